This is an optimization exercise on Yosys and OpenROAD, whose aim is small area and a short achievable clock period, not a production implementation.
RTL that was checked went through simulation tests only; none was proved equivalent to the original.
The runs stand in the order in which they began. Some may have run side by side, so a run need not build on the results above it, and the first need not be the original design.
Some runs may be left out. An edit can pass the tests and still lose a function that they never use.
Only the layout flow was run in runs 2 and 3; the RTL was not checked for function there.
Power is estimated from default activity; no workload was simulated.

<file path="flow/run.sh">
#!/bin/bash
# synth_recipe.tcl (not shown) runs the flow's synth.tcl, then flattens the netlist and writes it again
# the make line also repeats each setting of config.mk as NAME=value (left out here)
make -C /OpenROAD-flow-scripts/flow DESIGN_CONFIG=/design/flow/config.mk WORK_HOME=/design/flow/orfs CLKGATE_MAP_FILE= SYNTH_SCRIPT=/design/flow/synth_recipe.tcl finish
</file>
<file path="flow/constraint.sdc">
create_clock -name core_clock -period 5.5 [get_ports {clk}]
set_input_delay 1.1000 -clock core_clock [delete_from_list [all_inputs] [get_ports {clk}]]
set_output_delay 1.1000 -clock core_clock [all_outputs]
set_load 0.01 [all_outputs]
</file>
<file path="flow/design.v">
package rv32i_pkg;
    localparam int xlen = 32;
    typedef logic [xlen-1:0] word_t;
    typedef logic [4:0]      reg_idx_t;
    typedef enum logic [6:0] {
        opc_op     = 7'b0110011,
        opc_op_imm = 7'b0010011,
        opc_lui    = 7'b0110111
    } opcode_e;
    typedef enum logic [3:0] {
        alu_add    = 4'd0,
        alu_sub    = 4'd1,
        alu_sll    = 4'd2,
        alu_slt    = 4'd3,
        alu_sltu   = 4'd4,
        alu_xor    = 4'd5,
        alu_srl    = 4'd6,
        alu_sra    = 4'd7,
        alu_or     = 4'd8,
        alu_and    = 4'd9,
        alu_pass_b = 4'd10
    } alu_op_e;
    typedef union packed {
        struct packed {
            logic [6:0] funct7;
            reg_idx_t   rs2;
            reg_idx_t   rs1;
            logic [2:0] funct3;
            reg_idx_t   rd;
            logic [6:0] opcode;
        } r;
        struct packed {
            logic [11:0] imm;
            reg_idx_t    rs1;
            logic [2:0]  funct3;
            reg_idx_t    rd;
            logic [6:0]  opcode;
        } i;
        struct packed {
            logic [19:0] imm;
            reg_idx_t    rd;
            logic [6:0]  opcode;
        } u;
    } instr_u;
endpackage
`timescale 1ns/1ps
module reg_file #(
    parameter int NUM_REGS = 32
) (
    input  logic               clk,
    input  logic               rst_n,
    input  rv32i_pkg::reg_idx_t rs1,
    input  rv32i_pkg::reg_idx_t rs2,
    output rv32i_pkg::word_t   rs1_data,
    output rv32i_pkg::word_t   rs2_data,
    input  logic               wr_en,
    input  rv32i_pkg::reg_idx_t wr_rd,
    input  rv32i_pkg::word_t   wr_data
);
    rv32i_pkg::word_t regs [0:NUM_REGS-1];
    logic  wr_hit;
    assign wr_hit = wr_en && (wr_rd != '0) && (int'(wr_rd) < NUM_REGS);
    always_ff @(posedge clk) begin
        if (!rst_n) begin
            for (int i = 0; i < NUM_REGS; i++) begin
                regs[i] <= '0;
            end
        end else if (wr_hit) begin
            regs[wr_rd] <= wr_data;
        end
    end
    function automatic rv32i_pkg::word_t read_port(rv32i_pkg::reg_idx_t idx);
        if (idx == 5'd0 || int'(idx) >= NUM_REGS) begin
            read_port = 32'd0;
        end else if (wr_hit && wr_rd == idx) begin
            read_port = wr_data;
        end else begin
            read_port = regs[idx];
        end
    endfunction
    assign rs1_data = read_port(rs1);
    assign rs2_data = read_port(rs2);
endmodule
`timescale 1ns/1ps
module decode_stage (
    input  logic                clk,
    input  logic                rst_n,
    input  logic                instr_valid,
    input  rv32i_pkg::word_t    instr,
    output rv32i_pkg::reg_idx_t rs1,
    output rv32i_pkg::reg_idx_t rs2,
    input  rv32i_pkg::word_t    rs1_data,
    input  rv32i_pkg::word_t    rs2_data,
    output logic                id_ex_valid,
    output rv32i_pkg::reg_idx_t id_ex_rd,
    output rv32i_pkg::reg_idx_t id_ex_rs1,
    output rv32i_pkg::reg_idx_t id_ex_rs2,
    output rv32i_pkg::word_t    id_ex_rs1_data,
    output rv32i_pkg::word_t    id_ex_rs2_data,
    output rv32i_pkg::word_t    id_ex_imm,
    output logic                id_ex_use_imm,
    output rv32i_pkg::alu_op_e  id_ex_alu_op
);
    rv32i_pkg::instr_u  iw;
    logic    supported;
    logic    use_imm_d;
    rv32i_pkg::alu_op_e alu_op_d;
    rv32i_pkg::word_t   imm_d;
    assign iw = instr;
    assign rs1 = iw.r.rs1;
    assign rs2 = iw.r.rs2;
    always_comb begin
        supported = 1'b0;
        use_imm_d = 1'b0;
        alu_op_d  = rv32i_pkg::alu_add;
        imm_d     = {{20{iw.i.imm[11]}}, iw.i.imm};
        case (iw.r.opcode)
            rv32i_pkg::opc_op: begin
                supported = 1'b1;
                case (iw.r.funct3)
                    3'b000:  alu_op_d = iw.r.funct7[5] ? rv32i_pkg::alu_sub : rv32i_pkg::alu_add;
                    3'b001:  alu_op_d = rv32i_pkg::alu_sll;
                    3'b010:  alu_op_d = rv32i_pkg::alu_slt;
                    3'b011:  alu_op_d = rv32i_pkg::alu_sltu;
                    3'b100:  alu_op_d = rv32i_pkg::alu_xor;
                    3'b101:  alu_op_d = iw.r.funct7[5] ? rv32i_pkg::alu_sra : rv32i_pkg::alu_srl;
                    3'b110:  alu_op_d = rv32i_pkg::alu_or;
                    default: alu_op_d = rv32i_pkg::alu_and;
                endcase
            end
            rv32i_pkg::opc_op_imm: begin
                supported = 1'b1;
                use_imm_d = 1'b1;
                case (iw.i.funct3)
                    3'b000:  alu_op_d = rv32i_pkg::alu_add;
                    3'b001:  alu_op_d = rv32i_pkg::alu_sll;
                    3'b010:  alu_op_d = rv32i_pkg::alu_slt;
                    3'b011:  alu_op_d = rv32i_pkg::alu_sltu;
                    3'b100:  alu_op_d = rv32i_pkg::alu_xor;
                    3'b101:  alu_op_d = iw.r.funct7[5] ? rv32i_pkg::alu_sra : rv32i_pkg::alu_srl;
                    3'b110:  alu_op_d = rv32i_pkg::alu_or;
                    default: alu_op_d = rv32i_pkg::alu_and;
                endcase
            end
            rv32i_pkg::opc_lui: begin
                supported = 1'b1;
                use_imm_d = 1'b1;
                alu_op_d  = rv32i_pkg::alu_pass_b;
                imm_d     = {iw.u.imm, 12'b0};
            end
            default: begin
                supported = 1'b0;
            end
        endcase
    end
    always_ff @(posedge clk) begin
        if (!rst_n) begin
            id_ex_valid <= 1'b0;
        end else begin
            id_ex_valid <= instr_valid && supported && (iw.r.rd != '0);
        end
    end
    always_ff @(posedge clk) begin
        id_ex_rd       <= iw.r.rd;
        id_ex_rs1      <= rs1;
        id_ex_rs2      <= rs2;
        id_ex_rs1_data <= rs1_data;
        id_ex_rs2_data <= rs2_data;
        id_ex_imm      <= imm_d;
        id_ex_use_imm  <= use_imm_d;
        id_ex_alu_op   <= alu_op_d;
    end
endmodule
`timescale 1ns/1ps
module execute_stage (
    input  logic                clk,
    input  logic                rst_n,
    input  logic                id_ex_valid,
    input  rv32i_pkg::reg_idx_t id_ex_rd,
    input  rv32i_pkg::reg_idx_t id_ex_rs1,
    input  rv32i_pkg::reg_idx_t id_ex_rs2,
    input  rv32i_pkg::word_t    id_ex_rs1_data,
    input  rv32i_pkg::word_t    id_ex_rs2_data,
    input  rv32i_pkg::word_t    id_ex_imm,
    input  logic                id_ex_use_imm,
    input  rv32i_pkg::alu_op_e  id_ex_alu_op,
    output logic                wb_valid,
    output rv32i_pkg::reg_idx_t wb_rd,
    output rv32i_pkg::word_t    wb_data
);
    logic       fwd_a;
    logic       fwd_b;
    rv32i_pkg::word_t      op_a;
    rv32i_pkg::word_t      op_b_reg;
    rv32i_pkg::word_t      op_b;
    logic [4:0] shamt;
    rv32i_pkg::word_t      alu_res;
    assign fwd_a = wb_valid && (wb_rd != '0) && (wb_rd == id_ex_rs1);
    assign fwd_b = wb_valid && (wb_rd != '0) && (wb_rd == id_ex_rs2);
    assign op_a     = fwd_a ? wb_data : id_ex_rs1_data;
    assign op_b_reg = fwd_b ? wb_data : id_ex_rs2_data;
    assign op_b     = id_ex_use_imm ? id_ex_imm : op_b_reg;
    assign shamt = op_b[4:0];
    always_comb begin
        case (id_ex_alu_op)
            rv32i_pkg::alu_add:    alu_res = op_a + op_b;
            rv32i_pkg::alu_sub:    alu_res = op_a - op_b;
            rv32i_pkg::alu_sll:    alu_res = op_a << shamt;
            rv32i_pkg::alu_slt:    alu_res = rv32i_pkg::word_t'($signed(op_a) < $signed(op_b));
            rv32i_pkg::alu_sltu:   alu_res = rv32i_pkg::word_t'(op_a < op_b);
            rv32i_pkg::alu_xor:    alu_res = op_a ^ op_b;
            rv32i_pkg::alu_srl:    alu_res = op_a >> shamt;
            rv32i_pkg::alu_sra:    alu_res = rv32i_pkg::word_t'($signed(op_a) >>> shamt);
            rv32i_pkg::alu_or:     alu_res = op_a | op_b;
            rv32i_pkg::alu_and:    alu_res = op_a & op_b;
            rv32i_pkg::alu_pass_b: alu_res = op_b;
            default:    alu_res = '0;
        endcase
    end
    always_ff @(posedge clk) begin
        if (!rst_n) begin
            wb_valid <= 1'b0;
        end else begin
            wb_valid <= id_ex_valid;
        end
    end
    always_ff @(posedge clk) begin
        wb_rd   <= id_ex_rd;
        wb_data <= alu_res;
    end
endmodule
`timescale 1ns/1ps
module rv32i_core #(
    parameter int NUM_REGS = 32
) (
    input  logic                clk,
    input  logic                rst_n,
    input  logic                instr_valid,
    input  rv32i_pkg::word_t    instr,
    output logic                wb_valid,
    output rv32i_pkg::reg_idx_t wb_rd,
    output rv32i_pkg::word_t    wb_data
);
    rv32i_pkg::reg_idx_t rs1_idx;
    rv32i_pkg::reg_idx_t rs2_idx;
    rv32i_pkg::word_t    rs1_data;
    rv32i_pkg::word_t    rs2_data;
    logic     id_ex_valid;
    rv32i_pkg::reg_idx_t id_ex_rd;
    rv32i_pkg::reg_idx_t id_ex_rs1;
    rv32i_pkg::reg_idx_t id_ex_rs2;
    rv32i_pkg::word_t    id_ex_rs1_data;
    rv32i_pkg::word_t    id_ex_rs2_data;
    rv32i_pkg::word_t    id_ex_imm;
    logic     id_ex_use_imm;
    rv32i_pkg::alu_op_e  id_ex_alu_op;
    reg_file #(
        .NUM_REGS (NUM_REGS)
    ) u_reg_file (
        .clk      (clk),
        .rst_n    (rst_n),
        .rs1      (rs1_idx),
        .rs2      (rs2_idx),
        .rs1_data (rs1_data),
        .rs2_data (rs2_data),
        .wr_en    (wb_valid),
        .wr_rd    (wb_rd),
        .wr_data  (wb_data)
    );
    decode_stage u_decode_stage (
        .clk         (clk),
        .rst_n       (rst_n),
        .instr_valid (instr_valid),
        .instr       (instr),
        .rs1         (rs1_idx),
        .rs2         (rs2_idx),
        .rs1_data    (rs1_data),
        .rs2_data    (rs2_data),
        .id_ex_valid (id_ex_valid),
        .id_ex_rd (id_ex_rd),
        .id_ex_rs1 (id_ex_rs1),
        .id_ex_rs2 (id_ex_rs2),
        .id_ex_rs1_data (id_ex_rs1_data),
        .id_ex_rs2_data (id_ex_rs2_data),
        .id_ex_imm (id_ex_imm),
        .id_ex_use_imm (id_ex_use_imm),
        .id_ex_alu_op (id_ex_alu_op)
    );
    execute_stage u_execute_stage (
        .clk      (clk),
        .rst_n    (rst_n),
        .id_ex_valid (id_ex_valid),
        .id_ex_rd (id_ex_rd),
        .id_ex_rs1 (id_ex_rs1),
        .id_ex_rs2 (id_ex_rs2),
        .id_ex_rs1_data (id_ex_rs1_data),
        .id_ex_rs2_data (id_ex_rs2_data),
        .id_ex_imm (id_ex_imm),
        .id_ex_use_imm (id_ex_use_imm),
        .id_ex_alu_op (id_ex_alu_op),
        .wb_valid (wb_valid),
        .wb_rd    (wb_rd),
        .wb_data  (wb_data)
    );
endmodule
</file>
<file path="flow/config.mk">
export PLATFORM = sky130hd
export DESIGN_NAME = rv32i_core
export DESIGN_NICKNAME = rv32i_core
export VERILOG_FILES = /design/flow/design.v
export SDC_FILE = /design/flow/constraint.sdc
export NUM_CORES = 4
export LEC_CHECK = 0
export CAP_MARGIN = 20
export CORE_MARGIN = 2
export CORE_UTILIZATION = 40
export SLEW_MARGIN = 20
</file>
==> summary.txt, run 1 <==
* Run status: no timing/DRC/antenna violations
* Worst-case vdd ir drop at 0.3341 mV
* Die span in y at 418.8 um
* Final core occ at 0.4545
* Category of the most critical setup path: flip-flop to flip-flop
* Total negative setup slack at 0 ns
* Maximum fanout encountered on the critical timing path at 35
* Dominant cell by count in the synthesized netlist: sky130_fd_sc_hd__edfxtp_1
* Sequential share of the synthesized area at 0.4918
* Maximum buffer depth of the clock tree at 3
* Initial antenna violation count at 25
* Primary FF master, synth: sky130_fd_sc_hd__edfxtp_1
* Setup Viol. Count Final at 0
* Final weighted congestion in routability-driven placement at slightly above 1
* Number of hold-slack violations in the final timing report at 0
* Power density over the cells at 335.8 mW/mm2
* Placed wire-length estimate after detailed placement at 175100 um
* Final global-route overflow total at 0
* Synthesized area per cell at 13.14 um2
* Std-Cell Rows at 152
* Post-Route WL at ~270000 um
* Total number of nets in the final design at around 5400
* Post-DRT Antenna Nets at 0
* Yosys Warn Count at 3
* Most used standard cells in the synthesized netlist: sky130_fd_sc_hd__edfxtp_1, sky130_fd_sc_hd__and2_1, sky130_fd_sc_hd__mux4_2, sky130_fd_sc_hd__clkbuf_1, sky130_fd_sc_hd__nor2_1
* Relative contribution of the clock network to total power at 0.334
* Share of post-route cells with drive strength above 1 at 0.2348
* Std-Cell Core Area at 0.1714 mm2
* Fill cell count at 15180
* Post-synth cell types at around 90
* Net switching power at 8.932 mW
* Area enclosed by the die boundary at 0.1754 mm2
* Area of the mapped netlist at 0.06883 mm2
* Cell types with the largest area share after synthesis: sky130_fd_sc_hd__edfxtp_1, sky130_fd_sc_hd__mux4_2, sky130_fd_sc_hd__and2_1, sky130_fd_sc_hd__dfxtp_1, sky130_fd_sc_hd__mux2i_1
* Number of buffers inserted by port buffering at 72
* CTS H-tree depth at 4
* Clock tree from TritonCTS: built
* Number of storage elements in the synthesis netlist at 1179
* CP required at 6.15 ns
* Clock buffer count from CTS at 135
* Max_slew headroom at 0.1504
* Smallest setup slack after layout at around 0.28 ns
* Clock latency of the later-clocked register in the worst-skew pair at 0.80 ns
* Routed wire per std cell at between 30 and 40 um
* Max Clk Rate at approximately 190 MHz
* Number of max-capacitance violations reported at 0
* Post-synth top area cell: sky130_fd_sc_hd__edfxtp_1
* Global-route usage over all layers at 0.3082
* Share of flip-flops with an asynchronous set or reset at 0
* Leak Pwr at around 28 nW
* Area of all sequential standard cells at 0.03385 mm2
* Kind of capture point of the worst setup path: flip-flop
* Number of global-route vias before repair at 48250
* Count of boundary I/O pins at 73
* Part of the power in combinational logic at 0.261
* Largest net degree at the start of global routing at 76
* CP Launch Type: flip-flop
* Placed cell count at around 7400
* Multi-input combinational cell area at 0.03328 mm2
* Period utilization at 0.9483
* Iter 0 DRT Violations at just over 7000
* Sequential Power Share at 0.405
* Gate count after technology mapping at 5237
* Cell internal power dissipation at 17.21 mW
* Class of the tightest hold or removal check: flip-flop to flip-flop
* Arr. time, crit path at 5.87 ns
* Final setup skew at 0.04881 ns
* Non-filler instance count after layout at 7636
* Global-route wire length before repair at 379500 um
* Number of enable flip-flop cells after synthesis at 1024
* Count of vias placed by the detailed router at 48900
* Layout-stage area growth over the synthesis result at 13.14%
* Area share of the largest cell type after synthesis at 0.4467
* Ratio of routed vias to standard cells at 6.404
* Effective utilization at floorplan at 0.4017
* DRC Markers at 0
* First-pass iteration count of the detailed router at 6
* Clock transition time at the flip-flop clock pins of the worst setup and hold paths at 0.06 ns
* RSZ-0062 raised after global routing: no
* Sinks on the clock net at 1179
* Transition time of the tightest slew-check pin at 1.270 ns
* Setup WS pre-CTS at roughly 0.18 ns
* Clock Root Buffer: sky130_fd_sc_hd__clkbuf_16
* Power consumption at between 20 and 30 mW
* Switching fraction of total power at 0.3416
* Final number of max-transition violations at 0
* Die width at 418.8 um
* Final critical delay including setup and external delays at roughly 5.2 ns
area by class of cell:
cell class                 count  area share
sequential                  1179      0.4347
multi-input combinational   3450      0.4274
clock buffer                 170     0.04586
timing repair buffer         355     0.04194
tap                         2310     0.03712
clock inverter                64    0.007921
inverter                      97    0.004676
antenna                       11   0.0003535
path summary, 6_finish.rpt:
| check | from | to | slack, ns | depth (start not counted) |
|---|---|---|---|---|
| worst max-delay path | u_execute_stage.wb_rd[2] | u_execute_stage.wb_data[0] | 0.28 | 20 |
| worst min-delay path | u_decode_stage.id_ex_rd[1] | u_execute_stage.wb_rd[1] | 0.33 | 0 |
| worst max register to register | u_execute_stage.wb_rd[2] | u_execute_stage.wb_data[0] | 0.28 | 20 |
| worst min register to register | u_decode_stage.id_ex_rd[1] | u_execute_stage.wb_rd[1] | 0.33 | 0 |
flip-flops by register name, indices dropped and copies added, names as in the netlist, 5 cells and up:
signal,cells
u_reg_file.regs,1024
u_decode_stage.id_ex_imm,32
u_decode_stage.id_ex_rs1_data,32
u_decode_stage.id_ex_rs2_data,32
u_execute_stage.wb_data,32
u_decode_stage.id_ex_rd,5
u_decode_stage.id_ex_rs1,5
u_decode_stage.id_ex_rs2,5
u_execute_stage.wb_rd,5
power by group through the flow:
stage	clock network, mW	registers, mW	logic [mW]
2_1_floorplan	0	10.6	3.85
3_5_place_dp	0	10.8	6.65
5_1_grt	9.12	10.6	7.13
6_report	8.73	10.6	6.83
4_1_cts	8.79	10.6	6.66
3_3_place_gp	0	10.7	6.64
layer usage:
layer / vias to the layer above / global-route usage / wire, um
met5: - / 0 / 23
met4: 4 / 0.1683 / 16650
li1: 19930 / - / -
met2: 2965 / 0.4868 / 126000
met1: 25350 / 0.4009 / 102800
met3: 648 / 0.05985 / 26420
repair_timing:
item,CTS,global route
gates resized for setup,0,4
setup buffers,0,2
hold buffers,0,0
setup endpoints to repair,0,8
placed cells by master (no fill, tap or decap), types with 13 or more instances in the layout:
cell / Yosys / layout
sky130_fd_sc_hd__conb_1: 1 / 32
sky130_fd_sc_hd__nand2_1: 210 / 209
sky130_fd_sc_hd__edfxtp_1: 1024 / 1024
sky130_fd_sc_hd__o21ai_0: 175 / 140
sky130_fd_sc_hd__a22oi_1: 19 / 19
sky130_fd_sc_hd__and2_1: 972 / 972
sky130_fd_sc_hd__nor2_4: 0 / 35
sky130_fd_sc_hd__nor2_1: 262 / 225
sky130_fd_sc_hd__a221oi_1: 29 / 29
sky130_fd_sc_hd__o21bai_1: 20 / 20
sky130_fd_sc_hd__o21ai_4: 0 / 32
sky130_fd_sc_hd__clkbuf_1: 429 / 30
sky130_fd_sc_hd__o221ai_1: 22 / 22
sky130_fd_sc_hd__nand3_1: 42 / 40
sky130_fd_sc_hd__nand4_1: 21 / 21
sky130_fd_sc_hd__nor3_1: 71 / 68
sky130_fd_sc_hd__mux2_2: 31 / 31
sky130_fd_sc_hd__mux4_2: 643 / 643
sky130_fd_sc_hd__ha_1: 96 / 96
sky130_fd_sc_hd__inv_1: 92 / 90
sky130_fd_sc_hd__clkinv_2: 0 / 14
sky130_fd_sc_hd__a21o_1: 37 / 37
sky130_fd_sc_hd__clkinv_1: 3 / 33
sky130_fd_sc_hd__a221o_1: 13 / 13
sky130_fd_sc_hd__a211oi_1: 83 / 83
sky130_fd_sc_hd__clkbuf_16: 0 / 136
sky130_fd_sc_hd__a31oi_1: 27 / 27
sky130_fd_sc_hd__buf_4: 13 / 259
sky130_fd_sc_hd__mux2i_1: 213 / 213
sky130_fd_sc_hd__dfxtp_1: 155 / 154
sky130_fd_sc_hd__buf_12: 0 / 27
sky130_fd_sc_hd__a21oi_1: 162 / 162
sky130_fd_sc_hd__o22ai_1: 20 / 20
sky130_fd_sc_hd__and3_1: 14 / 14
sky130_fd_sc_hd__clkdlybuf4s50_1: 0 / 61
sky130_fd_sc_hd__nor2b_1: 22 / 21
sky130_fd_sc_hd__o211ai_1: 28 / 28
sky130_fd_sc_hd__xnor2_1: 16 / 16
per-stage QoR:
stage | hold slack, ns | cell area (um2)
after floorplan | 0.3096 | 68950
after global routing | 0.3447 | 77840
after global placement | 0.3179 | 73510
after CTS | 0.3360 | 77810
after detailed placement | 0.3238 | 73620
final | 0.3315 | 77870
worst max-delay path, stage by stage (launching register included):
cell,delay [ns]
sky130_fd_sc_hd__dfxtp_1,0.43
sky130_fd_sc_hd__buf_4,0.22
sky130_fd_sc_hd__xnor2_1,0.14
sky130_fd_sc_hd__nand4_1,0.23
sky130_fd_sc_hd__nor2_4,0.42
sky130_fd_sc_hd__buf_4,0.27
sky130_fd_sc_hd__buf_4,0.41
sky130_fd_sc_hd__mux2i_1,0.66
sky130_fd_sc_hd__inv_1,0.15
sky130_fd_sc_hd__ha_1,0.33
sky130_fd_sc_hd__inv_1,0.20
sky130_fd_sc_hd__o21ai_0,0.21
sky130_fd_sc_hd__a21oi_1,0.17
sky130_fd_sc_hd__o21ai_0,0.09
sky130_fd_sc_hd__a21oi_1,0.19
sky130_fd_sc_hd__nor2_1,0.10
sky130_fd_sc_hd__o21ai_0,0.15
sky130_fd_sc_hd__nor2_1,0.05
sky130_fd_sc_hd__o21ai_0,0.14
sky130_fd_sc_hd__a21oi_1,0.11
sky130_fd_sc_hd__or3_1,0.40
cell families after synthesis:
| family | count (synthesis) | synth area share |
|---|---|---|
| compound gates | 734 | 0.07046 |
| xor+xnor | 26 | 0.003308 |
| fa+ha+maj | 98 | 0.01803 |
| buf+inv | 640 | 0.03630 |
| flops | 1179 | 0.4918 |
| mux | 887 | 0.2464 |
| other cells | 1 | 0.00005448 |
| simple gates | 1672 | 0.1336 |
==> run 2, diff against run 1 <==
==> flow/design.v (replaced) <==
package rv32i_pkg;
    localparam int xlen = 32;
    typedef logic [xlen-1:0] word_t;
    typedef logic [4:0]      reg_idx_t;
    localparam logic [6:0] opc_op     = 7'b0110011;
    localparam logic [6:0] opc_op_imm = 7'b0010011;
    localparam logic [6:0] opc_lui    = 7'b0110111;
    typedef struct packed {
        logic sub;     
        logic add;     
        logic slt;     
        logic uns;     
        logic sll;     
        logic srl;     
        logic sra;     
        logic lxor;
        logic lor;
        logic land;
    } alu_ctl_t;
endpackage
`timescale 1ns/1ps
module reg_file (
    input  logic                clk,
    input  logic                rst_n,
    input  rv32i_pkg::reg_idx_t rs1,
    input  rv32i_pkg::reg_idx_t rs2,
    output rv32i_pkg::word_t    rs1_data,
    output rv32i_pkg::word_t    rs2_data,
    input  logic                wr_en,       
    input  rv32i_pkg::reg_idx_t wr_rd,
    input  rv32i_pkg::word_t    wr_data
);
    rv32i_pkg::word_t regs [1:31];
    rv32i_pkg::word_t wdata;
    logic [31:1]      we;
    assign wdata = rst_n ? wr_data : '0;
    genvar i;
    generate
        for (i = 1; i < 32; i++) begin : g_reg
            assign we[i] = wr_en && (wr_rd == i);
            always_ff @(posedge clk) begin
                if (!rst_n || we[i]) regs[i] <= wdata;
            end
        end
    endgenerate
    function automatic rv32i_pkg::word_t read_port(rv32i_pkg::reg_idx_t idx);
        rv32i_pkg::word_t acc;
        acc = '0;
        for (int k = 1; k < 32; k++) begin
            acc = acc | ({32{idx == k}} & regs[k]);
        end
        if (wr_en && wr_rd == idx) acc = wr_data;
        read_port = acc;
    endfunction
    assign rs1_data = read_port(rs1);
    assign rs2_data = read_port(rs2);
endmodule
`timescale 1ns/1ps
module decode_stage (
    input  logic                clk,
    input  logic                rst_n,
    input  logic                instr_valid,
    input  rv32i_pkg::word_t    instr,
    output rv32i_pkg::reg_idx_t rs1,
    output rv32i_pkg::reg_idx_t rs2,
    input  rv32i_pkg::word_t    rs1_data,
    input  rv32i_pkg::word_t    rs2_data,
    output logic                id_ex_valid,
    output rv32i_pkg::reg_idx_t id_ex_rd,
    output rv32i_pkg::word_t    id_ex_a,
    output rv32i_pkg::word_t    id_ex_b,
    output logic                id_ex_fwd_a,
    output logic                id_ex_fwd_b,
    output rv32i_pkg::alu_ctl_t id_ex_ctl
);
    logic [6:0] opcode;
    logic [2:0] f3;
    logic [4:0] rd;
    logic       is_op, is_imm, is_lui;
    rv32i_pkg::alu_ctl_t ctl;
    rv32i_pkg::word_t    imm, a_d, b_d;
    assign opcode = instr[6:0];
    assign f3     = instr[14:12];
    assign rd     = instr[11:7];
    assign rs1    = instr[19:15];
    assign rs2    = instr[24:20];
    assign is_op  = opcode == rv32i_pkg::opc_op;
    assign is_imm = opcode == rv32i_pkg::opc_op_imm;
    assign is_lui = opcode == rv32i_pkg::opc_lui;
    always_comb begin
        ctl = '0;
        if (is_lui) begin
            ctl.add = 1'b1;
        end else begin
            ctl.sub  = (f3 == 3'b000 && is_op && instr[30]) || f3 == 3'b010 || f3 == 3'b011;
            ctl.add  = f3 == 3'b000;
            ctl.slt  = f3 == 3'b010 || f3 == 3'b011;
            ctl.uns  = f3 == 3'b011;
            ctl.sll  = f3 == 3'b001;
            ctl.srl  = f3 == 3'b101;
            ctl.sra  = instr[30];
            ctl.lxor = f3 == 3'b100;
            ctl.lor  = f3 == 3'b110;
            ctl.land = f3 == 3'b111;
        end
    end
    assign imm = is_lui ? {instr[31:12], 12'b0} : {{20{instr[31]}}, instr[31:20]};
    assign a_d = is_lui ? '0 : rs1_data;
    assign b_d = (is_op ? rs2_data : imm) ^ {32{ctl.sub}};
    always_ff @(posedge clk) begin
        if (!rst_n) begin
            id_ex_valid <= 1'b0;
        end else begin
            id_ex_valid <= instr_valid && (is_op || is_imm || is_lui) && rd != '0;
        end
    end
    always_ff @(posedge clk) begin
        id_ex_rd    <= rd;
        id_ex_a     <= a_d;
        id_ex_b     <= b_d;
        id_ex_fwd_a <= id_ex_valid && id_ex_rd == rs1 && !is_lui;
        id_ex_fwd_b <= id_ex_valid && id_ex_rd == rs2 && is_op;
        id_ex_ctl   <= ctl;
    end
endmodule
`timescale 1ns/1ps
module execute_stage (
    input  logic                clk,
    input  logic                rst_n,
    input  logic                id_ex_valid,
    input  rv32i_pkg::reg_idx_t id_ex_rd,
    input  rv32i_pkg::word_t    id_ex_a,
    input  rv32i_pkg::word_t    id_ex_b,
    input  logic                id_ex_fwd_a,
    input  logic                id_ex_fwd_b,
    input  rv32i_pkg::alu_ctl_t id_ex_ctl,
    output logic                wb_valid,
    output rv32i_pkg::reg_idx_t wb_rd,
    output rv32i_pkg::word_t    wb_data
);
    rv32i_pkg::alu_ctl_t c;
    rv32i_pkg::word_t    a, b, sum, res;
    logic [4:0]          sh;
    logic                b31, lt;
    rv32i_pkg::word_t    sll_r, sr_r;
    assign c = id_ex_ctl;
    assign a = id_ex_fwd_a ? wb_data : id_ex_a;
    assign b = id_ex_fwd_b ? (wb_data ^ {32{c.sub}}) : id_ex_b;
    assign sum = a + b + {31'b0, c.sub};
    assign b31 = ~b[31];
    assign lt  = (a[31] != b31) ? (c.uns ? b31 : a[31]) : sum[31];
    assign sh    = b[4:0];
    assign sll_r = a << sh;
    assign sr_r  = rv32i_pkg::word_t'($signed({c.sra & a[31], a}) >>> sh);
    assign res = ({32{c.add}}  & sum)
               | ({32{c.slt}}  & {31'b0, lt})
               | ({32{c.sll}}  & sll_r)
               | ({32{c.srl}}  & sr_r)
               | ({32{c.lxor}} & (a ^ b))
               | ({32{c.lor}}  & (a | b))
               | ({32{c.land}} & (a & b));
    always_ff @(posedge clk) begin
        if (!rst_n) begin
            wb_valid <= 1'b0;
        end else begin
            wb_valid <= id_ex_valid;
        end
    end
    always_ff @(posedge clk) begin
        wb_rd   <= id_ex_rd;
        wb_data <= res;
    end
endmodule
`timescale 1ns/1ps
module rv32i_core (
    input  logic                clk,
    input  logic                rst_n,
    input  logic                instr_valid,
    input  rv32i_pkg::word_t    instr,
    output logic                wb_valid,
    output rv32i_pkg::reg_idx_t wb_rd,
    output rv32i_pkg::word_t    wb_data
);
    rv32i_pkg::reg_idx_t rs1_idx, rs2_idx;
    rv32i_pkg::word_t    rs1_data, rs2_data;
    logic                id_ex_valid;
    rv32i_pkg::reg_idx_t id_ex_rd;
    rv32i_pkg::word_t    id_ex_a, id_ex_b;
    logic                id_ex_fwd_a, id_ex_fwd_b;
    rv32i_pkg::alu_ctl_t id_ex_ctl;
    reg_file u_reg_file (
        .clk      (clk),
        .rst_n    (rst_n),
        .rs1      (rs1_idx),
        .rs2      (rs2_idx),
        .rs1_data (rs1_data),
        .rs2_data (rs2_data),
        .wr_en    (wb_valid),
        .wr_rd    (wb_rd),
        .wr_data  (wb_data)
    );
    decode_stage u_decode_stage (
        .clk         (clk),
        .rst_n       (rst_n),
        .instr_valid (instr_valid),
        .instr       (instr),
        .rs1         (rs1_idx),
        .rs2         (rs2_idx),
        .rs1_data    (rs1_data),
        .rs2_data    (rs2_data),
        .id_ex_valid (id_ex_valid),
        .id_ex_rd    (id_ex_rd),
        .id_ex_a     (id_ex_a),
        .id_ex_b     (id_ex_b),
        .id_ex_fwd_a (id_ex_fwd_a),
        .id_ex_fwd_b (id_ex_fwd_b),
        .id_ex_ctl   (id_ex_ctl)
    );
    execute_stage u_execute_stage (
        .clk         (clk),
        .rst_n       (rst_n),
        .id_ex_valid (id_ex_valid),
        .id_ex_rd    (id_ex_rd),
        .id_ex_a     (id_ex_a),
        .id_ex_b     (id_ex_b),
        .id_ex_fwd_a (id_ex_fwd_a),
        .id_ex_fwd_b (id_ex_fwd_b),
        .id_ex_ctl   (id_ex_ctl),
        .wb_valid    (wb_valid),
        .wb_rd       (wb_rd),
        .wb_data     (wb_data)
    );
endmodule
==> run 2 against run 1 <==
First-iteration DRC count grew 68%. Sequential share of layout area is 8.6 points higher. Sequential power is 9% higher. Largest cell class unchanged. Worst hold slack improved by 0.064 ns. Critical endpoint is now u_execute_stage.wb_data[28].
==> summary.txt, run 2 <==
* Run status: no timing/DRC/antenna violations (unchanged)
* CTS H-tree depth at 3 (was 4)
* Hold buffer count at CTS at 0 (unchanged)
* Area of the mapped netlist at 0.05308 mm2 (was 0.06883 mm2)
* Final setup skew at 0.06646 ns (was 0.04881 ns)
* Post-cts gate resize count at 0 (unchanged)
* Dominant cell by count in the synthesized netlist: sky130_fd_sc_hd__edfxtp_1 (unchanged)
* Post-DRT Antenna Nets at 0 (unchanged)
* Post-synth cell types at 86 (was 89)
* Std-Cell Rows at 133 (was 152)
* Number of enable flip-flop cells after synthesis at 992 (was 1024)
* Relative contribution of the clock network to total power at 0.343 (was 0.334)
* Number of flip-flops in the largest register at 992 (was 1024)
* Sequential Power Share at 0.487 (was 0.405)
* Clock tree from TritonCTS: built (unchanged)
* Worst R2R Start: u_decode_stage.id_ex_fwd_a (was u_execute_stage.wb_rd[2])
* CP Launch Type: flip-flop (unchanged)
* Number of buffers inserted by port buffering at 72 (unchanged)
* Largest net degree at the start of global routing at 63 (was 76)
* Std-Cell Core Area at 0.1316 mm2 (was 0.1714 mm2)
* Clock latency of the later-clocked register in the worst-skew pair at 0.81 ns (was 0.80 ns)
* Largest delay contributor family on the critical path: compound AO/OA/AOI/OAI gates (was buffers and inverters)
* Maximum buffer depth of the clock tree at 3 (unchanged)
* Smallest setup slack after layout at 0.8266 ns (was 0.2842 ns)
* Global-route wire length before repair at 382200 um (was 379500 um)
* Cell at the slowest stage of the critical path: sky130_fd_sc_hd__a221oi_1 (was sky130_fd_sc_hd__mux2i_1)
* Category of the most critical setup path: flip-flop to flip-flop (unchanged)
* Yosys Warn Count at 4 (was 3)
* Global-route usage over all layers at 0.4108 (was 0.3082)
* Post-synth top area cell: sky130_fd_sc_hd__edfxtp_1 (unchanged)
* Number of storage elements in the synthesis netlist at 1112 (was 1179)
* Die span in y at 368.3 um (was 418.8 um)
* Most used standard cells in the synthesized netlist: sky130_fd_sc_hd__edfxtp_1, sky130_fd_sc_hd__a22oi_1, sky130_fd_sc_hd__nand2_1, sky130_fd_sc_hd__clkbuf_1, sky130_fd_sc_hd__a21oi_1 (was sky130_fd_sc_hd__edfxtp_1, sky130_fd_sc_hd__and2_1, sky130_fd_sc_hd__mux4_2, sky130_fd_sc_hd__clkbuf_1, sky130_fd_sc_hd__nor2_1)
* Clock Root Buffer: sky130_fd_sc_hd__clkbuf_16 (unchanged)
* Start point of the critical path: u_decode_stage.id_ex_fwd_a (was u_execute_stage.wb_rd[2])
* Final global-route overflow total at 0 (unchanged)
* Setup WS pre-CTS at 0.6462 ns (was 0.1795 ns)
* Leak Pwr at 22.16 nW (was 28.13 nW)
* Max Clk Rate at 214.0 MHz (was 191.7 MHz)
* Clock transition time at the flip-flop clock pins of the worst setup and hold paths at 0.06 ns (about the same)
* Critical hold path startpoint: u_decode_stage.id_ex_rd[0] (was u_decode_stage.id_ex_rd[1])
* Routed wire per std cell at 45.82 um (was 35.60 um)
* Transition time of the tightest slew-check pin at 1.234 ns (was 1.270 ns)
* Cell internal power dissipation at 16.45 mW (was 17.21 mW)
* Maximum fanout encountered on the critical timing path at 24 (was 35)
* Sequential share of the synthesized area at 0.6064 (was 0.4918)
* Max incr delay on CP at 0.66 ns (about the same)
* Area share of the largest cell type after synthesis at 0.5612 (was 0.4467)
* Part of the power in combinational logic at 0.169 (was 0.261)
* Final number of max-transition violations at 0 (unchanged)
* Number of hold-slack violations in the final timing report at 0 (unchanged)
* Ratio of routed vias to standard cells at 7.662 (was 6.404)
* CP required at 6.17 ns (was 6.15 ns)
* Initial antenna violation count at 19 (was 25)
* Class of the tightest hold or removal check: flip-flop to flip-flop (unchanged)
* Count of boundary I/O pins at 73 (unchanged)
* Register with the highest flop count: u_reg_file.regs (unchanged)
* Area enclosed by the die boundary at 0.1356 mm2 (was 0.1754 mm2)
* DRC Markers at 0 (unchanged)
* Iter 0 DRT Violations at 12000 (was 7151)
* First-pass iteration count of the detailed router at 13 (was 6)
* Die width at 368.3 um (was 418.8 um)
* Total number of nets in the final design at 4508 (was 5351)
* Number of max-capacitance violations reported at 0 (unchanged)
* Kind of capture point of the worst setup path: flip-flop (unchanged)
* Primary FF master, synth: sky130_fd_sc_hd__edfxtp_1 (unchanged)
* Post-Route WL at 287800 um (was 271800 um)
* Synthesized area per cell at 12.39 um2 (was 13.14 um2)
* Total negative setup slack at 0 ns (unchanged)
* Gate count after technology mapping at 4285 (was 5237)
* RSZ-0062 raised after global routing: no (unchanged)
* Arr. time, crit path at 5.34 ns (was 5.87 ns)
* Worst-case vdd ir drop at 0.2572 mV (was 0.3341 mV)
* Effective utilization at floorplan at 0.4033 (was 0.4017)
* Number of global-route vias before repair at 44850 (was 48250)
* Max_slew headroom at 0.1771 (was 0.1504)
* Period utilization at 0.8497 (was 0.9483)
* Layout-stage area growth over the synthesis result at 16.42% (was 13.14%)
* Clock buffer count from CTS at 115 (was 135)
* Chain of cells forming the critical path: buf_4, mux2i_1, inv_1, ha_1, a21oi_1, o21ai_0, a221oi_1, o21ai_0, a21oi_1, a211o_1, nor4_1, or4_1 (was buf_4, xnor2_1, nand4_1, nor2_4, buf_4, buf_4, mux2i_1, inv_1, ha_1, inv_1, o21ai_0, a21oi_1, o21ai_0, a21oi_1, nor2_1, o21ai_0, nor2_1, o21ai_0, a21oi_1, or3_1)
* Final weighted congestion in routability-driven placement at 1.056 (was 1.019)
* Switching fraction of total power at 0.3106 (was 0.3416)
* Setup Viol. Count Final at 0 (unchanged)
* Count of vias placed by the detailed router at 48130 (was 48900)
* Share of post-route cells with drive strength above 1 at 0.1349 (was 0.2348)
* Share of flip-flops with an asynchronous set or reset at 0 (unchanged)
* Most common library cell in the layout ignoring fill and taps: sky130_fd_sc_hd__edfxtp_1 (unchanged)
* Power density over the cells at 386.0 mW/mm2 (was 335.8 mW/mm2)
* Net switching power at 7.408 mW (was 8.932 mW)
* Post-CTS setup buffer count at 0 (unchanged)
* Critical path buffers and inverters at 2 (was 5)
* Sinks on the clock net at 1112 (was 1179)
* Most frequent cells in the layout: sky130_fd_sc_hd__edfxtp_1, sky130_fd_sc_hd__a22oi_1, sky130_fd_sc_hd__nand2_1 (was sky130_fd_sc_hd__edfxtp_1, sky130_fd_sc_hd__and2_1, sky130_fd_sc_hd__mux4_2)
* Final critical delay including setup and external delays at 4.673 ns (was 5.216 ns)
* Placed wire-length estimate after detailed placement at 173800 um (was 175100 um)
* Cell types with the largest area share after synthesis: sky130_fd_sc_hd__edfxtp_1, sky130_fd_sc_hd__a22oi_1, sky130_fd_sc_hd__dfxtp_1, sky130_fd_sc_hd__a221oi_1, sky130_fd_sc_hd__a22o_1 (was sky130_fd_sc_hd__edfxtp_1, sky130_fd_sc_hd__mux4_2, sky130_fd_sc_hd__and2_1, sky130_fd_sc_hd__dfxtp_1, sky130_fd_sc_hd__mux2i_1)
## run 2: stage by stage
step / hold WS (ns) / area [um2] / utilization / cells / power (mW)
3_5_place_dp: 0.3898 / 57860 / 0.4396 / 6044 / 15.49
5_1_grt: 0.4110 / 61750 / 0.4692 / 6263 / 24.27
3_3_place_gp: 0.3889 / 57830 / 0.4393 / 6043 / 15.49
2_1_floorplan: 0.3730 / 53080 / - / 4285 / 13.26
4_1_cts: 0.3937 / 61750 / 0.4691 / 6262 / 23.48
6_report: 0.3951 / 61800 / 0.4695 / 6281 / 23.85
## run 2: per-layer routing
layer	wire [um]	up-vias	global-route usage
met1	95390	23090	0.4927
met3	49160	1732	0.1891
met4	26960	16	0.2929
met2	115700	5607	0.5777
met5	546	-	0.02493
li1	-	17680	-
## run 2: cell type report
type / count / area [um2]
Antenna cell: 19 / 47.55
Inverter: 84 / 317.8
Sequential cell: 1112 / 32200
Clock buffer: 168 / 3289
Multi-Input combinational cell: 2758 / 19950
Fill cell: 11600 / 69830
Clock inverter: 50 / 601.8
Tap cell: 1755 / 2196
Timing Repair Buffer: 335 / 3201
## run 2: path summary, 6_finish.rpt
path	endpoint	slack (ns)	depth (start not counted)
min reg2reg	u_execute_stage.wb_rd[0]	0.40	0
min	u_execute_stage.wb_rd[0]	0.40	0
max	u_execute_stage.wb_data[28]	0.83	12
max reg2reg	u_execute_stage.wb_data[28]	0.83	12
## run 2: cell families (layout without fill, tap and decap cells)
logic type | after synthesis | after routing | share of synthesized area
AO/OA/AOI/OAI | 1554 | 1554 | 0.2156
XOR/XNOR | 97 | 97 | 0.01636
adder cells (fa/ha/maj) | 67 | 67 | 0.01607
buffers and inverters | 415 | 637 | 0.03194
flip-flops | 1112 | 1112 | 0.6064
multiplexers | 148 | 148 | 0.03158
other | 0 | 19 | 0
AND/OR/NAND/NOR | 892 | 892 | 0.08205
## run 2: power groups by stage
stage / logic, mW / registers, mW / clock network, mW
2_1_floorplan: 2.10 / 11.2 / 0
5_1_grt: 4.14 / 11.6 / 8.51
3_3_place_gp: 3.81 / 11.7 / 0
4_1_cts: 3.84 / 11.5 / 8.14
3_5_place_dp: 3.83 / 11.7 / 0
6_report: 4.04 / 11.6 / 8.19
==> run 3, diff against run 2 <==
--- a/flow/design.v
+++ b/flow/design.v
@@ -100,3 +100,3 @@
             ctl.srl  = f3 == 3'b101;
-            ctl.sra  = instr[30];
+            ctl.sra  = f3 == 3'b101 && instr[30];
             ctl.lxor = f3 == 3'b100;
@@ -138,3 +138,6 @@
     output rv32i_pkg::reg_idx_t wb_rd,
-    output rv32i_pkg::word_t    wb_data
+    output rv32i_pkg::word_t    wb_data,
+    output logic                wr_en,
+    output rv32i_pkg::reg_idx_t wr_rd,
+    output rv32i_pkg::word_t    wr_data
 );
@@ -144,16 +147,58 @@
     logic                b31, lt;
-    rv32i_pkg::word_t    sll_r, sr_r;
+    logic [4:0]          rot_amt;
+    rv32i_pkg::word_t    rot, keep, keep_l, shft_r;
+    logic                fill;
+    logic                wr_en_n;
+    rv32i_pkg::reg_idx_t wr_rd_n;
+    rv32i_pkg::word_t    wr_data_n;
     assign c = id_ex_ctl;
-    assign a = id_ex_fwd_a ? wb_data : id_ex_a;
-    assign b = id_ex_fwd_b ? (wb_data ^ {32{c.sub}}) : id_ex_b;
-    assign sum = a + b + {31'b0, c.sub};
+    assign wr_en   = ~wr_en_n;
+    assign wr_rd   = ~wr_rd_n;
+    assign wr_data = ~wr_data_n;
+    assign a = id_ex_fwd_a ? wr_data : id_ex_a;
+    assign b = id_ex_fwd_b ? (wr_data ^ {32{c.sub}}) : id_ex_b;
+    function automatic rv32i_pkg::word_t add_pp(rv32i_pkg::word_t x, rv32i_pkg::word_t y,
+                                                logic cin);
+        logic [31:0] g, p, gg, pp;
+        g  = x & y;
+        p  = x ^ y;
+        gg = g;
+        pp = p;
+        gg[0] = g[0] | (p[0] & cin);
+        for (int l = 0; l < 5; l++) begin
+            for (int i = 0; i < 32; i++) begin
+                if (((i >> l) & 1) == 1) begin
+                    gg[i] = gg[i] | (pp[i] & gg[((i >> l) << l) - 1]);
+                    pp[i] = pp[i] & pp[((i >> l) << l) - 1];
+                end
+            end
+        end
+        add_pp = p ^ {gg[30:0], cin};
+    endfunction
+    assign sum = add_pp(a, b, c.sub);
     assign b31 = ~b[31];
     assign lt  = (a[31] != b31) ? (c.uns ? b31 : a[31]) : sum[31];
-    assign sh    = b[4:0];
-    assign sll_r = a << sh;
-    assign sr_r  = rv32i_pkg::word_t'($signed({c.sra & a[31], a}) >>> sh);
+    assign sh = b[4:0];
+    assign rot_amt[0] = sh[0];
+    assign rot_amt[1] = sh[1] ^ (c.sll & sh[0]);
+    assign rot_amt[2] = sh[2] ^ (c.sll & |sh[1:0]);
+    assign rot_amt[3] = sh[3] ^ (c.sll & |sh[2:0]);
+    assign rot_amt[4] = sh[4] ^ (c.sll & |sh[3:0]);
+    always_comb begin
+        rot = a;
+        for (int k = 0; k < 5; k++) begin
+            if (rot_amt[k]) rot = (rot >> (1 << k)) | (rot << (32 - (1 << k)));
+        end
+    end
+    always_comb begin
+        for (int j = 0; j < 32; j++) begin
+            keep_l[j] = sh <= 5'(j);
+            keep[j]   = c.sll ? keep_l[j] : keep_l[31 - j];
+        end
+    end
+    assign fill   = c.sra & a[31];
+    assign shft_r = (keep & rot) | (~keep & {32{fill}});
     assign res = ({32{c.add}}  & sum)
                | ({32{c.slt}}  & {31'b0, lt})
-               | ({32{c.sll}}  & sll_r)
-               | ({32{c.srl}}  & sr_r)
+               | ({32{c.sll | c.srl}} & shft_r)
                | ({32{c.lxor}} & (a ^ b))
@@ -164,9 +209,13 @@
             wb_valid <= 1'b0;
+            wr_en_n  <= 1'b1;
         end else begin
             wb_valid <= id_ex_valid;
-        end
-    end
-    always_ff @(posedge clk) begin
-        wb_rd   <= id_ex_rd;
-        wb_data <= res;
+            wr_en_n  <= ~id_ex_valid;
+        end
+    end
+    always_ff @(posedge clk) begin
+        wb_rd     <= id_ex_rd;
+        wb_data   <= res;
+        wr_rd_n   <= ~id_ex_rd;
+        wr_data_n <= ~res;
     end
@@ -190,2 +239,5 @@
     rv32i_pkg::alu_ctl_t id_ex_ctl;
+    logic                wr_en;
+    rv32i_pkg::reg_idx_t wr_rd;
+    rv32i_pkg::word_t    wr_data;
     reg_file u_reg_file (
@@ -197,5 +249,5 @@
         .rs2_data (rs2_data),
-        .wr_en    (wb_valid),
-        .wr_rd    (wb_rd),
-        .wr_data  (wb_data)
+        .wr_en    (wr_en),
+        .wr_rd    (wr_rd),
+        .wr_data  (wr_data)
     );
@@ -230,3 +282,6 @@
         .wb_rd       (wb_rd),
-        .wb_data     (wb_data)
+        .wb_data     (wb_data),
+        .wr_en       (wr_en),
+        .wr_rd       (wr_rd),
+        .wr_data     (wr_data)
     );
--- a/flow/config.mk
+++ b/flow/config.mk
@@ -9,3 +9,5 @@
 export CORE_MARGIN = 2
-export CORE_UTILIZATION = 40
+export CORE_UTILIZATION = 33
+export PLACE_DENSITY = 0.42
+export SETUP_SLACK_MARGIN = 2.5
 export SLEW_MARGIN = 20
==> run 3 against run 2 <==
Combinational power grew 24%. Critical endpoint is now u_execute_stage.wb_data[29]. Worst setup slack gained 0.91 ns. Largest cell class unchanged. Maximum frequency grew 24%. Wire length grew 11%. Synthesized area grew 1.6%. Largest power group unchanged. Die area grew 23%. Flip-flop and latch count grew 38.
==> summary.txt, run 3 <==
* Run status: no timing/DRC/antenna violations (unchanged)
* Global-route wire length before repair at 416900 um (was 382200 um)
* Smallest setup slack after layout at 1.735 ns (was 0.8266 ns)
* Total negative setup slack at 0 ns (unchanged)
* RSZ-0062 raised after global routing: yes (was no)
* Worst R2R Start: u_execute_stage.wr_data_n[0] (was u_decode_stage.id_ex_fwd_a)
* Share of post-route cells with drive strength above 1 at 0.2661 (was 0.1349)
* Clock transition time at the flip-flop clock pins of the worst setup and hold paths at 0.07 ns (was 0.06 ns)
* Kind of capture point of the worst setup path: flip-flop (unchanged)
* Post-synth cell types at 86 (unchanged)
* Area of the mapped netlist at 0.05394 mm2 (was 0.05308 mm2)
* Final global-route overflow total at 0 (unchanged)
* Primary FF master, synth: sky130_fd_sc_hd__edfxtp_1 (unchanged)
* Largest family of logic cells by synthesized area: compound AO/OA/AOI/OAI gates (unchanged)
* Std-Cell Core Area at 0.1626 mm2 (was 0.1316 mm2)
* Number of flip-flops in the largest register at 992 (unchanged)
* Area share of the largest cell type after synthesis at 0.5523 (was 0.5612)
* Maximum buffer depth of the clock tree at 3 (unchanged)
* Cell internal power dissipation at 18.19 mW (was 16.45 mW)
* Synthesized area per cell at 12.92 um2 (was 12.39 um2)
* Number of buffers inserted by port buffering at 72 (unchanged)
* Hold buffer count at CTS at 0 (unchanged)
* First-pass iteration count of the detailed router at 10 (was 13)
* Count of boundary I/O pins at 73 (unchanged)
* Switching fraction of total power at 0.3056 (was 0.3106)
* Clock tree from TritonCTS: built (unchanged)
* Relative contribution of the clock network to total power at 0.355 (was 0.343)
* Placement-stage cell area at 0.05966 mm2 (was 0.05786 mm2)
* Ratio of routed vias to standard cells at 6.943 (was 7.662)
* Share of synthesized cell area in and, or, nand and nor gates at 0.07748 (was 0.08205)
* Effective utilization at floorplan at 0.3317 (was 0.4033)
* Fill cell count at 15110 (was 11600)
* Iter 0 DRT Violations at 10130 (was 12000)
* Worst hold stages at 0 (unchanged)
* Layout-stage area growth over the synthesis result at 27.45% (was 16.42%)
* Net switching power at 8.002 mW (was 7.408 mW)
* Most common library cell in the layout ignoring fill and taps: sky130_fd_sc_hd__edfxtp_1 (unchanged)
* Clock latency of the later-clocked register in the worst-skew pair at 0.81 ns (about the same)
* Total number of nets in the final design at 4693 (was 4508)
* CP Launch Type: flip-flop (unchanged)
* Post-synth top area cell: sky130_fd_sc_hd__edfxtp_1 (unchanged)
* Most frequent cells in the layout: sky130_fd_sc_hd__edfxtp_1, sky130_fd_sc_hd__a22oi_1, sky130_fd_sc_hd__buf_4 (was sky130_fd_sc_hd__edfxtp_1, sky130_fd_sc_hd__a22oi_1, sky130_fd_sc_hd__nand2_1)
* Worst Hold Path EP: u_execute_stage.wb_rd[0] (unchanged)
* Max_slew headroom at 0.1809 (was 0.1771)
* Final critical delay including setup and external delays at 3.765 ns (was 4.673 ns)
* Portion of netlist area occupied by mux cells at 0.05120 (was 0.03158)
* Synthesized-area fraction occupied by ao, oa, aoi and oai cells at 0.1932 (was 0.2156)
* Transition time of the tightest slew-check pin at 1.229 ns (was 1.234 ns)
* Maximum fanout encountered on the critical timing path at 4 (was 24)
* Final number of max-transition violations at 0 (unchanged)
* Die span in y at 408.3 um (was 368.3 um)
* Area enclosed by the die boundary at 0.1667 mm2 (was 0.1356 mm2)
* Routed wire per std cell at 46.52 um (was 45.82 um)
* CP required at 6.24 ns (was 6.17 ns)
* Power density over the cells at 381.0 mW/mm2 (was 386.0 mW/mm2)
* Number of hold-slack violations in the final timing report at 0 (unchanged)
* Number of max-capacitance violations reported at 0 (unchanged)
* Setup Viol. Count Final at 0 (unchanged)
* Sequential Power Share at 0.453 (was 0.487)
* Worst reg-to-reg path cell count at 18 (was 12)
* Initial antenna violation count at 20 (was 19)
* Post-DRT Antenna Nets at 0 (unchanged)
* Most used standard cells in the synthesized netlist: sky130_fd_sc_hd__edfxtp_1, sky130_fd_sc_hd__a22oi_1, sky130_fd_sc_hd__clkbuf_1, sky130_fd_sc_hd__nand2_1, sky130_fd_sc_hd__a221oi_1 (was sky130_fd_sc_hd__edfxtp_1, sky130_fd_sc_hd__a22oi_1, sky130_fd_sc_hd__nand2_1, sky130_fd_sc_hd__clkbuf_1, sky130_fd_sc_hd__a21oi_1)
* Arr. time, crit path at 4.50 ns (was 5.34 ns)
* Fraction of the mapped netlist area in adder cells at 0.01707 (was 0.01607)
* DRC Markers at 0 (unchanged)
* Critical hold path startpoint: u_decode_stage.id_ex_rd[0] (unchanged)
* Parity-gate share of the synthesized area counting xor and xnor cells at 0.01751 (was 0.01636)
* Count of vias placed by the detailed router at 47780 (was 48130)
* CTS H-tree depth at 4 (was 3)
* Period utilization at 0.6845 (was 0.8497)
* Gate count after technology mapping at 4176 (was 4285)
* Die width at 408.3 um (was 368.3 um)
* Leak Pwr at 25.18 nW (was 22.16 nW)
* Std-Cell Rows at 148 (was 133)
* Number of enable flip-flop cells after synthesis at 992 (unchanged)
* Final weighted congestion in routability-driven placement at 0.9492 (was 1.056)
* Number of global-route vias before repair at 44710 (was 44850)
* Post-Route WL at 320100 um (was 287800 um)
* Final setup skew at 0.03731 ns (was 0.06646 ns)
* Yosys Warn Count at 4 (unchanged)
* Sinks on the clock net at 1150 (was 1112)
* Start point of the critical path: u_execute_stage.wr_data_n[0] (was u_decode_stage.id_ex_fwd_a)
* Class of the tightest hold or removal check: flip-flop to flip-flop (unchanged)
* Part of the power in combinational logic at 0.191 (was 0.169)
* Worst-case vdd ir drop at 0.2511 mV (was 0.2572 mV)
* Largest net degree at the start of global routing at 39 (was 63)
* Clock buffer count from CTS at 132 (was 115)
* Dominant cell by count in the synthesized netlist: sky130_fd_sc_hd__edfxtp_1 (unchanged)
* Clock Root Buffer: sky130_fd_sc_hd__clkbuf_16 (unchanged)
* Sequential share of the synthesized area at 0.6109 (was 0.6064)
* Final instance area at 0.06874 mm2 (was 0.06180 mm2)
* Share of flip-flops with an asynchronous set or reset at 0 (unchanged)
* Setup slack of the worst register-to-register path at 1.74 ns (was 0.83 ns)
* Setup WS pre-CTS at 0.5806 ns (was 0.6462 ns)
* Max Clk Rate at 265.6 MHz (was 214.0 MHz)
* Number of storage elements in the synthesis netlist at 1150 (was 1112)
* Cell types with the largest area share after synthesis: sky130_fd_sc_hd__edfxtp_1, sky130_fd_sc_hd__a22oi_1, sky130_fd_sc_hd__dfxtp_1, sky130_fd_sc_hd__a221oi_1, sky130_fd_sc_hd__a22o_1 (unchanged)
* Placed wire-length estimate after detailed placement at 188600 um (was 173800 um)
* Register with the highest flop count: u_reg_file.regs (unchanged)
* Global-route usage over all layers at 0.3711 (was 0.4108)
* Category of the most critical setup path: flip-flop to flip-flop (unchanged)
* Critical register-to-register path endpoint: u_execute_stage.wb_data[29] (was u_execute_stage.wb_data[28])
==> run 3: changes by cell type after synthesis, moves of 38 or more <==
cell,change
sky130_fd_sc_hd__o21ai_0,-80
sky130_fd_sc_hd__mux2_2,+68
sky130_fd_sc_hd__inv_1,+39
sky130_fd_sc_hd__nor2_1,-50
sky130_fd_sc_hd__a211oi_1,-41
sky130_fd_sc_hd__a21oi_1,-109
sky130_fd_sc_hd__dfxtp_1,+38
==> run 3: routing by layer <==
layer	track usage	part of all wire	vias up
met5	0	0.00061	-
met4	0.2287	0.079	26
met3	0.1358	0.13	1344
met2	0.5550	0.43	4600
met1	0.4547	0.36	23990
li1	-	-	17820
==> run 3: worst max-delay path by stage <==
| stage | slack [ns] | cells past startpoint | to |
|---|---|---|---|
| 6_report | 1.74 | 18 | u_execute_stage.wb_data[29] |
| 2_1_floorplan | 1.80 | 4 | u_reg_file.regs[28][0] |
| 3_5_place_dp | 0.58 | 10 | u_decode_stage.id_ex_a[28] |
| 4_1_cts | 1.78 | 15 | u_execute_stage.wr_data_n[16] |
| 3_3_place_gp | 0.49 | 9 | u_decode_stage.id_ex_a[31] |
| 5_1_grt | 1.69 | 18 | u_execute_stage.wb_data[29] |
==> run 3: layout make-up <==
type                            count  area [um2]  share of cell area
Clock inverter                     67       850.8             0.01238
Timing Repair Buffer              597        6175             0.08983
Multi-Input combinational cell   2588       21870              0.3181
Tap cell                         2175        2721             0.03959
Inverter                          117       473.0            0.006880
Antenna cell                       12       30.03           0.0004369
Clock buffer                      173        3623             0.05271
Timing Repair inverter              2       13.76           0.0002002
Sequential cell                  1150       32980              0.4798
==> run 3: timing repair <==
item,CTS,global route
pin swaps,127,74
endpoints found under the hold margin,0,0
endpoints found under the setup margin,148,101
resized for setup,373,116
cloned,11,1
setup buffers,207,39
==> run 3: logic make-up (layout without fill, tap and decap cells) <==
| kind of cell | count (synthesis) | after routing |
|---|---|---|
| AO/OA/AOI/OAI | 1350 | 1350 |
| flip-flops | 1150 | 1150 |
| AND/OR/NAND/NOR | 835 | 839 |
| buffers and inverters | 442 | 956 |
| multiplexers | 228 | 228 |
| XOR/XNOR | 101 | 101 |
| adder cells (fa/ha/maj) | 70 | 70 |
| other | 0 | 12 |
==> run 3: power by group through the flow <==
stage / Clock [mW] / Sequential, mW / Combinational, mW
after floorplan: 0 / 11.4 / 2.17
after global placement: 0 / 12.0 / 3.97
after detailed placement: 0 / 11.9 / 3.96
after CTS: 9.35 / 11.8 / 4.63
after global routing: 9.69 / 11.9 / 5.16
final: 9.30 / 11.9 / 5.01
==> run 3: critical path: stages, from the launching register on <==
cell	delay [ns]
sky130_fd_sc_hd__dfxtp_4	0.37
sky130_fd_sc_hd__xnor2_2	0.12
sky130_fd_sc_hd__mux2_4	0.32
sky130_fd_sc_hd__inv_16	0.07
sky130_fd_sc_hd__fa_2	0.18
sky130_fd_sc_hd__inv_2	0.04
sky130_fd_sc_hd__fa_2	0.39
sky130_fd_sc_hd__a211oi_4	0.29
sky130_fd_sc_hd__o21a_2	0.22
sky130_fd_sc_hd__buf_6	0.12
sky130_fd_sc_hd__nor4_4	0.03
sky130_fd_sc_hd__buf_6	0.15
sky130_fd_sc_hd__o21ai_4	0.17
sky130_fd_sc_hd__a21oi_4	0.10
sky130_fd_sc_hd__o21a_1	0.21
sky130_fd_sc_hd__buf_6	0.13
sky130_fd_sc_hd__o21a_4	0.20
sky130_fd_sc_hd__o31ai_4	0.38
sky130_fd_sc_hd__buf_4	0.19
==> run 3: per-stage QoR <==
step                      utilization  power, mW  hold WS [ns]  cells
after floorplan                     -      13.61        0.3846   4176
after global placement         0.3665      15.95        0.4862   6367
after detailed placement       0.3670      15.88        0.4788   6370
after CTS                      0.4166      25.75        0.4874   6828
after global routing           0.4226      26.74        0.4889   6870
final                          0.4228      26.19        0.4725   6881
==> run 4, diff against run 3 <==
--- a/flow/design.v
+++ b/flow/design.v
@@ -138,6 +138,3 @@
     output rv32i_pkg::reg_idx_t wb_rd,
-    output rv32i_pkg::word_t    wb_data,
-    output logic                wr_en,
-    output rv32i_pkg::reg_idx_t wr_rd,
-    output rv32i_pkg::word_t    wr_data
+    output rv32i_pkg::word_t    wb_data
 );
@@ -150,30 +147,6 @@
     logic                fill;
-    logic                wr_en_n;
-    rv32i_pkg::reg_idx_t wr_rd_n;
-    rv32i_pkg::word_t    wr_data_n;
     assign c = id_ex_ctl;
-    assign wr_en   = ~wr_en_n;
-    assign wr_rd   = ~wr_rd_n;
-    assign wr_data = ~wr_data_n;
-    assign a = id_ex_fwd_a ? wr_data : id_ex_a;
-    assign b = id_ex_fwd_b ? (wr_data ^ {32{c.sub}}) : id_ex_b;
-    function automatic rv32i_pkg::word_t add_pp(rv32i_pkg::word_t x, rv32i_pkg::word_t y,
-                                                logic cin);
-        logic [31:0] g, p, gg, pp;
-        g  = x & y;
-        p  = x ^ y;
-        gg = g;
-        pp = p;
-        gg[0] = g[0] | (p[0] & cin);
-        for (int l = 0; l < 5; l++) begin
-            for (int i = 0; i < 32; i++) begin
-                if (((i >> l) & 1) == 1) begin
-                    gg[i] = gg[i] | (pp[i] & gg[((i >> l) << l) - 1]);
-                    pp[i] = pp[i] & pp[((i >> l) << l) - 1];
-                end
-            end
-        end
-        add_pp = p ^ {gg[30:0], cin};
-    endfunction
-    assign sum = add_pp(a, b, c.sub);
+    assign a = id_ex_fwd_a ? wb_data : id_ex_a;
+    assign b = id_ex_fwd_b ? (wb_data ^ {32{c.sub}}) : id_ex_b;
+    assign sum = a + b + {31'b0, c.sub};
     assign b31 = ~b[31];
@@ -209,13 +182,9 @@
             wb_valid <= 1'b0;
-            wr_en_n  <= 1'b1;
         end else begin
             wb_valid <= id_ex_valid;
-            wr_en_n  <= ~id_ex_valid;
-        end
-    end
-    always_ff @(posedge clk) begin
-        wb_rd     <= id_ex_rd;
-        wb_data   <= res;
-        wr_rd_n   <= ~id_ex_rd;
-        wr_data_n <= ~res;
+        end
+    end
+    always_ff @(posedge clk) begin
+        wb_rd   <= id_ex_rd;
+        wb_data <= res;
     end
@@ -239,5 +208,2 @@
     rv32i_pkg::alu_ctl_t id_ex_ctl;
-    logic                wr_en;
-    rv32i_pkg::reg_idx_t wr_rd;
-    rv32i_pkg::word_t    wr_data;
     reg_file u_reg_file (
@@ -249,5 +215,5 @@
         .rs2_data (rs2_data),
-        .wr_en    (wr_en),
-        .wr_rd    (wr_rd),
-        .wr_data  (wr_data)
+        .wr_en    (wb_valid),
+        .wr_rd    (wb_rd),
+        .wr_data  (wb_data)
     );
@@ -282,6 +248,3 @@
         .wb_rd       (wb_rd),
-        .wb_data     (wb_data),
-        .wr_en       (wr_en),
-        .wr_rd       (wr_rd),
-        .wr_data     (wr_data)
+        .wb_data     (wb_data)
     );
--- a/flow/config.mk
+++ b/flow/config.mk
@@ -10,3 +10,2 @@
 export CORE_UTILIZATION = 33
-export PLACE_DENSITY = 0.42
 export SETUP_SLACK_MARGIN = 2.5
==> run 4 against run 3 <==
Largest power group unchanged. Critical path depth fell by 2. Still clean on timing, DRC and antenna. Critical path type unchanged. Critical endpoint is now u_execute_stage.wb_data[10]. Global-route usage fell by 3.3 points. Die area fell by 2.6%. Cell area fell by 4.6%. Worst setup slack got worse by 0.017 ns. Via count rose by 2.4%. Cell count fell by 1.8%. Maximum frequency fell by 0.46%. Register-to-register slack got worse by 0.02 ns. Non-clock buffer count fell by 22. Worst hold slack got worse by 0.047 ns. Sequential power barely moved.
==> summary.txt, run 4 <==
* Share of post-route cells with drive strength above 1 at 0.2266 (was 0.2661)
* Maximum fanout encountered on the critical timing path at 7 (was 4)
* Kind of capture point of the worst setup path: flip-flop (unchanged)
* Global-route usage over all layers at 0.3376 (was 0.3711)
* CP Launch Type: flip-flop (unchanged)
* Std-Cell Core Area at 0.1582 mm2 (was 0.1626 mm2)
* Layout-stage area growth over the synthesis result at 24.85% (was 27.45%)
* Number of global-route vias before repair at 44980 (was 44710)
* Die width at 402.9 um (was 408.3 um)
* Critical hold path startpoint: u_decode_stage.id_ex_rd[4] (was u_decode_stage.id_ex_rd[0])
* Effective utilization at floorplan at 0.3319 (was 0.3317)
* CTS H-tree depth at 3 (was 4)
* Final Hold Slack at 0.4257 ns (was 0.4725 ns)
* Most common library cell in the layout ignoring fill and taps: sky130_fd_sc_hd__edfxtp_1 (unchanged)
* Max_slew headroom at 0.1349 (was 0.1809)
* Post-Route WL at 286500 um (was 320100 um)
* Share of synthesized cell area in and, or, nand and nor gates at 0.07863 (was 0.07748)
* Worst Hold Path EP: u_execute_stage.wb_rd[4] (was u_execute_stage.wb_rd[0])
* Critical register-to-register path endpoint: u_execute_stage.wb_data[10] (was u_execute_stage.wb_data[29])
* Number of flip-flops in the largest register at 992 (unchanged)
* Final weighted congestion in routability-driven placement at 1.024 (was 0.9492)
* Area enclosed by the die boundary at 0.1623 mm2 (was 0.1667 mm2)
* Total negative setup slack at 0 ns (unchanged)
* Ratio of routed vias to standard cells at 7.239 (was 6.943)
* Area share of the largest cell type after synthesis at 0.5673 (was 0.5523)
* Transition time of the tightest slew-check pin at 1.298 ns (was 1.229 ns)
* Worst R2R Start: u_decode_stage.id_ex_fwd_a (was u_execute_stage.wr_data_n[0])
* GR Layer Usage met3 at 0.1710 (was 0.1358)
* Primary FF master, synth: sky130_fd_sc_hd__edfxtp_1 (unchanged)
* Largest family of logic cells by synthesized area: compound AO/OA/AOI/OAI gates (unchanged)
* Most frequent cells in the layout: sky130_fd_sc_hd__edfxtp_1, sky130_fd_sc_hd__a22oi_1, sky130_fd_sc_hd__buf_4 (unchanged)
* Fraction of the mapped netlist area in adder cells at 0.01601 (was 0.01707)
* Fill cell count at 14530 (was 15110)
* Multi-input combinational cell area at 0.02082 mm2 (was 0.02187 mm2)
* Sequential share of the synthesized area at 0.6131 (was 0.6109)
* Final number of max-transition violations at 0 (unchanged)
* Setup slack of the worst register-to-register path at 1.72 ns (was 1.74 ns)
* Post-synth cell types at 79 (was 86)
* RSZ-0062 raised after global routing: yes (unchanged)
* Category of the most critical setup path: flip-flop to flip-flop (unchanged)
* Count of boundary I/O pins at 73 (unchanged)
* Leak Pwr at 23.66 nW (was 25.18 nW)
* Chain of cells forming the critical path: buf_12, mux2i_4, fa_2, buf_6, inv_2, fa_2, a21o_1, a211oi_2, o21bai_2, buf_4, a21o_1, a21oi_2, o21bai_1, xor2_1, a21oi_2, o211ai_1 (was xnor2_2, mux2_4, inv_16, fa_2, inv_2, fa_2, a211oi_4, o21a_2, buf_6, nor4_4, buf_6, o21ai_4, a21oi_4, o21a_1, buf_6, o21a_4, o31ai_4, buf_4)
* Most used standard cells in the synthesized netlist: sky130_fd_sc_hd__edfxtp_1, sky130_fd_sc_hd__a22oi_1, sky130_fd_sc_hd__nand2_1, sky130_fd_sc_hd__clkbuf_1, sky130_fd_sc_hd__a21oi_1 (was sky130_fd_sc_hd__edfxtp_1, sky130_fd_sc_hd__a22oi_1, sky130_fd_sc_hd__clkbuf_1, sky130_fd_sc_hd__nand2_1, sky130_fd_sc_hd__a221oi_1)
* Clock transition time at the flip-flop clock pins of the worst setup and hold paths at 0.06 ns (was 0.07 ns)
* Cell types with the largest area share after synthesis: sky130_fd_sc_hd__edfxtp_1, sky130_fd_sc_hd__a22oi_1, sky130_fd_sc_hd__dfxtp_1, sky130_fd_sc_hd__a221oi_1, sky130_fd_sc_hd__mux2i_1 (was sky130_fd_sc_hd__edfxtp_1, sky130_fd_sc_hd__a22oi_1, sky130_fd_sc_hd__dfxtp_1, sky130_fd_sc_hd__a221oi_1, sky130_fd_sc_hd__a22o_1)
* CP required at 6.02 ns (was 6.24 ns)
* Sinks on the clock net at 1112 (was 1150)
* Final setup skew at 0.02809 ns (was 0.03731 ns)
* Setup Viol. Count Final at 0 (unchanged)
* Setup WS pre-CTS at 0.2305 ns (was 0.5806 ns)
* Count of vias placed by the detailed router at 48910 (was 47780)
* Clock latency of the later-clocked register in the worst-skew pair at 0.74 ns (was 0.81 ns)
* Synthesized-area fraction occupied by ao, oa, aoi and oai cells at 0.2060 (was 0.1932)
* Register with the highest flop count: u_reg_file.regs (unchanged)
* Smallest setup slack after layout at 1.718 ns (was 1.735 ns)
* Worst reg-to-reg path cell count at 16 (was 18)
* Run status: no timing/DRC/antenna violations (unchanged)
* Period utilization at 0.6876 (was 0.6845)
* Worst-case vdd ir drop at 0.3347 mV (was 0.2511 mV)
* Area of the mapped netlist at 0.05251 mm2 (was 0.05394 mm2)
* DRC Markers at 0 (unchanged)
* Power density over the cells at 375.1 mW/mm2 (was 381.0 mW/mm2)
* Arr. time, crit path at 4.31 ns (was 4.50 ns)
* Largest net degree at the start of global routing at 41 (was 39)
* Worst hold stages at 0 (unchanged)
* First-pass iteration count of the detailed router at 13 (was 10)
* Dominant cell by count in the synthesized netlist: sky130_fd_sc_hd__edfxtp_1 (unchanged)
* Number of max-capacitance violations reported at 0 (unchanged)
* Parity-gate share of the synthesized area counting xor and xnor cells at 0.01770 (was 0.01751)
* Clock tree from TritonCTS: built (unchanged)
* Maximum buffer depth of the clock tree at 3 (unchanged)
* Final core occ at 0.4144 (was 0.4228)
* Global routing usage on met1 at 0.4200 (was 0.4547)
* Share of flip-flops with an asynchronous set or reset at 0 (unchanged)
* Global-route wire length before repair at 379200 um (was 416900 um)
* Clock buffer count from CTS at 114 (was 132)
* Post-DRT Antenna Nets at 0 (unchanged)
* Number of hold-slack violations in the final timing report at 0 (unchanged)
* Routed wire per std cell at 42.39 um (was 46.52 um)
* Max incr delay on CP at 0.44 ns (was 0.39 ns)
* Max Clk Rate at 264.4 MHz (was 265.6 MHz)
* Portion of netlist area occupied by mux cells at 0.03786 (was 0.05120)
* Number of storage elements in the synthesis netlist at 1112 (was 1150)
* Number of enable flip-flop cells after synthesis at 992 (unchanged)
* Initial antenna violation count at 20 (unchanged)
* Placed wire-length estimate after detailed placement at 171500 um (was 188600 um)
* Fraction of met2 tracks used by global routing at 0.4559 (was 0.5550)
* Class of the tightest hold or removal check: flip-flop to flip-flop (unchanged)
* Final global-route overflow total at 0 (unchanged)
* Total number of nets in the final design at 4669 (was 4693)
* Yosys Warn Count at 4 (unchanged)
* Most used routing layer: met2 (unchanged)
* Iter 0 DRT Violations at 12960 (was 10130)
* Gate count after technology mapping at 4198 (was 4176)
* Std-Cell Rows at 146 (was 148)
* Die span in y at 402.9 um (was 408.3 um)
* Post-synth top area cell: sky130_fd_sc_hd__edfxtp_1 (unchanged)
* Number of buffers inserted by port buffering at 72 (unchanged)
* Area of all sequential standard cells at 0.03228 mm2 (was 0.03298 mm2)
* Final critical delay including setup and external delays at 3.782 ns (was 3.765 ns)
* Synthesized area per cell at 12.51 um2 (was 12.92 um2)
* Cell at the slowest stage of the critical path: sky130_fd_sc_hd__dfxtp_4 (was sky130_fd_sc_hd__fa_2)
* Clock Root Buffer: sky130_fd_sc_hd__clkbuf_16 (unchanged)
[run 4: cell types whose count changed in the layout (fill, tap and decap cells not counted), sizes merged, moves of 18 or more]
| cell | delta |
|---|---|
| mux2 | -83 |
| nor2b | -29 |
| a22oi | +41 |
| inv | -28 |
| o21ai | +72 |
| a21oi | +98 |
| nand2 | +36 |
| a311o | -20 |
| a221oi | -49 |
| nor3 | -18 |
| a311oi | +21 |
| buf | -24 |
| nor2 | +62 |
| dfxtp | -38 |
[run 4: cells by family after synthesis]
family | after synthesis
xor gates and xnor gates | 101
AOI/OAI and AO/OA | 1477
DFF | 1112
and+or+nand+nor | 868
muxes | 158
buffers and inverters | 416
adders and majority gates | 66
[run 4: how the worst max path moves through the flow]
stage          depth (start not counted)  slack, ns                     endpoint                         from
6_report                              16       1.72  u_execute_stage.wb_data[10]   u_decode_stage.id_ex_fwd_a
5_1_grt                               17       1.67   u_execute_stage.wb_data[0]  u_decode_stage.id_ex_ctl[9]
4_1_cts                               14       1.82  u_execute_stage.wb_data[18]   u_decode_stage.id_ex_fwd_a
3_5_place_dp                          11       0.23   u_decode_stage.id_ex_b[23]                    instr[22]
3_3_place_gp                          11       0.28   u_decode_stage.id_ex_b[23]                    instr[22]
2_1_floorplan                          4       1.75       u_reg_file.regs[15][0]     u_execute_stage.wb_valid
[run 4: layout make-up]
type                       count  area share
antenna                       17   0.0006489
inverter                      94    0.005687
sequential                  1112      0.4924
tap                         2072     0.03954
multi-input combinational   2671      0.3175
clock inverter                66     0.01120
clock buffer                 150     0.04714
timing repair buffer         575     0.08590
[run 4: routing by layer]
metal	wire length, um	up-vias
met2	110200	5816
met3	54050	1774
met5	564	-
li1	-	17790
met1	95910	23500
met4	25710	32
[run 4: where the power goes]
group          leakage, nW  total (mW)  internal, mW  switching (mW)
Sequential            11.2        11.8          10.7            1.08
Combinational         10.6        4.75          1.67            3.08
Clock                 1.85        8.09          4.61            3.47
Total                 23.7        24.6          17.0            7.63
[run 4: stage by stage]
| stage | total power [mW] | area [um2] | cells |
|---|---|---|---|
| 2_1_floorplan | 13.45 | 52830 | 4198 |
| 3_3_place_gp | 15.68 | 58300 | 6322 |
| 3_5_place_dp | 15.69 | 58360 | 6324 |
| 4_1_cts | 24.05 | 64740 | 6699 |
| 5_1_grt | 24.99 | 65520 | 6742 |
| 6_report | 24.59 | 65560 | 6757 |
[run 4: critical path: cells and delay by family (launching register included)]
| family | cells | cell delay [ns] |
|---|---|---|
| compound gates | 8 | 1.47 |
| flops | 1 | 0.44 |
| mux | 1 | 0.38 |
| fa+ha+maj | 2 | 0.68 |
| buf+inv | 4 | 0.43 |
| xor+xnor | 1 | 0.15 |
[run 4: what timing repair did]
item / 4_1_cts / 5_1_grt
setup buffers: 156 / 40
hold buffers: 0 / 0
pin swaps: 74 / 54
endpoints found under the setup margin: 219 / 81
hold endpoints to repair: 0 / 0
gates cloned: 3 / 1
resized for setup: 293 / 109
==> run 5, diff against run 4 <==
--- a/flow/config.mk
+++ b/flow/config.mk
@@ -10,2 +10,6 @@
 export CORE_UTILIZATION = 33
+export CTS_BUF_LIST = sky130_fd_sc_hd__clkbuf_8
+export CTS_CLUSTER_DIAMETER = 50
+export CTS_CLUSTER_SIZE = 22
+export PLACE_DENSITY = 0.42
 export SETUP_SLACK_MARGIN = 2.5
==> run 5 against run 4 <==
Still clean on timing, DRC and antenna. Synthesized area did not move. Sequential power is essentially flat. Sequential share of layout area grew 0.27 points. Flip-flop and latch count stayed put. Cell area down 0.44%. Synthesized cell count did not move. Non-clock buffer count is 36 higher. Maximum frequency increased by 4.0%. Via count decreased by 3.3%. Register-to-register slack gained 0.15 ns. Clock-buffer cell count is 2 lower. Worst setup slack better by 0.15 ns.
==> summary.txt, run 5 <==
* Final global-route overflow total at 0 (unchanged)
* Post-synth cell types at 79 (unchanged)
* Count of vias placed by the detailed router at 47310 (was 48910)
* Number of max-capacitance violations reported at 0 (unchanged)
* Class of the tightest hold or removal check: flip-flop to flip-flop (unchanged)
* Power density over the cells at 361.8 mW/mm2 (was 375.1 mW/mm2)
* Dominant cell by count in the synthesized netlist: sky130_fd_sc_hd__edfxtp_1 (unchanged)
* Setup slack of the worst register-to-register path at 1.86 ns (was 1.72 ns)
* Clock transition time at the flip-flop clock pins of the worst setup and hold paths at 0.06 ns (about the same)
* Final critical delay including setup and external delays at 3.637 ns (was 3.782 ns)
* Worst Hold Path EP: u_execute_stage.wb_rd[3] (was u_execute_stage.wb_rd[4])
* Power consumption at 23.61 mW (was 24.59 mW)
* Kind of capture point of the worst setup path: flip-flop (unchanged)
* Synthesized area per cell at 12.51 um2 (unchanged)
* Layout-stage area growth over the synthesis result at 24.30% (was 24.85%)
* Final setup skew at 0.05967 ns (was 0.02809 ns)
* Category of the most critical setup path: flip-flop to flip-flop (unchanged)
* Largest net degree at the start of global routing at 48 (was 41)
* DRC Markers at 0 (unchanged)
* Most common library cell in the layout ignoring fill and taps: sky130_fd_sc_hd__edfxtp_1 (unchanged)
* Gate count after technology mapping at 4198 (unchanged)
* Most used standard cells in the synthesized netlist: sky130_fd_sc_hd__edfxtp_1, sky130_fd_sc_hd__a22oi_1, sky130_fd_sc_hd__nand2_1, sky130_fd_sc_hd__clkbuf_1, sky130_fd_sc_hd__a21oi_1 (unchanged)
* Fraction of met2 tracks used by global routing at 0.5495 (was 0.4559)
* Final instance area at 0.06527 mm2 (was 0.06556 mm2)
* GR Layer Usage met3 at 0.1243 (was 0.1710)
* Post-synth top area cell: sky130_fd_sc_hd__edfxtp_1 (unchanged)
* Initial antenna violation count at 21 (was 20)
* Std-Cell Rows at 146 (unchanged)
* Number of global-route vias before repair at 44420 (was 44980)
* Area share of the largest cell type after synthesis at 0.5673 (unchanged)
* Placed wire-length estimate after detailed placement at 191200 um (was 171500 um)
* Number of storage elements in the synthesis netlist at 1112 (unchanged)
* Run status: no timing/DRC/antenna violations (unchanged)
* Transition time of the tightest slew-check pin at 1.213 ns (was 1.298 ns)
* Area of the mapped netlist at 0.05251 mm2 (unchanged)
* Arr. time, crit path at 4.44 ns (was 4.31 ns)
* Worst reg-to-reg path cell count at 16 (unchanged)
* Clock Root Buffer: sky130_fd_sc_hd__clkbuf_8 (was sky130_fd_sc_hd__clkbuf_16)
* CP Launch Type: flip-flop (unchanged)
* Total negative setup slack at 0 ns (unchanged)
* Global routing usage on met1 at 0.4854 (was 0.4200)
* Post-Route WL at 314100 um (was 286500 um)
* Die span in y at 402.9 um (unchanged)
* Placed cell count at 6314 (was 6324)
* Critical hold path startpoint: u_decode_stage.id_ex_rd[3] (was u_decode_stage.id_ex_rd[4])
* Worst-case vdd ir drop at 0.2477 mV (was 0.3347 mV)
* Std-Cell Core Area at 0.1582 mm2 (unchanged)
* Clock tree from TritonCTS: built (unchanged)
* Ratio of routed vias to standard cells at 6.939 (was 7.239)
* Count of boundary I/O pins at 73 (unchanged)
* Placement-stage cell area at 0.05841 mm2 (was 0.05836 mm2)
* Yosys Warn Count at 4 (unchanged)
* CTS H-tree depth at 4 (was 3)
* Share of flip-flops with an asynchronous set or reset at 0 (unchanged)
* Setup Viol. Count Final at 0 (unchanged)
* Worst hold stages at 0 (unchanged)
* Final weighted congestion in routability-driven placement at 0.9656 (was 1.024)
* Global-route wire length before repair at 411500 um (was 379200 um)
* Max_slew headroom at 0.1915 (was 0.1349)
* Most frequent cells in the layout: sky130_fd_sc_hd__edfxtp_1, sky130_fd_sc_hd__a22oi_1, sky130_fd_sc_hd__buf_4 (unchanged)
* Number of buffers inserted by port buffering at 72 (unchanged)
* Effective utilization at floorplan at 0.3319 (unchanged)
* Maximum fanout encountered on the critical timing path at 6 (was 7)
* Worst R2R Start: u_decode_stage.id_ex_fwd_a (unchanged)
* Final Hold Slack at 0.4636 ns (was 0.4257 ns)
* Clock latency of the later-clocked register in the worst-skew pair at 0.98 ns (was 0.74 ns)
* Critical register-to-register path endpoint: u_execute_stage.wb_data[0] (was u_execute_stage.wb_data[10])
* Post-DRT Antenna Nets at 0 (unchanged)
* Register with the highest flop count: u_reg_file.regs (unchanged)
* Number of flip-flops in the largest register at 992 (unchanged)
* Iter 0 DRT Violations at 9806 (was 12960)
* Period utilization at 0.6612 (was 0.6876)
* Non-filler instance count after layout at 6818 (was 6757)
* RSZ-0062 raised after global routing: yes (unchanged)
* Cell types with the largest area share after synthesis: sky130_fd_sc_hd__edfxtp_1, sky130_fd_sc_hd__a22oi_1, sky130_fd_sc_hd__dfxtp_1, sky130_fd_sc_hd__a221oi_1, sky130_fd_sc_hd__mux2i_1 (unchanged)
* Max Clk Rate at 275.0 MHz (was 264.4 MHz)
* Sequential share of the synthesized area at 0.6131 (unchanged)
* Area enclosed by the die boundary at 0.1623 mm2 (unchanged)
* Number of hold-slack violations in the final timing report at 0 (unchanged)
* First-pass iteration count of the detailed router at 12 (was 13)
* Maximum buffer depth of the clock tree at 3 (unchanged)
* Number of enable flip-flop cells after synthesis at 992 (unchanged)
* Primary FF master, synth: sky130_fd_sc_hd__edfxtp_1 (unchanged)
* Leak Pwr at 23.67 nW (was 23.66 nW)
* Sinks on the clock net at 1112 (unchanged)
* Die width at 402.9 um (unchanged)
* Final number of max-transition violations at 0 (unchanged)
* Share of post-route cells with drive strength above 1 at 0.2462 (was 0.2266)
* Total number of nets in the final design at 4727 (was 4669)
* Routed wire per std cell at 46.08 um (was 42.39 um)
* CP required at 6.31 ns (was 6.02 ns)
* Most used routing layer: met2 (unchanged)
* Clock buffer count from CTS at 137 (was 114)
* Global-route usage over all layers at 0.3760 (was 0.3376)
==> run 5: cell counts after synthesis <==
No cell type changed its count.
==> run 5: cell type report <==
class | instances | area, um2
fillers | 14800 | 92930
flip-flops and latches | 1112 | 32310
multi-input cells | 2670 | 20890
repair buffers | 611 | 5961
well taps | 2072 | 2592
clock buffers | 148 | 2037
clock inverters | 105 | 1097
inverters | 94 | 366.6
diodes | 6 | 15.01
==> run 5: what timing repair did <==
item / 4_1_cts / 5_1_grt
endpoints found under the setup margin: 446 / 71
setup buffers: 163 / 75
cloned: 5 / 2
gates resized for setup: 316 / 125
hold buffers: 0 / 0
pin swaps: 78 / 61
==> run 5: power by group <==
part / total, mW / internal (mW) / switching, mW
Clock: 6.92 / 3.07 / 3.85
Sequential: 11.7 / 10.7 / 0.991
Combinational: 5.03 / 1.79 / 3.24
Total: 23.6 / 15.5 / 8.08
==> run 5: how the worst max path moves through the flow <==
stage                                start                          to  cells after the start
2_1_floorplan     u_execute_stage.wb_valid      u_reg_file.regs[15][0]                      4
3_3_place_gp                     instr[21]  u_decode_stage.id_ex_b[21]                     12
3_5_place_dp                     instr[21]  u_decode_stage.id_ex_b[21]                     12
4_1_cts        u_decode_stage.id_ex_ctl[9]  u_execute_stage.wb_data[0]                     16
5_1_grt        u_decode_stage.id_ex_ctl[9]  u_execute_stage.wb_data[0]                     16
6_report        u_decode_stage.id_ex_fwd_a  u_execute_stage.wb_data[0]                     16
==> run 5: cell families (layout without fill, tap and decap cells) <==
family	after synthesis	after routing	synth area share
AO/OA/AOI/OAI	1477	1477	0.2060
flip-flops	1112	1112	0.6131
AND/OR/NAND/NOR	868	868	0.07863
buffers and inverters	416	958	0.03076
multiplexers	158	158	0.03786
XOR/XNOR	101	101	0.01770
adder cells (fa/ha/maj)	66	66	0.01601
other	0	6	0
==> run 5: per-layer routing <==
layer  up-vias  share of wire
met2      4505           0.42
met3      1144           0.13
met4        18          0.073
li1      17910              -
met5         -        0.00033
met1     23730           0.37
==> run 5: metrics by stage <==
step | util | setup slack (ns)
2_1_floorplan | - | 1.751
3_3_place_gp | 0.3689 | -0.1215
3_5_place_dp | 0.3692 | -0.01199
4_1_cts | 0.4049 | 1.856
5_1_grt | 0.4125 | 1.778
6_report | 0.4126 | 1.863
==> run 5: critical path: stages, from the launching register on <==
cell                        delay [ns]
sky130_fd_sc_hd__dfxtp_4          0.38
sky130_fd_sc_hd__buf_12           0.14
sky130_fd_sc_hd__buf_16           0.12
sky130_fd_sc_hd__buf_4            0.13
sky130_fd_sc_hd__mux2i_1          0.11
sky130_fd_sc_hd__buf_4            0.21
sky130_fd_sc_hd__ha_1             0.40
sky130_fd_sc_hd__nand4_1          0.22
sky130_fd_sc_hd__a2111oi_4        0.25
sky130_fd_sc_hd__buf_6            0.19
sky130_fd_sc_hd__nor4_4           0.05
sky130_fd_sc_hd__o211ai_1         0.31
sky130_fd_sc_hd__a41oi_2          0.19
sky130_fd_sc_hd__o211ai_1         0.22
sky130_fd_sc_hd__buf_4            0.19
sky130_fd_sc_hd__a211oi_1         0.07
sky130_fd_sc_hd__or3_1            0.31
==> run 6, diff against run 5 <==
--- a/flow/design.v
+++ b/flow/design.v
@@ -10,2 +10,3 @@
         logic add;     
+        logic nadd;    
         logic slt;     
@@ -95,3 +96,4 @@
             ctl.sub  = (f3 == 3'b000 && is_op && instr[30]) || f3 == 3'b010 || f3 == 3'b011;
-            ctl.add  = f3 == 3'b000;
+            ctl.add  = f3 == 3'b000 && !(is_op && instr[30]);
+            ctl.nadd = f3 == 3'b000 && is_op && instr[30];
             ctl.slt  = f3 == 3'b010 || f3 == 3'b011;
@@ -107,4 +109,4 @@
     assign imm = is_lui ? {instr[31:12], 12'b0} : {{20{instr[31]}}, instr[31:20]};
-    assign a_d = is_lui ? '0 : rs1_data;
-    assign b_d = (is_op ? rs2_data : imm) ^ {32{ctl.sub}};
+    assign a_d = is_lui ? '0 : (rs1_data ^ {32{ctl.sub}});
+    assign b_d = is_op ? rs2_data : imm;
     always_ff @(posedge clk) begin
@@ -143,3 +145,3 @@
     logic [4:0]          sh;
-    logic                b31, lt;
+    logic                a31, lt;
     logic [4:0]          rot_amt;
@@ -148,7 +150,31 @@
     assign c = id_ex_ctl;
-    assign a = id_ex_fwd_a ? wb_data : id_ex_a;
-    assign b = id_ex_fwd_b ? (wb_data ^ {32{c.sub}}) : id_ex_b;
-    assign sum = a + b + {31'b0, c.sub};
-    assign b31 = ~b[31];
-    assign lt  = (a[31] != b31) ? (c.uns ? b31 : a[31]) : sum[31];
+    assign a = id_ex_fwd_a ? (wb_data ^ {32{c.sub}}) : id_ex_a;
+    assign b = id_ex_fwd_b ? wb_data : id_ex_b;
+    function automatic rv32i_pkg::word_t add_ks(rv32i_pkg::word_t x, rv32i_pkg::word_t y);
+        logic [31:0] g, p, gg, pp, ng, np;
+        g  = x & y;
+        p  = x ^ y;
+        gg = g;
+        pp = p;
+        gg[1] = g[1] | ((p[1] & x[0]) & y[0]);
+        pp[1] = p[1] & p[0];
+        for (int i = 2; i < 32; i++) begin
+            gg[i] = g[i] | (p[i] & g[i-1]);
+            pp[i] = p[i] & p[i-1];
+        end
+        for (int l = 1; l < 5; l++) begin
+            ng = gg;
+            np = pp;
+            for (int i = (1 << l); i < 32; i++) begin
+                ng[i] = gg[i] | (pp[i] & gg[i - (1 << l)]);
+                np[i] = pp[i] & pp[i - (1 << l)];
+            end
+            gg = ng;
+            pp = np;
+        end
+        add_ks = p ^ {gg[30:0], 1'b0};
+    endfunction
+    assign sum = add_ks(a, b);
+    assign a31 = ~a[31];
+    assign lt  = (a31 != b[31]) ? (c.uns ? b[31] : a31) : ~sum[31];
     assign sh = b[4:0];
@@ -174,2 +200,3 @@
     assign res = ({32{c.add}}  & sum)
+               | ({32{c.nadd}} & ~sum)
                | ({32{c.slt}}  & {31'b0, lt})
==> run 6 against run 5 <==
Via count fell by 0.28%. Total power shrank 0.17%. Non-clock buffer count increased by 28. Critical endpoint unchanged. Largest power group unchanged.
==> summary.txt, run 6 <==
* Run status: no timing/DRC/antenna violations (unchanged)
* Dominant cell by count in the synthesized netlist: sky130_fd_sc_hd__edfxtp_1 (unchanged)
* Max_slew headroom at 0.1682 (was 0.1915)
* Initial antenna violation count at 27 (was 21)
* Setup slack of the worst register-to-register path at 2.10 ns (was 1.86 ns)
* Max Clk Rate at 294.5 MHz (was 275.0 MHz)
* Final setup skew at 0.08167 ns (was 0.05967 ns)
* Power consumption at 23.57 mW (was 23.61 mW)
* CTS H-tree depth at 4 (unchanged)
* Share of flip-flops with an asynchronous set or reset at 0 (unchanged)
* Most used standard cells in the synthesized netlist: sky130_fd_sc_hd__edfxtp_1, sky130_fd_sc_hd__a22oi_1, sky130_fd_sc_hd__clkbuf_1, sky130_fd_sc_hd__a221oi_1, sky130_fd_sc_hd__a22o_1 (was sky130_fd_sc_hd__edfxtp_1, sky130_fd_sc_hd__a22oi_1, sky130_fd_sc_hd__nand2_1, sky130_fd_sc_hd__clkbuf_1, sky130_fd_sc_hd__a21oi_1)
* RSZ-0062 raised after global routing: yes (unchanged)
* Die width at 401.3 um (was 402.9 um)
* Number of storage elements in the synthesis netlist at 1113 (was 1112)
* Worst-case vdd ir drop at 0.2331 mV (was 0.2477 mV)
* Final core occ at 0.4235 (was 0.4126)
* Count of boundary I/O pins at 73 (unchanged)
* Final critical delay including setup and external delays at 3.396 ns (was 3.637 ns)
* Clock transition time at the flip-flop clock pins of the worst setup and hold paths at 0.09 ns (was 0.06 ns)
* Post-synth cell types at 63 (was 79)
* Area of the mapped netlist at 0.05210 mm2 (was 0.05251 mm2)
* Transition time of the tightest slew-check pin at 1.246 ns (was 1.213 ns)
* Die span in y at 401.3 um (was 402.9 um)
* Post-synth top area cell: sky130_fd_sc_hd__edfxtp_1 (unchanged)
* Global-route wire length before repair at 409700 um (was 411500 um)
* CP required at 6.24 ns (was 6.31 ns)
* Final global-route overflow total at 0 (unchanged)
* CP Launch Type: flip-flop (unchanged)
* Maximum fanout encountered on the critical timing path at 5 (was 6)
* Setup WS pre-CTS at 0.3088 ns (was -0.01199 ns)
* Class of the tightest hold or removal check: flip-flop to flip-flop (unchanged)
* Std-Cell Core Area at 0.1566 mm2 (was 0.1582 mm2)
* Chain of cells forming the critical path: buf_12, buf_6, mux2i_4, buf_6, ha_4, a211oi_4, o21ai_2, a21oi_4, o21ai_4, a21oi_4, o31ai_4, a211oi_2, buf_4, o21ai_1, o211ai_1, nand3_1 (was buf_12, buf_16, buf_4, mux2i_1, buf_4, ha_1, nand4_1, a2111oi_4, buf_6, nor4_4, o211ai_1, a41oi_2, o211ai_1, buf_4, a211oi_1, or3_1)
* Synthesized area per cell at 12.97 um2 (was 12.51 um2)
* Post-DRT Antenna Nets at 0 (unchanged)
* Cell types with the largest area share after synthesis: sky130_fd_sc_hd__edfxtp_1, sky130_fd_sc_hd__a22oi_1, sky130_fd_sc_hd__dfxtp_1, sky130_fd_sc_hd__a221oi_1, sky130_fd_sc_hd__a22o_1 (was sky130_fd_sc_hd__edfxtp_1, sky130_fd_sc_hd__a22oi_1, sky130_fd_sc_hd__dfxtp_1, sky130_fd_sc_hd__a221oi_1, sky130_fd_sc_hd__mux2i_1)
* Logic depth of the worst path, buffers included at 16 (unchanged)
* Effective utilization at floorplan at 0.3328 (was 0.3319)
* Sinks on the clock net at 1113 (was 1112)
* Global-route usage over all layers at 0.3753 (was 0.3760)
* Primary FF master, synth: sky130_fd_sc_hd__edfxtp_1 (unchanged)
* Kind of capture point of the worst setup path: flip-flop (unchanged)
* Total number of nets in the final design at 4577 (was 4727)
* Period utilization at 0.6175 (was 0.6612)
* Gate count after technology mapping at 4016 (was 4198)
* Largest delay contributor family on the critical path: compound AO/OA/AOI/OAI gates (unchanged)
* Std-Cell Rows at 145 (was 146)
* Worst reg-to-reg path cell count at 16 (unchanged)
* Max incr delay on CP at 0.36 ns (was 0.40 ns)
* Fill cell count at 14390 (was 14800)
* Power density over the cells at 355.5 mW/mm2 (was 361.8 mW/mm2)
* Critical path buffers and inverters at 4 (was 6)
* Final number of max-transition violations at 0 (unchanged)
* Worst Hold Path EP: u_execute_stage.wb_rd[1] (was u_execute_stage.wb_rd[3])
* Number of flip-flops in the largest register at 992 (unchanged)
* Clock tree from TritonCTS: built (unchanged)
* Placed wire-length estimate after detailed placement at 187400 um (was 191200 um)
* Clock buffer count from CTS at 134 (was 137)
* Total negative setup slack at 0 ns (unchanged)
* DRC Markers at 0 (unchanged)
* Number of global-route vias before repair at 44380 (was 44420)
* Area share of the largest cell type after synthesis at 0.5718 (was 0.5673)
* First-pass iteration count of the detailed router at 13 (was 12)
* Number of hold-slack violations in the final timing report at 0 (unchanged)
* Share of post-route cells with drive strength above 1 at 0.2683 (was 0.2462)
* Critical register-to-register path endpoint: u_execute_stage.wb_data[0] (unchanged)
* Most frequent cells in the layout: sky130_fd_sc_hd__edfxtp_1, sky130_fd_sc_hd__a22oi_1, sky130_fd_sc_hd__buf_4 (unchanged)
* Category of the most critical setup path: flip-flop to flip-flop (unchanged)
* Post-Route WL at 313100 um (was 314100 um)
* Clock Root Buffer: sky130_fd_sc_hd__clkbuf_8 (unchanged)
* Layout-stage area growth over the synthesis result at 27.27% (was 24.30%)
* Number of buffers inserted by port buffering at 72 (unchanged)
* Worst R2R Start: u_decode_stage.id_ex_fwd_b (was u_decode_stage.id_ex_fwd_a)
* Register with the highest flop count: u_reg_file.regs (unchanged)
* Worst hold stages at 0 (unchanged)
* Ratio of routed vias to standard cells at 7.088 (was 6.939)
* Largest net degree at the start of global routing at 40 (was 48)
* Maximum buffer depth of the clock tree at 3 (unchanged)
* Count of vias placed by the detailed router at 47180 (was 47310)
* Hold buffer count at CTS at 0 (unchanged)
* Setup Viol. Count Final at 0 (unchanged)
* Iter 0 DRT Violations at 9846 (was 9806)
* Arr. time, crit path at 4.13 ns (was 4.44 ns)
* Critical hold path startpoint: u_decode_stage.id_ex_rd[1] (was u_decode_stage.id_ex_rd[3])
* Sequential share of the synthesized area at 0.6183 (was 0.6131)
* Cell at the slowest stage of the critical path: sky130_fd_sc_hd__dfxtp_4 (was sky130_fd_sc_hd__ha_1)
* Area enclosed by the die boundary at 0.1611 mm2 (was 0.1623 mm2)
* Routed wire per std cell at 47.04 um (was 46.08 um)
* Final weighted congestion in routability-driven placement at 0.9323 (was 0.9656)
* Number of max-capacitance violations reported at 0 (unchanged)
* Yosys Warn Count at 4 (unchanged)
* Number of enable flip-flop cells after synthesis at 992 (unchanged)
* Smallest setup slack after layout at 2.104 ns (was 1.863 ns)
* Most common library cell in the layout ignoring fill and taps: sky130_fd_sc_hd__edfxtp_1 (unchanged)
* Clock latency of the later-clocked register in the worst-skew pair at 0.95 ns (was 0.98 ns)
* Leak Pwr at 23.60 nW (was 23.67 nW)
run 6: changes by cell type after synthesis, moves of 53 or more:
| cell | change |
|---|---|
| sky130_fd_sc_hd__a22oi_1 | -224 |
| sky130_fd_sc_hd__nand4_1 | +85 |
| sky130_fd_sc_hd__nand2_1 | -210 |
| sky130_fd_sc_hd__a22o_1 | +109 |
| sky130_fd_sc_hd__nor2_1 | +60 |
| sky130_fd_sc_hd__a21oi_1 | -53 |
| sky130_fd_sc_hd__a221oi_1 | +105 |
run 6: worst reg2reg max path, delay by kind of cell (launching register included):
family	cells	cell delay, ns
DFF	1	0.36
muxes	1	0.32
AOI/OAI and AO/OA	9	1.63
and+or+nand+nor	1	0.15
adders and majority gates	1	0.21
buffers and inverters	4	0.58
run 6: worst max-delay path by stage:
stage	to	start
6_report	u_execute_stage.wb_data[0]	u_decode_stage.id_ex_fwd_b
3_5_place_dp	u_decode_stage.id_ex_b[16]	instr[20]
2_1_floorplan	u_reg_file.regs[15][0]	u_execute_stage.wb_valid
4_1_cts	u_execute_stage.wb_data[0]	u_decode_stage.id_ex_fwd_b
3_3_place_gp	u_decode_stage.id_ex_b[16]	instr[21]
5_1_grt	u_execute_stage.wb_data[0]	u_decode_stage.id_ex_ctl[10]
run 6: metal layers:
| metal | GRT usage | vias up | part of all wire |
|---|---|---|---|
| met2 | 0.5620 | 4646 | 0.43 |
| li1 | - | 17520 | - |
| met5 | 0.001784 | - | 0.00046 |
| met3 | 0.1169 | 1391 | 0.13 |
| met4 | 0.2491 | 18 | 0.085 |
| met1 | 0.4656 | 23600 | 0.36 |
run 6: cell type report:
class	count	area (um2)	area share
Clock buffer	143	1968	0.02968
Multi-Input combinational cell	2483	21010	0.3169
Timing Repair inverter	1	16.27	0.0002453
Antenna cell	9	22.52	0.0003396
Clock inverter	104	1236	0.01864
Timing Repair Buffer	639	6740	0.1016
Tap cell	2058	2575	0.03883
Inverter	106	439.2	0.006623
Sequential cell	1113	32300	0.4871
run 6: what timing repair did:
item                       in CTS  in global routing
setup endpoints to repair     486                 91
resized for setup             399                139
gates cloned                   10                  2
setup buffers                 221                 35
pin swaps                      89                 56
hold endpoints to repair        0                  0
run 6: stage by stage:
step	hold WS [ns]	area, um2	instances
2_1_floorplan	0.3730	52520	4016
3_3_place_gp	0.3990	58130	6126
3_5_place_dp	0.3983	58250	6131
4_1_cts	0.4063	65390	6609
5_1_grt	0.4166	66290	6649
6_report	0.4088	66310	6656
run 6: kinds of logic after synthesis:
kind of cell               count (synthesis)  share of synthesized area
adders and majority gates                 64                    0.01537
xor gates and xnor gates                 116                    0.01993
muxes                                    196                    0.04417
buffers and inverters                    422                    0.03088
DFF                                     1113                     0.6183
and+or+nand+nor                          722                    0.06869
AOI/OAI and AO/OA                       1383                     0.2027
run 6: where the power goes:
group / total (mW) / leakage [nW] / switching, mW / internal (mW)
logic: 5.05 / 10.8 / 3.18 / 1.87
registers: 11.4 / 11.2 / 0.909 / 10.5
clock network: 7.12 / 1.61 / 3.71 / 3.40
==> run 7, diff against run 6 <==
--- a/flow/config.mk
+++ b/flow/config.mk
@@ -14,3 +14,3 @@
 export PLACE_DENSITY = 0.42
-export SETUP_SLACK_MARGIN = 2.5
+export SETUP_SLACK_MARGIN = 2.0
 export SLEW_MARGIN = 20
==> run 7 against run 6 <==
Critical path depth decreased by 6. Clock power hardly changed. Synthesized cell count is the same. Highest routed layer unchanged.
==> summary.txt, run 7 <==
* Switching fraction of total power at 0.3415 (was 0.3308)
* Routed wire per std cell at 47.60 um (was 47.04 um)
* Setup slack of the worst register-to-register path at 1.97 ns (was 2.10 ns)
* Std-Cell Core Area at 0.1566 mm2 (unchanged)
* Die width at 401.3 um (unchanged)
* Part of the power in combinational logic at 0.200 (was 0.214)
* Synthesized area per cell at 12.97 um2 (unchanged)
* Final instance area at 0.06372 mm2 (was 0.06631 mm2)
* Chain of cells forming the critical path: clkdlybuf4s50_1, nand2_1, nor2_4, buf_12, a22o_1, a221oi_1, nand4_1, nor3_2, a21oi_1, a22o_1 (was buf_12, buf_6, mux2i_4, buf_6, ha_4, a211oi_4, o21ai_2, a21oi_4, o21ai_4, a21oi_4, o31ai_4, a211oi_2, buf_4, o21ai_1, o211ai_1, nand3_1)
* Number of max-capacitance violations reported at 0 (unchanged)
* Max Clk Rate at 275.4 MHz (was 294.5 MHz)
* CP required at 6.36 ns (was 6.24 ns)
* Category of the most critical setup path: input port to flip-flop (was flip-flop to flip-flop)
* Number of hold-slack violations in the final timing report at 0 (unchanged)
* Effective utilization at floorplan at 0.3328 (unchanged)
* Dominant cell by count in the synthesized netlist: sky130_fd_sc_hd__edfxtp_1 (unchanged)
* Sequential Power Share at 0.492 (was 0.484)
* Area share of the largest cell type after synthesis at 0.5718 (unchanged)
* Largest net degree at the start of global routing at 58 (was 40)
* Final critical delay including setup and external delays at 3.631 ns (was 3.396 ns)
* Post-DRT Antenna Nets at 0 (unchanged)
* Final setup skew at 0.07910 ns (was 0.08167 ns)
* Worst R2R Start: u_execute_stage.wb_data[0] (was u_decode_stage.id_ex_fwd_b)
* Most frequent cells in the layout: sky130_fd_sc_hd__edfxtp_1, sky130_fd_sc_hd__a22oi_1, sky130_fd_sc_hd__buf_4 (unchanged)
* Initial antenna violation count at 14 (was 27)
* Net switching power at 7.885 mW (was 7.799 mW)
* Maximum buffer depth of the clock tree at 3 (unchanged)
* Kind of capture point of the worst setup path: flip-flop (unchanged)
* Post-synth cell types at 63 (unchanged)
* Crit path top cell by count: sky130_fd_sc_hd__a22o_1
* Setup Viol. Count Final at 0 (unchanged)
* Worst-case vdd ir drop at 0.2661 mV (was 0.2331 mV)
* Fill cell count at 14600 (was 14390)
* Non-filler instance count after layout at 6542 (was 6656)
* Gate count after technology mapping at 4016 (unchanged)
* Global-route usage over all layers at 0.3720 (was 0.3753)
* Count of vias placed by the detailed router at 46340 (was 47180)
* Post-synth top area cell: sky130_fd_sc_hd__edfxtp_1 (unchanged)
* Number of buffers inserted by port buffering at 72 (unchanged)
* Share of flip-flops with an asynchronous set or reset at 0 (unchanged)
* Smallest setup slack after layout at 1.869 ns (was 2.104 ns)
* Number of enable flip-flop cells after synthesis at 992 (unchanged)
* Hold buffer count at CTS at 0 (unchanged)
* Sequential share of the synthesized area at 0.6183 (unchanged)
* Register with the highest flop count: u_reg_file.regs (unchanged)
* Yosys Warn Count at 4 (unchanged)
* Max_slew headroom at 0.1727 (was 0.1682)
* Class of the tightest hold or removal check: flip-flop to flip-flop (unchanged)
* Worst hold stages at 0 (unchanged)
* Ratio of routed vias to standard cells at 7.083 (was 7.088)
* Primary FF master, synth: sky130_fd_sc_hd__edfxtp_1 (unchanged)
* Leak Pwr at 22.58 nW (was 23.60 nW)
* Area enclosed by the die boundary at 0.1611 mm2 (unchanged)
* Start point of the critical path: instr[23] (was u_decode_stage.id_ex_fwd_b)
* Final number of max-transition violations at 0 (unchanged)
* Placed cell count at 6148 (was 6131)
* Most common library cell in the layout ignoring fill and taps: sky130_fd_sc_hd__edfxtp_1 (unchanged)
* Arr. time, crit path at 4.49 ns (was 4.13 ns)
* Relative contribution of the clock network to total power at 0.308 (was 0.302)
* Run status: no timing/DRC/antenna violations (unchanged)
* Sinks on the clock net at 1113 (unchanged)
* Final Hold Slack at 0.4199 ns (was 0.4088 ns)
* RSZ-0062 raised after global routing: yes (unchanged)
* Clock latency of the later-clocked register in the worst-skew pair at 0.97 ns (was 0.95 ns)
* Iter 0 DRT Violations at 10460 (was 9846)
* Total negative setup slack at 0 ns (unchanged)
* Max incr delay on CP at 0.84 ns (was 0.36 ns)
* Placement-stage cell area at 0.05813 mm2 (was 0.05825 mm2)
* Transition time of the tightest slew-check pin at 1.241 ns (was 1.246 ns)
* Area of the mapped netlist at 0.05210 mm2 (unchanged)
* Termination of the worst setup path: u_decode_stage.id_ex_b[5] (was u_execute_stage.wb_data[0])
* Setup WS pre-CTS at 0.6525 ns (was 0.3088 ns)
* Maximum fanout encountered on the critical timing path at 18 (was 5)
* Count of boundary I/O pins at 73 (unchanged)
* Share of post-route cells with drive strength above 1 at 0.2216 (was 0.2683)
* Final weighted congestion in routability-driven placement at 0.9238 (was 0.9323)
* Period utilization at 0.6601 (was 0.6175)
* Power consumption at 23.09 mW (was 23.57 mW)
* Placed wire-length estimate after detailed placement at 187900 um (was 187400 um)
* Number of storage elements in the synthesis netlist at 1113 (unchanged)
* Final global-route overflow total at 0 (unchanged)
* Clock buffer count from CTS at 137 (was 134)
* Final core occ at 0.4070 (was 0.4235)
* DRC Markers at 0 (unchanged)
* CTS H-tree depth at 4 (unchanged)
* Cell internal power dissipation at 15.21 mW (was 15.78 mW)
* Number of flip-flops in the largest register at 992 (unchanged)
* Global-route wire length before repair at 404200 um (was 409700 um)
* Total number of nets in the final design at 4463 (was 4577)
* First-pass iteration count of the detailed router at 10 (was 13)
* CP Launch Type: input port (was flip-flop)
* Worst reg-to-reg path cell count at 12 (was 16)
* Power density over the cells at 362.4 mW/mm2 (was 355.5 mW/mm2)
* Post-Route WL at 311400 um (was 313100 um)
* Layout-stage area growth over the synthesis result at 22.30% (was 27.27%)
* Die span in y at 401.3 um (unchanged)
* Clock Root Buffer: sky130_fd_sc_hd__clkbuf_8 (unchanged)
* Critical register-to-register path endpoint: u_execute_stage.wb_data[24] (was u_execute_stage.wb_data[0])
* Number of global-route vias before repair at 43400 (was 44380)
* Clock tree from TritonCTS: built (unchanged)
* Clock transition time at the flip-flop clock pins of the worst setup and hold paths at 0.08 ns (was 0.09 ns)
* Cell at the slowest stage of the critical path: sky130_fd_sc_hd__clkdlybuf4s50_1 (was sky130_fd_sc_hd__dfxtp_4)
* Std-Cell Rows at 145 (unchanged)
* Cell types with the largest area share after synthesis: sky130_fd_sc_hd__edfxtp_1, sky130_fd_sc_hd__a22oi_1, sky130_fd_sc_hd__dfxtp_1, sky130_fd_sc_hd__a221oi_1, sky130_fd_sc_hd__a22o_1 (unchanged)
* Most used standard cells in the synthesized netlist: sky130_fd_sc_hd__edfxtp_1, sky130_fd_sc_hd__a22oi_1, sky130_fd_sc_hd__clkbuf_1, sky130_fd_sc_hd__a221oi_1, sky130_fd_sc_hd__a22o_1 (unchanged)
[run 7: cell counts after synthesis]
Identical to the previous run, type by type.
[run 7: kinds of logic (layout without fill, tap and decap cells)]
group	count (synthesis)	count (layout)	synth area share
simple gates	722	723	0.06869
other cells	0	8	0
mux	196	196	0.04417
compound gates	1383	1383	0.2027
fa+ha+maj	64	64	0.01537
flops	1113	1113	0.6183
xor+xnor	116	116	0.01993
buf+inv	422	881	0.03088
[run 7: final cells by class]
class	count	area, um2	share of cell area
Clock buffer	140	1927	0.03024
Tap cell	2058	2575	0.04041
Antenna cell	8	20.02	0.0003142
Inverter	106	420.4	0.006598
Timing Repair Buffer	524	5162	0.08102
Clock inverter	111	1308	0.02052
Multi-Input combinational cell	2482	20080	0.3151
Sequential cell	1113	32230	0.5058
[run 7: critical path: cells and delay by family]
family	cells	cell delay, ns
buf+inv	2	1.18
simple gates	4	1.43
compound gates	4	0.75
[run 7: worst min-delay path by stage]
stage                                     to                        from  slack [ns]
floorplan           u_execute_stage.wb_rd[0]  u_decode_stage.id_ex_rd[0]        0.37
global placement    u_execute_stage.wb_rd[1]  u_decode_stage.id_ex_rd[1]        0.42
detailed placement  u_execute_stage.wb_rd[3]  u_decode_stage.id_ex_rd[3]        0.41
CTS                 u_execute_stage.wb_rd[4]  u_decode_stage.id_ex_rd[4]        0.43
global route        u_execute_stage.wb_rd[3]  u_decode_stage.id_ex_rd[3]        0.44
finish              u_execute_stage.wb_rd[4]  u_decode_stage.id_ex_rd[4]        0.42
[run 7: power groups by stage]
| stage | clock (mW) | sequential [mW] | combinational (mW) |
|---|---|---|---|
| floorplan | 0 | 11.1 | 2.08 |
| global placement | 0 | 11.5 | 4.08 |
| detailed placement | 0 | 11.5 | 4.06 |
| CTS | 7.17 | 11.3 | 4.22 |
| global route | 7.50 | 11.4 | 4.79 |
| finish | 7.11 | 11.4 | 4.62 |
[run 7: metal layers]
layer  up-vias  GRT usage  wire length (um)
met3      1343     0.1089             40000
met1     23090     0.4677            113100
li1      17260          -                 -
met5         -   0.002974               130
met2      4633     0.5566            132200
met4        12     0.2433             26030
[run 7: what timing repair did]
item                       in CTS  in global routing
gates resized for setup       107                127
setup buffers                  67                 65
cloned                          0                  2
pin swaps                      27                 49
setup endpoints to repair      73                 58
==> run 8, diff against run 7 <==
==> flow/flow/run.sh (new file) <==
#!/bin/bash
# Standard ORFS layout (standard.sh, standard synthesis unchanged),
# with clock tree synthesis told not to add dummy loads for balancing.
set -uo pipefail
export CTS_ARGS="-sink_clustering_enable -repair_clock_nets -dont_use_dummy_load -buf_list sky130_fd_sc_hd__clkbuf_8 -sink_clustering_size 22 -sink_clustering_max_diameter 50"
bash standard.sh finish > flow_make.log 2>&1
rc=$?
echo "standard.sh exit $rc" >> flow_make.log
exit $rc
==> flow/standard.sh (new file) <==
#!/bin/bash
# synth_recipe.tcl (not shown) runs the flow's synth.tcl, then flattens the netlist and writes it again
# the make line also repeats each setting of config.mk as NAME=value (left out here)
make -C /OpenROAD-flow-scripts/flow DESIGN_CONFIG=/design/flow/config.mk WORK_HOME=/design/flow/orfs CLKGATE_MAP_FILE= SYNTH_SCRIPT=/design/flow/synth_recipe.tcl "${@:-finish}"
--- a/flow/config.mk
+++ b/flow/config.mk
@@ -14,3 +14,3 @@
 export PLACE_DENSITY = 0.42
-export SETUP_SLACK_MARGIN = 2.0
+export SETUP_SLACK_MARGIN = 2.5
 export SLEW_MARGIN = 20
removed: flow/run.sh
==> run 8 against run 7 <==
Still clean. Register-to-register slack better by 0.07 ns. First-iteration DRC count is 4.5% lower. Flip-flop and latch count stayed put.
==> summary.txt, run 8 <==
* Run status: no timing/DRC/antenna violations (unchanged)
* Dominant cell by count in the synthesized netlist: sky130_fd_sc_hd__edfxtp_1 (unchanged)
* Setup Viol. Count Final at 0 (unchanged)
* Clock transition time at the flip-flop clock pins of the worst setup and hold paths at 0.09 ns (was 0.08 ns)
* Max incr delay on CP at 0.46 ns (was 0.84 ns)
* Max Clk Rate at 288.9 MHz (was 275.4 MHz)
* Primary FF master, synth: sky130_fd_sc_hd__edfxtp_1 (unchanged)
* Parity-gate share of the synthesized area counting xor and xnor cells at 0.01993 (unchanged)
* Power density over the cells at 331.8 mW/mm2 (was 362.4 mW/mm2)
* Count of boundary I/O pins at 73 (unchanged)
* Largest net degree at the start of global routing at 40 (was 58)
* Hold buffer count at CTS at 0 (unchanged)
* Register with the highest flop count: u_reg_file.regs (unchanged)
* Fraction of the mapped netlist area in adder cells at 0.01537 (unchanged)
* Most frequent cells in the layout: sky130_fd_sc_hd__edfxtp_1, sky130_fd_sc_hd__a22oi_1, sky130_fd_sc_hd__buf_4 (unchanged)
* Kind of capture point of the worst setup path: flip-flop (unchanged)
* Leak Pwr at 22.82 nW (was 22.58 nW)
* Number of storage elements in the synthesis netlist at 1113 (unchanged)
* Total negative setup slack at 0 ns (unchanged)
* Post-synth cell types at 63 (unchanged)
* Number of max-capacitance violations reported at 0 (unchanged)
* Post-synth top area cell: sky130_fd_sc_hd__edfxtp_1 (unchanged)
* Largest delay contributor family on the critical path: compound AO/OA/AOI/OAI gates (was simple AND/OR/NAND/NOR gates)
* Routed wire per std cell at 47.67 um (was 47.60 um)
* Largest family of logic cells by synthesized area: compound AO/OA/AOI/OAI gates (unchanged)
* Sinks on the clock net at 1113 (unchanged)
* RSZ-0062 raised after global routing: yes (unchanged)
* Category of the most critical setup path: flip-flop to flip-flop (was input port to flip-flop)
* Die span in y at 401.3 um (unchanged)
* Fill cell count at 14570 (was 14600)
* Final setup skew at 0.1188 ns (was 0.07910 ns)
* CTS H-tree depth at 4 (unchanged)
* Final global-route overflow total at 0 (unchanged)
* Area enclosed by the die boundary at 0.1611 mm2 (unchanged)
* DRC Markers at 0 (unchanged)
* Number of global-route vias before repair at 44190 (was 43400)
* Setup WS pre-CTS at 0.3088 ns (was 0.6525 ns)
* Part of the power in combinational logic at 0.227 (was 0.200)
* Share of synthesized cell area in and, or, nand and nor gates at 0.06869 (unchanged)
* Initial antenna violation count at 24 (was 14)
* Cell internal power dissipation at 14.42 mW (was 15.21 mW)
* Max_slew headroom at 0.2192 (was 0.1727)
* Iter 0 DRT Violations at 9991 (was 10460)
* Post-Route WL at 311400 um (about the same)
* Die width at 401.3 um (unchanged)
* Clock latency of the later-clocked register in the worst-skew pair at 0.93 ns (was 0.97 ns)
* Layout-stage area growth over the synthesis result at 23.92% (was 22.30%)
* Cell at the slowest stage of the critical path: sky130_fd_sc_hd__dfxtp_4 (was sky130_fd_sc_hd__clkdlybuf4s50_1)
* Number of hold-slack violations in the final timing report at 0 (unchanged)
* Portion of netlist area occupied by mux cells at 0.04417 (unchanged)
* Final Hold Slack at 0.4056 ns (was 0.4199 ns)
* Critical path buffers and inverters at 5 (was 2)
* Switching fraction of total power at 0.3268 (was 0.3415)
* Ratio of routed vias to standard cells at 7.149 (was 7.083)
* Area share of the largest cell type after synthesis at 0.5718 (unchanged)
* CP Launch Type: flip-flop (was input port)
* Share of flip-flops with an asynchronous set or reset at 0 (unchanged)
* Final core occ at 0.4124 (was 0.4070)
* Number of buffers inserted by port buffering at 72 (unchanged)
* Maximum fanout encountered on the critical timing path at 10 (was 18)
* Sequential Power Share at 0.533 (was 0.492)
* Clock tree from TritonCTS: built (unchanged)
* Placed wire-length estimate after detailed placement at 187400 um (was 187900 um)
* Sequential share of the synthesized area at 0.6183 (unchanged)
* Std-Cell Rows at 145 (unchanged)
* Power consumption at 21.42 mW (was 23.09 mW)
* Std-Cell Core Area at 0.1566 mm2 (unchanged)
* Worst-case vdd ir drop at 0.2293 mV (was 0.2661 mV)
* CP required at 6.18 ns (was 6.36 ns)
* Non-filler instance count after layout at 6533 (was 6542)
* Final weighted congestion in routability-driven placement at 0.9323 (was 0.9238)
* Clock buffer count from CTS at 134 (was 137)
* Count of vias placed by the detailed router at 46700 (was 46340)
* Period utilization at 0.6293 (was 0.6601)
* Global-route usage over all layers at 0.3737 (was 0.3720)
* Number of flip-flops in the largest register at 992 (unchanged)
* Synthesized area per cell at 12.97 um2 (unchanged)
* Cell types with the largest area share after synthesis: sky130_fd_sc_hd__edfxtp_1, sky130_fd_sc_hd__a22oi_1, sky130_fd_sc_hd__dfxtp_1, sky130_fd_sc_hd__a221oi_1, sky130_fd_sc_hd__a22o_1 (unchanged)
* Placed cell count at 6131 (was 6148)
* Transition time of the tightest slew-check pin at 1.171 ns (was 1.241 ns)
* First-pass iteration count of the detailed router at 13 (was 10)
* Most common library cell in the layout ignoring fill and taps: sky130_fd_sc_hd__edfxtp_1 (unchanged)
* Post-DRT Antenna Nets at 0 (unchanged)
* Net switching power at 7.001 mW (was 7.885 mW)
* Arr. time, crit path at 4.14 ns (was 4.49 ns)
* Most used standard cells in the synthesized netlist: sky130_fd_sc_hd__edfxtp_1, sky130_fd_sc_hd__a22oi_1, sky130_fd_sc_hd__clkbuf_1, sky130_fd_sc_hd__a221oi_1, sky130_fd_sc_hd__a22o_1 (unchanged)
* Share of post-route cells with drive strength above 1 at 0.2465 (was 0.2216)
* Synthesized-area fraction occupied by ao, oa, aoi and oai cells at 0.2027 (unchanged)
* Total number of nets in the final design at 4568 (was 4463)
* Global-route wire length before repair at 407900 um (was 404200 um)
* Final number of max-transition violations at 0 (unchanged)
* Area of the mapped netlist at 0.05210 mm2 (unchanged)
* Gate count after technology mapping at 4016 (unchanged)
* Chain of cells forming the critical path: buf_12, inv_16, buf_16, buf_12, nor2_1, a21oi_4, ha_2, a222oi_1, nand2_1, a21oi_4, o31ai_4, a211oi_2, buf_4, o21ai_1, o211ai_1, nand3_1 (was clkdlybuf4s50_1, nand2_1, nor2_4, buf_12, a22o_1, a221oi_1, nand4_1, nor3_2, a21oi_1, a22o_1)
* Number of enable flip-flop cells after synthesis at 992 (unchanged)
* Class of the tightest hold or removal check: flip-flop to flip-flop (unchanged)
* Final critical delay including setup and external delays at 3.461 ns (was 3.631 ns)
* Placement-stage cell area at 0.05825 mm2 (was 0.05813 mm2)
* Maximum buffer depth of the clock tree at 3 (unchanged)
* Effective utilization at floorplan at 0.3328 (unchanged)
* Yosys Warn Count at 4 (unchanged)
* Final instance area at 0.06456 mm2 (was 0.06372 mm2)
* Clock Root Buffer: sky130_fd_sc_hd__clkbuf_8 (unchanged)
* Smallest setup slack after layout at 2.039 ns (was 1.869 ns)
* Relative contribution of the clock network to total power at 0.240 (was 0.308)
## run 8: area by class of cell
type / instances / area (um2) / share of cell area
inverters: 106 / 424.2 / 0.006570
flip-flops and latches: 1113 / 32300 / 0.5002
well taps: 2058 / 2575 / 0.03988
clock buffers: 134 / 1844 / 0.02857
repair buffers: 629 / 6569 / 0.1017
diodes: 8 / 20.02 / 0.0003101
multi-input cells: 2483 / 20810 / 0.3223
repair inverters: 2 / 25.02 / 0.0003876
## run 8: logic make-up after synthesis
family | Yosys count
AOI/OAI and AO/OA | 1383
xor gates and xnor gates | 116
adders and majority gates | 64
buffers and inverters | 422
DFF | 1113
muxes | 196
and+or+nand+nor | 722
## run 8: routing by layer
metal,global-route usage,vias up,part of all wire
met5,0.002081,-,0.00064
met4,0.2455,22,0.085
met2,0.5606,4481,0.43
met3,0.1143,1374,0.12
li1,-,17360,-
met1,0.4649,23470,0.36
## run 8: power groups by stage
stage / clock, mW / sequential (mW) / combinational, mW
final: 5.14 / 11.4 / 4.86
after global routing: 5.44 / 11.4 / 5.02
after CTS: 5.20 / 11.3 / 4.56
after detailed placement: 0 / 11.5 / 3.99
after global placement: 0 / 11.6 / 3.99
after floorplan: 0 / 11.1 / 2.15
## run 8: worst reg2reg max path: stages (launching register included)
cell and delay [ns]:
sky130_fd_sc_hd__dfxtp_4 0.46, sky130_fd_sc_hd__buf_12 0.15, sky130_fd_sc_hd__inv_16 0.05, sky130_fd_sc_hd__buf_16 0.15, sky130_fd_sc_hd__buf_12 0.14, sky130_fd_sc_hd__nor2_1 0.18
sky130_fd_sc_hd__a21oi_4 0.06, sky130_fd_sc_hd__ha_2 0.38, sky130_fd_sc_hd__a222oi_1 0.37, sky130_fd_sc_hd__nand2_1 0.15, sky130_fd_sc_hd__a21oi_4 0.19, sky130_fd_sc_hd__o31ai_4 0.10
sky130_fd_sc_hd__a211oi_2 0.27, sky130_fd_sc_hd__buf_4 0.19, sky130_fd_sc_hd__o21ai_1 0.06, sky130_fd_sc_hd__o211ai_1 0.24, sky130_fd_sc_hd__nand3_1 0.14
## run 8: path summary, 6_finish.rpt
kind / from / slack, ns / cells after the start / to
worst max register to register: u_decode_stage.id_ex_fwd_a / 2.04 / 16 / u_execute_stage.wb_data[0]
worst max-delay path: u_decode_stage.id_ex_fwd_a / 2.04 / 16 / u_execute_stage.wb_data[0]
worst min register to register: u_decode_stage.id_ex_rd[3] / 0.41 / 0 / u_execute_stage.wb_rd[3]
worst min-delay path: u_decode_stage.id_ex_rd[3] / 0.41 / 0 / u_execute_stage.wb_rd[3]
## run 8: what timing repair did
action | in CTS | in global routing
setup buffers | 220 | 31
pin swaps | 84 | 47
gates resized for setup | 382 | 103
setup endpoints to repair | 489 | 70
cloned | 7 | 2
==> run 9, diff against run 8 <==
--- a/flow/design.v
+++ b/flow/design.v
@@ -145,3 +145,3 @@
     logic [4:0]          sh;
-    logic                a31, lt;
+    logic                a31, lt, cout;
     logic [4:0]          rot_amt;
@@ -152,3 +152,3 @@
     assign b = id_ex_fwd_b ? wb_data : id_ex_b;
-    function automatic rv32i_pkg::word_t add_ks(rv32i_pkg::word_t x, rv32i_pkg::word_t y);
+    function automatic logic [32:0] add_ks(rv32i_pkg::word_t x, rv32i_pkg::word_t y);
         logic [31:0] g, p, gg, pp, ng, np;
@@ -174,7 +174,7 @@
         end
-        add_ks = p ^ {gg[30:0], 1'b0};
+        add_ks = {gg[31], p ^ {gg[30:0], 1'b0}};
     endfunction
-    assign sum = add_ks(a, b);
+    assign {cout, sum} = add_ks(a, b);
     assign a31 = ~a[31];
-    assign lt  = (a31 != b[31]) ? (c.uns ? b[31] : a31) : ~sum[31];
+    assign lt  = (a31 != b[31]) ? (c.uns ? b[31] : a31) : cout;
     assign sh = b[4:0];
==> flow/run.sh (new file) <==
#!/bin/bash
# synth_recipe.tcl (not shown) runs the flow's synth.tcl, then flattens the netlist and writes it again
# the make line also repeats each setting of config.mk as NAME=value (left out here)
make -C /OpenROAD-flow-scripts/flow DESIGN_CONFIG=/design/flow/config.mk WORK_HOME=/design/flow/orfs CLKGATE_MAP_FILE= SYNTH_SCRIPT=/design/flow/synth_recipe.tcl finish
removed: flow/flow/run.sh
removed: flow/standard.sh
==> run 9 against run 8 <==
Sequential share of layout area shrank 1.6 points. First-iteration DRC count grew 7.3%. Highest routed layer unchanged. Critical path depth shrank 7. Synthesized area grew 0.16%. Cell count grew 2.8%. Critical endpoint is now u_execute_stage.wb_data[15]. Wire length grew 1.4%.
==> summary.txt, run 9 <==
* CP required at 6.29 ns (was 6.18 ns)
* Relative contribution of the clock network to total power at 0.285 (was 0.240)
* RSZ-0062 raised after global routing: yes (unchanged)
* Sequential share of the synthesized area at 0.6173 (was 0.6183)
* Critical path buffers and inverters at 2 (was 5)
* Global-route usage over all layers at 0.3793 (was 0.3737)
* Arr. time, crit path at 4.29 ns (was 4.14 ns)
* Max_slew headroom at 0.1888 (was 0.2192)
* Clock transition time at the flip-flop clock pins of the worst setup and hold paths at 0.07 ns (was 0.09 ns)
* Layout-stage area growth over the synthesis result at 27.84% (was 23.92%)
* Clock tree from TritonCTS: built (unchanged)
* Class of the tightest hold or removal check: flip-flop to flip-flop (unchanged)
* Total number of nets in the final design at 4631 (was 4568)
* Kind of capture point of the worst setup path: flip-flop (unchanged)
* Category of the most critical setup path: flip-flop to flip-flop (unchanged)
* First-pass iteration count of the detailed router at 14 (was 13)
* Share of post-route cells with drive strength above 1 at 0.2792 (was 0.2465)
* Chain of cells forming the critical path: buf_12, buf_12, o21ai_0, mux2i_1, mux4_2, mux2_4, mux2_4, o211ai_1, nand4_1 (was buf_12, inv_16, buf_16, buf_12, nor2_1, a21oi_4, ha_2, a222oi_1, nand2_1, a21oi_4, o31ai_4, a211oi_2, buf_4, o21ai_1, o211ai_1, nand3_1)
* Count of vias placed by the detailed router at 47210 (was 46700)
* Most common library cell in the layout ignoring fill and taps: sky130_fd_sc_hd__edfxtp_1 (unchanged)
* Area share of the largest cell type after synthesis at 0.5709 (was 0.5718)
* Number of hold-slack violations in the final timing report at 0 (unchanged)
* Maximum buffer depth of the clock tree at 3 (unchanged)
* Power density over the cells at 372.5 mW/mm2 (was 331.8 mW/mm2)
* Hold buffer count at CTS at 0 (unchanged)
* Final critical delay including setup and external delays at 3.501 ns (was 3.461 ns)
* Area of the mapped netlist at 0.05218 mm2 (was 0.05210 mm2)
* Sinks on the clock net at 1113 (unchanged)
* Clock latency of the later-clocked register in the worst-skew pair at 0.99 ns (was 0.93 ns)
* Largest net degree at the start of global routing at 38 (was 40)
* Cell at the slowest stage of the critical path: sky130_fd_sc_hd__mux4_2 (was sky130_fd_sc_hd__dfxtp_4)
* Total negative setup slack at 0 ns (unchanged)
* Number of storage elements in the synthesis netlist at 1113 (unchanged)
* Placed wire-length estimate after detailed placement at 185500 um (was 187400 um)
* Final setup skew at 0.07207 ns (was 0.1188 ns)
* Post-DRT Antenna Nets at 0 (unchanged)
* Ratio of routed vias to standard cells at 7.026 (was 7.149)
* Count of boundary I/O pins at 73 (unchanged)
* Die width at 401.6 um (was 401.3 um)
* Setup Viol. Count Final at 0 (unchanged)
* Std-Cell Core Area at 0.1566 mm2 (unchanged)
* Iter 0 DRT Violations at 10720 (was 9991)
* CP Launch Type: flip-flop (unchanged)
* Sequential Power Share at 0.484 (was 0.533)
* Share of flip-flops with an asynchronous set or reset at 0 (unchanged)
* Primary FF master, synth: sky130_fd_sc_hd__edfxtp_1 (unchanged)
* Non-filler instance count after layout at 6719 (was 6533)
* Clock Root Buffer: sky130_fd_sc_hd__clkbuf_8 (unchanged)
* Global-route wire length before repair at 411400 um (was 407900 um)
* Transition time of the tightest slew-check pin at 1.217 ns (was 1.171 ns)
* Placed cell count at 6118 (was 6131)
* Run status: no timing/DRC/antenna violations (unchanged)
* Number of flip-flops in the largest register at 992 (unchanged)
* Placement-stage cell area at 0.05801 mm2 (was 0.05825 mm2)
* Number of max-capacitance violations reported at 0 (unchanged)
* Dominant cell by count in the synthesized netlist: sky130_fd_sc_hd__edfxtp_1 (unchanged)
* Yosys Warn Count at 4 (unchanged)
* Effective utilization at floorplan at 0.3333 (was 0.3328)
* Switching fraction of total power at 0.3500 (was 0.3268)
* Net switching power at 8.695 mW (was 7.001 mW)
* CTS H-tree depth at 4 (unchanged)
* Area enclosed by the die boundary at 0.1613 mm2 (was 0.1611 mm2)
* Final global-route overflow total at 0 (unchanged)
* Synthesized area per cell at 12.98 um2 (was 12.97 um2)
* Most used standard cells in the synthesized netlist: sky130_fd_sc_hd__edfxtp_1, sky130_fd_sc_hd__a221oi_1, sky130_fd_sc_hd__a22o_1, sky130_fd_sc_hd__a22oi_1, sky130_fd_sc_hd__clkbuf_1 (was sky130_fd_sc_hd__edfxtp_1, sky130_fd_sc_hd__a22oi_1, sky130_fd_sc_hd__clkbuf_1, sky130_fd_sc_hd__a221oi_1, sky130_fd_sc_hd__a22o_1)
* Number of global-route vias before repair at 44000 (was 44190)
* Initial antenna violation count at 16 (was 24)
* Cell types with the largest area share after synthesis: sky130_fd_sc_hd__edfxtp_1, sky130_fd_sc_hd__a221oi_1, sky130_fd_sc_hd__a22o_1, sky130_fd_sc_hd__dfxtp_1, sky130_fd_sc_hd__a22oi_1 (was sky130_fd_sc_hd__edfxtp_1, sky130_fd_sc_hd__a22oi_1, sky130_fd_sc_hd__dfxtp_1, sky130_fd_sc_hd__a221oi_1, sky130_fd_sc_hd__a22o_1)
* DRC Markers at 0 (unchanged)
* Post-synth cell types at 73 (was 63)
* Max incr delay on CP at 0.56 ns (was 0.46 ns)
* Die span in y at 401.6 um (was 401.3 um)
* Most frequent cells in the layout: sky130_fd_sc_hd__edfxtp_1, sky130_fd_sc_hd__buf_4, sky130_fd_sc_hd__a22o_1 (was sky130_fd_sc_hd__edfxtp_1, sky130_fd_sc_hd__a22oi_1, sky130_fd_sc_hd__buf_4)
* Worst-case vdd ir drop at 0.2047 mV (was 0.2293 mV)
* Number of buffers inserted by port buffering at 72 (unchanged)
* Clock buffer count from CTS at 135 (was 134)
* Post-Route WL at 315800 um (was 311400 um)
* Part of the power in combinational logic at 0.231 (was 0.227)
* Number of enable flip-flop cells after synthesis at 992 (unchanged)
* Final instance area at 0.06671 mm2 (was 0.06456 mm2)
* Final number of max-transition violations at 0 (unchanged)
* Max Clk Rate at 285.6 MHz (was 288.9 MHz)
* Register with the highest flop count: u_reg_file.regs (unchanged)
* Gate count after technology mapping at 4020 (was 4016)
* Cell internal power dissipation at 16.15 mW (was 14.42 mW)
* Post-synth top area cell: sky130_fd_sc_hd__edfxtp_1 (unchanged)
* Period utilization at 0.6365 (was 0.6293)
* Leak Pwr at 23.77 nW (was 22.82 nW)
* Largest delay contributor family on the critical path: multiplexers (was compound AO/OA/AOI/OAI gates)
* Routed wire per std cell at 47.01 um (was 47.67 um)
* Final weighted congestion in routability-driven placement at 0.9364 (was 0.9323)
* Maximum fanout encountered on the critical timing path at 12 (was 10)
* Std-Cell Rows at 145 (unchanged)
## run 9: cell types whose count changed after synthesis, sizes merged, moves of 15 or more
cell,previous run,this run
xor2,61,27
a221oi,245,302
xnor2,55,86
a22o,244,300
nand2,73,119
a22oi,414,300
nor2,229,194
a21oi,130,109
o21ai,130,183
nor3,39,58
o22ai,35,20
mux2i,165,146
nand3,138,115
## run 9: worst register-to-register path: stages (launching register included)
cell and delay, ns:
sky130_fd_sc_hd__dfxtp_4 0.41, sky130_fd_sc_hd__buf_12 0.17, sky130_fd_sc_hd__buf_12 0.14, sky130_fd_sc_hd__o21ai_0 0.50, sky130_fd_sc_hd__mux2i_1 0.30, sky130_fd_sc_hd__mux4_2 0.56, sky130_fd_sc_hd__mux2_4 0.32, sky130_fd_sc_hd__mux2_4 0.29
sky130_fd_sc_hd__o211ai_1 0.51, sky130_fd_sc_hd__nand4_1 0.15
## run 9: cell families after synthesis
| logic type | count (synthesis) | synth area share |
|---|---|---|
| AND/OR/NAND/NOR | 718 | 0.06767 |
| XOR/XNOR | 113 | 0.01925 |
| AO/OA/AOI/OAI | 1403 | 0.2071 |
| multiplexers | 180 | 0.04122 |
| flip-flops | 1113 | 0.6173 |
| adder cells (fa/ha/maj) | 64 | 0.01535 |
| buffers and inverters | 429 | 0.03211 |
## run 9: worst paths after layout
| path | startpoint | end | slack, ns | cells after the start |
|---|---|---|---|---|
| worst max-delay path | u_decode_stage.id_ex_fwd_a | u_execute_stage.wb_data[15] | 2.00 | 9 |
| worst min register to register | u_decode_stage.id_ex_rd[0] | u_execute_stage.wb_rd[0] | 0.41 | 0 |
| worst max register to register | u_decode_stage.id_ex_fwd_a | u_execute_stage.wb_data[15] | 2.00 | 9 |
| worst min-delay path | u_decode_stage.id_ex_rd[0] | u_execute_stage.wb_rd[0] | 0.41 | 0 |
## run 9: area by class of cell
type	count	area, um2
repair buffers	685	7147
flip-flops and latches	1113	32300
fillers	14410	89860
clock buffers	141	1941
clock inverters	110	1257
inverters	117	447.9
diodes	15	37.54
multi-input cells	2480	21000
well taps	2058	2575
## run 9: layer usage
metal,track usage,up-vias,share of wire
met3,0.1285,1351,0.13
met2,0.5617,4667,0.43
met4,0.2569,20,0.085
met5,0.009515,-,0.0020
li1,-,17670,-
met1,0.4660,23500,0.35
## run 9: power by group through the flow
stage          sequential (mW)  combinational [mW]  clock, mW
2_1_floorplan             11.6                2.42          0
3_3_place_gp              12.2                4.57          0
3_5_place_dp              12.1                4.56          0
4_1_cts                   11.9                5.16       7.10
5_1_grt                   12.1                5.92       7.43
6_report                  12.0                5.75       7.08
## run 9: per-stage QoR
stage / power, mW / utilization / worst slack (ns) / hold WS, ns
after detailed placement: 16.66 / 0.3705 / 0.5930 / 0.3972
after global placement: 16.73 / 0.3697 / 0.6680 / 0.4019
final: 24.84 / 0.4260 / 1.999 / 0.4112
after CTS: 24.18 / 0.4164 / 2.039 / 0.4043
after floorplan: 14.01 / - / 1.751 / 0.3730
after global routing: 25.42 / 0.4258 / 1.904 / 0.4214
## run 9: what timing repair did
action | 4_1_cts | 5_1_grt
setup buffers | 252 | 71
gates resized for setup | 380 | 177
setup endpoints to repair | 383 | 90
cloned | 8 | 3
pin swaps | 96 | 60
==> run 10, diff against run 9 <==
--- a/flow/design.v
+++ b/flow/design.v
@@ -145,3 +145,3 @@
     logic [4:0]          sh;
-    logic                a31, lt, cout;
+    logic                a31, lt;
     logic [4:0]          rot_amt;
@@ -152,3 +152,3 @@
     assign b = id_ex_fwd_b ? wb_data : id_ex_b;
-    function automatic logic [32:0] add_ks(rv32i_pkg::word_t x, rv32i_pkg::word_t y);
+    function automatic rv32i_pkg::word_t add_ks(rv32i_pkg::word_t x, rv32i_pkg::word_t y);
         logic [31:0] g, p, gg, pp, ng, np;
@@ -174,7 +174,7 @@
         end
-        add_ks = {gg[31], p ^ {gg[30:0], 1'b0}};
+        add_ks = p ^ {gg[30:0], 1'b0};
     endfunction
-    assign {cout, sum} = add_ks(a, b);
+    assign sum = add_ks(a, b);
     assign a31 = ~a[31];
-    assign lt  = (a31 != b[31]) ? (c.uns ? b[31] : a31) : cout;
+    assign lt  = (a31 != b[31]) ? (c.uns ? b[31] : a31) : ~sum[31];
     assign sh = b[4:0];
==> flow/flow/run.sh (new file) <==
#!/bin/bash
# Standard ORFS layout (standard.sh, standard synthesis unchanged),
# with clock tree synthesis told not to add dummy loads for balancing, and
# plain buffers (instead of delay cells) on the ports.
set -uo pipefail
export CTS_ARGS="-sink_clustering_enable -repair_clock_nets -dont_use_dummy_load -buf_list sky130_fd_sc_hd__clkbuf_8 -sink_clustering_size 22 -sink_clustering_max_diameter 50"
export BUFFER_PORTS_ARGS="-buffer_cell sky130_fd_sc_hd__buf_2"
bash standard.sh finish > flow_make.log 2>&1
rc=$?
echo "standard.sh exit $rc" >> flow_make.log
exit $rc
==> flow/standard.sh (new file) <==
#!/bin/bash
# synth_recipe.tcl (not shown) runs the flow's synth.tcl, then flattens the netlist and writes it again
# the make line also repeats each setting of config.mk as NAME=value (left out here)
make -C /OpenROAD-flow-scripts/flow DESIGN_CONFIG=/design/flow/config.mk WORK_HOME=/design/flow/orfs CLKGATE_MAP_FILE= SYNTH_SCRIPT=/design/flow/synth_recipe.tcl "${@:-finish}"
removed: flow/run.sh
==> run 10 against run 9 <==
Still clean on timing, DRC and antenna. Sequential share of layout area rose by 2.8 points. Sequential power fell by 4%. Synthesized area fell by 0.16%. Worst hold slack got worse by 0.10 ns. Worst setup slack improved by 0.11 ns. Cell area fell by 5.6%. Die area fell by 0.15%. Critical endpoint is now u_execute_stage.wb_data[24]. Highest routed layer unchanged.
==> summary.txt, run 10 <==
* CP Launch Type: flip-flop (unchanged)
* Cell types with the largest area share after synthesis: sky130_fd_sc_hd__edfxtp_1, sky130_fd_sc_hd__a22oi_1, sky130_fd_sc_hd__dfxtp_1, sky130_fd_sc_hd__a221oi_1, sky130_fd_sc_hd__a22o_1 (was sky130_fd_sc_hd__edfxtp_1, sky130_fd_sc_hd__a221oi_1, sky130_fd_sc_hd__a22o_1, sky130_fd_sc_hd__dfxtp_1, sky130_fd_sc_hd__a22oi_1)
* Number of enable flip-flop cells after synthesis at 992 (unchanged)
* Crit path top cell by count: sky130_fd_sc_hd__a21oi_2
* Area enclosed by the die boundary at 0.1611 mm2 (was 0.1613 mm2)
* CP required at 6.27 ns (was 6.29 ns)
* Max_slew headroom at 0.1506 (was 0.1888)
* Area of the mapped netlist at 0.05210 mm2 (was 0.05218 mm2)
* Iter 0 DRT Violations at 9874 (was 10720)
* Critical register-to-register path endpoint: u_execute_stage.wb_data[24] (was u_execute_stage.wb_data[15])
* Worst R2R Start: u_decode_stage.id_ex_ctl[10] (was u_decode_stage.id_ex_fwd_a)
* Clock buffer count from CTS at 135 (unchanged)
* Max Clk Rate at 294.7 MHz (was 285.6 MHz)
* Setup WS pre-CTS at 0.9407 ns (was 0.5930 ns)
* Global-route usage over all layers at 0.3730 (was 0.3793)
* Effective utilization at floorplan at 0.3328 (was 0.3333)
* Total number of nets in the final design at 4480 (was 4631)
* Largest delay contributor family on the critical path: compound AO/OA/AOI/OAI gates (was multiplexers)
* Final core occ at 0.4024 (was 0.4260)
* Placed wire-length estimate after detailed placement at 183200 um (was 185500 um)
* Number of max-capacitance violations reported at 0 (unchanged)
* Number of flip-flops in the largest register at 992 (unchanged)
* Worst reg-to-reg path cell count at 17 (was 9)
* Dominant cell by count in the synthesized netlist: sky130_fd_sc_hd__edfxtp_1 (unchanged)
* Cell at the slowest stage of the critical path: sky130_fd_sc_hd__dfxtp_4 (was sky130_fd_sc_hd__mux4_2)
* Number of buffers inserted by port buffering at 72 (unchanged)
* Worst-case vdd ir drop at 0.2673 mV (was 0.2047 mV)
* Logic depth of the worst path, buffers included at 17 (was 9)
* Most common library cell in the layout ignoring fill and taps: sky130_fd_sc_hd__edfxtp_1 (unchanged)
* Std-Cell Rows at 145 (unchanged)
* Most frequent cells in the layout: sky130_fd_sc_hd__edfxtp_1, sky130_fd_sc_hd__a22oi_1, sky130_fd_sc_hd__buf_4 (was sky130_fd_sc_hd__edfxtp_1, sky130_fd_sc_hd__buf_4, sky130_fd_sc_hd__a22o_1)
* Number of global-route vias before repair at 43070 (was 44000)
* Post-synth cell types at 63 (was 73)
* Final number of max-transition violations at 0 (unchanged)
* Clock tree from TritonCTS: built (unchanged)
* Max incr delay on CP at 0.50 ns (was 0.56 ns)
* Termination of the worst setup path: u_execute_stage.wb_data[24] (was u_execute_stage.wb_data[15])
* Gate count after technology mapping at 4016 (was 4020)
* Register with the highest flop count: u_reg_file.regs (unchanged)
* Post-DRT Antenna Nets at 0 (unchanged)
* Clock transition time at the flip-flop clock pins of the worst setup and hold paths at 0.09 ns (was 0.07 ns)
* Clock latency of the later-clocked register in the worst-skew pair at 0.96 ns (was 0.99 ns)
* Layout-stage area growth over the synthesis result at 20.92% (was 27.84%)
* Period utilization at 0.6169 (was 0.6365)
* Chain of cells forming the critical path: buf_12, buf_6, xnor2_2, nor2_1, a21oi_2, inv_1, ha_4, nor3_4, o211ai_1, and3_4, a221oi_4, o21ai_2, a21oi_2, o311ai_2, xnor2_1, mux2i_1, nand3_1 (was buf_12, buf_12, o21ai_0, mux2i_1, mux4_2, mux2_4, mux2_4, o211ai_1, nand4_1)
* Primary FF master, synth: sky130_fd_sc_hd__edfxtp_1 (unchanged)
* Sinks on the clock net at 1113 (unchanged)
* Transition time of the tightest slew-check pin at 1.274 ns (was 1.217 ns)
* Final setup skew at 0.09144 ns (was 0.07207 ns)
* Start point of the critical path: u_decode_stage.id_ex_ctl[10] (was u_decode_stage.id_ex_fwd_a)
* Arr. time, crit path at 4.16 ns (was 4.29 ns)
* Setup Viol. Count Final at 0 (unchanged)
* Final global-route overflow total at 0 (unchanged)
* Maximum fanout encountered on the critical timing path at 7 (was 12)
* Routed wire per std cell at 48.39 um (was 47.01 um)
* Die width at 401.3 um (was 401.6 um)
* Synthesized area per cell at 12.97 um2 (was 12.98 um2)
* Area share of the largest cell type after synthesis at 0.5718 (was 0.5709)
* CTS H-tree depth at 4 (unchanged)
* First-pass iteration count of the detailed router at 11 (was 14)
* RSZ-0062 raised after global routing: yes (unchanged)
* Number of hold-slack violations in the final timing report at 0 (unchanged)
* Number of storage elements in the synthesis netlist at 1113 (unchanged)
* Power density over the cells at 342.1 mW/mm2 (was 372.5 mW/mm2)
* Final critical delay including setup and external delays at 3.393 ns (was 3.501 ns)
* Class of the tightest hold or removal check: input port to flip-flop (was flip-flop to flip-flop)
* Hold buffer count at CTS at 0 (unchanged)
* DRC Markers at 0 (unchanged)
* Global-route wire length before repair at 405600 um (was 411400 um)
* Sequential share of the synthesized area at 0.6183 (was 0.6173)
* Std-Cell Core Area at 0.1566 mm2 (unchanged)
* Final weighted congestion in routability-driven placement at 0.9546 (was 0.9364)
* Share of flip-flops with an asynchronous set or reset at 0 (unchanged)
* Count of vias placed by the detailed router at 46450 (was 47210)
* Smallest setup slack after layout at 2.107 ns (was 1.999 ns)
* Run status: no timing/DRC/antenna violations (unchanged)
* Post-Route WL at 311900 um (was 315800 um)
* Post-synth top area cell: sky130_fd_sc_hd__edfxtp_1 (unchanged)
* Leak Pwr at 22.11 nW (was 23.77 nW)
* Clock Root Buffer: sky130_fd_sc_hd__clkbuf_8 (unchanged)
* Yosys Warn Count at 4 (unchanged)
* Die span in y at 401.3 um (was 401.6 um)
* Kind of capture point of the worst setup path: flip-flop (unchanged)
* Total negative setup slack at 0 ns (unchanged)
* Setup slack of the worst register-to-register path at 2.11 ns (was 2.00 ns)
* Ratio of routed vias to standard cells at 7.208 (was 7.026)
* Most used standard cells in the synthesized netlist: sky130_fd_sc_hd__edfxtp_1, sky130_fd_sc_hd__a22oi_1, sky130_fd_sc_hd__clkbuf_1, sky130_fd_sc_hd__a221oi_1, sky130_fd_sc_hd__a22o_1 (was sky130_fd_sc_hd__edfxtp_1, sky130_fd_sc_hd__a221oi_1, sky130_fd_sc_hd__a22o_1, sky130_fd_sc_hd__a22oi_1, sky130_fd_sc_hd__clkbuf_1)
* Initial antenna violation count at 14 (was 16)
* Critical path buffers and inverters at 3 (was 2)
* Category of the most critical setup path: flip-flop to flip-flop (unchanged)
* Maximum buffer depth of the clock tree at 3 (unchanged)
* Largest net degree at the start of global routing at 58 (was 38)
* Count of boundary I/O pins at 73 (unchanged)
* Share of post-route cells with drive strength above 1 at 0.2494 (was 0.2792)
-- run 10: cell count changes after synthesis, moves of 18 or more --
cell / previous run / this run
sky130_fd_sc_hd__a21oi_1: 108 / 129
sky130_fd_sc_hd__a221oi_1: 302 / 245
sky130_fd_sc_hd__a22o_1: 300 / 244
sky130_fd_sc_hd__a22oi_1: 300 / 414
sky130_fd_sc_hd__mux2i_1: 144 / 163
sky130_fd_sc_hd__nand2_1: 119 / 73
sky130_fd_sc_hd__nand3_1: 115 / 138
sky130_fd_sc_hd__nor2_1: 193 / 229
sky130_fd_sc_hd__nor3_1: 57 / 39
sky130_fd_sc_hd__o21ai_0: 182 / 129
sky130_fd_sc_hd__xnor2_1: 84 / 52
sky130_fd_sc_hd__xor2_1: 27 / 61
-- run 10: worst min path at each step --
stage                     slack [ns]  cells after the start                        from                    endpoint
after floorplan                 0.37                      0  u_decode_stage.id_ex_rd[0]    u_execute_stage.wb_rd[0]
after global placement          0.41                      0  u_decode_stage.id_ex_rd[3]    u_execute_stage.wb_rd[3]
after detailed placement        0.39                      0  u_decode_stage.id_ex_rd[0]    u_execute_stage.wb_rd[0]
after CTS                       0.24                      1                   instr[11]  u_decode_stage.id_ex_rd[4]
after global routing            0.27                      1                   instr[11]  u_decode_stage.id_ex_rd[4]
final                           0.31                      1                   instr[11]  u_decode_stage.id_ex_rd[4]
-- run 10: cells by family after synthesis --
family          after synthesis  share of synthesized area
buf+inv                     422                    0.03088
compound gates             1383                     0.2027
xor+xnor                    116                    0.01993
mux                         196                    0.04417
flops                      1113                     0.6183
fa+ha+maj                    64                    0.01537
simple gates                722                    0.06869
-- run 10: cell type report --
| type | instances | area [um2] |
|---|---|---|
| Inverter | 106 | 430.4 |
| Timing Repair Buffer | 541 | 4922 |
| Tap cell | 2058 | 2575 |
| Multi-Input combinational cell | 2482 | 20930 |
| Sequential cell | 1113 | 32250 |
| Timing Repair inverter | 2 | 13.76 |
| Fill cell | 14630 | 93570 |
| Clock buffer | 135 | 1858 |
| Antenna cell | 8 | 20.02 |
-- run 10: per-stage QoR --
stage | power, mW | hold WS [ns] | cell area (um2) | instances
floorplan | 13.22 | 0.3730 | 52520 | 4016
global placement | 15.45 | 0.4080 | 57200 | 6079
detailed placement | 15.38 | 0.3932 | 57220 | 6080
CTS | 20.92 | 0.2359 | 61410 | 6349
global route | 22.03 | 0.2745 | 62980 | 6438
finish | 21.55 | 0.3105 | 63000 | 6445
-- run 10: metal layers --
layer  global-route usage  wire [um]  up-vias
met5                    0        164        -
met4               0.2405      25580       10
met3               0.1192      42670     1322
met2               0.5518     131600     4651
met1               0.4695     111900    23300
li1                     -          -    17170
-- run 10: worst reg2reg max path, cell delays in order (launching register included) --
cell and delay [ns]:
sky130_fd_sc_hd__dfxtp_4 0.50, sky130_fd_sc_hd__buf_12 0.18, sky130_fd_sc_hd__buf_6 0.10, sky130_fd_sc_hd__xnor2_2 0.09
sky130_fd_sc_hd__nor2_1 0.07, sky130_fd_sc_hd__a21oi_2 0.21, sky130_fd_sc_hd__inv_1 0.11, sky130_fd_sc_hd__ha_4 0.20
sky130_fd_sc_hd__nor3_4 0.14, sky130_fd_sc_hd__o211ai_1 0.12, sky130_fd_sc_hd__and3_4 0.21, sky130_fd_sc_hd__a221oi_4 0.37
sky130_fd_sc_hd__o21ai_2 0.10, sky130_fd_sc_hd__a21oi_2 0.24, sky130_fd_sc_hd__o311ai_2 0.12, sky130_fd_sc_hd__xnor2_1 0.19
sky130_fd_sc_hd__mux2i_1 0.21, sky130_fd_sc_hd__nand3_1 0.08
-- run 10: repair_timing --
action,in CTS,in global routing
resized for setup,236,175
pin swaps,91,75
setup buffers,129,83
endpoints found under the setup margin,208,132
cloned,5,3
-- run 10: where the power goes --
group | total, mW | switching [mW] | internal, mW | leakage (nW)
Clock | 5.19 | 3.02 | 2.17 | 0.971
Combinational | 4.88 | 3.09 | 1.79 | 9.93
Sequential | 11.5 | 0.977 | 10.5 | 11.2
==> run 11, diff against run 10 <==
--- a/flow/design.v
+++ b/flow/design.v
@@ -73,2 +73,4 @@
     output logic                id_ex_fwd_a,
+    output logic                id_ex_fwd_an,
+    output logic                id_ex_nofwd_a,
     output logic                id_ex_fwd_b,
@@ -82,2 +84,3 @@
     rv32i_pkg::word_t    imm, a_d, b_d;
+    logic                fwd_a;
     assign opcode = instr[6:0];
@@ -111,2 +114,3 @@
     assign b_d = is_op ? rs2_data : imm;
+    assign fwd_a = id_ex_valid && id_ex_rd == rs1 && !is_lui;
     always_ff @(posedge clk) begin
@@ -122,3 +126,5 @@
         id_ex_b     <= b_d;
-        id_ex_fwd_a <= id_ex_valid && id_ex_rd == rs1 && !is_lui;
+        id_ex_fwd_a   <= fwd_a && !ctl.sub;
+        id_ex_fwd_an  <= fwd_a && ctl.sub;
+        id_ex_nofwd_a <= !fwd_a;
         id_ex_fwd_b <= id_ex_valid && id_ex_rd == rs2 && is_op;
@@ -136,2 +142,4 @@
     input  logic                id_ex_fwd_a,
+    input  logic                id_ex_fwd_an,
+    input  logic                id_ex_nofwd_a,
     input  logic                id_ex_fwd_b,
@@ -143,2 +151,3 @@
     rv32i_pkg::alu_ctl_t c;
+    rv32i_pkg::word_t    wb_data_n;
     rv32i_pkg::word_t    a, b, sum, res;
@@ -150,3 +159,5 @@
     assign c = id_ex_ctl;
-    assign a = id_ex_fwd_a ? (wb_data ^ {32{c.sub}}) : id_ex_a;
+    assign a = ({32{id_ex_fwd_a}}   & wb_data)
+             | ({32{id_ex_fwd_an}}  & wb_data_n)
+             | ({32{id_ex_nofwd_a}} & id_ex_a);
     assign b = id_ex_fwd_b ? wb_data : id_ex_b;
@@ -215,3 +226,4 @@
         wb_rd   <= id_ex_rd;
-        wb_data <= res;
+        wb_data   <= res;
+        wb_data_n <= ~res;
     end
@@ -233,3 +245,3 @@
     rv32i_pkg::word_t    id_ex_a, id_ex_b;
-    logic                id_ex_fwd_a, id_ex_fwd_b;
+    logic                id_ex_fwd_a, id_ex_fwd_an, id_ex_nofwd_a, id_ex_fwd_b;
     rv32i_pkg::alu_ctl_t id_ex_ctl;
@@ -260,2 +272,4 @@
         .id_ex_fwd_a (id_ex_fwd_a),
+        .id_ex_fwd_an (id_ex_fwd_an),
+        .id_ex_nofwd_a (id_ex_nofwd_a),
         .id_ex_fwd_b (id_ex_fwd_b),
@@ -271,2 +285,4 @@
         .id_ex_fwd_a (id_ex_fwd_a),
+        .id_ex_fwd_an (id_ex_fwd_an),
+        .id_ex_nofwd_a (id_ex_nofwd_a),
         .id_ex_fwd_b (id_ex_fwd_b),
==> run 11 against run 10 <==
Still clean on timing, DRC and antenna. Flip-flop and latch count up 33. Via count grew 6.6%. Utilization grew 0.65 points. Largest power group unchanged.
==> summary.txt, run 11 <==
* Max Clk Rate at 279.5 MHz (was 294.7 MHz)
* Part of the power in combinational logic at 0.234 (was 0.226)
* Critical path buffers and inverters at 4 (was 3)
* Fraction of met2 tracks used by global routing at 0.5605 (was 0.5518)
* Largest delay contributor family on the critical path: compound AO/OA/AOI/OAI gates (unchanged)
* Number of storage elements in the synthesis netlist at 1146 (was 1113)
* Count of vias placed by the detailed router at 49500 (was 46450)
* Yosys Warn Count at 4 (unchanged)
* Net switching power at 7.442 mW (was 7.092 mW)
* Relative contribution of the clock network to total power at 0.238 (was 0.241)
* Post-Route WL at 328100 um (was 311900 um)
* Std-Cell Rows at 148 (was 145)
* Cell at the slowest stage of the critical path: sky130_fd_sc_hd__a21oi_1 (was sky130_fd_sc_hd__dfxtp_4)
* Final weighted congestion in routability-driven placement at 0.9313 (was 0.9546)
* Initial antenna violation count at 33 (was 14)
* Global routing usage on met1 at 0.4750 (was 0.4695)
* Most frequent cells in the layout: sky130_fd_sc_hd__edfxtp_1, sky130_fd_sc_hd__a22oi_1, sky130_fd_sc_hd__buf_4 (unchanged)
* Final setup skew at 0.1200 ns (was 0.09144 ns)
* Chain of cells forming the critical path: buf_4, a222oi_1, buf_4, clkinvlp_4, ha_4, a211oi_4, buf_4, o21bai_1, a21oi_1, o21bai_1, a21boi_1, xor2_1, mux2i_1, o2111ai_1 (was buf_12, buf_6, xnor2_2, nor2_1, a21oi_2, inv_1, ha_4, nor3_4, o211ai_1, and3_4, a221oi_4, o21ai_2, a21oi_2, o311ai_2, xnor2_1, mux2i_1, nand3_1)
* Area of the mapped netlist at 0.05389 mm2 (was 0.05210 mm2)
* Max incr delay on CP at 0.46 ns (was 0.50 ns)
* Power density over the cells at 339.2 mW/mm2 (was 342.1 mW/mm2)
* Dominant cell by count in the synthesized netlist: sky130_fd_sc_hd__edfxtp_1 (unchanged)
* Placement-stage cell area at 0.05934 mm2 (was 0.05722 mm2)
* Number of enable flip-flop cells after synthesis at 992 (unchanged)
* Clock buffer count from CTS at 140 (was 135)
* Arr. time, crit path at 4.34 ns (was 4.16 ns)
* CTS H-tree depth at 4 (unchanged)
* Total number of nets in the final design at 4907 (was 4480)
* Number of flip-flops in the largest register at 992 (unchanged)
* Kind of capture point of the worst setup path: flip-flop (unchanged)
* DRC Markers at 0 (unchanged)
* Clock transition time at the flip-flop clock pins of the worst setup and hold paths at 0.07 ns (was 0.09 ns)
* Largest net degree at the start of global routing at 53 (was 58)
* Routed wire per std cell at 46.91 um (was 48.39 um)
* Hold buffer count at CTS at 0 (unchanged)
* Area share of the largest cell type after synthesis at 0.5527 (was 0.5718)
* Maximum buffer depth of the clock tree at 3 (unchanged)
* Gate count after technology mapping at 4284 (was 4016)
* Clock Root Buffer: sky130_fd_sc_hd__clkbuf_8 (unchanged)
* Die width at 408.1 um (was 401.3 um)
* Final global-route overflow total at 0 (unchanged)
* Register with the highest flop count: u_reg_file.regs (unchanged)
* Global-route usage over all layers at 0.3801 (was 0.3730)
* GR Layer Usage met3 at 0.1253 (was 0.1192)
* Maximum fanout encountered on the critical timing path at 7 (unchanged)
* Leak Pwr at 24.29 nW (was 22.11 nW)
* Total negative setup slack at 0 ns (unchanged)
* Clock tree from TritonCTS: built (unchanged)
* Switching fraction of total power at 0.3304 (was 0.3291)
* First-pass iteration count of the detailed router at 10 (was 11)
* Worst-case vdd ir drop at 0.2823 mV (was 0.2673 mV)
* Share of post-route cells with drive strength above 1 at 0.2690 (was 0.2494)
* Die span in y at 408.1 um (was 401.3 um)
* Worst hold stages at 1 (unchanged)
* Area enclosed by the die boundary at 0.1666 mm2 (was 0.1611 mm2)
* Worst R2R Start: u_decode_stage.id_ex_fwd_a (was u_decode_stage.id_ex_ctl[10])
* Clock latency of the later-clocked register in the worst-skew pair at 0.96 ns (about the same)
* Non-filler instance count after layout at 6994 (was 6445)
* Final critical delay including setup and external delays at 3.578 ns (was 3.393 ns)
* Sequential Power Share at 0.529 (was 0.533)
* Worst reg-to-reg path cell count at 14 (was 17)
* Critical hold path startpoint: instr[9] (was instr[11])
* Placed wire-length estimate after detailed placement at 195000 um (was 183200 um)
* Effective utilization at floorplan at 0.3319 (was 0.3328)
* Most used standard cells in the synthesized netlist: sky130_fd_sc_hd__edfxtp_1, sky130_fd_sc_hd__a22oi_1, sky130_fd_sc_hd__nand2_1, sky130_fd_sc_hd__clkbuf_1, sky130_fd_sc_hd__nor2_1 (was sky130_fd_sc_hd__edfxtp_1, sky130_fd_sc_hd__a22oi_1, sky130_fd_sc_hd__clkbuf_1, sky130_fd_sc_hd__a221oi_1, sky130_fd_sc_hd__a22o_1)
* Category of the most critical setup path: flip-flop to flip-flop (unchanged)
* Primary FF master, synth: sky130_fd_sc_hd__edfxtp_1 (unchanged)
* Placed cell count at 6467 (was 6080)
* Power consumption at 22.53 mW (was 21.55 mW)
* Post-synth top area cell: sky130_fd_sc_hd__edfxtp_1 (unchanged)
* Run status: no timing/DRC/antenna violations (unchanged)
* Critical register-to-register path endpoint: u_execute_stage.wb_data[15] (was u_execute_stage.wb_data[24])
* Count of boundary I/O pins at 73 (unchanged)
* Global-route wire length before repair at 429600 um (was 405600 um)
* Number of hold-slack violations in the final timing report at 0 (unchanged)
* Most used routing layer: met2 (unchanged)
* Period utilization at 0.6506 (was 0.6169)
* Post-synth cell types at 86 (was 63)
* Cell types with the largest area share after synthesis: sky130_fd_sc_hd__edfxtp_1, sky130_fd_sc_hd__a22oi_1, sky130_fd_sc_hd__dfxtp_1, sky130_fd_sc_hd__a22o_1, sky130_fd_sc_hd__a221oi_1 (was sky130_fd_sc_hd__edfxtp_1, sky130_fd_sc_hd__a22oi_1, sky130_fd_sc_hd__dfxtp_1, sky130_fd_sc_hd__a221oi_1, sky130_fd_sc_hd__a22o_1)
* Number of buffers inserted by port buffering at 72 (unchanged)
* Smallest setup slack after layout at 1.922 ns (was 2.107 ns)
* Number of global-route vias before repair at 46110 (was 43070)
* CP required at 6.27 ns (about the same)
* Most common library cell in the layout ignoring fill and taps: sky130_fd_sc_hd__edfxtp_1 (unchanged)
* Transition time of the tightest slew-check pin at 1.201 ns (was 1.274 ns)
* Final core occ at 0.4089 (was 0.4024)
* RSZ-0062 raised after global routing: yes (unchanged)
* Synthesized area per cell at 12.58 um2 (was 12.97 um2)
* Class of the tightest hold or removal check: input port to flip-flop (unchanged)
* Number of max-capacitance violations reported at 0 (unchanged)
* Crit path top cell by count: sky130_fd_sc_hd__buf_4 (was sky130_fd_sc_hd__a21oi_2)
* Final Hold Slack at 0.2743 ns (was 0.3105 ns)
* Setup slack of the worst register-to-register path at 1.92 ns (was 2.11 ns)
* Layout-stage area growth over the synthesis result at 23.22% (was 20.92%)
* Ratio of routed vias to standard cells at 7.077 (was 7.208)
* CP Launch Type: flip-flop (unchanged)
* Setup Viol. Count Final at 0 (unchanged)
* Final instance area at 0.06641 mm2 (was 0.06300 mm2)
* Share of flip-flops with an asynchronous set or reset at 0 (unchanged)
* Final number of max-transition violations at 0 (unchanged)
* Iter 0 DRT Violations at 10750 (was 9874)
* Max_slew headroom at 0.1993 (was 0.1506)
* Cell internal power dissipation at 15.08 mW (was 14.46 mW)
* Post-DRT Antenna Nets at 0 (unchanged)
* Worst Hold Path EP: u_decode_stage.id_ex_rd[2] (was u_decode_stage.id_ex_rd[4])
* Sinks on the clock net at 1146 (was 1113)
* Std-Cell Core Area at 0.1624 mm2 (was 0.1566 mm2)
* Sequential share of the synthesized area at 0.6099 (was 0.6183)
* Setup WS pre-CTS at 0.8351 ns (was 0.9407 ns)
-- run 11: routing by layer --
metal,part of all wire,vias to the layer above
met4,0.083,26
met1,0.36,24810
met2,0.42,4892
met3,0.13,1333
li1,-,18440
met5,0.00059,-
-- run 11: power groups by stage --
stage	Sequential [mW]	Combinational [mW]	Clock [mW]
2_1_floorplan	11.5	2.34	0
3_3_place_gp	12.0	4.15	0
3_5_place_dp	12.0	4.13	0
4_1_cts	11.8	4.82	5.37
5_1_grt	11.9	5.42	5.70
6_report	11.9	5.26	5.36
-- run 11: worst max-delay path by stage --
stage / from / cells past startpoint / end
after global routing: u_decode_stage.id_ex_fwd_an / 14 / u_execute_stage.wb_data[24]
after global placement: u_decode_stage.id_ex_b[0] / 9 / u_execute_stage.wb_data_n[0]
after CTS: u_decode_stage.id_ex_fwd_a / 14 / u_execute_stage.wb_data_n[26]
after detailed placement: instr[16] / 11 / u_decode_stage.id_ex_a[12]
final: u_decode_stage.id_ex_fwd_a / 14 / u_execute_stage.wb_data[15]
after floorplan: u_execute_stage.wb_valid / 4 / u_reg_file.regs[15][0]
-- run 11: area by class of cell --
class	count	area [um2]
Antenna cell	13	32.53
Clock buffer	140	1927
Fill cell	15150	95990
Inverter	92	372.9
Multi-Input combinational cell	2728	21890
Sequential cell	1146	32910
Tap cell	2175	2721
Timing Repair Buffer	700	6554
-- run 11: cell families (layout without fill, tap and decap cells) --
kind of cell	after synthesis	count (layout)	synth area share
AOI/OAI and AO/OA	1407	1407	0.2017
xor gates and xnor gates	81	81	0.01421
adders and majority gates	64	64	0.01486
buffers and inverters	415	932	0.03025
DFF	1146	1146	0.6099
muxes	164	164	0.03956
other	0	13	0
and+or+nand+nor	1007	1012	0.08945
-- run 11: what timing repair did --
| item | 4_1_cts | 5_1_grt |
|---|---|---|
| pin swaps | 156 | 59 |
| gates cloned | 7 | 3 |
| setup buffers | 298 | 66 |
| resized for setup | 253 | 109 |
| endpoints found under the setup margin | 521 | 120 |
-- run 11: worst register-to-register path: cells and delay by family, from the launching register on --
| family | cells | cell delay (ns) |
|---|---|---|
| compound gates | 7 | 1.76 |
| buf+inv | 4 | 0.61 |
| flops | 1 | 0.40 |
| mux | 1 | 0.27 |
| xor+xnor | 1 | 0.21 |
| fa+ha+maj | 1 | 0.17 |
==> run 12, diff against run 11 <==
--- a/flow/design.v
+++ b/flow/design.v
@@ -73,4 +73,2 @@
     output logic                id_ex_fwd_a,
-    output logic                id_ex_fwd_an,
-    output logic                id_ex_nofwd_a,
     output logic                id_ex_fwd_b,
@@ -84,3 +82,2 @@
     rv32i_pkg::word_t    imm, a_d, b_d;
-    logic                fwd_a;
     assign opcode = instr[6:0];
@@ -114,3 +111,2 @@
     assign b_d = is_op ? rs2_data : imm;
-    assign fwd_a = id_ex_valid && id_ex_rd == rs1 && !is_lui;
     always_ff @(posedge clk) begin
@@ -126,5 +122,3 @@
         id_ex_b     <= b_d;
-        id_ex_fwd_a   <= fwd_a && !ctl.sub;
-        id_ex_fwd_an  <= fwd_a && ctl.sub;
-        id_ex_nofwd_a <= !fwd_a;
+        id_ex_fwd_a <= id_ex_valid && id_ex_rd == rs1 && !is_lui;
         id_ex_fwd_b <= id_ex_valid && id_ex_rd == rs2 && is_op;
@@ -142,4 +136,2 @@
     input  logic                id_ex_fwd_a,
-    input  logic                id_ex_fwd_an,
-    input  logic                id_ex_nofwd_a,
     input  logic                id_ex_fwd_b,
@@ -151,3 +143,2 @@
     rv32i_pkg::alu_ctl_t c;
-    rv32i_pkg::word_t    wb_data_n;
     rv32i_pkg::word_t    a, b, sum, res;
@@ -159,5 +150,3 @@
     assign c = id_ex_ctl;
-    assign a = ({32{id_ex_fwd_a}}   & wb_data)
-             | ({32{id_ex_fwd_an}}  & wb_data_n)
-             | ({32{id_ex_nofwd_a}} & id_ex_a);
+    assign a = id_ex_fwd_a ? (wb_data ^ {32{c.sub}}) : id_ex_a;
     assign b = id_ex_fwd_b ? wb_data : id_ex_b;
@@ -226,4 +215,3 @@
         wb_rd   <= id_ex_rd;
-        wb_data   <= res;
-        wb_data_n <= ~res;
+        wb_data <= res;
     end
@@ -245,3 +233,3 @@
     rv32i_pkg::word_t    id_ex_a, id_ex_b;
-    logic                id_ex_fwd_a, id_ex_fwd_an, id_ex_nofwd_a, id_ex_fwd_b;
+    logic                id_ex_fwd_a, id_ex_fwd_b;
     rv32i_pkg::alu_ctl_t id_ex_ctl;
@@ -272,4 +260,2 @@
         .id_ex_fwd_a (id_ex_fwd_a),
-        .id_ex_fwd_an (id_ex_fwd_an),
-        .id_ex_nofwd_a (id_ex_nofwd_a),
         .id_ex_fwd_b (id_ex_fwd_b),
@@ -285,4 +271,2 @@
         .id_ex_fwd_a (id_ex_fwd_a),
-        .id_ex_fwd_an (id_ex_fwd_an),
-        .id_ex_nofwd_a (id_ex_nofwd_a),
         .id_ex_fwd_b (id_ex_fwd_b),
--- a/flow/flow/run.sh
+++ b/flow/flow/run.sh
@@ -5,3 +5,3 @@
 set -uo pipefail
-export CTS_ARGS="-sink_clustering_enable -repair_clock_nets -dont_use_dummy_load -buf_list sky130_fd_sc_hd__clkbuf_8 -sink_clustering_size 22 -sink_clustering_max_diameter 50"
+export CTS_ARGS="-sink_clustering_enable -repair_clock_nets -dont_use_dummy_load -buf_list sky130_fd_sc_hd__clkbuf_8 -sink_clustering_size 18 -sink_clustering_max_diameter 50"
 export BUFFER_PORTS_ARGS="-buffer_cell sky130_fd_sc_hd__buf_2"
--- a/flow/config.mk
+++ b/flow/config.mk
@@ -12,3 +12,3 @@
 export CTS_CLUSTER_DIAMETER = 50
-export CTS_CLUSTER_SIZE = 22
+export CTS_CLUSTER_SIZE = 18
 export PLACE_DENSITY = 0.42
==> run 12 against run 11 <==
Still clean. Die area fell by 3.3%. Worst setup slack better by 0.17 ns. Synthesized area fell by 3.3%. Maximum frequency rose by 5.0%. Clock-buffer cell count fell by 5. Combinational power fell by 7.0%. Largest cell class unchanged. Largest power group unchanged.
==> summary.txt, run 12 <==
* Count of vias placed by the detailed router at 46620 (was 49500)
* Cell types with the largest area share after synthesis: sky130_fd_sc_hd__edfxtp_1, sky130_fd_sc_hd__a22oi_1, sky130_fd_sc_hd__dfxtp_1, sky130_fd_sc_hd__a221oi_1, sky130_fd_sc_hd__a22o_1 (was sky130_fd_sc_hd__edfxtp_1, sky130_fd_sc_hd__a22oi_1, sky130_fd_sc_hd__dfxtp_1, sky130_fd_sc_hd__a22o_1, sky130_fd_sc_hd__a221oi_1)
* CP Launch Type: flip-flop (unchanged)
* Area of the mapped netlist at 0.05210 mm2 (was 0.05389 mm2)
* Highest routing layer actually used: met5 (unchanged)
* Initial antenna violation count at 16 (was 33)
* Post-synth cell types at 63 (was 86)
* Final setup skew at 0.08836 ns (was 0.1200 ns)
* Placed wire-length estimate after detailed placement at 183200 um (was 195000 um)
* Met1 WL at 113100 um (was 118200 um)
* Power density over the cells at 342.2 mW/mm2 (was 339.2 mW/mm2)
* Sequential share of the synthesized area at 0.6183 (was 0.6099)
* Maximum buffer depth of the clock tree at 3 (unchanged)
* Fill cell count at 14640 (was 15150)
* Area enclosed by the die boundary at 0.1611 mm2 (was 0.1666 mm2)
* Share of post-route cells with drive strength above 1 at 0.2494 (was 0.2690)
* Number of storage elements in the synthesis netlist at 1113 (was 1146)
* Synthesized area per cell at 12.97 um2 (was 12.58 um2)
* First-pass iteration count of the detailed router at 13 (was 10)
* Post-Route WL at 312400 um (was 328100 um)
* Area share of the largest cell type after synthesis at 0.5718 (was 0.5527)
* Post-DRT Antenna Nets at 0 (unchanged)
* CP required at 6.27 ns (about the same)
* Sinks on the clock net at 1113 (was 1146)
* Category of the most critical setup path: flip-flop to flip-flop (unchanged)
* Kind of capture point of the worst setup path: flip-flop (unchanged)
* Fraction of the mapped netlist area in adder cells at 0.01537 (was 0.01486)
* Final global-route overflow total at 0 (unchanged)
* Final number of max-transition violations at 0 (unchanged)
* Largest family of logic cells by synthesized area: compound AO/OA/AOI/OAI gates (unchanged)
* Number of global-route vias before repair at 43060 (was 46110)
* Register with the highest flop count: u_reg_file.regs (unchanged)
* Portion of netlist area occupied by mux cells at 0.04417 (was 0.03956)
* Power consumption at 21.55 mW (was 22.53 mW)
* Effective utilization at floorplan at 0.3328 (was 0.3319)
* Number of flip-flops in the largest register at 992 (unchanged)
* Layout-stage area growth over the synthesis result at 20.90% (was 23.22%)
* Max_slew headroom at 0.1567 (was 0.1993)
* Clock Root Buffer: sky130_fd_sc_hd__clkbuf_8 (unchanged)
* RSZ-0062 raised after global routing: yes (unchanged)
* Std-Cell Rows at 145 (was 148)
* CTS H-tree depth at 4 (unchanged)
* Setup Viol. Count Final at 0 (unchanged)
* Met3 wire length at 41850 um (was 43860 um)
* Detailed route wirelength on metal2 at 132000 um (was 138600 um)
* Global-route wire length before repair at 405600 um (was 429600 um)
* Count of boundary I/O pins at 73 (unchanged)
* Global-route usage over all layers at 0.3731 (was 0.3801)
* Most used standard cells in the synthesized netlist: sky130_fd_sc_hd__edfxtp_1, sky130_fd_sc_hd__a22oi_1, sky130_fd_sc_hd__clkbuf_1, sky130_fd_sc_hd__a221oi_1, sky130_fd_sc_hd__a22o_1 (was sky130_fd_sc_hd__edfxtp_1, sky130_fd_sc_hd__a22oi_1, sky130_fd_sc_hd__nand2_1, sky130_fd_sc_hd__clkbuf_1, sky130_fd_sc_hd__nor2_1)
* Die span in y at 401.3 um (was 408.1 um)
* Number of hold-slack violations in the final timing report at 0 (unchanged)
* Std-Cell Core Area at 0.1566 mm2 (was 0.1624 mm2)
* Most frequent cells in the layout: sky130_fd_sc_hd__edfxtp_1, sky130_fd_sc_hd__a22oi_1, sky130_fd_sc_hd__buf_4 (unchanged)
* Clock transition time at the flip-flop clock pins of the worst setup and hold paths at 0.09 ns (was 0.07 ns)
* Primary FF master, synth: sky130_fd_sc_hd__edfxtp_1 (unchanged)
* Total negative setup slack at 0 ns (unchanged)
* Share of flip-flops with an asynchronous set or reset at 0 (unchanged)
* Number of max-capacitance violations reported at 0 (unchanged)
* Final weighted congestion in routability-driven placement at 0.9546 (was 0.9313)
* Final critical delay including setup and external delays at 3.408 ns (was 3.578 ns)
* Total number of nets in the final design at 4480 (was 4907)
* Gate count after technology mapping at 4016 (was 4284)
* Routed wire per std cell at 48.50 um (was 46.91 um)
* Max Clk Rate at 293.4 MHz (was 279.5 MHz)
* Ratio of routed vias to standard cells at 7.238 (was 7.077)
* Largest net degree at the start of global routing at 58 (was 53)
* Class of the tightest hold or removal check: input port to flip-flop (unchanged)
* Post-synth top area cell: sky130_fd_sc_hd__edfxtp_1 (unchanged)
* Die width at 401.3 um (was 408.1 um)
* Number of buffers inserted by port buffering at 72 (unchanged)
* Leak Pwr at 22.11 nW (was 24.29 nW)
* Clock buffer count from CTS at 135 (was 140)
* Dominant cell by count in the synthesized netlist: sky130_fd_sc_hd__edfxtp_1 (unchanged)
* Share of synthesized cell area in and, or, nand and nor gates at 0.06869 (was 0.08945)
* Period utilization at 0.6196 (was 0.6506)
* Run status: no timing/DRC/antenna violations (unchanged)
* Iter 0 DRT Violations at 10060 (was 10750)
* DRC Markers at 0 (unchanged)
* Maximum fanout encountered on the critical timing path at 7 (unchanged)
* Number of enable flip-flop cells after synthesis at 992 (unchanged)
* Worst-case vdd ir drop at 0.2669 mV (was 0.2823 mV)
* Most common library cell in the layout ignoring fill and taps: sky130_fd_sc_hd__edfxtp_1 (unchanged)
* Yosys Warn Count at 4 (unchanged)
* Transition time of the tightest slew-check pin at 1.265 ns (was 1.201 ns)
* Arr. time, crit path at 4.18 ns (was 4.34 ns)
* Synthesized-area fraction occupied by ao, oa, aoi and oai cells at 0.2027 (was 0.2017)
* Clock latency of the later-clocked register in the worst-skew pair at 0.96 ns (about the same)
* Clock tree from TritonCTS: built (unchanged)
* Parity-gate share of the synthesized area counting xor and xnor cells at 0.01993 (was 0.01421)
==> run 12: cell count changes in the layout (fill, tap and decap cells not counted), moves of 32 or more <==
| cell | delta |
|---|---|
| sky130_fd_sc_hd__mux2i_1 | +33 |
| sky130_fd_sc_hd__a221oi_1 | +57 |
| sky130_fd_sc_hd__mux2_2 | -33 |
| sky130_fd_sc_hd__a22oi_1 | -126 |
| sky130_fd_sc_hd__nor4_1 | -33 |
| sky130_fd_sc_hd__nand3_1 | +60 |
| sky130_fd_sc_hd__buf_12 | -32 |
| sky130_fd_sc_hd__buf_4 | -131 |
| sky130_fd_sc_hd__nand2_1 | -250 |
| sky130_fd_sc_hd__a22o_1 | +50 |
==> run 12: worst max-delay path: stages, from the launching register on <==
cell and delay, ns:
sky130_fd_sc_hd__dfxtp_4 0.50, sky130_fd_sc_hd__buf_12 0.16, sky130_fd_sc_hd__buf_6 0.09, sky130_fd_sc_hd__xnor2_2 0.09, sky130_fd_sc_hd__nor2_1 0.07, sky130_fd_sc_hd__a21oi_2 0.21
sky130_fd_sc_hd__inv_1 0.11, sky130_fd_sc_hd__ha_4 0.20, sky130_fd_sc_hd__nor3_4 0.15, sky130_fd_sc_hd__o211ai_1 0.12, sky130_fd_sc_hd__and3_4 0.21, sky130_fd_sc_hd__a221oi_4 0.37
sky130_fd_sc_hd__o21ai_2 0.10, sky130_fd_sc_hd__a21oi_2 0.24, sky130_fd_sc_hd__o311ai_2 0.12, sky130_fd_sc_hd__xnor2_1 0.19, sky130_fd_sc_hd__mux2i_1 0.21, sky130_fd_sc_hd__nand3_1 0.08
==> run 12: report_power, final <==
group          switching, mW  leakage, nW  internal (mW)  total, mW
logic                   3.10         9.93           1.79       4.89
registers              0.978         11.2           10.5       11.5
clock network           3.02        0.971           2.17       5.19
total                   7.09         22.1           14.5       21.6
==> run 12: worst paths after layout <==
path | start | endpoint | slack (ns) | depth (start not counted)
max | u_decode_stage.id_ex_ctl[10] | u_execute_stage.wb_data[24] | 2.09 | 17
min | instr[11] | u_decode_stage.id_ex_rd[4] | 0.31 | 1
max reg2reg | u_decode_stage.id_ex_ctl[10] | u_execute_stage.wb_data[24] | 2.09 | 17
min reg2reg | u_decode_stage.id_ex_rd[0] | u_execute_stage.wb_rd[0] | 0.41 | 0
==> run 12: per-layer routing <==
layer,track usage,vias up
li1,-,17180
met1,0.4693,23340
met2,0.5523,4758
met3,0.1190,1335
met4,0.2405,10
met5,0,-
==> run 12: final cells by class <==
cell class	count	area [um2]	area share
diodes	4	10.01	0.0001589
clock buffers	135	1858	0.02950
inverters	106	430.4	0.006833
multi-input cells	2482	20930	0.3323
flip-flops and latches	1113	32250	0.5120
well taps	2058	2575	0.04088
repair buffers	541	4922	0.07814
repair inverters	2	13.76	0.0002185
==> run 12: stage by stage <==
step	instances	instance area (um2)	utilization	setup WS [ns]	hold slack [ns]
after floorplan	4016	52520	-	1.751	0.3730
after global placement	6079	57200	0.3653	0.9319	0.4080
after detailed placement	6080	57220	0.3654	0.9407	0.3932
after CTS	6349	61410	0.3922	2.050	0.2356
after global routing	6438	62980	0.4023	1.939	0.2743
final	6441	62990	0.4023	2.092	0.3103
==> run 12: timing repair <==
action                                  4_1_cts  5_1_grt
hold buffers                                  0        0
gates cloned                                  5        3
setup buffers                               129       83
pin swaps                                    91       75
endpoints found under the setup margin      208      132
gates resized for setup                     236      175
==> run 12: cells by family (layout without fill, tap and decap cells) <==
family | count (synthesis) | after routing
xor+xnor | 116 | 116
other cells | 0 | 4
mux | 196 | 196
flops | 1113 | 1113
compound gates | 1383 | 1383
buf+inv | 422 | 784
fa+ha+maj | 64 | 64
simple gates | 722 | 723
==> run 13, diff against run 12 <==
--- a/flow/flow/run.sh
+++ b/flow/flow/run.sh
@@ -5,3 +5,3 @@
 set -uo pipefail
-export CTS_ARGS="-sink_clustering_enable -repair_clock_nets -dont_use_dummy_load -buf_list sky130_fd_sc_hd__clkbuf_8 -sink_clustering_size 18 -sink_clustering_max_diameter 50"
+export CTS_ARGS="-sink_clustering_enable -repair_clock_nets -dont_use_dummy_load -buf_list sky130_fd_sc_hd__clkbuf_8 -sink_clustering_size 22 -sink_clustering_max_diameter 50"
 export BUFFER_PORTS_ARGS="-buffer_cell sky130_fd_sc_hd__buf_2"
--- a/flow/config.mk
+++ b/flow/config.mk
@@ -12,5 +12,5 @@
 export CTS_CLUSTER_DIAMETER = 50
-export CTS_CLUSTER_SIZE = 18
+export CTS_CLUSTER_SIZE = 22
 export PLACE_DENSITY = 0.42
-export SETUP_SLACK_MARGIN = 2.5
+export SETUP_SLACK_MARGIN = 2.7
 export SLEW_MARGIN = 20
==> run 13 against run 12 <==
Critical path depth increased by 1. Worst hold slack improved by 0.054 ns. Utilization increased by 0.88 points. Global-route usage decreased by 0.14 points. Wire length decreased by 1.1%. Worst setup slack improved by 0.12 ns. Register-to-register slack improved by 0.12 ns. Synthesized area unchanged. Clock power decreased by 2%. Clock-buffer cell count decreased by 4. Largest cell class unchanged.
==> summary.txt, run 13 <==
* Register with the highest flop count: u_reg_file.regs (unchanged)
* Maximum buffer depth of the clock tree at 3 (unchanged)
* Sinks on the clock net at 1113 (unchanged)
* Layout-stage area growth over the synthesis result at 23.55% (was 20.90%)
* CP required at 6.21 ns (was 6.27 ns)
* Category of the most critical setup path: flip-flop to flip-flop (unchanged)
* Cell types with the largest area share after synthesis: sky130_fd_sc_hd__edfxtp_1, sky130_fd_sc_hd__a22oi_1, sky130_fd_sc_hd__dfxtp_1, sky130_fd_sc_hd__a221oi_1, sky130_fd_sc_hd__a22o_1 (unchanged)
* Share of flip-flops with an asynchronous set or reset at 0 (unchanged)
* Final weighted congestion in routability-driven placement at 0.9449 (was 0.9546)
* Synthesized area per cell at 12.97 um2 (unchanged)
* Max Clk Rate at 303.9 MHz (was 293.4 MHz)
* Count of boundary I/O pins at 73 (unchanged)
* CP Launch Type: flip-flop (unchanged)
* Maximum fanout encountered on the critical timing path at 7 (unchanged)
* Largest net degree at the start of global routing at 37 (was 58)
* Worst-case vdd ir drop at 0.2085 mV (was 0.2669 mV)
* Kind of capture point of the worst setup path: flip-flop (unchanged)
* Number of storage elements in the synthesis netlist at 1113 (unchanged)
* Initial antenna violation count at 18 (was 16)
* Final Hold Slack at 0.3647 ns (was 0.3103 ns)
* RSZ-0062 raised after global routing: yes (unchanged)
* Post-synth top area cell: sky130_fd_sc_hd__edfxtp_1 (unchanged)
* Effective utilization at floorplan at 0.3328 (unchanged)
* Arr. time, crit path at 4.01 ns (was 4.18 ns)
* Std-Cell Core Area at 0.1566 mm2 (unchanged)
* Number of enable flip-flop cells after synthesis at 992 (unchanged)
* Placed wire-length estimate after detailed placement at 181800 um (was 183200 um)
* Power consumption at 21.60 mW (was 21.55 mW)
* Area of the mapped netlist at 0.05210 mm2 (unchanged)
* Final global-route overflow total at 0 (unchanged)
* Primary FF master, synth: sky130_fd_sc_hd__edfxtp_1 (unchanged)
* Run status: no timing/DRC/antenna violations (unchanged)
* Final critical delay including setup and external delays at 3.291 ns (was 3.408 ns)
* Smallest setup slack after layout at 2.209 ns (was 2.092 ns)
* CTS H-tree depth at 4 (unchanged)
* Gate count after technology mapping at 4016 (unchanged)
* Number of max-capacitance violations reported at 0 (unchanged)
* Final core occ at 0.4111 (was 0.4023)
* Area share of the largest cell type after synthesis at 0.5718 (unchanged)
* Die span in y at 401.3 um (unchanged)
* Most used standard cells in the synthesized netlist: sky130_fd_sc_hd__edfxtp_1, sky130_fd_sc_hd__a22oi_1, sky130_fd_sc_hd__clkbuf_1, sky130_fd_sc_hd__a221oi_1, sky130_fd_sc_hd__a22o_1 (unchanged)
* Count of vias placed by the detailed router at 46050 (was 46620)
* Fill cell count at 14510 (was 14640)
* Max_slew headroom at 0.1679 (was 0.1567)
* Number of flip-flops in the largest register at 992 (unchanged)
* Number of hold-slack violations in the final timing report at 0 (unchanged)
* Post-Route WL at 309000 um (was 312400 um)
* Iter 0 DRT Violations at 9134 (was 10060)
* Dominant cell by count in the synthesized netlist: sky130_fd_sc_hd__edfxtp_1 (unchanged)
* Total number of nets in the final design at 4505 (was 4480)
* Global-route wire length before repair at 404900 um (was 405600 um)
* Power density over the cells at 335.6 mW/mm2 (was 342.2 mW/mm2)
* Total negative setup slack at 0 ns (unchanged)
* Class of the tightest hold or removal check: input port to flip-flop (unchanged)
* Post-synth cell types at 63 (unchanged)
* Clock latency of the later-clocked register in the worst-skew pair at 0.93 ns (was 0.96 ns)
* Placement-stage cell area at 0.05746 mm2 (was 0.05722 mm2)
* Yosys Warn Count at 4 (unchanged)
* First-pass iteration count of the detailed router at 10 (was 13)
* Sequential share of the synthesized area at 0.6183 (unchanged)
* Final setup skew at 0.08789 ns (was 0.08836 ns)
* Ratio of routed vias to standard cells at 7.122 (was 7.238)
* Placed cell count at 6066 (was 6080)
* Area enclosed by the die boundary at 0.1611 mm2 (unchanged)
* DRC Markers at 0 (unchanged)
* Final number of max-transition violations at 0 (unchanged)
* Share of post-route cells with drive strength above 1 at 0.2777 (was 0.2494)
* Post-DRT Antenna Nets at 0 (unchanged)
* Global-route usage over all layers at 0.3716 (was 0.3731)
* Period utilization at 0.5984 (was 0.6196)
* Most common library cell in the layout ignoring fill and taps: sky130_fd_sc_hd__edfxtp_1 (unchanged)
* Final instance area at 0.06437 mm2 (was 0.06299 mm2)
* Setup Viol. Count Final at 0 (unchanged)
* Most frequent cells in the layout: sky130_fd_sc_hd__edfxtp_1, sky130_fd_sc_hd__a22oi_1, sky130_fd_sc_hd__buf_4 (unchanged)
* Clock Root Buffer: sky130_fd_sc_hd__clkbuf_8 (unchanged)
* Number of buffers inserted by port buffering at 72 (unchanged)
* Transition time of the tightest slew-check pin at 1.248 ns (was 1.265 ns)
* Clock buffer count from CTS at 131 (was 135)
* Routed wire per std cell at 47.80 um (was 48.50 um)
* Non-filler instance count after layout at 6465 (was 6441)
* Die width at 401.3 um (unchanged)
* Setup WS pre-CTS at 0.6359 ns (was 0.9407 ns)
* Std-Cell Rows at 145 (unchanged)
* Clock tree from TritonCTS: built (unchanged)
* Leak Pwr at 22.55 nW (was 22.11 nW)
* Number of global-route vias before repair at 43470 (was 43060)
* Clock transition time at the flip-flop clock pins of the worst setup and hold paths at 0.07 ns (was 0.09 ns)
-- run 13: cell families after synthesis --
logic type / synth area share
XOR/XNOR: 0.01993
adder cells (fa/ha/maj): 0.01537
AND/OR/NAND/NOR: 0.06869
buffers and inverters: 0.03088
flip-flops: 0.6183
AO/OA/AOI/OAI: 0.2027
multiplexers: 0.04417
-- run 13: area by class of cell --
cell class	instances	area, um2	area share
clock buffer	131	1803	0.02801
antenna	3	7.507	0.0001166
tap	2058	2575	0.04000
multi-input combinational	2482	21780	0.3383
timing repair inverter	1	8.758	0.0001361
sequential	1113	32290	0.5016
inverter	106	436.7	0.006784
timing repair buffer	571	5469	0.08496
-- run 13: metal layers --
| layer | share of wire | track usage | up-vias |
|---|---|---|---|
| met3 | 0.13 | 0.1231 | 1261 |
| li1 | - | - | 17210 |
| met4 | 0.081 | 0.2440 | 16 |
| met5 | 0.00036 | 0 | - |
| met2 | 0.43 | 0.5536 | 4429 |
| met1 | 0.36 | 0.4600 | 23130 |
-- run 13: power breakdown --
| part | switching (mW) | total, mW | leakage, nW | internal, mW |
|---|---|---|---|---|
| clock network | 2.97 | 5.08 | 0.942 | 2.11 |
| logic | 3.21 | 5.08 | 10.4 | 1.88 |
| registers | 0.927 | 11.4 | 11.2 | 10.5 |
-- run 13: timing repair --
action / in CTS / in global routing
setup buffers: 199 / 58
hold buffers: 0 / 0
setup endpoints to repair: 264 / 86
cloned: 7 / 0
pin swaps: 83 / 71
resized for setup: 424 / 124
endpoints found under the hold margin: 0 / 0
-- run 13: final timing paths --
path                                 from                          end  slack (ns)  depth (start not counted)
max          u_decode_stage.id_ex_ctl[10]  u_execute_stage.wb_data[25]        2.21                         18
min                              instr[8]   u_decode_stage.id_ex_rd[1]        0.36                          1
max reg2reg  u_decode_stage.id_ex_ctl[10]  u_execute_stage.wb_data[25]        2.21                         18
min reg2reg    u_decode_stage.id_ex_rd[2]     u_execute_stage.wb_rd[2]        0.42                          0
-- run 13: critical path, stage by stage, from the launching register on --
cell and delay (ns):
sky130_fd_sc_hd__dfxtp_4 0.40, sky130_fd_sc_hd__buf_4 0.15, sky130_fd_sc_hd__buf_4 0.15, sky130_fd_sc_hd__xnor2_1 0.14
sky130_fd_sc_hd__nor2_1 0.07, sky130_fd_sc_hd__a21oi_2 0.21, sky130_fd_sc_hd__inv_1 0.11, sky130_fd_sc_hd__ha_4 0.20
sky130_fd_sc_hd__a21oi_2 0.13, sky130_fd_sc_hd__o211ai_1 0.17, sky130_fd_sc_hd__a31oi_2 0.22, sky130_fd_sc_hd__o21ai_4 0.11
sky130_fd_sc_hd__a21oi_4 0.20, sky130_fd_sc_hd__buf_6 0.14, sky130_fd_sc_hd__o31ai_4 0.07, sky130_fd_sc_hd__a21oi_1 0.16
sky130_fd_sc_hd__xor2_1 0.19, sky130_fd_sc_hd__mux2i_1 0.20, sky130_fd_sc_hd__o211ai_1 0.11
==> run 14, diff against run 13 <==
--- a/flow/config.mk
+++ b/flow/config.mk
@@ -14,3 +14,3 @@
 export PLACE_DENSITY = 0.42
-export SETUP_SLACK_MARGIN = 2.7
+export SETUP_SLACK_MARGIN = 2.3
 export SLEW_MARGIN = 20
==> run 14 against run 13 <==
Still clean on timing, DRC and antenna. Synthesized cell count stayed put. Critical path depth stayed put. Via count up 0.10%. Clock power increased by 4.1%. Largest cell class unchanged.
==> summary.txt, run 14 <==
* Run status: no timing/DRC/antenna violations (unchanged)
* Hold buffer count at CTS at 0 (unchanged)
* Placed cell count at 6084 (was 6066)
* Final global-route overflow total at 0 (unchanged)
* Maximum buffer depth of the clock tree at 3 (unchanged)
* Synthesized-area fraction occupied by ao, oa, aoi and oai cells at 0.2027 (unchanged)
* Final setup skew at 0.09619 ns (was 0.08789 ns)
* Register with the highest flop count: u_reg_file.regs (unchanged)
* Primary FF master, synth: sky130_fd_sc_hd__edfxtp_1 (unchanged)
* Die span in y at 401.3 um (unchanged)
* Share of flip-flops with an asynchronous set or reset at 0 (unchanged)
* Cell types with the largest area share after synthesis: sky130_fd_sc_hd__edfxtp_1, sky130_fd_sc_hd__a22oi_1, sky130_fd_sc_hd__dfxtp_1, sky130_fd_sc_hd__a221oi_1, sky130_fd_sc_hd__a22o_1 (unchanged)
* Number of enable flip-flop cells after synthesis at 992 (unchanged)
* Arr. time, crit path at 4.19 ns (was 4.01 ns)
* Share of synthesized cell area in and, or, nand and nor gates at 0.06869 (unchanged)
* Ratio of routed vias to standard cells at 7.200 (was 7.122)
* Sinks on the clock net at 1113 (unchanged)
* Global-route wire length before repair at 406000 um (was 404900 um)
* Cell at the slowest stage of the critical path: sky130_fd_sc_hd__dfxtp_4 (unchanged)
* CP Launch Type: flip-flop (unchanged)
* Placed wire-length estimate after detailed placement at 185700 um (was 181800 um)
* Yosys Warn Count at 4 (unchanged)
* Gate count after technology mapping at 4016 (unchanged)
* RSZ-0062 raised after global routing: yes (unchanged)
* Class of the tightest hold or removal check: input port to flip-flop (unchanged)
* Start point of the critical path: u_decode_stage.id_ex_ctl[10] (unchanged)
* Power density over the cells at 342.0 mW/mm2 (was 335.6 mW/mm2)
* Clock tree from TritonCTS: built (unchanged)
* Most used standard cells in the synthesized netlist: sky130_fd_sc_hd__edfxtp_1, sky130_fd_sc_hd__a22oi_1, sky130_fd_sc_hd__clkbuf_1, sky130_fd_sc_hd__a221oi_1, sky130_fd_sc_hd__a22o_1 (unchanged)
* Setup WS pre-CTS at 0.9506 ns (was 0.6359 ns)
* Post-synth cell types at 63 (unchanged)
* Clock buffer count from CTS at 139 (was 131)
* Post-synth top area cell: sky130_fd_sc_hd__edfxtp_1 (unchanged)
* Clock transition time at the flip-flop clock pins of the worst setup and hold paths at 0.06 ns (was 0.07 ns)
* Fraction of the mapped netlist area in adder cells at 0.01537 (unchanged)
* Dominant cell by count in the synthesized netlist: sky130_fd_sc_hd__edfxtp_1 (unchanged)
* Crit path top cell by count: sky130_fd_sc_hd__buf_6
* Number of global-route vias before repair at 43400 (was 43470)
* Clock latency of the later-clocked register in the worst-skew pair at 0.98 ns (was 0.93 ns)
* Parity-gate share of the synthesized area counting xor and xnor cells at 0.01993 (unchanged)
* Worst-case vdd ir drop at 0.2493 mV (was 0.2085 mV)
* Synthesized area per cell at 12.97 um2 (unchanged)
* Leak Pwr at 21.93 nW (was 22.55 nW)
* Critical hold path startpoint: instr[9] (was instr[8])
* Sequential share of the synthesized area at 0.6183 (unchanged)
* Layout-stage area growth over the synthesis result at 19.98% (was 23.55%)
* Category of the most critical setup path: flip-flop to flip-flop (unchanged)
* Final critical delay including setup and external delays at 3.419 ns (was 3.291 ns)
* Total number of nets in the final design at 4441 (was 4505)
* Largest net degree at the start of global routing at 40 (was 37)
* Count of boundary I/O pins at 73 (unchanged)
* Clock Root Buffer: sky130_fd_sc_hd__clkbuf_8 (unchanged)
* Total negative setup slack at 0 ns (unchanged)
* Share of post-route cells with drive strength above 1 at 0.2320 (was 0.2777)
* Critical path buffers and inverters at 4 (unchanged)
* Count of vias placed by the detailed router at 46090 (was 46050)
* Area of all sequential standard cells at 0.03225 mm2 (was 0.03229 mm2)
* Largest family of logic cells by synthesized area: compound AO/OA/AOI/OAI gates (unchanged)
* Number of max-capacitance violations reported at 0 (unchanged)
* Number of buffers inserted by port buffering at 72 (unchanged)
* DRC Markers at 0 (unchanged)
* Number of storage elements in the synthesis netlist at 1113 (unchanged)
* Post-DRT Antenna Nets at 0 (unchanged)
* Portion of netlist area occupied by mux cells at 0.04417 (unchanged)
* Most frequent cells in the layout: sky130_fd_sc_hd__edfxtp_1, sky130_fd_sc_hd__a22oi_1, sky130_fd_sc_hd__buf_4 (unchanged)
* Post-Route WL at 311600 um (was 309000 um)
* Global-route usage over all layers at 0.3737 (was 0.3716)
* Number of hold-slack violations in the final timing report at 0 (unchanged)
* Smallest setup slack after layout at 2.081 ns (was 2.209 ns)
* Maximum fanout encountered on the critical timing path at 7 (unchanged)
* Max_slew headroom at 0.1791 (was 0.1679)
* Chain of cells forming the critical path: buf_6, xnor2_1, nor2_1, a21oi_2, buf_6, buf_6, ha_4, nor3_4, o21ai_1, and3_4, a22oi_2, buf_6, o31ai_4, nand4_1, and3_4, xor2_2, mux2i_1, o211ai_1 (was buf_4, buf_4, xnor2_1, nor2_1, a21oi_2, inv_1, ha_4, a21oi_2, o211ai_1, a31oi_2, o21ai_4, a21oi_4, buf_6, o31ai_4, a21oi_1, xor2_1, mux2i_1, o211ai_1)
* Std-Cell Rows at 145 (unchanged)
* Initial antenna violation count at 24 (was 18)
* Final number of max-transition violations at 0 (unchanged)
* Kind of capture point of the worst setup path: flip-flop (unchanged)
* Routed wire per std cell at 48.67 um (was 47.80 um)
* Fill cell count at 14690 (was 14510)
* Effective utilization at floorplan at 0.3328 (unchanged)
* Final weighted congestion in routability-driven placement at 0.9380 (was 0.9449)
* First-pass iteration count of the detailed router at 9 (was 10)
* Max Clk Rate at 292.5 MHz (was 303.9 MHz)
* Largest delay contributor family on the critical path: simple AND/OR/NAND/NOR gates (was compound AO/OA/AOI/OAI gates)
* Area enclosed by the die boundary at 0.1611 mm2 (unchanged)
* CP required at 6.27 ns (was 6.21 ns)
* Area share of the largest cell type after synthesis at 0.5718 (unchanged)
* Most common library cell in the layout ignoring fill and taps: sky130_fd_sc_hd__edfxtp_1 (unchanged)
* Worst R2R Start: u_decode_stage.id_ex_ctl[10] (unchanged)
* Std-Cell Core Area at 0.1566 mm2 (unchanged)
* Number of flip-flops in the largest register at 992 (unchanged)
* CTS H-tree depth at 4 (unchanged)
* Iter 0 DRT Violations at 9839 (was 9134)
* Area of the mapped netlist at 0.05210 mm2 (unchanged)
* Multi-input combinational cell area at 0.02060 mm2 (was 0.02178 mm2)
* Period utilization at 0.6216 (was 0.5984)
* Max incr delay on CP at 0.41 ns (was 0.40 ns)
* Transition time of the tightest slew-check pin at 1.231 ns (was 1.248 ns)
* Non-filler instance count after layout at 6402 (was 6465)
* Setup Viol. Count Final at 0 (unchanged)
* Die width at 401.3 um (unchanged)
==> run 14: cell counts after synthesis <==
No cell type changed its count.
==> run 14: area by class of cell <==
cell class	count	share of cell area
repair buffers	498	0.07544
clock buffers	139	0.03061
diodes	4	0.0001601
inverters	106	0.006926
multi-input cells	2482	0.3296
flip-flops and latches	1113	0.5159
well taps	2058	0.04119
repair inverters	2	0.0002202
==> run 14: routing by layer <==
layer | share of wire | track usage | up-vias
met4 | 0.080 | 0.2386 | 20
met1 | 0.37 | 0.4679 | 23190
li1 | - | - | 17090
met5 | 0.0013 | 0.003866 | -
met2 | 0.42 | 0.5537 | 4499
met3 | 0.13 | 0.1227 | 1294
==> run 14: path summary, 6_finish.rpt <==
kind / end / slack [ns] / cells after the start
setup reg to reg: u_execute_stage.wb_data[26] / 2.08 / 18
hold / removal: u_decode_stage.id_ex_rd[2] / 0.30 / 1
hold reg to reg: u_execute_stage.wb_rd[3] / 0.44 / 0
setup / recovery: u_execute_stage.wb_data[26] / 2.08 / 18
==> run 14: stage by stage <==
step | total power, mW | hold slack (ns) | utilization | instance area, um2
detailed placement | 15.34 | 0.3907 | 0.3654 | 57210
global placement | 15.42 | 0.3985 | 0.3645 | 57070
floorplan | 13.18 | 0.3730 | - | 52250
finish | 21.38 | 0.3041 | 0.3992 | 62510
CTS | 20.91 | 0.2516 | 0.3918 | 61350
global route | 21.86 | 0.2715 | 0.3992 | 62500
==> run 14: cell families after synthesis <==
logic type	count (synthesis)
AOI/OAI and AO/OA	1383
xor gates and xnor gates	116
adders and majority gates	64
buffers and inverters	422
DFF	1113
muxes	196
and+or+nand+nor	722
==> run 14: what timing repair did <==
| action | in CTS | in global routing |
|---|---|---|
| endpoints found under the setup margin | 88 | 98 |
| resized for setup | 241 | 107 |
| cloned | 7 | 2 |
| pin swaps | 54 | 53 |
| setup buffers | 109 | 57 |
==> run 14: power by group <==
group | internal [mW] | switching, mW
sequential | 10.5 | 0.967
clock | 2.23 | 3.05
combinational | 1.60 | 3.02
total | 14.3 | 7.04
==> run 15, diff against run 14 <==
--- a/flow/config.mk
+++ b/flow/config.mk
@@ -14,3 +14,3 @@
 export PLACE_DENSITY = 0.42
-export SETUP_SLACK_MARGIN = 2.3
+export SETUP_SLACK_MARGIN = 3.0
 export SLEW_MARGIN = 20
==> run 15 against run 14 <==
Critical path depth decreased by 2. Wire length increased by 6.8%. Clock-buffer cell count unchanged. Largest power group unchanged. Die area unchanged. Sequential share of layout area decreased by 5.0 points. Critical path type unchanged. Utilization increased by 4.4 points. Flip-flop and latch count unchanged.
==> summary.txt, run 15 <==
* Run status: no timing/DRC/antenna violations (unchanged)
* Net switching power at 7.429 mW (was 7.042 mW)
* Maximum buffer depth of the clock tree at 3 (unchanged)
* Placement-stage cell area at 0.05814 mm2 (was 0.05721 mm2)
* Power density over the cells at 322.9 mW/mm2 (was 342.0 mW/mm2)
* Cell internal power dissipation at 14.97 mW (was 14.34 mW)
* Max incr delay on CP at 0.39 ns (was 0.41 ns)
* Clock latency of the later-clocked register in the worst-skew pair at 0.97 ns (was 0.98 ns)
* RSZ-0062 raised after global routing: yes (unchanged)
* Chain of cells forming the critical path: buf_12, buf_16, mux2i_4, inv_1, ha_1, a21oi_2, o211ai_1, and3_4, buf_6, a221oi_4, o21ai_2, a21oi_2, o311ai_2, xnor2_1, mux2i_1, nand3_1 (was buf_6, xnor2_1, nor2_1, a21oi_2, buf_6, buf_6, ha_4, nor3_4, o21ai_1, and3_4, a22oi_2, buf_6, o31ai_4, nand4_1, and3_4, xor2_2, mux2i_1, o211ai_1)
* CTS H-tree depth at 4 (unchanged)
* Portion of netlist area occupied by mux cells at 0.04417 (unchanged)
* CP required at 6.27 ns (about the same)
* Yosys Warn Count at 4 (unchanged)
* Max_slew headroom at 0.2111 (was 0.1791)
* Largest family of logic cells by synthesized area: compound AO/OA/AOI/OAI gates (unchanged)
* Kind of capture point of the worst setup path: flip-flop (unchanged)
* Clock Root Buffer: sky130_fd_sc_hd__clkbuf_8 (unchanged)
* Class of the tightest hold or removal check: input port to flip-flop (unchanged)
* Post-synth cell types at 63 (unchanged)
* Layout-stage area growth over the synthesis result at 33.12% (was 19.98%)
* Post-Route WL at 332900 um (was 311600 um)
* Share of flip-flops with an asynchronous set or reset at 0 (unchanged)
* Relative contribution of the clock network to total power at 0.238 (was 0.247)
* Largest net degree at the start of global routing at 40 (unchanged)
* Count of boundary I/O pins at 73 (unchanged)
* Final instance area at 0.06935 mm2 (was 0.06251 mm2)
* Area enclosed by the die boundary at 0.1611 mm2 (unchanged)
* Worst-case vdd ir drop at 0.2628 mV (was 0.2493 mV)
* DRC Markers at 0 (unchanged)
* Area of all sequential standard cells at 0.03233 mm2 (was 0.03225 mm2)
* Number of max-capacitance violations reported at 0 (unchanged)
* Maximum fanout encountered on the critical timing path at 7 (unchanged)
* Sinks on the clock net at 1113 (unchanged)
* Final weighted congestion in routability-driven placement at 0.9353 (was 0.9380)
* Period utilization at 0.6331 (was 0.6216)
* Synthesized-area fraction occupied by ao, oa, aoi and oai cells at 0.2027 (unchanged)
* Cell types with the largest area share after synthesis: sky130_fd_sc_hd__edfxtp_1, sky130_fd_sc_hd__a22oi_1, sky130_fd_sc_hd__dfxtp_1, sky130_fd_sc_hd__a221oi_1, sky130_fd_sc_hd__a22o_1 (unchanged)
* Final critical delay including setup and external delays at 3.482 ns (was 3.419 ns)
* Number of storage elements in the synthesis netlist at 1113 (unchanged)
* Global-route wire length before repair at 424700 um (was 406000 um)
* Most used standard cells in the synthesized netlist: sky130_fd_sc_hd__edfxtp_1, sky130_fd_sc_hd__a22oi_1, sky130_fd_sc_hd__clkbuf_1, sky130_fd_sc_hd__a221oi_1, sky130_fd_sc_hd__a22o_1 (unchanged)
* Area share of the largest cell type after synthesis at 0.5718 (unchanged)
* Parity-gate share of the synthesized area counting xor and xnor cells at 0.01993 (unchanged)
* Placed wire-length estimate after detailed placement at 186200 um (was 185700 um)
* Primary FF master, synth: sky130_fd_sc_hd__edfxtp_1 (unchanged)
* CP Launch Type: flip-flop (unchanged)
* Fill cell count at 14040 (was 14690)
* Max Clk Rate at 287.2 MHz (was 292.5 MHz)
* Share of post-route cells with drive strength above 1 at 0.3606 (was 0.2320)
* Multi-input combinational cell area at 0.02271 mm2 (was 0.02060 mm2)
* Part of the power in combinational logic at 0.256 (was 0.216)
* Cell at the slowest stage of the critical path: sky130_fd_sc_hd__dfxtp_4 (unchanged)
* Most frequent cells in the layout: sky130_fd_sc_hd__edfxtp_1, sky130_fd_sc_hd__buf_4, sky130_fd_sc_hd__a22oi_1 (was sky130_fd_sc_hd__edfxtp_1, sky130_fd_sc_hd__a22oi_1, sky130_fd_sc_hd__buf_4)
* Setup Viol. Count Final at 0 (unchanged)
* Routed wire per std cell at 49.35 um (was 48.67 um)
* Non-filler instance count after layout at 6746 (was 6402)
* Number of buffers inserted by port buffering at 72 (unchanged)
* Placed cell count at 6061 (was 6084)
* Std-Cell Rows at 145 (unchanged)
* Clock tree from TritonCTS: built (unchanged)
* Synthesized area per cell at 12.97 um2 (unchanged)
* Std-Cell Core Area at 0.1566 mm2 (unchanged)
* Transition time of the tightest slew-check pin at 1.183 ns (was 1.231 ns)
* Clock transition time at the flip-flop clock pins of the worst setup and hold paths at 0.09 ns (was 0.06 ns)
* Number of global-route vias before repair at 44420 (was 43400)
* Total number of nets in the final design at 4774 (was 4441)
* Area of the mapped netlist at 0.05210 mm2 (unchanged)
* Die width at 401.3 um (unchanged)
* Sequential share of the synthesized area at 0.6183 (unchanged)
* Clock buffer count from CTS at 139 (unchanged)
* Gate count after technology mapping at 4016 (unchanged)
* Die span in y at 401.3 um (unchanged)
* Arr. time, crit path at 4.25 ns (was 4.19 ns)
* Share of synthesized cell area in and, or, nand and nor gates at 0.06869 (unchanged)
* Iter 0 DRT Violations at 9997 (was 9839)
* Fraction of the mapped netlist area in adder cells at 0.01537 (unchanged)
* Register with the highest flop count: u_reg_file.regs (unchanged)
* Count of vias placed by the detailed router at 48300 (was 46090)
* Post-synth top area cell: sky130_fd_sc_hd__edfxtp_1 (unchanged)
* Number of hold-slack violations in the final timing report at 0 (unchanged)
* Ratio of routed vias to standard cells at 7.159 (was 7.200)
* Dominant cell by count in the synthesized netlist: sky130_fd_sc_hd__edfxtp_1 (unchanged)
* Global-route usage over all layers at 0.3936 (was 0.3737)
* Post-DRT Antenna Nets at 0 (unchanged)
* Category of the most critical setup path: flip-flop to flip-flop (unchanged)
* Total negative setup slack at 0 ns (unchanged)
* Number of flip-flops in the largest register at 992 (unchanged)
* Effective utilization at floorplan at 0.3328 (unchanged)
* Final core occ at 0.4430 (was 0.3992)
* Largest delay contributor family on the critical path: compound AO/OA/AOI/OAI gates (was simple AND/OR/NAND/NOR gates)
* Critical path buffers and inverters at 4 (unchanged)
* Final setup skew at 0.08628 ns (was 0.09619 ns)
* Power consumption at 22.40 mW (was 21.38 mW)
* Number of enable flip-flop cells after synthesis at 992 (unchanged)
* Sequential Power Share at 0.507 (was 0.536)
* Final global-route overflow total at 0 (unchanged)
* Leak Pwr at 24.84 nW (was 21.93 nW)
* Initial antenna violation count at 26 (was 24)
* Most common library cell in the layout ignoring fill and taps: sky130_fd_sc_hd__edfxtp_1 (unchanged)
* Switching fraction of total power at 0.3317 (was 0.3294)
* Crit path top cell by count: sky130_fd_sc_hd__a21oi_2 (was sky130_fd_sc_hd__buf_6)
* First-pass iteration count of the detailed router at 9 (unchanged)
* Final number of max-transition violations at 0 (unchanged)
-- run 15: cell counts after synthesis --
Identical to the previous run, type by type.
-- run 15: worst paths after layout --
| path | start | slack [ns] | depth (start not counted) | to |
|---|---|---|---|---|
| worst max-delay path | u_decode_stage.id_ex_fwd_b | 2.02 | 16 | u_execute_stage.wb_data[24] |
| worst min-delay path | instr[11] | 0.27 | 1 | u_decode_stage.id_ex_rd[4] |
| worst max register to register | u_decode_stage.id_ex_fwd_b | 2.02 | 16 | u_execute_stage.wb_data[24] |
| worst min register to register | u_decode_stage.id_ex_rd[1] | 0.41 | 0 | u_execute_stage.wb_rd[1] |
-- run 15: area by class of cell --
cell class	count	area share
Clock buffer	139	0.02758
Timing Repair inverter	2	0.0001985
Multi-Input combinational cell	2484	0.3274
Antenna cell	15	0.0005412
Timing Repair Buffer	829	0.1347
Inverter	106	0.006224
Sequential cell	1113	0.4662
Tap cell	2058	0.03713
-- run 15: stage by stage --
stage | setup WS [ns] | hold slack (ns)
3_3_place_gp | 0.4959 | 0.3954
5_1_grt | 1.937 | 0.2578
3_5_place_dp | 0.5730 | 0.3987
2_1_floorplan | 2.451 | 0.3730
4_1_cts | 2.157 | 0.2171
6_report | 2.018 | 0.2735
-- run 15: repair_timing --
action	4_1_cts	5_1_grt
pin swaps	119	242
gates resized for setup	567	340
gates cloned	16	10
hold buffers	0	0
setup buffers	332	172
endpoints found under the setup margin	1051	809
-- run 15: layer usage --
metal  wire (um)  GRT usage  part of all wire
met1      119100     0.4836              0.36
met2      140300     0.5793              0.42
met3       42580     0.1244              0.13
met4       30680     0.2928             0.092
met5         275          0           0.00083
-- run 15: logic make-up (layout without fill, tap and decap cells) --
logic type | after synthesis | count (layout)
AO/OA/AOI/OAI | 1383 | 1383
XOR/XNOR | 116 | 116
adder cells (fa/ha/maj) | 64 | 64
buffers and inverters | 422 | 1076
flip-flops | 1113 | 1113
multiplexers | 196 | 196
other | 0 | 15
AND/OR/NAND/NOR | 722 | 725
-- run 15: power groups by stage --
stage | sequential (mW) | combinational [mW] | clock, mW
3_3_place_gp | 11.6 | 3.91 | 0
3_5_place_dp | 11.5 | 3.88 | 0
4_1_cts | 11.3 | 5.07 | 5.33
6_report | 11.3 | 5.73 | 5.32
2_1_floorplan | 11.1 | 2.27 | 0
5_1_grt | 11.4 | 5.86 | 5.63

[re-timing with driven ports]
The results above use ideal ports. As a check the final layouts listed here were re-extracted and re-timed, cells and wires unchanged. Step 1 (the two cells are an assumption about what drives the block):
set clk [get_ports {clk}]
set_driving_cell -lib_cell sky130_fd_sc_hd__clkbuf_16 $clk
set_driving_cell -lib_cell sky130_fd_sc_hd__buf_2 [delete_from_list [all_inputs] $clk]
Step 2 adds t to the input delays and takes it off the output delays; t is the mean of the earliest and latest rising clock arrival at the registers after step 1. Input paths then give back, and output paths get back, about the clock's delay inside the block. Slacks: ideal ports / drivers / drivers and shift; pairs: ideal ports / drivers.
run	shift t [ns]	slack for setup (ns)	worst register clock-pin slew, ns
run 1	0.863	0.284 / 0.284 / 0.284	0.07 / 0.07
run 2	0.850	0.827 / 0.827 / 0.231	0.08 / 0.08
run 3	0.875	1.735 / 1.735 / 1.591	0.07 / 0.07
run 4	0.816	1.718 / 1.718 / 1.479	0.07 / 0.07
run 5	1.025	1.863 / 1.863 / 1.418	0.11 / 0.11
run 6	0.985	2.104 / 2.104 / 1.438	0.11 / 0.11
run 7	1.004	1.869 / 1.871 / 0.867	0.12 / 0.12
run 8	0.963	2.039 / 2.039 / 1.524	0.11 / 0.11
run 9	1.027	1.999 / 1.999 / 1.430	0.12 / 0.12
run 10	0.985	2.107 / 2.107 / 1.434	0.12 / 0.12
run 11	0.986	1.922 / 1.922 / 1.267	0.10 / 0.10
run 12	0.981	2.092 / 2.092 / 1.425	0.11 / 0.11
run 13	0.969	2.209 / 2.209 / 1.654	0.11 / 0.11
run 14	1.000	2.081 / 2.081 / 1.225	0.10 / 0.10
run 15	0.994	2.018 / 2.018 / 1.841	0.11 / 0.11
After both steps every run listed still meets setup and hold. For run 7, which loses most, drivers alone change the setup slack by +0.002 ns; drivers and shift together by -1.002 ns.
